This design comes from an exercise in tuning for a short achievable clock period, few clock cycles and low power on the open sky130 flow, not from production work.
Where RTL was checked, it was by simulation tests only, not by an equivalence proof against the original.
Runs are listed by start time; runs that overlapped did not see each other's results, and the first one shown may already differ from the original design.
The series may have gaps, and a smaller design here may also do less where the tests do not look.
Function not checked in runs 5 to 8, 10 to 12, 14, 20, 21, 23, 25 and 28: the RTL went through the layout flow alone.

## design/flow/constraint.sdc

```tcl
create_clock -name core_clock -period 8.0 [get_ports {clk}]
set_input_delay 1.6000 -clock core_clock [delete_from_list [all_inputs] [get_ports {clk}]]
set_output_delay 1.6000 -clock core_clock [all_outputs]
set_load 0.01 [all_outputs]
```

## design/flow/config.mk

```make
export PLATFORM = sky130hd
export DESIGN_NAME = core_top
export DESIGN_NICKNAME = core_top
export VERILOG_FILES = /design/flow/design.v
export SDC_FILE = /design/flow/constraint.sdc
export NUM_CORES = 4
export LEC_CHECK = 0
export CAP_MARGIN = 20
export CORE_MARGIN = 2
export CORE_UTILIZATION = 40
export SLEW_MARGIN = 20
```

## design/flow/run.sh

```bash
#!/bin/bash
# synth_recipe.tcl (not shown) runs the flow's synth.tcl, then flattens the netlist and writes it again
# the make line also repeats each setting of config.mk as NAME=value (left out here)
make -C /OpenROAD-flow-scripts/flow DESIGN_CONFIG=/design/flow/config.mk WORK_HOME=/design/flow/orfs CLKGATE_MAP_FILE= SYNTH_SCRIPT=/design/flow/synth_recipe.tcl finish
```

## design/flow/design.v

```verilog
package cpu_pkg;
    parameter int WORD_W    = 16;
    parameter int BYTE_W    = 8;
    parameter int PADDR_W   = 20;
    parameter int REG_IDX_W = 3;
    typedef enum logic [2:0] {
        mov_imm,
        mov_reg_reg,
        mov_mem_to_reg,
        mov_reg_to_mem,
        push_reg,
        pop_reg,
        halt,
        nop
    } op_kind_e;
    typedef struct packed {
        logic [1:0] mod;
        logic [2:0] rm;
    } mod_rm_t;
    typedef struct packed {
        op_kind_e               kind;
        logic                   is_word;
        logic [REG_IDX_W-1:0]   dst;
        logic [REG_IDX_W-1:0]   src;
        mod_rm_t                mod_rm;
        logic [WORD_W-1:0]      disp;
        logic [WORD_W-1:0]      imm;
    } uop_t;
    parameter int UOP_W = 3 + 1 + 2 * REG_IDX_W + 5 + 2 * WORD_W;
    typedef struct packed {
        logic                   en;
        logic                   we;
        logic [PADDR_W-1:0]     addr;
        logic [WORD_W-1:0]      wdata;
    } mem_req_t;
endpackage
`timescale 1ns/100ps
import cpu_pkg::*;
module inst_decoder #(
    parameter logic [cpu_pkg::PADDR_W-1:0] CODE_BASE = '0
) (
    input  logic                         clk,
    input  logic                         rst,
    output logic [cpu_pkg::PADDR_W-1:0]  rom_addr,
    input  logic [cpu_pkg::BYTE_W-1:0]   rom_data,
    output logic                         push_req,
    output cpu_pkg::uop_t                push_uop,
    input  logic                         push_ack
);
    typedef enum logic [2:0] {
        S_OP,
        S_MODRM,
        S_DATA,
        S_REQ,
        S_ACK_LOW,
        S_HALT
    } dec_state_e;
    dec_state_e         state;
    logic [WORD_W-1:0]  fetch_off;
    logic [1:0]         left;
    logic               idx;
    logic [BYTE_W-1:0]  opcode;
    logic [BYTE_W-1:0]  modrm;
    logic [WORD_W-1:0]  data;
    function automatic logic [1:0] op_bytes(input logic [BYTE_W-1:0] op);
        logic [1:0] n;
        casez (op)
            8'b1011_0???:   n = 2'd1;
            8'b1011_1???:   n = 2'd2;
            8'hA1, 8'hA3:   n = 2'd2;
            default:        n = 2'd0;
        endcase
        op_bytes = n;
    endfunction
    function automatic logic has_modrm(input logic [BYTE_W-1:0] op);
        has_modrm = (op[7:2] == 6'b100010);
    endfunction
    function automatic logic [1:0] disp_bytes(input logic [BYTE_W-1:0] m);
        logic [1:0] n;
        case (m[7:6])
            2'b00:   n = (m[2:0] == 3'b110) ? 2'd2 : 2'd0;
            2'b01:   n = 2'd1;
            2'b10:   n = 2'd2;
            default: n = 2'd0;
        endcase
        disp_bytes = n;
    endfunction
    assign rom_addr = PADDR_W'(CODE_BASE << 4) + PADDR_W'(fetch_off);
    assign push_req = (state == S_REQ);
    always_ff @(posedge clk or negedge rst) begin
        if (!rst) begin
            state     <= S_OP;
            fetch_off <= '0;
            left      <= '0;
            idx       <= 1'b0;
        end else begin
            case (state)
                S_OP: begin
                    fetch_off <= fetch_off + 1'b1;
                    idx       <= 1'b0;
                    left      <= op_bytes(rom_data);
                    if (has_modrm(rom_data)) begin
                        state <= S_MODRM;
                    end else if (op_bytes(rom_data) != 2'd0) begin
                        state <= S_DATA;
                    end else begin
                        state <= S_REQ;
                    end
                end
                S_MODRM: begin
                    fetch_off <= fetch_off + 1'b1;
                    left      <= disp_bytes(rom_data);
                    state     <= (disp_bytes(rom_data) != 2'd0) ? S_DATA : S_REQ;
                end
                S_DATA: begin
                    fetch_off <= fetch_off + 1'b1;
                    idx       <= 1'b1;
                    left      <= left - 1'b1;
                    if (left == 2'd1) begin
                        state <= S_REQ;
                    end
                end
                S_REQ: begin
                    if (push_ack) begin
                        state <= S_ACK_LOW;
                    end
                end
                S_ACK_LOW: begin
                    if (!push_ack) begin
                        state <= (opcode == 8'hF4) ? S_HALT : S_OP;
                    end
                end
                default: begin
                    state <= S_HALT;
                end
            endcase
        end
    end
    always_ff @(posedge clk) begin
        if (state == S_OP) begin
            opcode <= rom_data;
            modrm  <= '0;
            data   <= '0;
        end
        if (state == S_MODRM) begin
            modrm <= rom_data;
        end
        if (state == S_DATA) begin
            if (idx) begin
                data[WORD_W-1:BYTE_W] <= rom_data;
            end else begin
                data[BYTE_W-1:0] <= rom_data;
            end
        end
    end
    always_comb begin
        push_uop         = '0;
        push_uop.kind    = nop;
        push_uop.is_word = 1'b1;
        casez (opcode)
            8'b1011_????: begin
                push_uop.kind    = mov_imm;
                push_uop.is_word = opcode[3];
                push_uop.dst     = opcode[2:0];
                push_uop.imm     = data;
            end
            8'hA1, 8'hA3: begin
                push_uop.kind       = opcode[1] ? mov_reg_to_mem : mov_mem_to_reg;
                push_uop.mod_rm.mod = 2'b00;
                push_uop.mod_rm.rm  = 3'b110;
                push_uop.disp       = data;
            end
            8'b1000_10??: begin
                push_uop.is_word    = opcode[0];
                push_uop.mod_rm.mod = modrm[7:6];
                push_uop.mod_rm.rm  = modrm[2:0];
                push_uop.disp       = (modrm[7:6] == 2'b01) ?
                                      {{BYTE_W{data[7]}}, data[BYTE_W-1:0]} : data;
                push_uop.dst        = opcode[1] ? modrm[5:3] : modrm[2:0];
                push_uop.src        = opcode[1] ? modrm[2:0] : modrm[5:3];
                if (modrm[7:6] == 2'b11) begin
                    push_uop.kind = mov_reg_reg;
                end else if (opcode[0]) begin
                    push_uop.kind = opcode[1] ? mov_mem_to_reg : mov_reg_to_mem;
                end
            end
            8'b0101_0???: begin
                push_uop.kind = push_reg;
                push_uop.src  = opcode[2:0];
            end
            8'b0101_1???: begin
                push_uop.kind = pop_reg;
                push_uop.dst  = opcode[2:0];
            end
            8'hF4: begin
                push_uop.kind = halt;
            end
            default: begin
                push_uop.kind = nop;
            end
        endcase
    end
endmodule
`timescale 1ns/100ps
import cpu_pkg::*;
module uop_queue #(
    parameter int  DEPTH = 4
) (
    input  logic clk,
    input  logic rst,
    input  logic push_req,
    input  cpu_pkg::uop_t push_data,
    output logic push_ack,
    output logic pop_req,
    output cpu_pkg::uop_t pop_data,
    input  logic pop_ack
);
    localparam int PTR_W = (DEPTH > 1) ? $clog2(DEPTH) : 1;
    localparam int CNT_W = $clog2(DEPTH + 1);
    logic [cpu_pkg::UOP_W-1:0] mem [DEPTH];
    logic [PTR_W-1:0] wr_ptr;
    logic [PTR_W-1:0] rd_ptr;
    logic [CNT_W-1:0] count;
    logic           do_push;
    logic           do_pop;
    assign do_push  = push_req && !push_ack && (count != CNT_W'(DEPTH));
    assign do_pop   = pop_req && pop_ack;
    assign pop_data = mem[rd_ptr];
    always_ff @(posedge clk or negedge rst) begin
        if (!rst) begin
            push_ack <= 1'b0;
            pop_req  <= 1'b0;
            wr_ptr   <= '0;
            rd_ptr   <= '0;
            count    <= '0;
        end else begin
            if (do_push) begin
                push_ack <= 1'b1;
                wr_ptr   <= (wr_ptr == PTR_W'(DEPTH - 1)) ? '0 : wr_ptr + 1'b1;
            end else if (!push_req) begin
                push_ack <= 1'b0;
            end
            if (do_pop) begin
                pop_req <= 1'b0;
                rd_ptr  <= (rd_ptr == PTR_W'(DEPTH - 1)) ? '0 : rd_ptr + 1'b1;
            end else if (!pop_ack && count != '0) begin
                pop_req <= 1'b1;
            end
            count <= count + CNT_W'(do_push) - CNT_W'(do_pop);
        end
    end
    always_ff @(posedge clk) begin
        if (do_push) begin
            mem[wr_ptr] <= push_data;
        end
    end
endmodule
`timescale 1ns/100ps
import cpu_pkg::*;
module gp_regfile #(
    parameter logic [cpu_pkg::WORD_W-1:0] SP_INIT = 16'h0100
) (
    input  logic                          clk,
    input  logic                          rst,
    input  logic [cpu_pkg::REG_IDX_W-1:0] rd_idx,
    input  logic                          rd_word,
    output logic [cpu_pkg::WORD_W-1:0]    rd_data,
    input  logic                          wr_en,
    input  logic [cpu_pkg::REG_IDX_W-1:0] wr_idx,
    input  logic                          wr_word,
    input  logic [cpu_pkg::WORD_W-1:0]    wr_data,
    input  logic                          sp_dec,
    input  logic                          sp_inc,
    output logic [cpu_pkg::WORD_W-1:0]    sp,
    output logic [cpu_pkg::WORD_W-1:0]    bx,
    output logic [cpu_pkg::WORD_W-1:0]    bp,
    output logic [cpu_pkg::WORD_W-1:0]    si,
    output logic [cpu_pkg::WORD_W-1:0]    di
);
    localparam int SP_IDX = 4;
    logic [WORD_W-1:0] regs [8];
    always_comb begin
        if (rd_word) begin
            rd_data = regs[rd_idx];
        end else if (rd_idx[2]) begin
            rd_data = {{(WORD_W-BYTE_W){1'b0}}, regs[rd_idx[1:0]][WORD_W-1:BYTE_W]};
        end else begin
            rd_data = {{(WORD_W-BYTE_W){1'b0}}, regs[rd_idx[1:0]][BYTE_W-1:0]};
        end
    end
    always_ff @(posedge clk or negedge rst) begin
        if (!rst) begin
            for (int i = 0; i < 8; i++) begin
                regs[i] <= (i == SP_IDX) ? SP_INIT : '0;
            end
        end else begin
            if (sp_dec) begin
                regs[SP_IDX] <= regs[SP_IDX] - WORD_W'(2);
            end else if (sp_inc) begin
                regs[SP_IDX] <= regs[SP_IDX] + WORD_W'(2);
            end
            if (wr_en) begin
                if (wr_word) begin
                    regs[wr_idx] <= wr_data;
                end else if (wr_idx[2]) begin
                    regs[wr_idx[1:0]][WORD_W-1:BYTE_W] <= wr_data[BYTE_W-1:0];
                end else begin
                    regs[wr_idx[1:0]][BYTE_W-1:0] <= wr_data[BYTE_W-1:0];
                end
            end
        end
    end
    assign sp = regs[SP_IDX];
    assign bx = regs[3];
    assign bp = regs[5];
    assign si = regs[6];
    assign di = regs[7];
endmodule
`timescale 1ns/100ps
import cpu_pkg::*;
module exec_unit #(
    parameter logic [cpu_pkg::PADDR_W-1:0] DATA_BASE  = '0,
    parameter logic [cpu_pkg::PADDR_W-1:0] STACK_BASE = '0,
    parameter logic [cpu_pkg::WORD_W-1:0]  SP_INIT    = 16'h0100
) (
    input  logic                       clk,
    input  logic                       rst,
    input  logic                       pop_req,
    input  cpu_pkg::uop_t              pop_uop,
    output logic                       pop_ack,
    output cpu_pkg::mem_req_t          mem_req,
    input  logic [cpu_pkg::WORD_W-1:0] mem_rdata,
    output logic                       halted
);
    typedef enum logic [1:0] {
        E_IDLE,
        E_EXEC,
        E_LOAD,
        E_HALT
    } exec_state_e;
    exec_state_e        state;
    cpu_pkg::uop_t               cur;
    logic [WORD_W-1:0]  rd_data;
    logic [WORD_W-1:0]  sp;
    logic [WORD_W-1:0]  bx;
    logic [WORD_W-1:0]  bp;
    logic [WORD_W-1:0]  si;
    logic [WORD_W-1:0]  di;
    logic [WORD_W-1:0]  ea_base;
    logic [WORD_W-1:0]  ea;
    logic               is_load;
    logic               is_store;
    logic               wr_en;
    logic [WORD_W-1:0]  wr_data;
    logic               sp_dec;
    logic               sp_inc;
    logic               take;
    logic [WORD_W-1:0]  sp_m2;
    assign take     = (state == E_IDLE) && pop_req && !pop_ack;
    assign is_load  = (cur.kind == mov_mem_to_reg) || (cur.kind == pop_reg);
    assign is_store = (cur.kind == mov_reg_to_mem) || (cur.kind == push_reg);
    always_comb begin
        case (cur.mod_rm.rm)
            3'b000:  ea_base = bx + si;
            3'b001:  ea_base = bx + di;
            3'b010:  ea_base = bp + si;
            3'b011:  ea_base = bp + di;
            3'b100:  ea_base = si;
            3'b101:  ea_base = di;
            3'b110:  ea_base = bp;
            default: ea_base = bx;
        endcase
        if (cur.mod_rm.mod == 2'b00 && cur.mod_rm.rm == 3'b110) begin
            ea = cur.disp;
        end else begin
            ea = ea_base + cur.disp;
        end
    end
    assign sp_m2 = sp - WORD_W'(2);
    always_comb begin
        mem_req.en    = (state == E_EXEC) && (is_load || is_store);
        mem_req.we    = is_store;
        mem_req.wdata = rd_data;
        case (cur.kind)
            push_reg: mem_req.addr = STACK_BASE + PADDR_W'(sp_m2);
            pop_reg:  mem_req.addr = STACK_BASE + PADDR_W'(sp);
            default:  mem_req.addr = DATA_BASE + PADDR_W'(ea);
        endcase
    end
    assign sp_dec  = (state == E_EXEC) && (cur.kind == push_reg);
    assign sp_inc  = (state == E_EXEC) && (cur.kind == pop_reg);
    assign wr_en   = ((state == E_EXEC) && (cur.kind == mov_imm || cur.kind == mov_reg_reg))
                     || (state == E_LOAD);
    assign wr_data = (state == E_LOAD) ? mem_rdata :
                     (cur.kind == mov_imm) ? cur.imm : rd_data;
    gp_regfile #(
        .SP_INIT (SP_INIT)
    ) u_regfile (
        .clk     (clk),
        .rst     (rst),
        .rd_idx  (cur.src),
        .rd_word (cur.is_word),
        .rd_data (rd_data),
        .wr_en   (wr_en),
        .wr_idx  (cur.dst),
        .wr_word (cur.is_word),
        .wr_data (wr_data),
        .sp_dec  (sp_dec),
        .sp_inc  (sp_inc),
        .sp      (sp),
        .bx      (bx),
        .bp      (bp),
        .si      (si),
        .di      (di)
    );
    always_ff @(posedge clk or negedge rst) begin
        if (!rst) begin
            state   <= E_IDLE;
            pop_ack <= 1'b0;
            halted  <= 1'b0;
        end else begin
            case (state)
                E_IDLE: begin
                    if (pop_ack && !pop_req) begin
                        pop_ack <= 1'b0;
                    end else if (take) begin
                        pop_ack <= 1'b1;
                        state   <= E_EXEC;
                    end
                end
                E_EXEC: begin
                    if (cur.kind == halt) begin
                        halted <= 1'b1;
                        state  <= E_HALT;
                    end else if (is_load) begin
                        state <= E_LOAD;
                    end else begin
                        state <= E_IDLE;
                    end
                end
                E_LOAD: begin
                    state <= E_IDLE;
                end
                default: begin
                    if (pop_ack && !pop_req) begin
                        pop_ack <= 1'b0;
                    end
                end
            endcase
        end
    end
    always_ff @(posedge clk) begin
        if (take) begin
            cur <= pop_uop;
        end
    end
endmodule
`timescale 1ns/100ps
import cpu_pkg::*;
module core_top #(
    parameter logic [cpu_pkg::PADDR_W-1:0] CODE_BASE   = '0,
    parameter logic [cpu_pkg::PADDR_W-1:0] DATA_BASE   = 20'h01000,
    parameter logic [cpu_pkg::PADDR_W-1:0] STACK_BASE  = 20'h02000,
    parameter logic [cpu_pkg::WORD_W-1:0]  SP_INIT     = 16'h0100,
    parameter int                          QUEUE_DEPTH = 4
) (
    input  logic                        clk,
    input  logic                        rst,
    output logic [cpu_pkg::PADDR_W-1:0] rom_addr,
    input  logic [cpu_pkg::BYTE_W-1:0]  rom_data,
    output logic                        mem_en,
    output logic                        mem_we,
    output logic [cpu_pkg::PADDR_W-1:0] mem_addr,
    output logic [cpu_pkg::WORD_W-1:0]  mem_wdata,
    input  logic [cpu_pkg::WORD_W-1:0]  mem_rdata,
    output logic                        halted
);
    cpu_pkg::mem_req_t mem_req;
    logic push_req;
    logic push_ack;
    cpu_pkg::uop_t push_uop;
    logic pop_req;
    logic pop_ack;
    cpu_pkg::uop_t pop_uop;
    inst_decoder #(
        .CODE_BASE (CODE_BASE)
    ) u_decoder (
        .clk      (clk),
        .rst      (rst),
        .rom_addr (rom_addr),
        .rom_data (rom_data),
        .push_req (push_req),
        .push_uop (push_uop),
        .push_ack (push_ack)
    );
    uop_queue #(
        .DEPTH (QUEUE_DEPTH)
    ) u_queue (
        .clk       (clk),
        .rst       (rst),
        .push_req  (push_req),
        .push_data (push_uop),
        .push_ack  (push_ack),
        .pop_req   (pop_req),
        .pop_data  (pop_uop),
        .pop_ack   (pop_ack)
    );
    exec_unit #(
        .DATA_BASE  (DATA_BASE),
        .STACK_BASE (STACK_BASE),
        .SP_INIT    (SP_INIT)
    ) u_exec (
        .clk       (clk),
        .rst       (rst),
        .pop_req   (pop_req),
        .pop_uop   (pop_uop),
        .pop_ack   (pop_ack),
        .mem_req   (mem_req),
        .mem_rdata (mem_rdata),
        .halted    (halted)
    );
    assign mem_en    = mem_req.en;
    assign mem_we    = mem_req.we;
    assign mem_addr  = mem_req.addr;
    assign mem_wdata = mem_req.wdata;
endmodule
```

==> results of run 1 <==
per-layer routing:
| metal | share of wire | up-vias |
|---|---|---|
| met5 | 0 | - |
| met4 | 0.039 | 0 |
| met3 | 0.048 | 104 |
| met2 | 0.48 | 458 |
| met1 | 0.43 | 7689 |
| li1 | - | 7146 |
sequential cells by signal (all words and copies together) (netlist names):
| register | flops |
|---|---|
| u_queue.rd_ptr | 2 |
| u_queue.wr_ptr | 2 |
| u_decoder.opcode | 8 |
| u_queue.mem | 188 |
| u_queue.count | 3 |
| u_decoder.idx | 1 |
| u_queue.push_ack | 1 |
| u_exec.pop_ack | 1 |
| u_exec.cur | 47 |
| u_exec.state | 2 |
| u_decoder.data | 16 |
| u_decoder.left | 2 |
| u_decoder.fetch_off | 16 |
| u_exec.u_regfile.regs | 128 |
| u_decoder.state | 3 |
| u_queue.pop_req | 1 |
| u_exec.halted | 1 |
| u_decoder.modrm | 8 |
cells in the mapped netlist, types with 20 or more instances:
| library cell | number |
|---|---|
| and2_1 | 33 |
| nand3_1 | 21 |
| mux4_2 | 70 |
| edfxtp_1 | 251 |
| nand2_1 | 262 |
| mux2_2 | 78 |
| clkbuf_1 | 75 |
| xor2_1 | 35 |
| nor3_1 | 24 |
| nor2_1 | 103 |
| o21ai_0 | 172 |
| ha_1 | 64 |
| dfrtp_1 | 162 |
| xnor2_1 | 52 |
| nor2b_1 | 20 |
| mux2i_1 | 24 |
| inv_1 | 38 |
| a21oi_1 | 93 |
logic make-up (layout without fill, tap and decap cells):
kind of cell,Yosys count,count (layout),share of synthesized area
buffers and inverters,150,244,0.0285
DFF,430,430,0.537
other,1,7,0.000169
and+or+nand+nor,552,552,0.116
xor gates and xnor gates,88,88,0.0350
muxes,173,173,0.122
adders and majority gates,68,68,0.0396
AOI/OAI and AO/OA,435,435,0.122
cell type report:
class / instances / area [um2]
well taps: 748 / 936
clock buffers: 64 / 1350
flip-flops and latches: 430 / 11900
fillers: 5056 / 29500
multi-input cells: 1323 / 9850
clock inverters: 22 / 164
repair buffers: 120 / 1120
inverters: 38 / 143
path summary, 6_finish.rpt:
kind	startpoint	end	slack (ns)	cells past startpoint
min in group asynchronous	rst	u_decoder.fetch_off[5]	1.02	1
min	u_exec.halted	u_exec.halted	0.47	1
max in group asynchronous	rst	u_exec.u_regfile.regs[5][6]	5.26	2
max reg2reg	u_exec.cur[38]	u_exec.u_regfile.regs[3][14]	3.74	12
max	u_exec.cur[33]	mem_addr[15]	0.26	24
min reg2reg	u_exec.halted	u_exec.halted	0.47	1
timing repair:
| item | 4_1_cts | 5_1_grt |
|---|---|---|
| endpoints found under the setup margin | 5 | 6 |
| resized for setup | 15 | 29 |
| setup buffers | 3 | 7 |
| pin swaps | 1 | 6 |
| hold buffers | 0 | 0 |
metrics by stage:
| step | area, um2 | instances | utilization |
|---|---|---|---|
| floorplan | 22300 | 1903 | - |
| global placement | 23700 | 2648 | 0.432 |
| detailed placement | 23700 | 2648 | 0.432 |
| CTS | 25300 | 2737 | 0.460 |
| global route | 25500 | 2745 | 0.464 |
| finish | 25500 | 2745 | 0.464 |
worst max-delay path, stage by stage (launching register included):
cell	delay, ns
edfxtp_1	0.42
and2b_1	0.22
nand2_4	0.12
buf_12	0.16
mux2_2	0.36
ha_1	0.33
a21o_1	0.18
or3_1	0.32
o211a_1	0.25
o21ai_0	0.20
nand2b_1	0.12
nand3_1	0.10
and2_1	0.17
xnor2_1	0.08
mux4_2	0.51
ha_4	0.31
nor2_1	0.06
a21oi_2	0.17
a31oi_4	0.12
o21a_1	0.21
or4_4	0.45
and3_4	0.20
o21a_1	0.17
o31ai_2	0.17
clkbuf_2	0.17
==> run_results.csv, run 1 <==
group,metric,value,unit
die,fp.dieH,240,um
final_layout,num_antenna_cells,0,
sta,tns,0,ns
worst_setup_path,critPathMaxFanout,13,
worst_hold_path,hold_class,"register to register",
worst_setup_path,cp.required,6.40,ns
final_layout,layout-drive-gt1-share,0.163,
drt,wl_per_cell,22.5,um
final_layout,final_common_cell,"nand2_1",
global_routing,grt_max_degree,89,
synthesis,async_flop_share,0.379,
drt,drc,0,
synthesis,yosysWarnings,5,
synthesis,synthCells,1897,
sta,clock-skew-final,0.0379,ns
sta,min_period,7.74,ns
place,hpwl,43800,um
sta,max_freq,129,MHz
synthesis,avgSynthCellArea,11.7,um2
flow_run,maxCapViolations,0,
run_status,status,"no timing/DRC/antenna violations",
sta,final_hold_viol_count,0,
drt,drt_wl_total,61700,um
synthesis,syn_area,0.0222,mm2
synthesis,yosys-top-cells-area,"edfxtp_1 34%, dfrtp_1 18%, mux4_2 7.1%",
global_routing,grt_pass1_wl,93500,um
sta,worstMarginPinSlew,1.21,ns
final_layout,area_delta_synth_final,14.7,%
global_routing,antenna_found_initial,0,
die,start_util,0.404,
sta,setup_viol,0,
global_routing,use_met2,0.362,
place,dp_slack,0.118,ns
synthesis,yosys.area.top_type,"edfxtp_1",
global_routing,overflow,0,
sta,slew_violations,0,
sta,timing.final.crit_share,0.968,
drt,drt-initial-drc-count,1239,
clock_tree,path_clk_slew,0.06,ns
clock_tree,cts_tree,"done",
synthesis,seq_area_frac_synth,0.537,
clock_tree,cts_max_path_buffers,3,
die,die_w,240,um
worst_setup_path,crit_type,"register to output port",
synthesis,yosysTopAreaCellShare,0.339,
global_routing,grt_pass1_vias,15300,
die,pin_count,85,
global_routing,grt_use_met3,0.0286,
clock_tree,clk_latency,0.60,ns
drt,num_vias,15400,
drt,antenna_left,0,
sta,slew_headroom,0.196,
clock_tree,clock_sinks,430,
final_layout,layout_common_cells,"261 x nand2_1, 251 x edfxtp_1, 171 x o21ai_0",
worst_setup_path,critical_path_arrival,6.14,ns
place,globalplace.congestion,0.930,
clock_tree,cts_buffers,48,
die,dieArea,0.0575,mm2
worst_setup_path,critPathCaptureType,"output port",
sta,setup_ws,0.260,ns
final_layout,final_nets,2055,
global_routing,grtUsageTotal,0.216,
global_routing,grtUsageMet1,0.285,
clock_tree,htreeDepth,2,
drt,drt-pass1-iter-count,5,
synthesis,synth_edf_count,251,
clock_tree,cts_root_buf,"clkbuf_16",
global_routing,top_usage_layer,"met2",
sta,whs,0.472,ns
die,rows,86,
worst_setup_path,start_kind,"register",
synthesis,yosys_most_used_dff,"edfxtp_1",
synthesis,synth_cell_types,87,
synthesis,ys_ff_latch,430,
die,core,0.0550,mm2
place,io_buffers,77,
drt,vias_per_cell,5.61,
Testbench counts, summed over its fixed seeds: cycles 81,841.
Power of run 1 is not shown: the default activity estimate is doubtful for this run.
==> inputs of run 2 (changes only) <==
==> design/flow/design.v (replaced) <==
package cpu_pkg;
    parameter int WORD_W    = 16;
    parameter int BYTE_W    = 8;
    parameter int PADDR_W   = 20;
    parameter int REG_IDX_W = 3;
endpackage
`timescale 1ns/100ps
import cpu_pkg::*;
module core_top #(
    parameter logic [cpu_pkg::PADDR_W-1:0] CODE_BASE   = '0,
    parameter logic [cpu_pkg::PADDR_W-1:0] DATA_BASE   = 20'h01000,
    parameter logic [cpu_pkg::PADDR_W-1:0] STACK_BASE  = 20'h02000,
    parameter logic [cpu_pkg::WORD_W-1:0]  SP_INIT     = 16'h0100,
    parameter int                          QUEUE_DEPTH = 4
) (
    input  logic                        clk,
    input  logic                        rst,
    output logic [cpu_pkg::PADDR_W-1:0] rom_addr,
    input  logic [cpu_pkg::BYTE_W-1:0]  rom_data,
    output logic                        mem_en,
    output logic                        mem_we,
    output logic [cpu_pkg::PADDR_W-1:0] mem_addr,
    output logic [cpu_pkg::WORD_W-1:0]  mem_wdata,
    input  logic [cpu_pkg::WORD_W-1:0]  mem_rdata,
    output logic                        halted
);
    localparam int PC_W = 12;
    localparam logic [2:0] S_OP    = 3'd0;
    localparam logic [2:0] S_MODRM = 3'd1;
    localparam logic [2:0] S_D1    = 3'd2;
    localparam logic [2:0] S_D2    = 3'd3;
    localparam logic [2:0] S_HALT  = 3'd4;
    localparam logic [2:0] K_IMM  = 3'd1;
    localparam logic [2:0] K_RR   = 3'd2;
    localparam logic [2:0] K_LD   = 3'd3;
    localparam logic [2:0] K_ST   = 3'd4;
    localparam logic [2:0] K_PUSH = 3'd5;
    localparam logic [2:0] K_POP  = 3'd6;
    logic [PC_W-1:0]    pc;
    logic [2:0]         st;
    logic               f_two;      
    logic               f_sext;     
    logic               f_opd;      
    logic               f_opw;      
    logic               x_valid;
    logic [2:0]         x_kind;
    logic               x_w;
    logic [2:0]         x_dst;
    logic [2:0]         x_src;
    logic [4:0]         x_use;      
    logic [WORD_W-1:0]  x_data;     
    logic               m_en;
    logic               m_we;
    logic               m_stack;
    logic [WORD_W-1:0]  m_a;
    logic [WORD_W-1:0]  m_wd;
    logic               ld1_v;
    logic [2:0]         ld1_dst;
    logic               ld2_v;
    logic [2:0]         ld2_dst;
    logic [WORD_W-1:0]  regs [8];
    logic               is_imm, is_rr, is_ld, is_st, is_push, is_pop, is_mem;
    logic [2:0]         src_p;
    logic [2:0]         dst_p;
    logic [7:0]         touch;
    logic [7:0]         pend;
    logic               stall;
    logic               go;
    logic               fen;
    logic [WORD_W-1:0]  rv;
    logic [BYTE_W-1:0]  rb;
    logic [WORD_W-1:0]  xv;
    logic [WORD_W-1:0]  wbus;
    logic [WORD_W-1:0]  base_b;
    logic [WORD_W-1:0]  base_i;
    logic [WORD_W-1:0]  ea;
    logic               xw;
    assign is_imm  = (x_kind == K_IMM);
    assign is_rr   = (x_kind == K_RR);
    assign is_ld   = (x_kind == K_LD);
    assign is_st   = (x_kind == K_ST);
    assign is_push = (x_kind == K_PUSH);
    assign is_pop  = (x_kind == K_POP);
    assign is_mem  = is_ld | is_st | is_push | is_pop;
    assign src_p = x_w ? x_src : {1'b0, x_src[1:0]};
    assign dst_p = x_w ? x_dst : {1'b0, x_dst[1:0]};
    always_comb begin
        touch = '0;
        if (is_rr || is_st || is_push) touch[src_p] = 1'b1;
        if (is_imm || is_rr)           touch[dst_p] = 1'b1;
        touch[3] = touch[3] | x_use[0];
        touch[5] = touch[5] | x_use[1];
        touch[6] = touch[6] | x_use[2];
        touch[7] = touch[7] | x_use[3];
        touch[4] = touch[4] | x_use[4];
        pend = '0;
        if (ld1_v) pend[ld1_dst] = 1'b1;
        if (ld2_v) pend[ld2_dst] = 1'b1;
    end
    assign stall = x_valid && ((|(touch & pend)) || (ld2_v && (is_imm || is_rr)));
    assign go    = x_valid && !stall;
    assign fen   = !stall;
    assign rv = regs[src_p];
    assign rb = x_src[2] ? rv[15:8] : rv[7:0];
    always_comb begin
        if (is_imm) xv = x_w ? x_data : {x_data[7:0], x_data[7:0]};
        else        xv = x_w ? rv : {rb, rb};
    end
    assign xw   = go && (is_imm || is_rr);
    assign wbus = ld2_v ? mem_rdata : xv;
    assign base_b = ({WORD_W{x_use[0]}} & regs[3]) |
                    ({WORD_W{x_use[1]}} & regs[5]) |
                    ({WORD_W{x_use[4]}} & regs[4]);
    assign base_i = ({WORD_W{x_use[2]}} & regs[6]) |
                    ({WORD_W{x_use[3]}} & regs[7]);
    assign ea     = base_b + base_i + x_data;
    always_ff @(posedge clk) begin
        m_a     <= ea;
        m_we    <= is_st || is_push;
        m_stack <= is_push || is_pop;
        m_wd    <= rv;
    end
    always_ff @(posedge clk or negedge rst) begin
        if (!rst) begin
            m_en  <= 1'b0;
            ld1_v <= 1'b0;
            ld2_v <= 1'b0;
        end else begin
            m_en  <= go && is_mem;
            ld1_v <= go && (is_ld || is_pop);
            ld2_v <= ld1_v;
        end
    end
    always_ff @(posedge clk) begin
        ld1_dst <= x_dst;
        ld2_dst <= ld1_dst;
    end
    always_ff @(posedge clk or negedge rst) begin
        if (!rst) begin
            for (int i = 0; i < 8; i++) begin
                regs[i] <= (i == 4) ? SP_INIT : '0;
            end
        end else begin
            for (int i = 0; i < 8; i++) begin
                if ((ld2_v && ld2_dst == 3'(i)) ||
                    (xw && dst_p == 3'(i) && (x_w || !x_dst[2]))) begin
                    regs[i][7:0] <= wbus[7:0];
                end
                if ((ld2_v && ld2_dst == 3'(i)) ||
                    (xw && dst_p == 3'(i) && (x_w || x_dst[2]))) begin
                    regs[i][15:8] <= wbus[15:8];
                end else if (i == 4 && go && is_push) begin
                    regs[i] <= regs[i] - WORD_W'(2);
                end else if (i == 4 && go && is_pop) begin
                    regs[i] <= regs[i] + WORD_W'(2);
                end
            end
        end
    end
    logic [BYTE_W-1:0]  b;
    logic               done;
    logic [1:0]         skip;
    logic               direct;
    assign b = rom_data;
    assign direct = (b[7:6] == 2'b00) && (b[2:0] == 3'b110);
    always_comb begin
        done = 1'b0;
        skip = 2'd0;
        case (st)
            S_OP:    done = (b[7:4] == 4'h5);
            S_MODRM: begin
                done = (b[7:6] == 2'b11) ||
                       (f_opw && b[7:6] == 2'b00 && b[2:0] != 3'b110);
                if (!f_opw && b[7:6] != 2'b11) begin
                    skip = (b[7:6] == 2'b01) ? 2'd1 :
                           (b[7:6] == 2'b10 || direct) ? 2'd2 : 2'd0;
                end
            end
            S_D1:    done = !f_two;
            S_D2:    done = 1'b1;
            default: done = 1'b0;
        endcase
    end
    always_ff @(posedge clk or negedge rst) begin
        if (!rst) begin
            pc      <= '0;
            st      <= S_OP;
            x_valid <= 1'b0;
            halted  <= 1'b0;
        end else begin
            halted <= (st == S_HALT) ||
                      (fen && st == S_OP && b == 8'hF4 && !(x_valid && is_mem));
            if (fen) begin
                x_valid <= done;
                if (st != S_HALT) begin
                    pc <= pc + PC_W'(skip) + PC_W'(1);
                end
                case (st)
                    S_OP: begin
                        if (b[7:2] == 6'b100010)      st <= S_MODRM;
                        else if (b[7:4] == 4'hB)      st <= S_D1;
                        else if (b == 8'hA1 || b == 8'hA3) st <= S_D1;
                        else if (b == 8'hF4)          st <= S_HALT;
                    end
                    S_MODRM: begin
                        if (!done && skip == 2'd0 && (f_opw || b[7:6] == 2'b11)) st <= S_D1;
                        else                          st <= S_OP;
                    end
                    S_D1: begin
                        st <= f_two ? S_D2 : S_OP;
                    end
                    S_D2: begin
                        st <= S_OP;
                    end
                    default: st <= S_HALT;
                endcase
            end
        end
    end
    always_ff @(posedge clk) begin
        if (fen) begin
            case (st)
                S_OP: begin
                    f_opd  <= b[1];
                    f_opw  <= b[0];
                    f_sext <= 1'b0;
                    x_dst  <= b[2:0];
                    x_src  <= b[2:0];
                    x_w    <= 1'b1;
                    x_use  <= 5'b10000;
                    if (b[7:4] == 4'hB) begin
                        x_kind <= K_IMM;
                        x_w    <= b[3];
                        f_two  <= b[3];
                    end else begin
                        x_kind <= b[1] ? K_ST : K_LD;
                        x_dst  <= 3'd0;
                        x_src  <= 3'd0;
                        f_two  <= 1'b1;
                        x_use  <= 5'b00000;
                    end
                    if (b[7:4] == 4'h5) begin
                        x_kind <= b[3] ? K_POP : K_PUSH;
                        x_dst  <= b[2:0];
                        x_src  <= b[2:0];
                        x_use  <= 5'b10000;
                    end
                    x_data <= b[3] ? 16'h0000 : 16'hFFFE;
                end
                S_MODRM: begin
                    x_w    <= f_opw;
                    f_sext <= (b[7:6] == 2'b01);
                    f_two  <= (b[7:6] != 2'b01);
                    x_data <= '0;
                    if (b[7:6] == 2'b11) begin
                        x_kind <= K_RR;
                        x_dst  <= f_opd ? b[5:3] : b[2:0];
                        x_src  <= f_opd ? b[2:0] : b[5:3];
                    end else begin
                        x_kind <= f_opd ? K_LD : K_ST;
                        x_dst  <= b[5:3];
                        x_src  <= b[5:3];
                    end
                    case (b[2:0])
                        3'd0:    x_use <= 5'b00101;
                        3'd1:    x_use <= 5'b01001;
                        3'd2:    x_use <= 5'b00110;
                        3'd3:    x_use <= 5'b01010;
                        3'd4:    x_use <= 5'b00100;
                        3'd5:    x_use <= 5'b01000;
                        3'd6:    x_use <= direct ? 5'b00000 : 5'b00010;
                        default: x_use <= 5'b00001;
                    endcase
                end
                S_D1: begin
                    x_data[7:0] <= b;
                    if (f_sext) x_data[15:8] <= {BYTE_W{b[7]}};
                end
                S_D2: begin
                    x_data[15:8] <= b;
                end
                default: ;
            endcase
        end
    end
    assign rom_addr  = PADDR_W'(CODE_BASE << 4) + PADDR_W'(pc);
    assign mem_en    = m_en;
    assign mem_we    = m_we;
    assign mem_addr  = (m_stack ? STACK_BASE : DATA_BASE) + PADDR_W'(m_a);
    assign mem_wdata = m_wd;
endmodule
==> run 2 against run 1 <==
  * Sequential share of layout area decreased by 10 points
  * Clock-buffer cell count decreased by 30
  * Still clean on timing, DRC and antenna
  * Register-to-register slack got worse by 0.92 ns
  * First-iteration DRC count decreased by 24%
  * Fmax increased by 49%
  * Cell count decreased by 36%
  * Flip-flop and latch count decreased by 207
  * Critical path type is now register to register
  * Worst hold slack got worse by 0.040 ns
  * Global-route usage increased by 1.4 points
==> run_results.csv, run 2 <==
group,metric,value,unit
global_routing,grt_pass1_vias,10100,
final_layout,layout_common_cells,"147 x dfrtp_1, 132 x mux2_2, 92 x inv_1",
clock_tree,cts_resized,0,
sta,rsz0062_at_grt,"false",
global_routing,antenna_found_initial,0,
synthesis,synthCells,1253,
final_layout,fin_cells,1756,
die,core,0.0327,mm2
final_layout,nFillCells,3104,
sta,slew_headroom,0.266,
worst_setup_path,start_kind,"register",
synthesis,yosysMostFrequentCell,"dfrtp_1",
synthesis,synth_cell_types,85,
clock_tree,post-cts-setup-buffer-count,0,
sta,timing.final.crit_share,0.647,
worst_setup_path,crit_type,"register to register",
place,hpwl,28200,um
drt,drt-pass1-iter-count,6,
worst_setup_path,critPathMaxFanout,33,
final_layout,largest_reg_flops,128,
clock_tree,cts_hold_buf,0,
drt,vias_per_cell,5.88,
global_routing,overflow,0,
final_layout,layout-drive-gt1-share,0.184,
synthesis,synth_common_cells,"147 x dfrtp_1, 132 x mux2_2, 92 x inv_1",
die,die_w,187,um
clock_tree,htreeDepth,1,
flow_run,maxCapViolations,0,
synthesis,avgSynthCellArea,10.6,um2
final_layout,area_delta_synth_final,14.4,%
synthesis,synth_edf_count,35,
worst_setup_path,critPathCaptureType,"register",
sta,setup_viol,0,
die,rows,66,
worst_hold_path,hold_class,"register to register",
place,globalplace.congestion,0.883,
clock_tree,clk_latency,0.54,ns
synthesis,syn_area,0.0133,mm2
final_layout,final_common_cell,"dfrtp_1",
place,dp_slack,2.86,ns
synthesis,seq_area_frac_synth,0.417,
place,placed_cell_area,0.0143,mm2
drt,drt-initial-drc-count,938,
clock_tree,path_clk_slew,0.06,ns
synthesis,yosysWarnings,2,
sta,tns,0,ns
sta,worstMarginPinSlew,1.10,ns
place,io_buffers,73,
drt,drt_wl_total,40300,um
run_status,status,"no timing/DRC/antenna violations",
die,fp.dieH,187,um
global_routing,use_met2,0.376,
sta,final_hold_viol_count,0,
clock_tree,cts_root_buf,"clkbuf_16",
clock_tree,cts_max_path_buffers,3,
synthesis,yosysTopAreaCellShare,0.276,
sta,setup_ws,2.82,ns
clock_tree,cts_buffers,27,
drt,num_vias,10300,
synthesis,yosys_most_used_dff,"dfrtp_1",
global_routing,grt_max_degree,80,
synthesis,yosys-top-cells-area,"dfrtp_1 28%, mux2_2 11%, edfxtp_1 7.9%",
final_layout,final_nets,1378,
synthesis,async_flop_share,0.664,
global_routing,grt_pass1_wl,62200,um
place,post-place-cells,1705,
global_routing,grt_use_met3,0.0393,
die,dieArea,0.0348,mm2
drt,drc,0,
synthesis,ys_ff_latch,223,
global_routing,grtUsageMet1,0.313,
sta,slew_violations,0,
worst_setup_path,critical_path_arrival,5.59,ns
worst_setup_path,cp.required,8.41,ns
sta,min_period,5.18,ns
sta,max_freq,193,MHz
global_routing,top_usage_layer,"met2",
final_layout,stdcell_area,0.0153,mm2
die,start_util,0.408,
global_routing,grtUsageTotal,0.230,
die,pin_count,85,
final_layout,largest_register,"regs",
clock_tree,cts_tree,"done",
sta,clock-skew-final,0.0195,ns
synthesis,yosys.area.top_type,"dfrtp_1",
final_layout,num_antenna_cells,0,
drt,wl_per_cell,23.0,um
drt,antenna_left,0,
clock_tree,clock_sinks,223,
## run 2: cell count changes after synthesis, moves of 29 or more
cell | previous run | this run
mux2i_1 | 24 | 58
edfxtp_1 | 251 | 35
nor2_1 | 103 | 69
a21oi_1 | 93 | 40
inv_1 | 38 | 92
nand2_1 | 262 | 55
and2_1 | 33 | 4
mux2_2 | 78 | 132
mux4_2 | 70 | 1
o21ai_0 | 172 | 36
## run 2: cells by family after synthesis
logic type	share of synthesized area
buffers and inverters	0.0643
adder cells (fa/ha/maj)	0.0646
multiplexers	0.157
XOR/XNOR	0.0244
AND/OR/NAND/NOR	0.110
other	0.000281
flip-flops	0.417
AO/OA/AOI/OAI	0.163
## run 2: path summary, 6_finish.rpt
check | slack, ns | cells after the start | endpoint | from
min | 0.43 | 0 | ld2_dst[1] | ld1_dst[1]
min in group asynchronous | 1.09 | 1 | regs[2][1] | rst
max | 2.82 | 11 | regs[2][13] | x_w
max in group asynchronous | 5.43 | 2 | pc[10] | rst
max reg2reg | 2.82 | 11 | regs[2][13] | x_w
min reg2reg | 0.43 | 0 | ld2_dst[1] | ld1_dst[1]
## run 2: final cells by class
cell class	count	area [um2]	area share
flip-flops and latches	223	5560	0.364
inverters	94	353	0.0231
multi-input cells	852	6960	0.456
repair buffers	96	897	0.0588
clock buffers	34	742	0.0486
well taps	442	553	0.0363
clock inverters	15	193	0.0126
## run 2: critical path: stages (launching register included)
cell	delay, ns
edfxtp_1	0.36
buf_4	0.26
nand2_1	0.13
clkinv_1	0.65
ha_1	0.68
a21oi_1	0.22
a32oi_1	0.08
o211ai_1	0.47
or3_1	0.86
nor3_2	0.17
a31oi_2	0.76
mux2_2	0.41
## run 2: per-stage QoR
stage	hold WS [ns]	utilization
6_report	0.432	0.466
5_1_grt	0.450	0.466
4_1_cts	0.435	0.466
3_5_place_dp	0.423	0.438
3_3_place_gp	0.423	0.437
2_1_floorplan	0.382	-
## run 2: per-layer routing
| metal | wire length (um) | part of all wire |
|---|---|---|
| met1 | 17400 | 0.43 |
| met5 | 0 | 0 |
| met2 | 18700 | 0.46 |
| met4 | 1190 | 0.029 |
| met3 | 3050 | 0.076 |
Testbench counts for the RTL of run 2, summed over its fixed seeds: cycles 32,000.
Power of run 2 is not shown: the default activity estimate is doubtful for this run.
==> inputs of run 3 (changes only) <==
--- a/design/flow/config.mk
+++ b/design/flow/config.mk
@@ -5,6 +5,7 @@
 export SDC_FILE = /design/flow/constraint.sdc
 export NUM_CORES = 4
 export LEC_CHECK = 0
+export ABC_CLOCK_PERIOD_IN_PS = 3000
 export CAP_MARGIN = 20
 export CORE_MARGIN = 2
 export CORE_UTILIZATION = 40
==> run 3 against run 2 <==
  * Critical path depth unchanged
  * First-iteration DRC count unchanged
  * Wire length unchanged
  * Critical endpoint unchanged
  * Synthesized cell count unchanged
  * Setup slack unchanged
  * Fmax unchanged
==> run_results.csv, run 3 <==
group,metric,value,unit
clock_tree,htreeDepth,1,
sta,final_hold_viol_count,0,
synthesis,synth_comb_area_leader,"compound AO/OA/AOI/OAI gates",
place,dp_slack,2.86,ns
final_layout,final_nets,1378,
synthesis,synthXorXnorAreaFrac,0.0244,
synthesis,synth_common_cells,"147 x dfrtp_1, 132 x mux2_2, 92 x inv_1",
synthesis,yosysWarnings,2,
global_routing,grt_max_degree,80,
synthesis,synthMuxAreaShare,0.157,
synthesis,synthSimpleGateAreaFrac,0.110,
drt,vias_per_cell,5.88,
clock_tree,clock_sinks,223,
clock_tree,path_clk_slew,0.06,ns
final_layout,nFillCells,3104,
final_layout,layout_common_cells,"147 x dfrtp_1, 132 x mux2_2, 92 x inv_1",
worst_setup_path,setup.worst_path.start,"x_w",
worst_setup_path,crit_type,"register to register",
final_layout,area_delta_synth_final,14.4,%
drt,num_vias,10300,
die,core,0.0327,mm2
final_layout,num_antenna_cells,0,
synthesis,synth_edf_count,35,
clock_tree,cts_buffers,27,
sta,slew_headroom,0.266,
synthesis,avgSynthCellArea,10.6,um2
synthesis,syn_area,0.0133,mm2
sta,max_freq,193,MHz
place,hpwl,28200,um
synthesis,synth_compound_area_frac,0.163,
drt,drt-pass1-iter-count,6,
place,globalplace.congestion,0.883,
worst_setup_path,rr_endpoint,"regs[2][13]",
global_routing,grtUsageTotal,0.230,
synthesis,ys_ff_latch,223,
synthesis,synth_cell_types,85,
synthesis,yosys-top-cells-area,"dfrtp_1 28%, mux2_2 11%, edfxtp_1 7.9%",
global_routing,overflow,0,
die,rows,66,
sta,slew_violations,0,
sta,tns,0,ns
global_routing,antenna_found_initial,0,
synthesis,synthCells,1253,
sta,rsz0062_at_grt,"false",
global_routing,grt_pass1_wl,62200,um
clock_tree,post-cts-setup-buffer-count,0,
clock_tree,cts_max_path_buffers,3,
drt,drt-initial-drc-count,938,
drt,drc,0,
synthesis,yosys_most_used_dff,"dfrtp_1",
worst_setup_path,endpoint,"regs[2][13]",
sta,clock-skew-final,0.0195,ns
final_layout,final_common_cell,"dfrtp_1",
place,io_buffers,73,
clock_tree,cts_resized,0,
die,pin_count,85,
die,dieArea,0.0348,mm2
clock_tree,cts_hold_buf,0,
worst_setup_path,critPathMaxFanout,33,
flow_run,maxCapViolations,0,
final_layout,multiInputGateArea,0.00696,mm2
worst_setup_path,cp.required,8.41,ns
final_layout,largest_register,"regs",
sta,min_period,5.18,ns
drt,drt_wl_total,40300,um
worst_setup_path,critical_path_arrival,5.59,ns
global_routing,grt_pass1_vias,10100,
synthesis,seq_area_frac_synth,0.417,
worst_hold_path,hold_class,"register to register",
synthesis,yosysMostFrequentCell,"dfrtp_1",
sta,setup_viol,0,
worst_setup_path,r2r_start,"x_w",
worst_setup_path,r2r_cells,11,
synthesis,async_flop_share,0.664,
synthesis,synthAdderAreaFrac,0.0646,
final_layout,layout-drive-gt1-share,0.184,
clock_tree,cts_root_buf,"clkbuf_16",
worst_setup_path,critPathCaptureType,"register",
drt,antenna_left,0,
synthesis,yosysTopAreaCellShare,0.276,
clock_tree,clk_latency,0.54,ns
clock_tree,cts_tree,"done",
sta,setup_ws,2.82,ns
sta,timing.final.crit_share,0.647,
synthesis,yosys.area.top_type,"dfrtp_1",
run_status,status,"no timing/DRC/antenna violations",
drt,wl_per_cell,23.0,um
final_layout,seqCellArea,0.00556,mm2
die,die_w,187,um
die,start_util,0.408,
sta,worstMarginPinSlew,1.10,ns
worst_setup_path,regToRegSetupSlack,2.82,ns
final_layout,largest_reg_flops,128,
worst_setup_path,start_kind,"register",
die,fp.dieH,187,um
[run 3: cells by family (layout without fill, tap and decap cells)]
| logic type | Yosys count | after routing |
|---|---|---|
| muxes | 191 | 191 |
| adders and majority gates | 58 | 58 |
| DFF | 223 | 223 |
| buffers and inverters | 188 | 239 |
| AOI/OAI and AO/OA | 279 | 279 |
| xor gates and xnor gates | 35 | 35 |
| other | 1 | 11 |
| and+or+nand+nor | 278 | 278 |
[run 3: worst min path at each step]
stage | from | endpoint | cells after the start
after global placement | ld1_dst[1] | ld2_dst[1] | 0
final | ld1_dst[1] | ld2_dst[1] | 0
after CTS | ld1_dst[1] | ld2_dst[1] | 0
after detailed placement | ld1_dst[1] | ld2_dst[1] | 0
after global routing | ld1_dst[1] | ld2_dst[1] | 0
after floorplan | ld1_dst[1] | ld2_dst[1] | 0
[run 3: per-stage QoR]
| step | util | cell area, um2 | cells | hold WS (ns) |
|---|---|---|---|---|
| 2_1_floorplan | - | 13400 | 1263 | 0.382 |
| 3_3_place_gp | 0.437 | 14300 | 1702 | 0.423 |
| 3_5_place_dp | 0.438 | 14300 | 1705 | 0.423 |
| 4_1_cts | 0.466 | 15200 | 1754 | 0.435 |
| 5_1_grt | 0.466 | 15300 | 1756 | 0.450 |
| 6_report | 0.466 | 15300 | 1756 | 0.432 |
[run 3: critical path, stage by stage, from the launching register on]
cell and delay, ns:
edfxtp_1 0.36, buf_4 0.26, nand2_1 0.13, clkinv_1 0.65, ha_1 0.68, a21oi_1 0.22
a32oi_1 0.08, o211ai_1 0.47, or3_1 0.86, nor3_2 0.17, a31oi_2 0.76, mux2_2 0.41
[run 3: cell type report]
type,count,share of cell area
inverter,94,0.0231
clock buffer,34,0.0486
sequential,223,0.364
timing repair buffer,96,0.0588
tap,442,0.0363
clock inverter,15,0.0126
multi-input combinational,852,0.456
[run 3: metal layers]
layer	vias up	global-route usage	part of all wire	wire, um
met4	0	0.0675	0.029	1190
met3	70	0.0393	0.076	3050
met2	455	0.376	0.46	18700
li1	4673	-	-	-
met5	-	0	0	0
met1	5134	0.313	0.43	17400
Power of run 3 is not shown: the default activity estimate is doubtful for this run.
==> inputs of run 4 (changes only) <==
--- a/design/flow/config.mk
+++ b/design/flow/config.mk
@@ -9,4 +9,5 @@
 export CAP_MARGIN = 20
 export CORE_MARGIN = 2
 export CORE_UTILIZATION = 40
+export SETUP_SLACK_MARGIN = 5
 export SLEW_MARGIN = 20
==> run 4 against run 3 <==
  * Design area is 17% higher
  * Sequential share of layout area is 5.2 points lower
  * Setup slack better by 1.6 ns
  * Worst hold slack worse by 0.025 ns
  * Critical path depth is 2 higher
  * Register-to-register slack better by 1.6 ns
  * Critical path type unchanged
  * Highest routed layer unchanged
==> run_results.csv, run 4 <==
group,metric,value,unit
final_layout,nFillCells,2802,
sta,worstMarginPinSlew,1.01,ns
synthesis,yosys-top-cells-area,"dfrtp_1 28%, mux2_2 11%, edfxtp_1 7.9%",
die,pin_count,85,
worst_setup_path,start_kind,"register",
worst_hold_path,hold_depth,0,
clock_tree,cts_buffers,27,
sta,tns,0,ns
clock_tree,cts_root_buf,"clkbuf_16",
synthesis,ys_ff_latch,223,
die,core,0.0327,mm2
clock_tree,cts_hold_buf,0,
die,fp.dieH,187,um
drt,drc,0,
final_layout,largest_register,"regs",
synthesis,synth_common_cells,"147 x dfrtp_1, 132 x mux2_2, 92 x inv_1",
worst_setup_path,cp.required,8.47,ns
synthesis,synthAdderAreaFrac,0.0646,
synthesis,seq_area_frac_synth,0.417,
drt,drt-initial-drc-count,1335,
synthesis,yosysMostFrequentCell,"dfrtp_1",
synthesis,synth_compound_area_frac,0.163,
place,hpwl,28600,um
synthesis,yosysWarnings,2,
synthesis,async_flop_share,0.664,
synthesis,synthSimpleGateAreaFrac,0.110,
clock_tree,cts_tree,"done",
run_status,status,"no timing/DRC/antenna violations",
final_layout,final_common_cell,"dfrtp_1",
worst_setup_path,critical_path_arrival,4.07,ns
clock_tree,clk_latency,0.54,ns
drt,drt_wl_total,45300,um
drt,wl_per_cell,24.2,um
die,dieArea,0.0348,mm2
worst_setup_path,crit_chain,"buf_4 -> a222oi_1 -> fa_1 -> inv_1 -> ha_1 -> a21o_1 -> a21o_1 -> a21oi_2 -> o21ai_2 -> a211oi_2 -> o31ai_2 -> a21oi_1 -> xnor2_1",
synthesis,yosysTopAreaCellShare,0.276,
worst_setup_path,crit_type,"register to register",
synthesis,yosys_most_used_dff,"dfrtp_1",
final_layout,area_delta_synth_final,33.7,%
final_layout,largest_reg_flops,128,
sta,clock-skew-final,0.0118,ns
synthesis,yosys.area.top_type,"dfrtp_1",
drt,num_vias,11300,
clock_tree,clock_sinks,223,
global_routing,overflow,0,
sta,max_freq,278,MHz
worst_setup_path,r2r_cells,13,
synthesis,synth_comb_area_leader,"compound AO/OA/AOI/OAI gates",
sta,setup_viol,0,
final_layout,layout-drive-gt1-share,0.339,
global_routing,grt_pass1_wl,67700,um
worst_setup_path,crit_path_top_delay_cell,"a222oi_1",
global_routing,grt_pass1_vias,11100,
synthesis,synthXorXnorAreaFrac,0.0244,
sta,slew_violations,0,
synthesis,synth_cell_types,85,
worst_setup_path,worst_path_largest_cell_delay,0.68,ns
synthesis,syn_area,0.0133,mm2
sta,slew_headroom,0.306,
worst_setup_path,worst-path-stages,13,
place,io_buffers,73,
global_routing,grt_max_degree,76,
worst_setup_path,cp_num_buf_inv,2,
worst_setup_path,crit_top_cell,"a21o_1",
worst_setup_path,critPathCaptureType,"register",
global_routing,antenna_found_initial,1,
sta,final_hold_viol_count,0,
sta,min_period,3.60,ns
final_layout,final_nets,1497,
worst_setup_path,regToRegSetupSlack,4.40,ns
clock_tree,path_clk_slew,0.06,ns
final_layout,layout_common_cells,"146 x dfrtp_1, 86 x inv_1, 82 x mux2_2",
die,die_w,187,um
synthesis,synthCells,1253,
sta,rsz0062_at_grt,"true",
worst_hold_path,hold_path_end,"ld2_dst[0]",
worst_hold_path,hp-start,"ld1_dst[0]",
worst_setup_path,path_delay_family,"compound AO/OA/AOI/OAI gates",
worst_setup_path,rr_endpoint,"m_a[14]",
final_layout,num_antenna_cells,0,
worst_hold_path,hold_class,"register to register",
synthesis,avgSynthCellArea,10.6,um2
clock_tree,cts_max_path_buffers,3,
die,start_util,0.408,
sta,timing.final.crit_share,0.450,
clock_tree,htreeDepth,1,
worst_setup_path,critPathMaxFanout,17,
global_routing,grtUsageTotal,0.249,
drt,drt-pass1-iter-count,6,
synthesis,synth_edf_count,35,
synthesis,synthMuxAreaShare,0.157,
drt,vias_per_cell,6.04,
drt,antenna_left,0,
place,globalplace.congestion,0.908,
worst_setup_path,r2r_start,"x_use[4]",
flow_run,maxCapViolations,0,
die,rows,66,
-- run 4: final cells by class --
| type | instances | area (um2) | area share |
|---|---|---|---|
| clock buffers | 31 | 742 | 0.0416 |
| clock inverters | 17 | 198 | 0.0111 |
| inverters | 94 | 387 | 0.0217 |
| multi-input cells | 857 | 8170 | 0.458 |
| flip-flops and latches | 223 | 5570 | 0.313 |
| well taps | 442 | 553 | 0.0310 |
| repair buffers | 210 | 2200 | 0.123 |
-- run 4: worst max path at each step --
stage / from / slack [ns] / end
after global routing: x_use[1] / 4.32 / m_a[14]
after CTS: x_use[0] / 4.45 / m_a[14]
final: x_use[4] / 4.40 / m_a[14]
after global placement: x_w / 3.40 / regs[2][14]
after floorplan: x_dst[2] / 4.89 / regs[5][0]
after detailed placement: x_src[2] / 3.27 / regs[2][14]
-- run 4: worst register-to-register path, delay by kind of cell, from the launching register on --
family / cells / cell delay, ns
flops: 1 / 0.36
compound gates: 8 / 1.90
buf+inv: 2 / 0.33
fa+ha+maj: 2 / 0.81
xor+xnor: 1 / 0.13
-- run 4: layer usage --
layer	share of wire	GRT usage	up-vias
met2	0.47	0.403	606
met1	0.40	0.328	5638
li1	-	-	4927
met4	0.049	0.114	0
met5	0	0	-
met3	0.083	0.0436	147
-- run 4: what timing repair did --
item / CTS / global route
setup endpoints to repair: 240 / 209
setup buffers: 86 / 28
hold endpoints to repair: 0 / 0
pin swaps: 63 / 56
cloned: 8 / 2
resized for setup: 215 / 103
-- run 4: per-stage QoR --
stage	cells	utilization	cell area [um2]	hold WS, ns	setup slack (ns)
2_1_floorplan	1263	-	13600	0.375	4.89
3_3_place_gp	1702	0.444	14500	0.397	3.40
3_5_place_dp	1702	0.444	14500	0.402	3.27
4_1_cts	1844	0.524	17100	0.398	4.45
5_1_grt	1874	0.545	17800	0.417	4.32
6_report	1874	0.545	17800	0.407	4.40
-- run 4: cell families after synthesis --
family / after synthesis
muxes: 191
xor gates and xnor gates: 35
DFF: 223
adders and majority gates: 58
and+or+nand+nor: 278
AOI/OAI and AO/OA: 279
other: 1
buffers and inverters: 188
Power of run 4 is not shown: the default activity estimate is doubtful for this run.
==> inputs of run 5 (changes only) <==
==> design/flow/design.v (replaced) <==
package cpu_pkg;
    parameter int WORD_W    = 16;
    parameter int BYTE_W    = 8;
    parameter int PADDR_W   = 20;
    parameter int REG_IDX_W = 3;
endpackage
`timescale 1ns/100ps
import cpu_pkg::*;
module core_top #(
    parameter logic [cpu_pkg::PADDR_W-1:0] CODE_BASE   = '0,
    parameter logic [cpu_pkg::PADDR_W-1:0] DATA_BASE   = 20'h01000,
    parameter logic [cpu_pkg::PADDR_W-1:0] STACK_BASE  = 20'h02000,
    parameter logic [cpu_pkg::WORD_W-1:0]  SP_INIT     = 16'h0100,
    parameter int                          QUEUE_DEPTH = 4
) (
    input  logic                        clk,
    input  logic                        rst,
    output logic [cpu_pkg::PADDR_W-1:0] rom_addr,
    input  logic [cpu_pkg::BYTE_W-1:0]  rom_data,
    output logic                        mem_en,
    output logic                        mem_we,
    output logic [cpu_pkg::PADDR_W-1:0] mem_addr,
    output logic [cpu_pkg::WORD_W-1:0]  mem_wdata,
    input  logic [cpu_pkg::WORD_W-1:0]  mem_rdata,
    output logic                        halted
);
    localparam int PC_W = 12;
    localparam int MA_W = 17;
    localparam logic [2:0] S_OP    = 3'd0;
    localparam logic [2:0] S_MODRM = 3'd1;
    localparam logic [2:0] S_D1    = 3'd2;
    localparam logic [2:0] S_D2    = 3'd3;
    localparam logic [2:0] S_HALT  = 3'd4;
    localparam logic [2:0] K_IMM  = 3'd1;
    localparam logic [2:0] K_RR   = 3'd2;
    localparam logic [2:0] K_LD   = 3'd3;
    localparam logic [2:0] K_ST   = 3'd4;
    localparam logic [2:0] K_PUSH = 3'd5;
    localparam logic [2:0] K_POP  = 3'd6;
    logic [PC_W-1:0]    pc;
    logic [2:0]         st;
    logic               run;
    logic               f_two;      
    logic               f_sext;     
    logic               f_opd;      
    logic               f_opw;      
    logic               x_valid;
    logic [2:0]         x_kind;
    logic [2:0]         x_wp;       
    logic               x_lo;       
    logic               x_hi;       
    logic [2:0]         x_sp;       
    logic               x_shi;      
    logic [4:0]         x_use;      
    logic [WORD_W-1:0]  x_data;     
    logic               m_en;
    logic               m_we;
    logic [MA_W-1:0]    m_a;
    logic [WORD_W-1:0]  m_wd;
    logic               ld1_v;
    logic [2:0]         ld1_dst;
    logic               ld2_v;
    logic [2:0]         ld2_dst;
    logic [WORD_W-1:0]  regs [8];
    logic               is_imm, is_rr, is_ld, is_st, is_push, is_pop, is_mem;
    logic               use_src, is_wr, xw;
    logic               haz1, haz2;
    logic               stall;
    logic               go;
    logic               fen;
    logic               fwd;
    logic [WORD_W-1:0]  rv;
    logic [BYTE_W-1:0]  rb;
    logic [WORD_W-1:0]  xv;
    logic [WORD_W-1:0]  base_b;
    logic [WORD_W-1:0]  base_i;
    logic [WORD_W-1:0]  ea;
    logic [MA_W-1:0]    addr;
    assign is_imm  = (x_kind == K_IMM);
    assign is_rr   = (x_kind == K_RR);
    assign is_ld   = (x_kind == K_LD);
    assign is_st   = (x_kind == K_ST);
    assign is_push = (x_kind == K_PUSH);
    assign is_pop  = (x_kind == K_POP);
    assign is_mem  = is_ld | is_st | is_push | is_pop;
    assign use_src = is_rr | is_st | is_push;
    assign is_wr   = is_imm | is_rr;
    assign xw      = x_lo & x_hi;
    function automatic logic base_hit(input logic [4:0] use_, input logic [2:0] r);
        base_hit = (use_[0] && r == 3'd3) || (use_[1] && r == 3'd5) ||
                   (use_[2] && r == 3'd6) || (use_[3] && r == 3'd7) ||
                   (use_[4] && r == 3'd4);
    endfunction
    assign haz1  = ld1_v && ((use_src && x_sp == ld1_dst) ||
                             (is_wr && x_wp == ld1_dst) ||
                             base_hit(x_use, ld1_dst));
    assign haz2  = ld2_v && base_hit(x_use, ld2_dst);
    assign stall = x_valid && (haz1 || haz2);
    assign go    = x_valid && !stall;
    assign fen   = run && !stall;
    assign fwd = ld2_v && (x_sp == ld2_dst);
    assign rv  = fwd ? mem_rdata : regs[x_sp];
    assign rb  = x_shi ? rv[15:8] : rv[7:0];
    always_comb begin
        if (is_imm) xv = xw ? x_data : {x_data[7:0], x_data[7:0]};
        else        xv = xw ? rv : {rb, rb};
    end
    function automatic logic [WORD_W-1:0] ks_add(input logic [WORD_W-1:0] x,
                                                 input logic [WORD_W-1:0] y);
        logic [WORD_W-1:0] g, p, g2, p2;
        g = x & y;
        p = x ^ y;
        for (int d = 1; d < WORD_W; d = d * 2) begin
            g2 = g;
            p2 = p;
            for (int i = d; i < WORD_W; i++) begin
                g2[i] = g[i] | (p[i] & g[i-d]);
                p2[i] = p[i] & p[i-d];
            end
            g = g2;
            p = p2;
        end
        ks_add = (x ^ y) ^ {g[WORD_W-2:0], 1'b0};
    endfunction
    assign base_b = ({WORD_W{x_use[0]}} & regs[3]) |
                    ({WORD_W{x_use[1]}} & regs[5]) |
                    ({WORD_W{x_use[4]}} & regs[4]);
    assign base_i = ({WORD_W{x_use[2]}} & regs[6]) |
                    ({WORD_W{x_use[3]}} & regs[7]);
    assign ea = ks_add(base_b ^ base_i ^ x_data,
                       {(base_b[14:0] & base_i[14:0]) | (base_b[14:0] & x_data[14:0]) |
                        (base_i[14:0] & x_data[14:0]), 1'b0});
    assign addr = {1'b0, ea} + ((is_push || is_pop) ? MA_W'(STACK_BASE) : MA_W'(DATA_BASE));
    always_ff @(posedge clk) begin
        m_a     <= addr;
        m_we    <= is_st || is_push;
        m_wd    <= rv;
        ld1_dst <= x_wp;
        ld2_dst <= ld1_dst;
    end
    always_ff @(posedge clk or negedge rst) begin
        if (!rst) begin
            m_en  <= 1'b0;
            ld1_v <= 1'b0;
            ld2_v <= 1'b0;
        end else begin
            m_en  <= go && is_mem;
            ld1_v <= go && (is_ld || is_pop);
            ld2_v <= ld1_v;
        end
    end
    always_ff @(posedge clk or negedge rst) begin
        if (!rst) begin
            for (int i = 0; i < 8; i++) begin
                regs[i] <= (i == 4) ? SP_INIT : '0;
            end
        end else begin
            for (int i = 0; i < 8; i++) begin
                if (i == 4 && go && is_push) begin
                    regs[i] <= regs[i] - WORD_W'(2);
                end else if (i == 4 && go && is_pop) begin
                    regs[i] <= regs[i] + WORD_W'(2);
                end else begin
                    if (go && is_wr && x_lo && x_wp == 3'(i)) begin
                        regs[i][7:0] <= xv[7:0];
                    end else if (ld2_v && ld2_dst == 3'(i)) begin
                        regs[i][7:0] <= mem_rdata[7:0];
                    end
                    if (go && is_wr && x_hi && x_wp == 3'(i)) begin
                        regs[i][15:8] <= xv[15:8];
                    end else if (ld2_v && ld2_dst == 3'(i)) begin
                        regs[i][15:8] <= mem_rdata[15:8];
                    end
                end
            end
        end
    end
    logic [BYTE_W-1:0]  b;
    logic               done;
    logic [1:0]         skip;
    logic               direct;
    assign b = rom_data;
    assign direct = (b[7:6] == 2'b00) && (b[2:0] == 3'b110);
    always_comb begin
        done = 1'b0;
        skip = 2'd0;
        case (st)
            S_OP:    done = (b[7:4] == 4'h5);
            S_MODRM: begin
                done = (b[7:6] == 2'b11) ||
                       (f_opw && b[7:6] == 2'b00 && b[2:0] != 3'b110);
                if (!f_opw && b[7:6] != 2'b11) begin
                    skip = (b[7:6] == 2'b01) ? 2'd1 :
                           (b[7:6] == 2'b10 || direct) ? 2'd2 : 2'd0;
                end
            end
            S_D1:    done = !f_two;
            S_D2:    done = 1'b1;
            default: done = 1'b0;
        endcase
    end
    always_ff @(posedge clk or negedge rst) begin
        if (!rst) begin
            pc      <= '0;
            st      <= S_OP;
            run     <= 1'b1;
            x_valid <= 1'b0;
        end else begin
            run     <= run && (st != S_HALT);
            x_valid <= stall || (fen && done);
            if (fen) begin
                pc <= pc + PC_W'(skip) + PC_W'(1);
                case (st)
                    S_OP: begin
                        if (b[7:2] == 6'b100010)           st <= S_MODRM;
                        else if (b[7:4] == 4'hB)           st <= S_D1;
                        else if (b == 8'hA1 || b == 8'hA3) st <= S_D1;
                        else if (b == 8'hF4)               st <= S_HALT;
                    end
                    S_MODRM: begin
                        if (!done && skip == 2'd0 && (f_opw || b[7:6] == 2'b11)) st <= S_D1;
                        else                                                   st <= S_OP;
                    end
                    S_D1: begin
                        st <= f_two ? S_D2 : S_OP;
                    end
                    default: st <= S_OP;
                endcase
            end
        end
    end
    always_ff @(posedge clk) begin
        if (fen) begin
            case (st)
                S_OP: begin
                    f_opd  <= b[1];
                    f_opw  <= b[0];
                    f_sext <= 1'b0;
                    f_two  <= 1'b1;
                    x_wp   <= b[2:0];
                    x_sp   <= b[2:0];
                    x_shi  <= 1'b0;
                    x_lo   <= 1'b1;
                    x_hi   <= 1'b1;
                    x_use  <= 5'b10000;
                    x_data <= b[3] ? 16'h0000 : 16'hFFFE;
                    if (b[7:4] == 4'hB) begin
                        x_kind <= K_IMM;
                        f_two  <= b[3];
                        if (!b[3]) begin
                            x_wp <= {1'b0, b[1:0]};
                            x_lo <= !b[2];
                            x_hi <= b[2];
                        end
                    end else if (b[7:4] == 4'h5) begin
                        x_kind <= b[3] ? K_POP : K_PUSH;
                    end else begin
                        x_kind <= b[1] ? K_ST : K_LD;
                        x_wp   <= 3'd0;
                        x_sp   <= 3'd0;
                        x_use  <= 5'b00000;
                    end
                end
                S_MODRM: begin
                    f_sext <= (b[7:6] == 2'b01);
                    f_two  <= (b[7:6] != 2'b01);
                    x_data <= '0;
                    if (b[7:6] == 2'b11) begin
                        x_kind <= K_RR;
                        if (f_opw) begin
                            x_wp  <= f_opd ? b[5:3] : b[2:0];
                            x_sp  <= f_opd ? b[2:0] : b[5:3];
                            x_shi <= 1'b0;
                            x_lo  <= 1'b1;
                            x_hi  <= 1'b1;
                        end else begin
                            x_wp  <= {1'b0, f_opd ? b[4:3] : b[1:0]};
                            x_sp  <= {1'b0, f_opd ? b[1:0] : b[4:3]};
                            x_shi <= f_opd ? b[2] : b[5];
                            x_lo  <= !(f_opd ? b[5] : b[2]);
                            x_hi  <= f_opd ? b[5] : b[2];
                        end
                    end else begin
                        x_kind <= f_opd ? K_LD : K_ST;
                        x_wp   <= b[5:3];
                        x_sp   <= b[5:3];
                    end
                    case (b[2:0])
                        3'd0:    x_use <= 5'b00101;
                        3'd1:    x_use <= 5'b01001;
                        3'd2:    x_use <= 5'b00110;
                        3'd3:    x_use <= 5'b01010;
                        3'd4:    x_use <= 5'b00100;
                        3'd5:    x_use <= 5'b01000;
                        3'd6:    x_use <= direct ? 5'b00000 : 5'b00010;
                        default: x_use <= 5'b00001;
                    endcase
                    if (b[7:6] == 2'b11) x_use <= 5'b00000;
                end
                S_D1: begin
                    x_data[7:0] <= b;
                    if (f_sext) x_data[15:8] <= {BYTE_W{b[7]}};
                end
                S_D2: begin
                    x_data[15:8] <= b;
                end
                default: ;
            endcase
        end
    end
    assign rom_addr  = PADDR_W'(CODE_BASE << 4) + PADDR_W'(pc);
    assign mem_en    = m_en;
    assign mem_we    = m_we;
    assign mem_addr  = PADDR_W'(m_a);
    assign mem_wdata = m_wd;
    assign halted    = !run || (st == S_HALT && !m_en);
endmodule
--- a/design/flow/config.mk
+++ b/design/flow/config.mk
@@ -5,7 +5,6 @@
 export SDC_FILE = /design/flow/constraint.sdc
 export NUM_CORES = 4
 export LEC_CHECK = 0
-export ABC_CLOCK_PERIOD_IN_PS = 3000
 export CAP_MARGIN = 20
 export CORE_MARGIN = 2
 export CORE_UTILIZATION = 40
==> run 5 against run 4 <==
  * Setup slack got worse by 0.44 ns
  * Wire length increased by 10%
  * Via count increased by 13%
  * Clock skew increased by 0.0069 ns
  * Global-route usage increased by 0.59 points
  * Worst hold slack improved by 0.012 ns
  * Area after synthesis increased by 7.7%
  * Non-clock buffer count decreased by 15
  * Clock-buffer cell count increased by 2
  * Sequential share of layout area increased by 0.53 points
  * Design area decreased by 0.60%
  * Critical endpoint unchanged
  * Largest cell class unchanged
==> run_results.csv, run 5 <==
group,metric,value,unit
run_status,status,"no timing/DRC/antenna violations",
synthesis,synthSimpleGateAreaFrac,0.156,
final_layout,area_delta_synth_final,23.5,%
global_routing,grt_max_degree,86,
clock_tree,htreeDepth,1,
clock_tree,cts_root_buf,"clkbuf_16",
global_routing,antenna_found_initial,0,
drt,drt-initial-drc-count,1209,
sta,final_hold_viol_count,0,
final_layout,nFillCells,3194,
place,placed_cell_area,0.0154,mm2
worst_setup_path,critPathCaptureType,"register",
drt,drt_wl_total,49900,um
final_layout,final_nets,1668,
sta,slew_violations,0,
drt,wl_per_cell,23.9,um
synthesis,synth_edf_count,37,
drt,antenna_left,0,
sta,max_freq,247,MHz
synthesis,synthAdderAreaFrac,0.0426,
synthesis,ys_ff_latch,225,
worst_setup_path,cp.required,8.42,ns
die,core,0.0355,mm2
synthesis,syn_area,0.0143,mm2
worst_setup_path,r2r_start,"x_use[1]",
die,start_util,0.404,
sta,rsz0062_at_grt,"true",
worst_setup_path,worst-path-stages,16,
synthesis,yosys-top-cells-area,"dfrtp_1 25%, mux2i_1 10%, edfxtp_1 7.7%",
synthesis,yosysWarnings,2,
die,dieArea,0.0374,mm2
synthesis,async_flop_share,0.658,
sta,timing.final.crit_share,0.505,
clock_tree,cts_hold_buf,0,
synthesis,yosysTopAreaCellShare,0.255,
clock_tree,path_clk_slew,0.06,ns
sta,min_period,4.04,ns
worst_setup_path,crit_chain,"buf_6 -> a222oi_1 -> fa_2 -> inv_2 -> ha_4 -> inv_2 -> fa_2 -> nor2b_2 -> o31a_1 -> o211ai_1 -> a21oi_2 -> o31ai_4 -> xnor2_2 -> inv_1 -> fa_2 -> xor2_1",
synthesis,synth_comb_area_leader,"compound AO/OA/AOI/OAI gates",
worst_setup_path,rr_endpoint,"m_a[14]",
final_layout,reg_top3,"regs: 128 flops, m_a: 17 flops",
die,fp.dieH,193,um
synthesis,synth_compound_area_frac,0.182,
worst_setup_path,start_kind,"register",
drt,num_vias,12800,
final_layout,layout_common_cells,"146 x mux2i_1, 140 x dfrtp_1, 126 x nor2_1",
die,rows,69,
clock_tree,clock_sinks,225,
synthesis,yosys_most_used_dff,"dfrtp_1",
synthesis,synth_cell_types,92,
final_layout,largest_register,"regs",
worst_setup_path,setup.worst_path.start,"x_use[1]",
sta,worstMarginPinSlew,1.34,ns
worst_setup_path,worst_path_largest_cell_delay,0.57,ns
die,die_w,193,um
final_layout,final_common_cell,"mux2i_1",
final_layout,largest_reg_flops,128,
synthesis,yosysMostFrequentCell,"mux2i_1",
clock_tree,clk_latency,0.56,ns
worst_setup_path,regToRegSetupSlack,3.96,ns
worst_hold_path,hold_class,"register to register",
drt,drc,0,
synthesis,synth_common_cells,"147 x mux2i_1, 146 x dfrtp_1, 131 x nor2_1",
synthesis,synthXorXnorAreaFrac,0.0244,
synthesis,synthMuxAreaShare,0.146,
sta,slew_headroom,0.102,
worst_setup_path,critPathMaxFanout,6,
flow_run,maxCapViolations,0,
global_routing,grt_pass1_vias,12200,
worst_setup_path,path_delay_family,"compound AO/OA/AOI/OAI gates",
global_routing,grt_pass1_wl,74400,um
final_layout,stdcell_area,0.0177,mm2
drt,drt-pass1-iter-count,6,
global_routing,grtUsageTotal,0.255,
synthesis,seq_area_frac_synth,0.392,
sta,setup_viol,0,
worst_setup_path,critical_path_arrival,4.46,ns
final_layout,layout-drive-gt1-share,0.228,
worst_setup_path,crit_type,"register to register",
synthesis,avgSynthCellArea,9.59,um2
die,pin_count,85,
place,globalplace.congestion,0.941,
clock_tree,cts_max_path_buffers,3,
place,hpwl,34600,um
worst_setup_path,endpoint,"m_a[14]",
clock_tree,cts_buffers,26,
sta,clock-skew-final,0.0188,ns
worst_setup_path,crit_path_top_delay_cell,"a222oi_1",
synthesis,yosys.area.top_type,"dfrtp_1",
sta,tns,0,ns
clock_tree,cts_tree,"done",
final_layout,num_antenna_cells,0,
worst_setup_path,cp_num_buf_inv,4,
global_routing,overflow,0,
worst_setup_path,crit_top_cell,"fa_2",
worst_setup_path,r2r_cells,16,
synthesis,synthCells,1497,
drt,vias_per_cell,6.15,
sta,whs,0.419,ns
place,io_buffers,73,
-- run 5: changes by cell type in the layout (fill, tap and decap cells not counted), moves of 19 or more --
cell,change
nand3_1,+21
a22oi_1,-20
mux2_4,-50
dlygate4sd2_1,+19
mux2_2,-30
inv_1,-34
nor2_1,+60
mux2i_1,+91
a21oi_1,+72
clkdlybuf4s50_1,-21
buf_6,-20
-- run 5: metrics by stage --
step                      setup WS (ns)  cells  utilization
after floorplan                    4.27   1507            -
after global placement             3.80   1938        0.433
after detailed placement           3.72   1938        0.433
after CTS                          3.96   2046        0.482
after global routing               3.85   2085        0.499
final                              3.96   2085        0.499
-- run 5: how the worst min path moves through the flow --
stage | slack, ns | start | depth (start not counted) | end
3_5_place_dp | 0.39 | ld1_v | 0 | ld2_v
2_1_floorplan | 0.33 | ld1_dst[1] | 0 | ld2_dst[1]
3_3_place_gp | 0.38 | ld1_v | 0 | ld2_v
5_1_grt | 0.43 | ld1_dst[0] | 0 | ld2_dst[0]
4_1_cts | 0.41 | ld1_v | 0 | ld2_v
6_report | 0.42 | ld1_dst[0] | 0 | ld2_dst[0]
-- run 5: cell type report --
class | count | area (um2) | share of cell area
clock buffers | 33 | 718 | 0.0405
clock inverters | 15 | 111 | 0.00629
inverters | 60 | 229 | 0.0129
multi-input cells | 1096 | 8630 | 0.487
flip-flops and latches | 225 | 5630 | 0.318
well taps | 461 | 577 | 0.0326
repair buffers | 195 | 1820 | 0.103
-- run 5: routing by layer --
metal,share of wire,vias up,track usage
met3,0.068,141,0.0389
met4,0.047,0,0.100
li1,-,5725,-
met5,0,-,0
met1,0.42,6370,0.335
met2,0.47,590,0.424
-- run 5: logic make-up after synthesis --
family                   Yosys count
multiplexers                     201
flip-flops                       225
other                              1
adder cells (fa/ha/maj)           38
AO/OA/AOI/OAI                    373
AND/OR/NAND/NOR                  430
XOR/XNOR                          40
buffers and inverters            189
-- run 5: what timing repair did --
item                                    CTS  global route
endpoints found under the setup margin  231           145
gates resized for setup                 167            78
setup buffers                            58            38
gates cloned                              2             1
pin swaps                                33            34
Power of run 5 is not shown: the default activity estimate is doubtful for this run.
==> inputs of run 6 (changes only) <==
--- a/design/flow/config.mk
+++ b/design/flow/config.mk
@@ -8,5 +8,6 @@
 export CAP_MARGIN = 20
 export CORE_MARGIN = 2
 export CORE_UTILIZATION = 40
+export CTS_BUF_LIST = sky130_fd_sc_hd__clkbuf_8
 export SETUP_SLACK_MARGIN = 5
 export SLEW_MARGIN = 20
==> run 6 against run 5 <==
  * Sequential share of layout area down 0.062 points
  * Setup slack worse by 0.016 ns
  * Clock-buffer cell count up 20
  * Utilization up 0.12 points
  * Non-clock buffer count down 3
  * Still clean
  * Via count up 0.90%
  * Highest routed layer unchanged
  * Synthesized cell count unchanged
  * Largest cell class unchanged
  * Flip-flop and latch count unchanged
  * Worst hold slack better by 0.0051 ns
==> run_results.csv, run 6 <==
group,metric,value,unit
run_status,status,"no timing/DRC/antenna violations",
synthesis,synth_cell_types,92,
global_routing,grt_pass1_wl,75200,um
sta,final_hold_viol_count,0,
synthesis,avgSynthCellArea,9.59,um2
worst_setup_path,start_kind,"register",
drt,drt-initial-drc-count,1172,
sta,min_period,4.06,ns
final_layout,nFillCells,3223,
die,dieArea,0.0374,mm2
synthesis,yosysMostFrequentCell,"mux2i_1",
worst_setup_path,path_delay_family,"adder cells",
place,globalplace.congestion,0.941,
synthesis,synth_edf_count,37,
sta,timing.final.crit_share,0.507,
flow_run,maxCapViolations,0,
worst_setup_path,crit_path_top_delay_cell,"fa_2",
synthesis,yosysWarnings,2,
final_layout,num_antenna_cells,0,
synthesis,yosys.area.top_type,"dfrtp_1",
worst_setup_path,crit_chain,"buf_4 -> a222oi_1 -> inv_1 -> fa_2 -> ha_4 -> inv_2 -> fa_2 -> nor2b_2 -> o31a_1 -> o211ai_1 -> a21oi_2 -> o31ai_4 -> xnor2_2 -> ha_1 -> a21oi_1 -> nor2_1 -> xor2_1",
final_layout,largest_register,"regs",
synthesis,synthCells,1497,
final_layout,layout_common_cells,"147 x mux2i_1, 140 x dfrtp_1, 125 x nor2_1",
synthesis,seq_area_frac_synth,0.392,
final_layout,area_delta_synth_final,23.8,%
synthesis,yosys-top-cells-area,"dfrtp_1 25%, mux2i_1 10%, edfxtp_1 7.7%",
place,io_buffers,73,
die,fp.dieH,193,um
synthesis,yosys_most_used_dff,"dfrtp_1",
die,pin_count,85,
drt,vias_per_cell,6.12,
clock_tree,cts_tree,"done",
place,hpwl,34600,um
drt,num_vias,12900,
clock_tree,cts_max_path_buffers,3,
die,die_w,193,um
worst_setup_path,cp_num_buf_inv,3,
global_routing,grt_pass1_vias,12400,
sta,slew_headroom,0.196,
die,start_util,0.404,
sta,rsz0062_at_grt,"true",
drt,antenna_left,0,
drt,drc,0,
clock_tree,path_clk_slew,0.06,ns
synthesis,ys_ff_latch,225,
drt,drt-pass1-iter-count,6,
global_routing,grtUsageTotal,0.259,
synthesis,async_flop_share,0.658,
drt,wl_per_cell,24.3,um
sta,max_freq,246,MHz
final_layout,final_nets,1683,
final_layout,reg_top3,"regs: 128 flops, m_a: 17 flops",
drt,drt_wl_total,51300,um
worst_setup_path,crit_top_cell,"fa_2",
final_layout,largest_reg_flops,128,
clock_tree,clock_sinks,225,
clock_tree,cts_root_buf,"clkbuf_8",
synthesis,yosysTopAreaCellShare,0.255,
final_layout,seqCellArea,0.00564,mm2
global_routing,grt_max_degree,86,
clock_tree,cts_hold_buf,0,
worst_setup_path,worst_path_largest_cell_delay,0.57,ns
sta,worstMarginPinSlew,1.20,ns
final_layout,final_common_cell,"mux2i_1",
sta,slew_violations,0,
worst_setup_path,critPathCaptureType,"register",
worst_hold_path,hold_class,"register to register",
clock_tree,htreeDepth,2,
die,rows,69,
sta,clock-skew-final,0.0356,ns
sta,setup_viol,0,
clock_tree,cts_buffers,43,
final_layout,layout-drive-gt1-share,0.233,
worst_setup_path,critical_path_arrival,4.50,ns
sta,tns,0,ns
synthesis,synth_common_cells,"147 x mux2i_1, 146 x dfrtp_1, 131 x nor2_1",
global_routing,antenna_found_initial,0,
final_layout,multiInputGateArea,0.00866,mm2
final_layout,final_util,0.500,
worst_setup_path,crit_type,"register to register",
die,core,0.0355,mm2
clock_tree,clk_latency,0.58,ns
worst_setup_path,critPathMaxFanout,4,
synthesis,syn_area,0.0143,mm2
worst_setup_path,cp.required,8.44,ns
global_routing,overflow,0,
==> run 6: cell counts after synthesis <==
No cell type changed its count.
==> run 6: kinds of logic (layout without fill, tap and decap cells) <==
family / count (synthesis) / after routing / share of synthesized area
AO/OA/AOI/OAI: 373 / 375 / 0.182
other: 1 / 11 / 0.000261
XOR/XNOR: 40 / 40 / 0.0244
adder cells (fa/ha/maj): 38 / 38 / 0.0426
flip-flops: 225 / 225 / 0.392
multiplexers: 201 / 201 / 0.146
AND/OR/NAND/NOR: 430 / 432 / 0.156
buffers and inverters: 189 / 330 / 0.0571
==> run 6: per-stage QoR <==
step / hold slack [ns] / cell area [um2] / std cells / setup WS (ns)
floorplan: 0.329 / 14500 / 1507 / 4.27
global placement: 0.384 / 15400 / 1938 / 3.80
detailed placement: 0.388 / 15400 / 1938 / 3.72
CTS: 0.407 / 17100 / 2070 / 4.00
global route: 0.429 / 17800 / 2113 / 3.85
finish: 0.424 / 17800 / 2113 / 3.94
==> run 6: layout make-up <==
| type | count | share of cell area |
|---|---|---|
| tap | 461 | 0.0325 |
| multi-input combinational | 1097 | 0.487 |
| sequential | 225 | 0.317 |
| inverter | 60 | 0.0129 |
| timing repair buffer | 192 | 0.101 |
| clock inverter | 25 | 0.00775 |
| clock buffer | 53 | 0.0411 |
==> run 6: path summary, 6_finish.rpt <==
| check | from | to | slack [ns] | cells past startpoint |
|---|---|---|---|---|
| worst min-delay path | ld1_v | ld2_v | 0.42 | 0 |
| worst max register to register | x_use[1] | m_a[15] | 3.94 | 17 |
| worst min register to register | ld1_v | ld2_v | 0.42 | 0 |
| max in group asynchronous | rst | st[2] | 5.36 | 2 |
| worst max-delay path | x_use[1] | m_a[15] | 3.94 | 17 |
| min in group asynchronous | rst | regs[3][11] | 1.10 | 1 |
==> run 6: routing by layer <==
layer / GRT usage / routed length (um) / vias to the layer above
met5: 0 / 0 / -
met4: 0.124 / 2550 / 0
met3: 0.0520 / 3910 / 165
met2: 0.426 / 24000 / 604
met1: 0.326 / 20900 / 6418
li1: - / - / 5754
==> run 6: timing repair <==
item	4_1_cts	5_1_grt
setup buffers	52	40
pin swaps	33	36
gates resized for setup	173	67
hold endpoints to repair	0	0
setup endpoints to repair	239	161
cloned	2	3
Power of run 6 is not shown: the default activity estimate is doubtful for this run.
==> inputs of run 7 (changes only) <==
--- a/design/flow/design.v
+++ b/design/flow/design.v
@@ -40,6 +40,7 @@
     logic [PC_W-1:0]    pc;
     logic [2:0]         st;
     logic               run;
+    logic               halted_q;
     logic               f_two;      
     logic               f_sext;     
     logic               f_opd;      
@@ -74,7 +75,13 @@
     logic [WORD_W-1:0]  xv;
     logic [WORD_W-1:0]  base_b;
     logic [WORD_W-1:0]  base_i;
-    logic [WORD_W-1:0]  ea;
+    logic [WORD_W-1:0]  cs_s;
+    logic [WORD_W-1:0]  cs_c;
+    logic [WORD_W-1:0]  lo13;
+    logic [3:0]         hs;
+    logic [4:0]         seg;
+    logic [4:0]         top0;
+    logic [4:0]         top1;
     logic [MA_W-1:0]    addr;
     assign is_imm  = (x_kind == K_IMM);
     assign is_rr   = (x_kind == K_RR);
@@ -127,10 +134,15 @@
                     ({WORD_W{x_use[4]}} & regs[4]);
     assign base_i = ({WORD_W{x_use[2]}} & regs[6]) |
                     ({WORD_W{x_use[3]}} & regs[7]);
-    assign ea = ks_add(base_b ^ base_i ^ x_data,
-                       {(base_b[14:0] & base_i[14:0]) | (base_b[14:0] & x_data[14:0]) |
-                        (base_i[14:0] & x_data[14:0]), 1'b0});
-    assign addr = {1'b0, ea} + ((is_push || is_pop) ? MA_W'(STACK_BASE) : MA_W'(DATA_BASE));
+    assign cs_s = base_b ^ base_i ^ x_data;
+    assign cs_c = {(base_b[14:0] & base_i[14:0]) | (base_b[14:0] & x_data[14:0]) |
+                   (base_i[14:0] & x_data[14:0]), 1'b0};
+    assign lo13 = ks_add({4'd0, cs_s[11:0]}, {4'd0, cs_c[11:0]});
+    assign hs   = cs_s[15:12] + cs_c[15:12];
+    assign seg  = (is_push || is_pop) ? 5'(STACK_BASE >> 12) : 5'(DATA_BASE >> 12);
+    assign top0 = {1'b0, hs} + seg;
+    assign top1 = {1'b0, hs + 4'd1} + seg;
+    assign addr = {lo13[12] ? top1 : top0, lo13[11:0]};
     always_ff @(posedge clk) begin
         m_a     <= addr;
         m_we    <= is_st || is_push;
@@ -204,9 +216,12 @@
             pc      <= '0;
             st      <= S_OP;
             run     <= 1'b1;
+            halted_q <= 1'b0;
             x_valid <= 1'b0;
         end else begin
             run     <= run && (st != S_HALT);
+            halted_q <= !run || (st == S_HALT) ||
+                        (fen && st == S_OP && b == 8'hF4 && !(go && is_mem));
             x_valid <= stall || (fen && done);
             if (fen) begin
                 pc <= pc + PC_W'(skip) + PC_W'(1);
@@ -313,5 +328,5 @@
     assign mem_we    = m_we;
     assign mem_addr  = PADDR_W'(m_a);
     assign mem_wdata = m_wd;
-    assign halted    = !run || (st == S_HALT && !m_en);
+    assign halted    = halted_q;
 endmodule
--- a/design/flow/config.mk
+++ b/design/flow/config.mk
@@ -8,6 +8,5 @@
 export CAP_MARGIN = 20
 export CORE_MARGIN = 2
 export CORE_UTILIZATION = 40
-export CTS_BUF_LIST = sky130_fd_sc_hd__clkbuf_8
 export SETUP_SLACK_MARGIN = 5
 export SLEW_MARGIN = 20
==> run 7 against run 6 <==
  * Design area decreased by 1.2%
  * Non-clock buffer count decreased by 30
  * Synthesized cell count increased by 4.5%
  * Fmax decreased by 3.0%
  * Critical path type unchanged
  * Wire length increased by 2.7%
  * First-iteration DRC count increased by 39%
  * Critical endpoint is now m_a[14]
==> run_results.csv, run 7 <==
group,metric,value,unit
run_status,status,"no timing/DRC/antenna violations",
final_layout,final_common_cell,"nand2_1",
flow_run,maxCapViolations,0,
final_layout,layout-drive-gt1-share,0.203,
final_layout,nFillCells,3331,
sta,max_freq,239,MHz
synthesis,yosysWarnings,2,
die,start_util,0.405,
synthesis,async_flop_share,0.659,
synthesis,synth_common_cells,"204 x nand2_1, 147 x dfrtp_1, 112 x o21ai_0",
final_layout,layout_common_cells,"200 x nand2_1, 147 x dfrtp_1, 104 x o21ai_0",
worst_setup_path,cp_num_buf_inv,4,
sta,rsz0062_at_grt,"true",
sta,slew_violations,0,
final_layout,fin_cells,2128,
worst_setup_path,critPathMaxFanout,6,
clock_tree,cts_hold_buf,0,
drt,wl_per_cell,24.8,um
sta,slew_headroom,0.237,
die,pin_count,85,
worst_setup_path,critical_path_arrival,4.63,ns
worst_setup_path,crit_path_top_delay_cell,"a222oi_1",
final_layout,final_nets,1711,
drt,vias_per_cell,6.20,
place,io_buffers,73,
synthesis,synthCells,1564,
global_routing,grtUsageTotal,0.272,
final_layout,num_antenna_cells,0,
sta,timing.final.crit_share,0.523,
worst_setup_path,r2r_cells,15,
global_routing,antenna_found_initial,1,
die,core,0.0356,mm2
worst_hold_path,hold_class,"register to register",
die,dieArea,0.0376,mm2
final_layout,reg_top3,"regs: 128 flops, m_a: 17 flops",
sta,final_hold_viol_count,0,
clock_tree,cts_max_path_buffers,3,
sta,clock-skew-final,0.0210,ns
die,die_w,194,um
synthesis,synth_edf_count,37,
global_routing,grt_pass1_vias,12500,
worst_setup_path,path_delay_family,"adder cells",
die,fp.dieH,194,um
clock_tree,cts_buffers,28,
drt,num_vias,13200,
final_layout,area_delta_synth_final,21.6,%
sta,min_period,4.18,ns
drt,antenna_left,0,
sta,worstMarginPinSlew,1.14,ns
place,hpwl,35300,um
clock_tree,htreeDepth,1,
synthesis,ys_ff_latch,226,
synthesis,yosys-top-cells-area,"dfrtp_1 26%, edfxtp_1 7.7%, mux2_2 5.9%",
sta,setup_viol,0,
synthesis,yosys_most_used_dff,"dfrtp_1",
drt,drt-initial-drc-count,1626,
synthesis,yosysTopAreaCellShare,0.255,
synthesis,avgSynthCellArea,9.22,um2
worst_setup_path,start_kind,"register",
global_routing,overflow,0,
final_layout,final_util,0.493,
worst_setup_path,cp.required,8.45,ns
worst_setup_path,worst-path-stages,15,
die,rows,69,
worst_setup_path,worst_path_largest_cell_delay,0.72,ns
global_routing,grt_pass1_wl,78300,um
clock_tree,cts_tree,"done",
worst_hold_path,hold_depth,0,
final_layout,largest_register,"regs",
final_layout,largest_reg_flops,128,
worst_setup_path,critPathCaptureType,"register",
worst_setup_path,crit_type,"register to register",
drt,drt-pass1-iter-count,7,
drt,drc,0,
synthesis,syn_area,0.0144,mm2
clock_tree,path_clk_slew,0.06,ns
synthesis,yosysMostFrequentCell,"nand2_1",
place,globalplace.congestion,0.957,
synthesis,synth_cell_types,93,
synthesis,seq_area_frac_synth,0.391,
drt,drt_wl_total,52700,um
sta,tns,0,ns
clock_tree,cts_root_buf,"clkbuf_16",
clock_tree,clk_latency,0.57,ns
synthesis,yosys.area.top_type,"dfrtp_1",
clock_tree,clock_sinks,226,
place,post-place-cells,1998,
worst_setup_path,crit_chain,"buf_6 -> buf_12 -> a222oi_1 -> inv_1 -> fa_1 -> ha_4 -> and3_4 -> nand3_4 -> a31oi_4 -> xor2_1 -> ha_2 -> inv_2 -> fa_2 -> xnor2_2 -> xnor2_1",
global_routing,grt_max_degree,81,
run 7: logic make-up (layout without fill, tap and decap cells):
logic type / count (synthesis) / count (layout) / synth area share
buffers and inverters: 197 / 286 / 0.0619
xor gates and xnor gates: 47 / 47 / 0.0285
adders and majority gates: 40 / 40 / 0.0446
and+or+nand+nor: 489 / 490 / 0.165
DFF: 226 / 226 / 0.391
AOI/OAI and AO/OA: 421 / 424 / 0.196
other: 1 / 11 / 0.000260
muxes: 143 / 143 / 0.112
run 7: area by class of cell:
cell class,count,area [um2],area share
Clock buffer,40,817,0.0466
Clock inverter,12,131,0.00749
Inverter,72,273,0.0156
Multi-Input combinational cell,1155,8590,0.490
Sequential cell,226,5640,0.322
Tap cell,461,577,0.0329
Timing Repair Buffer,162,1510,0.0858
run 7: worst reg2reg max path, cell delays in order (launching register included):
cell,delay (ns)
edfxtp_1,0.40
buf_6,0.15
buf_12,0.13
a222oi_1,0.73
inv_1,0.14
fa_1,0.54
ha_4,0.32
and3_4,0.19
nand3_4,0.09
a31oi_4,0.30
xor2_1,0.19
ha_2,0.21
inv_2,0.04
fa_2,0.38
xnor2_2,0.15
xnor2_1,0.13
run 7: worst paths after layout:
check                      startpoint  slack (ns)    endpoint
setup / recovery             x_use[1]        3.82     m_a[14]
hold / removal             ld1_dst[1]        0.46  ld2_dst[1]
setup reg to reg             x_use[1]        3.82     m_a[14]
hold reg to reg            ld1_dst[1]        0.46  ld2_dst[1]
max in group asynchronous         rst        5.67       pc[6]
min in group asynchronous         rst        1.07  regs[7][3]
run 7: per-layer routing:
metal | track usage | part of all wire | up-vias
met5 | 0 | 0 | -
met4 | 0.138 | 0.058 | 0
met3 | 0.0511 | 0.092 | 188
met2 | 0.419 | 0.44 | 728
met1 | 0.365 | 0.41 | 6453
li1 | - | - | 5822
run 7: repair_timing:
| action | 4_1_cts | 5_1_grt |
|---|---|---|
| setup endpoints to repair | 237 | 121 |
| setup buffers | 49 | 24 |
| gates cloned | 2 | 3 |
| pin swaps | 49 | 24 |
| resized for setup | 140 | 63 |
run 7: per-stage QoR:
stage / hold WS (ns) / cell area (um2) / worst slack (ns)
global route: 0.475 / 17500 / 3.82
global placement: 0.453 / 15300 / 3.75
detailed placement: 0.462 / 15300 / 3.61
finish: 0.462 / 17500 / 3.82
CTS: 0.464 / 17100 / 4.09
floorplan: 0.351 / 14500 / 4.40
Power of run 7 is not shown: the default activity estimate is doubtful for this run.
==> inputs of run 8 (changes only) <==
--- a/design/flow/config.mk
+++ b/design/flow/config.mk
@@ -7,6 +7,9 @@
 export LEC_CHECK = 0
 export CAP_MARGIN = 20
 export CORE_MARGIN = 2
-export CORE_UTILIZATION = 40
+export CORE_UTILIZATION = 65
+export CTS_CLUSTER_DIAMETER = 100
+export CTS_CLUSTER_SIZE = 25
+export PLACE_DENSITY = 0.75
 export SETUP_SLACK_MARGIN = 5
 export SLEW_MARGIN = 20
==> run 8 against run 7 <==
  * Still clean
  * Area after synthesis unchanged
  * Sequential share of layout area up 1.5 points
  * Fmax grew 6.4%
  * Non-clock buffer count up 4
  * Cell count fell by 9.9%
  * Wire length shrank 5.3%
  * Critical path depth unchanged
  * First-iteration DRC count grew 1.5%
  * Synthesized cell count unchanged
  * Largest cell class unchanged
==> run_results.csv, run 8 <==
group,metric,value,unit
clock_tree,cts_root_buf,"clkbuf_16",
synthesis,synthAdderAreaFrac,0.0446,
synthesis,synthXorXnorAreaFrac,0.0285,
synthesis,synth_comb_area_leader,"compound AO/OA/AOI/OAI gates",
global_routing,grtUsageMet1,0.544,
final_layout,largest_register,"regs",
place,io_buffers,73,
worst_setup_path,crit_chain,"buf_6 -> a222oi_1 -> inv_1 -> fa_1 -> ha_4 -> o21ai_2 -> o21ai_2 -> nand3_2 -> a31oi_4 -> xor2_1 -> ha_2 -> inv_2 -> fa_2 -> xnor2_2 -> xnor2_1",
sta,setup_viol,0,
final_layout,reg_top3,"regs: 128 flops, m_a: 17 flops",
synthesis,yosys_most_used_dff,"dfrtp_1",
global_routing,grt_max_degree,79,
clock_tree,cts_buffers,13,
global_routing,grt_use_met3,0.0822,
sta,slew_violations,0,
global_routing,overflow,0,
worst_setup_path,start_kind,"register",
sta,tns,0,ns
worst_setup_path,critPathCaptureType,"register",
synthesis,async_flop_share,0.659,
worst_hold_path,hold_class,"register to register",
global_routing,use_met2,0.628,
sta,timing.final.crit_share,0.491,
drt,vias_per_cell,6.95,
synthesis,yosys.area.top_type,"dfrtp_1",
synthesis,synth_compound_area_frac,0.196,
synthesis,synth_cell_types,93,
sta,slew_headroom,0.246,
drt,drt-initial-drc-count,1651,
sta,rsz0062_at_grt,"true",
drt,drc,0,
worst_setup_path,critPathMaxFanout,7,
worst_setup_path,crit_path_top_delay_cell,"fa_1",
global_routing,antenna_found_initial,0,
sta,max_freq,254,MHz
die,dieArea,0.0234,mm2
drt,drt-pass1-iter-count,10,
drt,drt_wl_total,49900,um
global_routing,grtUsageTotal,0.409,
sta,clock-skew-final,0.0422,ns
synthesis,synth_common_cells,"204 x nand2_1, 147 x dfrtp_1, 112 x o21ai_0",
place,globalplace.congestion,0.988,
worst_setup_path,path_delay_family,"adder cells",
final_layout,final_common_cell,"nand2_1",
synthesis,yosys-top-cells-area,"dfrtp_1 26%, edfxtp_1 7.7%, mux2_2 5.9%",
synthesis,synthSimpleGateAreaFrac,0.165,
synthesis,avgSynthCellArea,9.22,um2
worst_setup_path,cp.required,8.39,ns
sta,final_hold_viol_count,0,
global_routing,grt_pass1_wl,74300,um
die,start_util,0.661,
clock_tree,cts_max_path_buffers,3,
clock_tree,path_clk_slew,0.11,ns
worst_setup_path,critical_path_arrival,4.32,ns
clock_tree,cts_hold_buf,0,
run_status,status,"no timing/DRC/antenna violations",
synthesis,synthMuxAreaShare,0.112,
synthesis,syn_area,0.0144,mm2
clock_tree,clk_latency,0.51,ns
worst_setup_path,cp_num_buf_inv,3,
clock_tree,cts_tree,"done",
synthesis,yosysTopAreaCellShare,0.255,
clock_tree,clock_sinks,226,
sta,worstMarginPinSlew,1.13,ns
sta,setup_ws,4.07,ns
synthesis,yosysWarnings,2,
final_layout,largest_reg_flops,128,
worst_setup_path,worst_path_largest_cell_delay,0.53,ns
final_layout,area_delta_synth_final,16.4,%
die,die_w,153,um
die,rows,54,
final_layout,layout_common_cells,"202 x nand2_1, 147 x dfrtp_1, 105 x o21ai_0",
die,core,0.0218,mm2
worst_setup_path,crit_top_cell,"o21ai_2",
synthesis,yosysMostFrequentCell,"nand2_1",
synthesis,synth_edf_count,37,
global_routing,grt_pass1_vias,12600,
global_routing,top_usage_layer,"met2",
drt,antenna_left,0,
flow_run,maxCapViolations,0,
place,dp_slack,3.87,ns
final_layout,layout-drive-gt1-share,0.196,
drt,num_vias,13300,
die,pin_count,85,
die,fp.dieH,153,um
sta,min_period,3.93,ns
final_layout,final_nets,1699,
final_layout,num_antenna_cells,0,
clock_tree,htreeDepth,1,
synthesis,synthCells,1564,
drt,wl_per_cell,26.0,um
synthesis,seq_area_frac_synth,0.391,
place,hpwl,33600,um
synthesis,ys_ff_latch,226,
worst_setup_path,crit_type,"register to register",
-- run 8: per-layer routing --
layer  wire length [um]  up-vias
met3               5650      238
met2              21700      967
met4               4010        0
met1              18500     6362
met5                  0        -
li1                   -     5765
-- run 8: worst paths after layout --
kind	to	from	slack, ns	depth (start not counted)
max	m_a[14]	x_use[4]	4.07	15
min	pc[11]	pc[11]	0.48	1
max reg2reg	m_a[14]	x_use[4]	4.07	15
min reg2reg	pc[11]	pc[11]	0.48	1
max in group asynchronous	regs[0][11]	rst	5.63	2
min in group asynchronous	m_en	rst	1.11	1
-- run 8: kinds of logic after synthesis --
group	count (synthesis)
XOR/XNOR	47
adder cells (fa/ha/maj)	40
multiplexers	143
other	1
AO/OA/AOI/OAI	421
buffers and inverters	197
AND/OR/NAND/NOR	489
flip-flops	226
-- run 8: stage by stage --
step,util,area (um2),hold WS [ns],cells
final,0.769,16800,0.477,1918
after global routing,0.769,16800,0.494,1918
after CTS,0.745,16300,0.482,1885
after detailed placement,0.692,15100,0.444,1815
after global placement,0.692,15100,0.443,1815
after floorplan,-,14500,0.351,1574
-- run 8: layout make-up --
class | count | area, um2
flip-flops and latches | 226 | 5650
clock inverters | 3 | 53.8
well taps | 280 | 350
inverters | 72 | 270
repair buffers | 166 | 1530
clock buffers | 17 | 340
multi-input cells | 1154 | 8590
fillers | 1517 | 5040
-- run 8: what timing repair did --
item / CTS / global route
setup buffers: 48 / 29
endpoints found under the setup margin: 205 / 123
pin swaps: 37 / 27
gates cloned: 2 / 3
gates resized for setup: 102 / 73
-- run 8: worst reg2reg max path: stages, from the launching register on --
cell and delay, ns:
edfxtp_1 0.48, buf_6 0.19, a222oi_1 0.48, inv_1 0.14
fa_1 0.53, ha_4 0.30, o21ai_2 0.06, o21ai_2 0.17
nand3_2 0.15, a31oi_4 0.22, xor2_1 0.19, ha_2 0.22
inv_2 0.04, fa_2 0.36, xnor2_2 0.15, xnor2_1 0.14
Power of run 8 is not shown: the default activity estimate is doubtful for this run.
==> inputs of run 9 (changes only) <==
--- a/design/flow/design.v
+++ b/design/flow/design.v
@@ -78,8 +78,9 @@
     logic [WORD_W-1:0]  cs_s;
     logic [WORD_W-1:0]  cs_c;
     logic [WORD_W-1:0]  lo13;
-    logic [3:0]         hs;
-    logic [4:0]         seg;
+    logic [WORD_W-1:0]  hs;
+    logic [WORD_W-1:0]  spa;
+    logic [4:0]         sp_top;
     logic [4:0]         top0;
     logic [4:0]         top1;
     logic [MA_W-1:0]    addr;
@@ -129,20 +130,24 @@
         end
         ks_add = (x ^ y) ^ {g[WORD_W-2:0], 1'b0};
     endfunction
-    assign base_b = ({WORD_W{x_use[0]}} & regs[3]) |
-                    ({WORD_W{x_use[1]}} & regs[5]) |
-                    ({WORD_W{x_use[4]}} & regs[4]);
-    assign base_i = ({WORD_W{x_use[2]}} & regs[6]) |
-                    ({WORD_W{x_use[3]}} & regs[7]);
+    function automatic logic [4:0] inc4(input logic [3:0] h);
+        inc4 = {&h[3:0], h[3] ^ (&h[2:0]), h[2] ^ (&h[1:0]), h[1] ^ h[0], !h[0]};
+    endfunction
+    assign base_b = ({WORD_W{x_use[0]}} & regs[3]) | ({WORD_W{x_use[1]}} & regs[5]);
+    assign base_i = ({WORD_W{x_use[2]}} & regs[6]) | ({WORD_W{x_use[3]}} & regs[7]);
     assign cs_s = base_b ^ base_i ^ x_data;
     assign cs_c = {(base_b[14:0] & base_i[14:0]) | (base_b[14:0] & x_data[14:0]) |
                    (base_i[14:0] & x_data[14:0]), 1'b0};
     assign lo13 = ks_add({4'd0, cs_s[11:0]}, {4'd0, cs_c[11:0]});
-    assign hs   = cs_s[15:12] + cs_c[15:12];
-    assign seg  = (is_push || is_pop) ? 5'(STACK_BASE >> 12) : 5'(DATA_BASE >> 12);
-    assign top0 = {1'b0, hs} + seg;
-    assign top1 = {1'b0, hs + 4'd1} + seg;
-    assign addr = {lo13[12] ? top1 : top0, lo13[11:0]};
+    assign hs   = ks_add({12'd0, cs_s[15:12]}, {12'd0, cs_c[15:12]});
+    assign top0 = inc4(hs[3:0]);
+    assign top1 = inc4(4'(inc4(hs[3:0])));
+    assign spa  = is_push ? regs[4] - WORD_W'(2) : regs[4];
+    assign sp_top = 5'({1'b0, spa[15:12]} + 5'(STACK_BASE >> 12));
+    always_comb begin
+        if (is_push || is_pop) addr = {sp_top, spa[11:0]};
+        else                   addr = {lo13[12] ? top1 : top0, lo13[11:0]};
+    end
     always_ff @(posedge clk) begin
         m_a     <= addr;
         m_we    <= is_st || is_push;
@@ -192,6 +197,10 @@
     logic [1:0]         skip;
     logic               direct;
     assign b = rom_data;
+    assign f_opd  = x_shi;
+    assign f_opw  = x_lo;
+    assign f_sext = (x_kind != K_IMM) && x_shi;
+    assign f_two  = (x_kind == K_IMM) ? (x_lo && x_hi) : !x_shi;
     assign direct = (b[7:6] == 2'b00) && (b[2:0] == 3'b110);
     always_comb begin
         done = 1'b0;
@@ -248,10 +257,6 @@
         if (fen) begin
             case (st)
                 S_OP: begin
-                    f_opd  <= b[1];
-                    f_opw  <= b[0];
-                    f_sext <= 1'b0;
-                    f_two  <= 1'b1;
                     x_wp   <= b[2:0];
                     x_sp   <= b[2:0];
                     x_shi  <= 1'b0;
@@ -261,7 +266,6 @@
                     x_data <= b[3] ? 16'h0000 : 16'hFFFE;
                     if (b[7:4] == 4'hB) begin
                         x_kind <= K_IMM;
-                        f_two  <= b[3];
                         if (!b[3]) begin
                             x_wp <= {1'b0, b[1:0]};
                             x_lo <= !b[2];
@@ -275,10 +279,12 @@
                         x_sp   <= 3'd0;
                         x_use  <= 5'b00000;
                     end
+                    if (b[7:2] == 6'b100010) begin
+                        x_shi <= b[1];
+                        x_lo  <= b[0];
+                    end
                 end
                 S_MODRM: begin
-                    f_sext <= (b[7:6] == 2'b01);
-                    f_two  <= (b[7:6] != 2'b01);
                     x_data <= '0;
                     if (b[7:6] == 2'b11) begin
                         x_kind <= K_RR;
@@ -299,6 +305,7 @@
                         x_kind <= f_opd ? K_LD : K_ST;
                         x_wp   <= b[5:3];
                         x_sp   <= b[5:3];
+                        x_shi  <= (b[7:6] == 2'b01);
                     end
                     case (b[2:0])
                         3'd0:    x_use <= 5'b00101;
--- a/design/flow/config.mk
+++ b/design/flow/config.mk
@@ -7,9 +7,6 @@
 export LEC_CHECK = 0
 export CAP_MARGIN = 20
 export CORE_MARGIN = 2
-export CORE_UTILIZATION = 65
-export CTS_CLUSTER_DIAMETER = 100
-export CTS_CLUSTER_SIZE = 25
-export PLACE_DENSITY = 0.75
+export CORE_UTILIZATION = 40
 export SETUP_SLACK_MARGIN = 5
 export SLEW_MARGIN = 20
==> run 9 against run 8 <==
  * First-iteration DRC count is 23% lower
  * Clock-buffer cell count rose by 14
  * Die area increased by 62%
  * Register-to-register slack better by 0.52 ns
  * Still clean on timing, DRC and antenna
  * Clock skew down 0.010 ns
==> run_results.csv, run 9 <==
group,metric,value,unit
run_status,status,"no timing/DRC/antenna violations",
drt,wl_met3,4320,um
drt,num_vias,12700,
final_layout,area_delta_synth_final,21.9,%
synthesis,yosys-top-cells-area,"dfrtp_1 25%, mux2i_1 17%, edfxtp_1 6.8%",
final_layout,layout-drive-gt1-share,0.206,
die,start_util,0.408,
sta,slew_violations,0,
drt,antenna_left,0,
sta,slew_headroom,0.513,
worst_setup_path,crit_type,"register to register",
final_layout,layout_common_cells,"249 x mux2i_1, 144 x dfrtp_1, 84 x nand2_1",
worst_setup_path,worst_path_largest_cell_delay,0.61,ns
final_layout,reg_top3,"regs: 128 flops, m_a: 17 flops",
die,pin_count,85,
synthesis,yosys_most_used_dff,"dfrtp_1",
synthesis,synth_edf_count,33,
worst_setup_path,critPathCaptureType,"register",
clock_tree,clock_sinks,222,
sta,rsz0062_at_grt,"true",
worst_setup_path,crit_top_cell,"ha_4",
drt,drt-initial-drc-count,1268,
drt,wl_per_cell,25.9,um
final_layout,final_common_cell,"mux2i_1",
sta,setup_viol,0,
worst_setup_path,crit_path_top_delay_cell,"fa_2",
synthesis,yosysTopAreaCellShare,0.253,
final_layout,final_nets,1620,
sta,min_period,3.41,ns
place,hpwl,35400,um
clock_tree,cts_buffers,27,
synthesis,synth_common_cells,"249 x mux2i_1, 147 x dfrtp_1, 100 x nand2_1",
flow_run,maxCapViolations,0,
drt,vias_per_cell,6.23,
drt,drc,0,
synthesis,seq_area_frac_synth,0.380,
worst_setup_path,crit_chain,"buf_4 -> buf_6 -> a22o_1 -> fa_2 -> ha_4 -> inv_2 -> fa_2 -> inv_2 -> ha_4 -> ha_4 -> and3_4 -> o2bb2ai_1 -> nand2b_1 -> a21oi_1",
sta,final_hold_viol_count,0,
sta,tns,0,ns
synthesis,ys_ff_latch,222,
clock_tree,htreeDepth,1,
final_layout,largest_register,"regs",
worst_setup_path,cp.required,8.48,ns
place,globalplace.congestion,0.914,
die,core,0.0357,mm2
worst_setup_path,critPathMaxFanout,5,
global_routing,grt_pass1_vias,12400,
synthesis,async_flop_share,0.671,
die,die_w,195,um
drt,top_layer,"met5",
die,rows,69,
global_routing,grt_pass1_wl,78100,um
synthesis,syn_area,0.0145,mm2
die,fp.dieH,195,um
clock_tree,cts_max_path_buffers,3,
sta,clock-skew-final,0.0319,ns
drt,route.met2.wl,23800,um
sta,timing.final.crit_share,0.426,
global_routing,grtUsageTotal,0.269,
synthesis,synthCells,1485,
worst_hold_path,hold_class,"register to register",
clock_tree,clk_latency,0.56,ns
global_routing,antenna_found_initial,1,
final_layout,largest_reg_flops,128,
global_routing,grt_max_degree,60,
drt,drt_wl_total,52800,um
global_routing,overflow,0,
worst_setup_path,critical_path_arrival,3.89,ns
place,post-place-cells,1917,
place,io_buffers,73,
synthesis,avgSynthCellArea,9.79,um2
drt,wl_met1,21800,um
synthesis,yosysWarnings,2,
synthesis,synth_cell_types,87,
clock_tree,cts_root_buf,"clkbuf_16",
sta,max_freq,293,MHz
worst_setup_path,start_kind,"register",
drt,drt-pass1-iter-count,5,
clock_tree,path_clk_slew,0.06,ns
synthesis,yosysMostFrequentCell,"mux2i_1",
final_layout,fin_cells,2035,
die,dieArea,0.0379,mm2
sta,worstMarginPinSlew,0.730,ns
synthesis,yosys.area.top_type,"dfrtp_1",
clock_tree,cts_tree,"done",
-- run 9: cell types whose count changed after synthesis, moves of 11 or more --
cell / delta
a211oi_1: -11
a21oi_1: -20
a222oi_1: -17
a22o_1: +15
a31oi_1: -16
inv_1: -34
mux2_2: -59
mux2i_1: +189
nand2_1: -104
nand3_1: +11
nand4_1: -13
nor2_1: -12
o21ai_0: -31
-- run 9: metal layers --
layer	global-route usage	vias to the layer above
met5	0	-
met4	0.134	2
met3	0.0475	136
met2	0.421	595
met1	0.359	6387
li1	-	5568
-- run 9: final timing paths --
kind,start,to,slack (ns),depth (start not counted)
setup / recovery,x_use[3],m_a[16],4.59,14
hold / removal,ld1_v,ld2_v,0.41,0
setup reg to reg,x_use[3],m_a[16],4.59,14
hold reg to reg,ld1_v,ld2_v,0.41,0
max in group asynchronous,rst,pc[2],5.38,3
min in group asynchronous,rst,regs[2][14],1.02,1
-- run 9: layout make-up --
class,instances,area [um2]
diodes,1,2.50
repair buffers,161,1460
well taps,461,577
clock inverters,18,194
clock buffers,31,701
fillers,3285,17900
inverters,37,143
flip-flops and latches,222,5530
multi-input cells,1104,9110
-- run 9: kinds of logic (layout without fill, tap and decap cells) --
group	count (synthesis)	in the layout	synth area share
and+or+nand+nor	381	381	0.132
AOI/OAI and AO/OA	346	346	0.162
muxes	272	272	0.194
DFF	222	222	0.380
buffers and inverters	169	247	0.0551
xor gates and xnor gates	53	53	0.0319
adders and majority gates	41	41	0.0446
other	1	12	0.000258
-- run 9: metrics by stage --
step / hold WS (ns) / util / worst slack (ns) / area (um2)
after floorplan: 0.326 / - / 4.83 / 14700
after global placement: 0.390 / 0.434 / 4.07 / 15500
after detailed placement: 0.393 / 0.434 / 3.99 / 15500
after CTS: 0.417 / 0.483 / 4.68 / 17200
after global routing: 0.418 / 0.497 / 4.51 / 17700
final: 0.412 / 0.497 / 4.59 / 17700
-- run 9: repair_timing --
action / in CTS / in global routing
resized for setup: 180 / 87
endpoints found under the setup margin: 224 / 242
setup buffers: 47 / 19
pin swaps: 33 / 32
gates cloned: 0 / 2
hold buffers: 0 / 0
-- run 9: critical path, delay by kind of cell (launching register included) --
kind                     cells  cell delay, ns
AO/OA/AOI/OAI                3            0.41
AND/OR/NAND/NOR              2            0.24
adder cells (fa/ha/maj)      5            1.82
flip-flops                   1            0.48
buffers and inverters        4            0.40
Testbench counts for the RTL of run 9, summed over its fixed seeds: cycles 31,400.
Power of run 9 is not shown: the default activity estimate is doubtful for this run.
==> inputs of run 10 (changes only) <==
--- a/design/flow/design.v
+++ b/design/flow/design.v
@@ -52,8 +52,8 @@
     logic               x_hi;       
     logic [2:0]         x_sp;       
     logic               x_shi;      
-    logic [4:0]         x_use;      
-    logic [WORD_W-1:0]  x_data;     
+    logic [3:0]         x_use;      
+    logic [WORD_W-1:0]  x_data;
     logic               m_en;
     logic               m_we;
     logic [MA_W-1:0]    m_a;
@@ -77,12 +77,8 @@
     logic [WORD_W-1:0]  base_i;
     logic [WORD_W-1:0]  cs_s;
     logic [WORD_W-1:0]  cs_c;
-    logic [WORD_W-1:0]  lo13;
-    logic [WORD_W-1:0]  hs;
-    logic [WORD_W-1:0]  spa;
-    logic [4:0]         sp_top;
-    logic [4:0]         top0;
-    logic [4:0]         top1;
+    logic [WORD_W-1:0]  dsum;
+    logic [WORD_W-1:0]  ssum;
     logic [MA_W-1:0]    addr;
     assign is_imm  = (x_kind == K_IMM);
     assign is_rr   = (x_kind == K_RR);
@@ -99,10 +95,12 @@
                    (use_[2] && r == 3'd6) || (use_[3] && r == 3'd7) ||
                    (use_[4] && r == 3'd4);
     endfunction
+    logic [4:0] use5;
+    assign use5 = {is_push || is_pop, x_use};
     assign haz1  = ld1_v && ((use_src && x_sp == ld1_dst) ||
                              (is_wr && x_wp == ld1_dst) ||
-                             base_hit(x_use, ld1_dst));
-    assign haz2  = ld2_v && base_hit(x_use, ld2_dst);
+                             base_hit(use5, ld1_dst));
+    assign haz2  = ld2_v && base_hit(use5, ld2_dst);
     assign stall = x_valid && (haz1 || haz2);
     assign go    = x_valid && !stall;
     assign fen   = run && !stall;
@@ -130,23 +128,16 @@
         end
         ks_add = (x ^ y) ^ {g[WORD_W-2:0], 1'b0};
     endfunction
-    function automatic logic [4:0] inc4(input logic [3:0] h);
-        inc4 = {&h[3:0], h[3] ^ (&h[2:0]), h[2] ^ (&h[1:0]), h[1] ^ h[0], !h[0]};
-    endfunction
     assign base_b = ({WORD_W{x_use[0]}} & regs[3]) | ({WORD_W{x_use[1]}} & regs[5]);
     assign base_i = ({WORD_W{x_use[2]}} & regs[6]) | ({WORD_W{x_use[3]}} & regs[7]);
     assign cs_s = base_b ^ base_i ^ x_data;
     assign cs_c = {(base_b[14:0] & base_i[14:0]) | (base_b[14:0] & x_data[14:0]) |
                    (base_i[14:0] & x_data[14:0]), 1'b0};
-    assign lo13 = ks_add({4'd0, cs_s[11:0]}, {4'd0, cs_c[11:0]});
-    assign hs   = ks_add({12'd0, cs_s[15:12]}, {12'd0, cs_c[15:12]});
-    assign top0 = inc4(hs[3:0]);
-    assign top1 = inc4(4'(inc4(hs[3:0])));
-    assign spa  = is_push ? regs[4] - WORD_W'(2) : regs[4];
-    assign sp_top = 5'({1'b0, spa[15:12]} + 5'(STACK_BASE >> 12));
+    assign dsum = ks_add(cs_s, cs_c);
+    assign ssum = ks_add(regs[4], x_data);
     always_comb begin
-        if (is_push || is_pop) addr = {sp_top, spa[11:0]};
-        else                   addr = {lo13[12] ? top1 : top0, lo13[11:0]};
+        if (is_push || is_pop) addr = {ssum[15:12] < 4'(STACK_BASE >> 12), ssum};
+        else                   addr = {dsum[15:12] < 4'(DATA_BASE >> 12), dsum};
     end
     always_ff @(posedge clk) begin
         m_a     <= addr;
@@ -253,8 +244,17 @@
             end
         end
     end
-    always_ff @(posedge clk) begin
-        if (fen) begin
+    always_ff @(posedge clk or negedge rst) begin
+        if (!rst) begin
+            x_kind <= '0;
+            x_wp   <= '0;
+            x_lo   <= 1'b0;
+            x_hi   <= 1'b0;
+            x_sp   <= '0;
+            x_shi  <= 1'b0;
+            x_use  <= '0;
+            x_data <= '0;
+        end else if (fen) begin
             case (st)
                 S_OP: begin
                     x_wp   <= b[2:0];
@@ -262,8 +262,8 @@
                     x_shi  <= 1'b0;
                     x_lo   <= 1'b1;
                     x_hi   <= 1'b1;
-                    x_use  <= 5'b10000;
-                    x_data <= b[3] ? 16'h0000 : 16'hFFFE;
+                    x_use  <= 4'b0000;
+                    x_data <= b[3] ? WORD_W'(STACK_BASE) : WORD_W'(STACK_BASE - 2);
                     if (b[7:4] == 4'hB) begin
                         x_kind <= K_IMM;
                         if (!b[3]) begin
@@ -277,7 +277,7 @@
                         x_kind <= b[1] ? K_ST : K_LD;
                         x_wp   <= 3'd0;
                         x_sp   <= 3'd0;
-                        x_use  <= 5'b00000;
+                        x_use  <= 4'b0000;
                     end
                     if (b[7:2] == 6'b100010) begin
                         x_shi <= b[1];
@@ -285,7 +285,7 @@
                     end
                 end
                 S_MODRM: begin
-                    x_data <= '0;
+                    x_data <= WORD_W'(DATA_BASE);
                     if (b[7:6] == 2'b11) begin
                         x_kind <= K_RR;
                         if (f_opw) begin
@@ -308,23 +308,23 @@
                         x_shi  <= (b[7:6] == 2'b01);
                     end
                     case (b[2:0])
-                        3'd0:    x_use <= 5'b00101;
-                        3'd1:    x_use <= 5'b01001;
-                        3'd2:    x_use <= 5'b00110;
-                        3'd3:    x_use <= 5'b01010;
-                        3'd4:    x_use <= 5'b00100;
-                        3'd5:    x_use <= 5'b01000;
-                        3'd6:    x_use <= direct ? 5'b00000 : 5'b00010;
-                        default: x_use <= 5'b00001;
+                        3'd0:    x_use <= 4'b0101;
+                        3'd1:    x_use <= 4'b1001;
+                        3'd2:    x_use <= 4'b0110;
+                        3'd3:    x_use <= 4'b1010;
+                        3'd4:    x_use <= 4'b0100;
+                        3'd5:    x_use <= 4'b1000;
+                        3'd6:    x_use <= direct ? 4'b0000 : 4'b0010;
+                        default: x_use <= 4'b0001;
                     endcase
-                    if (b[7:6] == 2'b11) x_use <= 5'b00000;
+                    if (b[7:6] == 2'b11) x_use <= 4'b0000;
                 end
                 S_D1: begin
                     x_data[7:0] <= b;
-                    if (f_sext) x_data[15:8] <= {BYTE_W{b[7]}};
+                    if (f_sext) x_data[15:8] <= {BYTE_W{b[7]}} + BYTE_W'(DATA_BASE >> 8);
                 end
                 S_D2: begin
-                    x_data[15:8] <= b;
+                    x_data[15:8] <= (x_kind == K_IMM) ? b : b + BYTE_W'(DATA_BASE >> 8);
                 end
                 default: ;
             endcase
--- a/design/flow/config.mk
+++ b/design/flow/config.mk
@@ -7,6 +7,9 @@
 export LEC_CHECK = 0
 export CAP_MARGIN = 20
 export CORE_MARGIN = 2
-export CORE_UTILIZATION = 40
+export CORE_UTILIZATION = 65
+export CTS_CLUSTER_DIAMETER = 80
+export CTS_CLUSTER_SIZE = 20
+export PLACE_DENSITY = 0.75
 export SETUP_SLACK_MARGIN = 5
 export SLEW_MARGIN = 20
==> run 10 against run 9 <==
  * Register-to-register slack got worse by 0.07 ns
  * Design area fell by 1.7%
  * Utilization rose by 27 points
  * First-iteration DRC count rose by 28%
  * Critical path depth fell by 3
  * Fmax fell by 1.9%
  * Die area fell by 36%
  * Clock-buffer cell count fell by 8
  * Area after synthesis rose by 2.2%
  * Critical endpoint unchanged
==> run_results.csv, run 10 <==
group,metric,value,unit
run_status,status,"no timing/DRC/antenna violations",
final_layout,final_common_cell,"mux2i_1",
sta,worstMarginPinSlew,1.03,ns
final_layout,layout_common_cells,"219 x mux2i_1, 168 x dfrtp_1, 118 x nand2_1",
worst_setup_path,critPathMaxFanout,12,
clock_tree,cts_buffers,16,
drt,antenna_left,0,
clock_tree,cts_root_buf,"clkbuf_16",
final_layout,largest_reg_flops,128,
synthesis,synth_compound_area_frac,0.171,
sta,clock-skew-final,0.0269,ns
synthesis,synthXorXnorAreaFrac,0.0365,
synthesis,yosys-top-cells-area,"dfrtp_1 30%, mux2i_1 15%, dfxtp_1 5.4%",
synthesis,yosys.area.top_type,"dfrtp_1",
drt,vias_per_cell,7.05,
synthesis,synthCells,1562,
final_layout,num_antenna_cells,0,
place,globalplace.congestion,1.01,
synthesis,async_flop_share,0.819,
worst_setup_path,crit_type,"register to register",
synthesis,synthMuxAreaShare,0.185,
clock_tree,clk_latency,0.52,ns
worst_setup_path,path_delay_family,"compound AO/OA/AOI/OAI gates",
place,io_buffers,73,
worst_setup_path,cp.required,8.41,ns
global_routing,grtUsageMet1,0.562,
sta,timing.final.crit_share,0.435,
synthesis,avgSynthCellArea,9.51,um2
sta,min_period,3.48,ns
die,start_util,0.658,
die,core,0.0226,mm2
worst_setup_path,worst_path_largest_cell_delay,0.52,ns
die,dieArea,0.0241,mm2
synthesis,synthSimpleGateAreaFrac,0.141,
sta,slew_headroom,0.315,
worst_hold_path,hold_depth,0,
clock_tree,htreeDepth,1,
final_layout,layout-drive-gt1-share,0.186,
synthesis,yosysWarnings,2,
global_routing,grt_use_met3,0.0928,
global_routing,antenna_found_initial,0,
global_routing,use_met2,0.633,
worst_setup_path,r2r_cells,11,
worst_setup_path,crit_path_top_delay_cell,"or4_4",
sta,tns,0,ns
sta,setup_viol,0,
drt,drt-initial-drc-count,1617,
clock_tree,cts_tree,"done",
synthesis,yosysMostFrequentCell,"mux2i_1",
sta,max_freq,288,MHz
synthesis,synthAdderAreaFrac,0.0554,
die,fp.dieH,155,um
worst_hold_path,hold_class,"register to register",
sta,slew_violations,0,
place,hpwl,34800,um
worst_setup_path,worst-path-stages,11,
worst_setup_path,crit_chain,"buf_12 -> a22o_4 -> fa_1 -> ha_2 -> or4_4 -> o211ai_1 -> a21oi_2 -> a2111o_1 -> a21oi_2 -> xnor2_2 -> a31o_2",
global_routing,grtUsageTotal,0.424,
worst_setup_path,regToRegSetupSlack,4.52,ns
global_routing,top_usage_layer,"met2",
worst_setup_path,critPathCaptureType,"register",
drt,num_vias,13500,
die,rows,55,
drt,drt_wl_total,52000,um
global_routing,grt_pass1_vias,12900,
global_routing,grt_pass1_wl,77500,um
synthesis,syn_area,0.0149,mm2
die,pin_count,85,
worst_setup_path,crit_top_cell,"a21oi_2",
flow_run,maxCapViolations,0,
synthesis,synth_cell_types,91,
synthesis,yosysTopAreaCellShare,0.301,
worst_setup_path,start_kind,"register",
synthesis,synth_comb_area_leader,"multiplexers",
drt,drt-pass1-iter-count,6,
synthesis,synth_common_cells,"220 x mux2i_1, 179 x dfrtp_1, 122 x nand2_1",
drt,wl_per_cell,27.1,um
die,die_w,155,um
drt,drc,0,
global_routing,overflow,0,
synthesis,yosys_most_used_dff,"dfrtp_1",
final_layout,reg_top3,"regs: 128 flops, m_a: 17 flops",
final_layout,final_nets,1707,
final_layout,area_delta_synth_final,17.2,%
worst_setup_path,cp_num_buf_inv,1,
synthesis,synth_edf_count,0,
global_routing,grt_max_degree,112,
sta,rsz0062_at_grt,"true",
clock_tree,cts_max_path_buffers,3,
sta,final_hold_viol_count,0,
clock_tree,path_clk_slew,0.09,ns
clock_tree,clock_sinks,221,
clock_tree,cts_hold_buf,0,
synthesis,seq_area_frac_synth,0.359,
final_layout,largest_register,"regs",
worst_setup_path,critical_path_arrival,3.89,ns
synthesis,ys_ff_latch,221,
run 10: cell types whose count changed after synthesis, sizes merged, moves of 9 or more:
| cell | change |
|---|---|
| a211oi | +9 |
| a21oi | +31 |
| a22o | -10 |
| dfrtp | +32 |
| edfxtp | -33 |
| ha | +14 |
| inv | +14 |
| mux2 | +10 |
| mux2i | -32 |
| nand2 | +23 |
| nand2b | -10 |
| nor2 | +20 |
| o21a | +9 |
run 10: per-layer routing:
layer  vias up  part of all wire
met1      6624              0.37
met2       877              0.43
li1       5789                 -
met5         -                 0
met4         0             0.084
met3       257              0.11
run 10: worst paths after layout:
check,start,endpoint
setup / recovery,x_use[3],m_a[16]
hold / removal,ld1_v,ld2_v
setup reg to reg,x_use[3],m_a[16]
hold reg to reg,ld1_v,ld2_v
max in group asynchronous,rst,x_wp[1]
min in group asynchronous,rst,regs[6][5]
run 10: per-stage QoR:
stage               hold WS [ns]  cells  worst slack, ns  area (um2)   util
CTS                        0.409   1903             4.61       17000  0.752
global placement           0.377   1826             3.92       15700  0.694
finish                     0.409   1921             4.52       17400  0.772
detailed placement         0.383   1826             3.84       15700  0.695
floorplan                  0.345   1572             4.77       15100      -
global route               0.419   1921             4.42       17400  0.772
run 10: final cells by class:
type	count	area, um2
clock inverter	5	46.3
timing repair buffer	163	1600
clock buffer	23	448
multi-input combinational	1173	9400
fill	1571	5160
inverter	51	199
sequential	221	5360
tap	285	357
run 10: what timing repair did:
item | in CTS | in global routing
endpoints found under the setup margin | 206 | 182
pin swaps | 25 | 16
gates resized for setup | 144 | 76
setup buffers | 49 | 18
run 10: worst register-to-register path, delay by kind of cell (launching register included):
| kind | cells | cell delay, ns |
|---|---|---|
| xor gates and xnor gates | 1 | 0.12 |
| and+or+nand+nor | 1 | 0.52 |
| adders and majority gates | 2 | 0.65 |
| AOI/OAI and AO/OA | 6 | 1.49 |
| DFF | 1 | 0.44 |
| buffers and inverters | 1 | 0.17 |
run 10: cell families (layout without fill, tap and decap cells):
logic type               count (synthesis)  after routing
AO/OA/AOI/OAI                          374            374
buffers and inverters                  178            242
other                                    1             11
adder cells (fa/ha/maj)                 55             55
AND/OR/NAND/NOR                        415            415
multiplexers                           257            257
flip-flops                             221            221
XOR/XNOR                                61             61
Power of run 10 is not shown: the default activity estimate is doubtful for this run.
==> inputs of run 11 (changes only) <==
--- a/design/flow/design.v
+++ b/design/flow/design.v
@@ -244,17 +244,8 @@
             end
         end
     end
-    always_ff @(posedge clk or negedge rst) begin
-        if (!rst) begin
-            x_kind <= '0;
-            x_wp   <= '0;
-            x_lo   <= 1'b0;
-            x_hi   <= 1'b0;
-            x_sp   <= '0;
-            x_shi  <= 1'b0;
-            x_use  <= '0;
-            x_data <= '0;
-        end else if (fen) begin
+    always_ff @(posedge clk) begin
+        if (fen) begin
             case (st)
                 S_OP: begin
                     x_wp   <= b[2:0];
==> design/flow/flow/run.sh (new file) <==
#!/bin/bash
# Layout flow: the standard flow (standard.sh), with two changes after
# synthesis, which is run unchanged:
#  - the resizer may swap a cell for one of another footprint
#    (MATCH_CELL_FOOTPRINT=0; the platform sets 1), so repair_timing can
#    upsize gates and buffers;
#  - the port buffers that global placement inserts are buf_4 cells rather
#    than the resizer's default (a delay buffer).
# Each step's full output goes to a log file in the work folder; ORFS's own
# per-step logs are under orfs/logs.
set -euo pipefail
bash standard.sh synth > flow_synth.log 2>&1
bash standard.sh MATCH_CELL_FOOTPRINT=0 \
    "BUFFER_PORTS_ARGS=-buffer_cell sky130_fd_sc_hd__buf_4" \
    finish > flow_layout.log 2>&1
==> design/flow/standard.sh (new file) <==
#!/bin/bash
# synth_recipe.tcl (not shown) runs the flow's synth.tcl, then flattens the netlist and writes it again
# the make line also repeats each setting of config.mk as NAME=value (left out here)
make -C /OpenROAD-flow-scripts/flow DESIGN_CONFIG=/design/flow/config.mk WORK_HOME=/design/flow/orfs CLKGATE_MAP_FILE= SYNTH_SCRIPT=/design/flow/synth_recipe.tcl "${@:-finish}"
removed: design/flow/run.sh
==> run 11 against run 10 <==
  * Via count down 2.5%
  * Still clean
  * Critical path depth up 1
  * Register-to-register slack better by 0.15 ns
  * Wire length down 1.2%
  * Utilization down 0.61 points
  * Clock skew down 0.0086 ns
  * Die area about the same
  * Fmax up 4.6%
==> run_results.csv, run 11 <==
group,metric,value,unit
die,rows,55,
worst_setup_path,start_kind,"register",
worst_setup_path,critical_path_arrival,3.72,ns
synthesis,yosysTopAreaCellShare,0.248,
final_layout,largest_reg_flops,128,
sta,min_period,3.33,ns
final_layout,nFillCells,1542,
final_layout,fin_cells,1873,
drt,drc,0,
final_layout,layout_common_cells,"242 x mux2i_1, 146 x dfrtp_1, 127 x buf_4",
sta,setup_viol,0,
synthesis,yosys_most_used_dff,"dfrtp_1",
synthesis,ys_ff_latch,221,
sta,clock-skew-final,0.0183,ns
clock_tree,cts_hold_buf,0,
synthesis,yosys-top-cells-area,"dfrtp_1 25%, mux2i_1 17%, edfxtp_1 6.5%",
die,start_util,0.660,
worst_setup_path,crit_chain,"buf_12 -> buf_6 -> a22o_1 -> fa_1 -> ha_1 -> a21o_1 -> a21oi_1 -> nand2_1 -> o21ai_2 -> mux2i_1 -> nor2_1 -> a32o_1",
sta,worstMarginPinSlew,0.966,ns
clock_tree,cts_max_path_buffers,3,
flow_run,maxCapViolations,0,
drt,drt_wl_total,51400,um
die,die_w,155,um
run_status,status,"no timing/DRC/antenna violations",
synthesis,seq_area_frac_synth,0.370,
die,pin_count,85,
drt,vias_per_cell,7.05,
clock_tree,clock_sinks,221,
drt,drt-initial-drc-count,1706,
final_layout,final_nets,1659,
clock_tree,path_clk_slew,0.08,ns
place,post-place-cells,1779,
final_layout,area_delta_synth_final,16.0,%
global_routing,use_met2,0.646,
worst_hold_path,hold_class,"register to register",
place,hpwl,35400,um
sta,rsz0062_at_grt,"true",
worst_setup_path,critPathCaptureType,"register",
final_layout,seqCellArea,0.00550,mm2
worst_setup_path,crit_path_top_delay_cell,"fa_1",
die,core,0.0225,mm2
final_layout,final_common_cell,"mux2i_1",
final_layout,num_antenna_cells,0,
drt,num_vias,13200,
synthesis,async_flop_share,0.674,
worst_setup_path,r2r_cells,12,
global_routing,grt_pass1_wl,76300,um
place,io_buffers,73,
worst_setup_path,critPathMaxFanout,7,
worst_setup_path,worst-path-stages,12,
sta,slew_violations,0,
synthesis,synthCells,1518,
global_routing,grtUsageMet1,0.557,
worst_setup_path,cp.required,8.40,ns
global_routing,overflow,0,
drt,wl_per_cell,27.5,um
place,globalplace.congestion,1.05,
drt,drt-pass1-iter-count,5,
global_routing,antenna_found_initial,1,
worst_setup_path,crit_type,"register to register",
worst_setup_path,path_delay_family,"compound AO/OA/AOI/OAI gates",
worst_setup_path,worst_path_largest_cell_delay,0.49,ns
clock_tree,cts_buffers,16,
global_routing,grtUsageTotal,0.417,
synthesis,synth_edf_count,32,
final_layout,multiInputGateArea,0.00933,mm2
final_layout,reg_top3,"regs: 128 flops, m_a: 17 flops",
synthesis,synth_cell_types,86,
clock_tree,clk_latency,0.51,ns
synthesis,synth_common_cells,"247 x mux2i_1, 147 x dfrtp_1, 107 x nand2_1",
clock_tree,htreeDepth,1,
synthesis,syn_area,0.0148,mm2
synthesis,yosysWarnings,2,
sta,slew_headroom,0.350,
clock_tree,cts_tree,"done",
sta,final_hold_viol_count,0,
sta,tns,0,ns
worst_hold_path,hold_depth,0,
worst_setup_path,cp_num_buf_inv,2,
synthesis,avgSynthCellArea,9.78,um2
global_routing,grt_max_degree,82,
drt,antenna_left,0,
synthesis,yosysMostFrequentCell,"mux2i_1",
die,fp.dieH,155,um
sta,max_freq,301,MHz
synthesis,yosys.area.top_type,"dfrtp_1",
final_layout,largest_register,"regs",
sta,timing.final.crit_share,0.416,
global_routing,top_usage_layer,"met2",
clock_tree,cts_root_buf,"clkbuf_16",
global_routing,grt_use_met3,0.0819,
die,dieArea,0.0241,mm2
final_layout,layout-drive-gt1-share,0.203,
global_routing,grt_pass1_vias,12600,
-- run 11: area by class of cell --
class / instances / area share
multi-input combinational: 1144 / 0.542
sequential: 221 / 0.319
timing repair buffer: 150 / 0.0780
clock buffer: 23 / 0.0278
tap: 285 / 0.0207
inverter: 45 / 0.0100
clock inverter: 5 / 0.00247
-- run 11: per-stage QoR --
stage	utilization	hold slack [ns]	instance area, um2	worst slack, ns
after global placement	0.685	0.396	15400	4.13
final	0.765	0.431	17200	4.67
after CTS	0.743	0.429	16700	4.77
after floorplan	-	0.330	15000	4.86
after detailed placement	0.685	0.397	15400	4.19
after global routing	0.765	0.449	17200	4.59
-- run 11: per-layer routing --
layer | part of all wire | vias to the layer above
met5 | 0 | -
met4 | 0.069 | 0
met2 | 0.45 | 892
li1 | - | 5652
met1 | 0.38 | 6423
met3 | 0.10 | 243
-- run 11: what timing repair did --
| item | 4_1_cts | 5_1_grt |
|---|---|---|
| gates resized for setup | 79 | 53 |
| endpoints found under the setup margin | 185 | 173 |
| pin swaps | 28 | 12 |
| setup buffers | 43 | 21 |
| cloned | 0 | 2 |
-- run 11: worst register-to-register path: cells and delay by family (launching register included) --
family | cells | cell delay, ns
adders and majority gates | 2 | 0.87
muxes | 1 | 0.28
AOI/OAI and AO/OA | 5 | 1.18
and+or+nand+nor | 2 | 0.16
DFF | 1 | 0.42
buffers and inverters | 2 | 0.32
-- run 11: worst paths after layout --
kind	start	to	slack, ns
worst max-delay path	x_use[2]	m_a[16]	4.67
worst min-delay path	ld1_dst[2]	ld2_dst[2]	0.43
worst max register to register	x_use[2]	m_a[16]	4.67
worst min register to register	ld1_dst[2]	ld2_dst[2]	0.43
max in group asynchronous	rst	regs[7][6]	5.67
min in group asynchronous	rst	regs[2][0]	1.11
-- run 11: logic make-up (layout without fill, tap and decap cells) --
kind of cell             after synthesis  after routing  share of synthesized area
adder cells (fa/ha/maj)               55             55                     0.0555
AND/OR/NAND/NOR                      414            415                      0.146
multiplexers                         275            275                      0.199
XOR/XNOR                              54             54                     0.0324
flip-flops                           221            221                      0.370
AO/OA/AOI/OAI                        334            334                      0.149
other                                  1             11                   0.000253
buffers and inverters                164            223                     0.0483
Power of run 11 is not shown: the default activity estimate is doubtful for this run.
==> inputs of run 12 (changes only) <==
==> design/flow/run.sh (new file) <==
#!/bin/bash
# synth_recipe.tcl (not shown) runs the flow's synth.tcl, then flattens the netlist and writes it again
# the make line also repeats each setting of config.mk as NAME=value (left out here)
make -C /OpenROAD-flow-scripts/flow DESIGN_CONFIG=/design/flow/config.mk WORK_HOME=/design/flow/orfs CLKGATE_MAP_FILE= SYNTH_SCRIPT=/design/flow/synth_recipe.tcl finish
removed: design/flow/flow/run.sh
removed: design/flow/standard.sh
==> run 12 against run 11 <==
  * Worst hold slack better by 0.0064 ns
  * Sequential share of layout area increased by 0.11 points
  * Still clean
  * Critical endpoint unchanged
  * Clock skew increased by 0.0077 ns
  * Largest cell class unchanged
  * Highest routed layer unchanged
==> run_results.csv, run 12 <==
group,metric,value,unit
clock_tree,cts_hold_buf,0,
worst_setup_path,crit_path_top_delay_cell,"fa_1",
place,hpwl,34300,um
worst_hold_path,hold_class,"register to register",
synthesis,yosysWarnings,2,
clock_tree,clock_sinks,221,
clock_tree,clk_latency,0.52,ns
global_routing,antenna_found_initial,0,
sta,timing.final.crit_share,0.416,
synthesis,yosysMostFrequentCell,"mux2i_1",
final_layout,largest_reg_flops,128,
sta,setup_viol,0,
final_layout,layout-drive-gt1-share,0.145,
die,core,0.0225,mm2
final_layout,nFillCells,1598,
final_layout,final_common_cell,"mux2i_1",
run_status,status,"no timing/DRC/antenna violations",
synthesis,synth_cell_types,86,
sta,whs,0.437,ns
worst_setup_path,setup.worst_path.start,"x_use[0]",
die,fp.dieH,155,um
global_routing,grt_pass1_vias,12300,
synthesis,yosys_most_used_dff,"dfrtp_1",
worst_setup_path,endpoint,"m_a[16]",
global_routing,grt_pass1_wl,73700,um
drt,drc,0,
sta,clock-skew-final,0.0260,ns
drt,antenna_left,0,
sta,slew_violations,0,
sta,worstMarginPinSlew,1.01,ns
die,start_util,0.660,
sta,final_hold_viol_count,0,
worst_setup_path,critPathMaxFanout,8,
final_layout,layout_common_cells,"241 x mux2i_1, 146 x dfrtp_1, 103 x nand2_1",
clock_tree,cts_tree,"done",
drt,num_vias,13000,
die,pin_count,85,
drt,vias_per_cell,6.99,
clock_tree,path_clk_slew,0.08,ns
synthesis,async_flop_share,0.674,
synthesis,synth_common_cells,"247 x mux2i_1, 147 x dfrtp_1, 107 x nand2_1",
global_routing,grt_max_degree,78,
drt,drt-pass1-iter-count,5,
worst_setup_path,r2r_cells,12,
final_layout,largest_register,"regs",
worst_setup_path,start_kind,"register",
synthesis,synthCells,1518,
place,globalplace.congestion,1.03,
worst_setup_path,worst_path_largest_cell_delay,0.53,ns
final_layout,reg_top3,"regs: 128 flops, m_a: 17 flops",
worst_setup_path,critical_path_arrival,3.71,ns
worst_setup_path,rr_endpoint,"m_a[16]",
synthesis,ys_ff_latch,221,
final_layout,num_antenna_cells,0,
die,die_w,155,um
synthesis,yosys-top-cells-area,"dfrtp_1 25%, mux2i_1 17%, edfxtp_1 6.5%",
global_routing,overflow,0,
worst_setup_path,cp.required,8.39,ns
worst_setup_path,path_delay_family,"compound AO/OA/AOI/OAI gates",
synthesis,yosys.area.top_type,"dfrtp_1",
synthesis,synth_edf_count,32,
worst_setup_path,crit_type,"register to register",
final_layout,area_delta_synth_final,15.6,%
clock_tree,cts_buffers,15,
worst_setup_path,regToRegSetupSlack,4.67,ns
global_routing,grtUsageTotal,0.404,
sta,slew_headroom,0.321,
clock_tree,cts_root_buf,"clkbuf_16",
die,dieArea,0.0241,mm2
sta,rsz0062_at_grt,"true",
sta,tns,0,ns
clock_tree,cts_max_path_buffers,3,
synthesis,seq_area_frac_synth,0.370,
drt,wl_per_cell,26.4,um
synthesis,syn_area,0.0148,mm2
sta,max_freq,301,MHz
synthesis,yosysTopAreaCellShare,0.248,
worst_setup_path,worst-path-stages,12,
drt,drt-initial-drc-count,1535,
flow_run,maxCapViolations,0,
final_layout,final_nets,1646,
drt,drt_wl_total,49100,um
sta,min_period,3.33,ns
worst_setup_path,cp_num_buf_inv,2,
place,io_buffers,73,
worst_setup_path,r2r_start,"x_use[0]",
clock_tree,htreeDepth,1,
worst_setup_path,crit_chain,"buf_4 -> clkbuf_16 -> a22o_1 -> fa_1 -> ha_2 -> a21o_1 -> a21oi_1 -> nand2_1 -> o21ai_2 -> mux2i_1 -> nor2_1 -> a32o_1",
synthesis,avgSynthCellArea,9.78,um2
worst_setup_path,critPathCaptureType,"register",
die,rows,55,
## run 12: cell counts after synthesis
No cell type changed its count.
## run 12: how the worst min path moves through the flow
stage	startpoint	end	slack [ns]	depth (start not counted)
final	ld1_dst[2]	ld2_dst[2]	0.44	0
after global routing	ld1_dst[2]	ld2_dst[2]	0.45	0
after CTS	ld1_dst[2]	ld2_dst[2]	0.43	0
after detailed placement	ld1_v	ld2_v	0.40	0
after global placement	ld1_v	ld2_v	0.39	0
after floorplan	ld1_dst[1]	ld2_dst[1]	0.33	0
## run 12: cells by family (layout without fill, tap and decap cells)
group,Yosys count,in the layout,share of synthesized area
other cells,1,11,0.000253
compound gates,334,334,0.149
simple gates,414,414,0.146
mux,275,275,0.199
xor+xnor,54,54,0.0324
buf+inv,164,210,0.0483
flops,221,221,0.370
fa+ha+maj,55,55,0.0555
## run 12: area by class of cell
cell class | count | area (um2) | share of cell area
well taps | 285 | 357 | 0.0208
flip-flops and latches | 221 | 5490 | 0.320
repair buffers | 139 | 1450 | 0.0842
clock buffers | 23 | 437 | 0.0255
clock inverters | 3 | 25.0 | 0.00146
inverters | 45 | 173 | 0.0101
multi-input cells | 1143 | 9230 | 0.538
## run 12: timing repair
action	4_1_cts	5_1_grt
pin swaps	20	6
endpoints found under the setup margin	210	186
setup buffers	30	16
gates resized for setup	116	64
gates cloned	0	1
## run 12: metal layers
layer / up-vias / share of wire / track usage
met1: 6338 / 0.39 / 0.545
met2: 824 / 0.44 / 0.622
li1: 5620 / - / -
met5: - / 0 / 0
met4: 0 / 0.072 / 0.221
met3: 221 / 0.10 / 0.0741
## run 12: stage by stage
stage | utilization | instance area [um2] | std cells | setup WS, ns
global placement | 0.695 | 15600 | 1786 | 4.06
finish | 0.762 | 17200 | 1859 | 4.67
global route | 0.762 | 17200 | 1859 | 4.52
CTS | 0.746 | 16800 | 1842 | 4.72
floorplan | - | 15000 | 1528 | 4.84
detailed placement | 0.695 | 15600 | 1786 | 3.94
Power of run 12 is not shown: the default activity estimate is doubtful for this run.
==> inputs of run 13 (changes only) <==
==> design/flow/design.v: back to that of run 9 <==
==> run 13 against run 12 <==
  * Still clean on timing, DRC and antenna
  * Critical path depth did not move
  * Area after synthesis fell by 2.1%
  * Register-to-register slack got worse by 0.15 ns
  * Critical endpoint is now m_a[6]
==> run_results.csv, run 13 <==
group,metric,value,unit
drt,vias_per_cell,7.19,
die,start_util,0.664,
die,fp.dieH,154,um
drt,drt-initial-drc-count,2153,
drt,drt_wl_total,51900,um
worst_hold_path,hold_class,"register to register",
run_status,status,"no timing/DRC/antenna violations",
final_layout,nFillCells,1508,
clock_tree,htreeDepth,1,
sta,max_freq,288,MHz
worst_setup_path,regToRegSetupSlack,4.53,ns
final_layout,largest_reg_flops,128,
clock_tree,clk_latency,0.51,ns
sta,final_hold_viol_count,0,
worst_setup_path,r2r_start,"x_use[3]",
drt,antenna_left,0,
sta,setup_viol,0,
synthesis,yosys-top-cells-area,"dfrtp_1 25%, mux2i_1 17%, edfxtp_1 6.8%",
sta,tns,0,ns
sta,setup_ws,4.53,ns
global_routing,grt_max_degree,80,
sta,slew_headroom,0.228,
synthesis,yosysTopAreaCellShare,0.253,
sta,clock-skew-final,0.0230,ns
clock_tree,cts_tree,"done",
worst_setup_path,rr_endpoint,"m_a[6]",
sta,worstMarginPinSlew,1.15,ns
drt,num_vias,13200,
synthesis,synth_cell_types,87,
die,die_w,154,um
flow_run,maxCapViolations,0,
worst_hold_path,hp-start,"ld1_v",
sta,slew_violations,0,
clock_tree,cts_buffers,16,
synthesis,yosys_most_used_dff,"dfrtp_1",
die,dieArea,0.0236,mm2
place,io_buffers,73,
final_layout,layout_common_cells,"248 x mux2i_1, 142 x dfrtp_1, 88 x nand2_1",
final_layout,layout-drive-gt1-share,0.191,
clock_tree,path_clk_slew,0.09,ns
drt,drc,0,
synthesis,synthCells,1485,
final_layout,reg_top3,"regs: 128 flops, m_a: 17 flops",
synthesis,synth_common_cells,"249 x mux2i_1, 147 x dfrtp_1, 100 x nand2_1",
synthesis,yosysMostFrequentCell,"mux2i_1",
die,rows,54,
worst_setup_path,setup.worst_path.start,"x_use[3]",
clock_tree,cts_root_buf,"clkbuf_16",
synthesis,yosysWarnings,2,
synthesis,ys_ff_latch,222,
global_routing,antenna_found_initial,1,
global_routing,overflow,0,
final_layout,final_nets,1610,
sta,rsz0062_at_grt,"true",
global_routing,grtUsageTotal,0.424,
sta,timing.final.crit_share,0.434,
final_layout,largest_register,"regs",
die,pin_count,85,
place,hpwl,34700,um
synthesis,avgSynthCellArea,9.79,um2
final_layout,area_delta_synth_final,17.3,%
worst_hold_path,hold_path_end,"ld2_v",
die,core,0.0219,mm2
final_layout,final_common_cell,"mux2i_1",
clock_tree,cts_max_path_buffers,3,
synthesis,async_flop_share,0.671,
worst_setup_path,r2r_cells,12,
drt,wl_per_cell,28.3,um
sta,whs,0.449,ns
worst_hold_path,hold_depth,0,
clock_tree,clock_sinks,222,
worst_setup_path,crit_type,"register to register",
sta,min_period,3.47,ns
synthesis,syn_area,0.0145,mm2
synthesis,yosys.area.top_type,"dfrtp_1",
worst_setup_path,start_kind,"register",
synthesis,seq_area_frac_synth,0.380,
worst_setup_path,critPathMaxFanout,4,
global_routing,grt_pass1_vias,12500,
worst_setup_path,critPathCaptureType,"register",
worst_setup_path,cp.required,8.38,ns
global_routing,grt_pass1_wl,76700,um
worst_setup_path,critical_path_arrival,3.85,ns
place,globalplace.congestion,1.08,
place,dp_slack,4.00,ns
drt,drt-pass1-iter-count,13,
synthesis,synth_edf_count,33,
run 13: cell count changes in the layout (fill, tap and decap cells not counted), sizes merged, moves of 9 or more:
cell	previous run	this run
mux4	14	4
xor2	14	23
a21oi	86	71
xnor2	40	30
nand4	15	5
buf	68	90
nor2	114	88
ha	37	23
run 13: area by class of cell:
class | count | area, um2 | area share
Clock buffer | 22 | 444 | 0.0260
Multi-Input combinational cell | 1104 | 9020 | 0.529
Antenna cell | 1 | 2.50 | 0.000147
Clock inverter | 6 | 50.0 | 0.00293
Sequential cell | 222 | 5530 | 0.324
Timing Repair Buffer | 162 | 1520 | 0.0892
Tap cell | 280 | 350 | 0.0205
Inverter | 37 | 145 | 0.00851
run 13: worst max-delay path, stage by stage, from the launching register on:
cell and delay (ns):
edfxtp_1 0.49, buf_4 0.21, a22o_1 0.24, fa_2 0.58, ha_1 0.26, a211oi_1 0.45, nor2_1 0.16, o21a_1 0.21
nor2_1 0.17, xor2_1 0.26, o22ai_1 0.11, o21ai_0 0.13, o21ai_0 0.09
run 13: routing by layer:
layer | GRT usage | vias up | wire [um]
li1 | - | 5535 | -
met1 | 0.573 | 6286 | 19400
met2 | 0.619 | 1083 | 22100
met3 | 0.123 | 277 | 6870
met4 | 0.227 | 0 | 3540
met5 | 0 | - | 0
run 13: repair_timing:
action                     CTS  global route
setup endpoints to repair  211           189
pin swaps                   14            18
setup buffers               47            22
gates resized for setup    134           100
gates cloned                 1             0
hold buffers                 0             0
run 13: per-stage QoR:
| step | instance area (um2) | std cells | utilization |
|---|---|---|---|
| 2_1_floorplan | 14700 | 1495 | - |
| 3_3_place_gp | 15200 | 1734 | 0.696 |
| 3_5_place_dp | 15200 | 1735 | 0.696 |
| 4_1_cts | 16500 | 1811 | 0.756 |
| 5_1_grt | 17100 | 1833 | 0.779 |
| 6_report | 17100 | 1834 | 0.779 |
run 13: worst max path at each step:
stage	to	slack (ns)	cells after the start
after floorplan	m_a[11]	4.83	13
after global placement	regs[4][3]	4.06	7
after detailed placement	pc[3]	4.00	10
after CTS	m_a[11]	4.61	12
after global routing	m_a[6]	4.46	12
final	m_a[6]	4.53	12
run 13: logic make-up (layout without fill, tap and decap cells):
| logic type | after synthesis | in the layout | synth area share |
|---|---|---|---|
| multiplexers | 272 | 272 | 0.194 |
| XOR/XNOR | 53 | 53 | 0.0319 |
| other | 1 | 12 | 0.000258 |
| AND/OR/NAND/NOR | 381 | 381 | 0.132 |
| adder cells (fa/ha/maj) | 41 | 41 | 0.0446 |
| buffers and inverters | 169 | 227 | 0.0551 |
| AO/OA/AOI/OAI | 346 | 346 | 0.162 |
| flip-flops | 222 | 222 | 0.380 |
Testbench counts for the RTL of run 13, summed over its fixed seeds: cycles 31,400.
Power of run 13 is not shown: the default activity estimate is doubtful for this run.
==> inputs of run 14 (changes only) <==
==> design/flow/design.v: back to that of run 11 <==
==> design/flow/flow/run.sh (new file) <==
#!/bin/bash
# Layout flow: the standard flow (standard.sh), with these changes after
# synthesis, which is run unchanged:
#  - the resizer may swap a cell for one of another footprint
#    (MATCH_CELL_FOOTPRINT=0; the platform sets 1), so repair_timing can
#    upsize gates and buffers;
#  - the port buffers that global placement inserts are buf_4 cells rather
#    than the resizer's default (a delay buffer);
#  - clock tree synthesis clusters up to 24 flip-flops within 90 um per leaf
#    buffer and adds no dummy loads.
# Each step's full output goes to a log file in the work folder; ORFS's own
# per-step logs are under orfs/logs.
set -euo pipefail
bash standard.sh synth > flow_synth.log 2>&1
bash standard.sh MATCH_CELL_FOOTPRINT=0 \
    "BUFFER_PORTS_ARGS=-buffer_cell sky130_fd_sc_hd__buf_4" \
    "CTS_ARGS=-sink_clustering_enable -repair_clock_nets -sink_clustering_size 24 -sink_clustering_max_diameter 90 -dont_use_dummy_load" \
    finish > flow_layout.log 2>&1
==> design/flow/standard.sh (new file) <==
#!/bin/bash
# synth_recipe.tcl (not shown) runs the flow's synth.tcl, then flattens the netlist and writes it again
# the make line also repeats each setting of config.mk as NAME=value (left out here)
make -C /OpenROAD-flow-scripts/flow DESIGN_CONFIG=/design/flow/config.mk WORK_HOME=/design/flow/orfs CLKGATE_MAP_FILE= SYNTH_SCRIPT=/design/flow/synth_recipe.tcl "${@:-finish}"
--- a/design/flow/config.mk
+++ b/design/flow/config.mk
@@ -8,8 +8,6 @@
 export CAP_MARGIN = 20
 export CORE_MARGIN = 2
 export CORE_UTILIZATION = 65
-export CTS_CLUSTER_DIAMETER = 80
-export CTS_CLUSTER_SIZE = 20
 export PLACE_DENSITY = 0.75
 export SETUP_SLACK_MARGIN = 5
 export SLEW_MARGIN = 20
removed: design/flow/run.sh
==> run 14 against run 13 <==
  * Clock-buffer cell count is 9 lower
  * Register-to-register slack better by 0.14 ns
  * First-iteration DRC count is 31% lower
  * Synthesized cell count is 2.2% higher
  * Critical path type unchanged
==> run_results.csv, run 14 <==
group,metric,value,unit
clock_tree,path_clk_slew,0.10,ns
sta,final_hold_viol_count,0,
synthesis,yosysTopAreaCellShare,0.248,
die,pin_count,85,
worst_setup_path,critPathCaptureType,"register",
synthesis,yosys.area.top_type,"dfrtp_1",
drt,drt-pass1-iter-count,6,
worst_setup_path,r2r_start,"x_use[3]",
worst_hold_path,hold_class,"register to register",
clock_tree,cts_buffers,13,
worst_setup_path,cp.required,8.39,ns
final_layout,largest_reg_flops,128,
worst_hold_path,hold_depth,0,
clock_tree,htreeDepth,1,
synthesis,seq_area_frac_synth,0.370,
sta,setup_viol,0,
place,globalplace.congestion,1.05,
global_routing,grt_max_degree,82,
drt,drc,0,
global_routing,grt_pass1_wl,75800,um
global_routing,grt_pass1_vias,12500,
drt,num_vias,13200,
worst_setup_path,crit_type,"register to register",
final_layout,layout-drive-gt1-share,0.195,
worst_setup_path,r2r_cells,13,
die,core,0.0225,mm2
run_status,status,"no timing/DRC/antenna violations",
final_layout,final_nets,1653,
sta,min_period,3.33,ns
die,start_util,0.660,
sta,rsz0062_at_grt,"true",
final_layout,final_common_cell,"mux2i_1",
final_layout,area_delta_synth_final,14.2,%
sta,slew_violations,0,
synthesis,ys_ff_latch,221,
worst_hold_path,hold_path_end,"ld2_dst[2]",
final_layout,largest_register,"regs",
worst_setup_path,path_delay_family,"compound AO/OA/AOI/OAI gates",
synthesis,async_flop_share,0.674,
die,fp.dieH,155,um
worst_setup_path,rr_endpoint,"m_a[16]",
worst_setup_path,regToRegSetupSlack,4.67,ns
synthesis,yosys-top-cells-area,"dfrtp_1 25%, mux2i_1 17%, edfxtp_1 6.5%",
worst_setup_path,worst_path_largest_cell_delay,0.49,ns
global_routing,grtUsageTotal,0.414,
clock_tree,cts_root_buf,"clkbuf_16",
final_layout,final_util,0.753,
clock_tree,cts_max_path_buffers,3,
drt,antenna_left,0,
worst_hold_path,hp-start,"ld1_dst[2]",
worst_setup_path,cp_num_buf_inv,2,
worst_setup_path,crit_chain,"buf_12 -> buf_4 -> a22o_1 -> fa_1 -> ha_1 -> a21o_1 -> a21o_1 -> a21oi_1 -> nand2_1 -> o21ai_2 -> mux2i_1 -> nor2_1 -> a32o_1",
place,hpwl,35400,um
worst_setup_path,critical_path_arrival,3.72,ns
synthesis,synth_edf_count,32,
die,die_w,155,um
synthesis,yosysWarnings,2,
synthesis,yosysMostFrequentCell,"mux2i_1",
synthesis,yosys_most_used_dff,"dfrtp_1",
global_routing,overflow,0,
clock_tree,clock_sinks,221,
flow_run,maxCapViolations,0,
drt,vias_per_cell,7.10,
sta,whs,0.441,ns
clock_tree,cts_tree,"done",
clock_tree,clk_latency,0.50,ns
sta,tns,0,ns
synthesis,synth_common_cells,"247 x mux2i_1, 147 x dfrtp_1, 107 x nand2_1",
clock_tree,cts_hold_buf,0,
place,io_buffers,73,
worst_setup_path,critPathMaxFanout,10,
worst_setup_path,crit_path_top_delay_cell,"fa_1",
sta,timing.final.crit_share,0.417,
die,dieArea,0.0241,mm2
drt,drt_wl_total,51000,um
worst_setup_path,start_kind,"register",
sta,slew_headroom,0.385,
synthesis,avgSynthCellArea,9.78,um2
worst_setup_path,crit_top_cell,"a21o_1",
final_layout,reg_top3,"regs: 128 flops, m_a: 17 flops",
synthesis,synthCells,1518,
synthesis,synth_cell_types,86,
sta,clock-skew-final,0.0354,ns
global_routing,antenna_found_initial,1,
die,rows,55,
final_layout,layout_common_cells,"242 x mux2i_1, 145 x dfrtp_1, 126 x buf_4",
drt,drt-initial-drc-count,1483,
synthesis,syn_area,0.0148,mm2
sta,max_freq,300,MHz
drt,wl_per_cell,27.4,um
sta,worstMarginPinSlew,0.914,ns
==> run 14: changes by cell type after synthesis, moves of 9 or more <==
cell     before  now
mux4_2        4   13
xnor2_1      30   40
nor2_2        1   10
ha_1         23   37
nor2_1       87  101
a21oi_1      67   85
xor2_1       23   13
==> run 14: per-layer routing <==
metal	vias up	GRT usage	routed length, um
met5	-	0.0207	66
met2	822	0.639	22800
li1	5633	-	-
met1	6505	0.552	19500
met4	2	0.228	3690
met3	227	0.0811	4950
==> run 14: worst register-to-register path, stage by stage (launching register included) <==
cell      delay [ns]
edfxtp_1        0.44
buf_12          0.18
buf_4           0.17
a22o_1          0.28
fa_1            0.49
ha_1            0.25
a21o_1          0.19
a21o_1          0.16
a21oi_1         0.18
nand2_1         0.10
o21ai_2         0.19
mux2i_1         0.26
nor2_1          0.07
a32o_1          0.26
==> run 14: layout make-up <==
cell class | count | area, um2
sequential | 221 | 5500
tap | 285 | 357
clock buffer | 13 | 325
inverter | 45 | 173
timing repair buffer | 147 | 1310
fill | 1591 | 5550
antenna | 3 | 7.51
multi-input combinational | 1144 | 9280
==> run 14: repair_timing <==
item | CTS | global route
pin swaps | 23 | 15
gates cloned | 0 | 2
gates resized for setup | 74 | 46
endpoints found under the setup margin | 186 | 143
setup buffers | 43 | 18
==> run 14: metrics by stage <==
step | std cells | area, um2 | worst slack (ns)
detailed placement | 1779 | 15400 | 4.19
CTS | 1835 | 16500 | 4.76
finish | 1858 | 17000 | 4.67
global placement | 1779 | 15400 | 4.13
global route | 1855 | 16900 | 4.55
floorplan | 1528 | 15000 | 4.86
==> run 14: cell families after synthesis <==
| logic type | Yosys count | share of synthesized area |
|---|---|---|
| compound gates | 334 | 0.149 |
| simple gates | 414 | 0.146 |
| mux | 275 | 0.199 |
| xor+xnor | 54 | 0.0324 |
| fa+ha+maj | 55 | 0.0555 |
| flops | 221 | 0.370 |
| other cells | 1 | 0.000253 |
| buf+inv | 164 | 0.0483 |
==> run 14: worst max path at each step <==
stage	from	cells after the start	end	slack [ns]
final	x_use[3]	13	m_a[16]	4.67
after global routing	x_use[2]	14	m_a[16]	4.55
after CTS	x_use[3]	13	m_a[16]	4.76
after detailed placement	x_sp[2]	8	regs[4][7]	4.19
after global placement	x_sp[2]	8	regs[4][7]	4.13
after floorplan	x_use[2]	15	m_a[16]	4.86
Power of run 14 is not shown: the default activity estimate is doubtful for this run.
==> inputs of run 15 (changes only) <==
--- a/design/flow/design.v
+++ b/design/flow/design.v
@@ -56,7 +56,8 @@
     logic [WORD_W-1:0]  x_data;
     logic               m_en;
     logic               m_we;
-    logic [MA_W-1:0]    m_a;
+    logic [WORD_W-1:0]  m_a;
+    logic               m_stack;
     logic [WORD_W-1:0]  m_wd;
     logic               ld1_v;
     logic [2:0]         ld1_dst;
@@ -79,7 +80,7 @@
     logic [WORD_W-1:0]  cs_c;
     logic [WORD_W-1:0]  dsum;
     logic [WORD_W-1:0]  ssum;
-    logic [MA_W-1:0]    addr;
+    logic [WORD_W-1:0]  addr;
     assign is_imm  = (x_kind == K_IMM);
     assign is_rr   = (x_kind == K_RR);
     assign is_ld   = (x_kind == K_LD);
@@ -135,12 +136,10 @@
                    (base_i[14:0] & x_data[14:0]), 1'b0};
     assign dsum = ks_add(cs_s, cs_c);
     assign ssum = ks_add(regs[4], x_data);
-    always_comb begin
-        if (is_push || is_pop) addr = {ssum[15:12] < 4'(STACK_BASE >> 12), ssum};
-        else                   addr = {dsum[15:12] < 4'(DATA_BASE >> 12), dsum};
-    end
+    assign addr = (is_push || is_pop) ? ssum : dsum;
     always_ff @(posedge clk) begin
         m_a     <= addr;
+        m_stack <= is_push || is_pop;
         m_we    <= is_st || is_push;
         m_wd    <= rv;
         ld1_dst <= x_wp;
@@ -324,7 +323,10 @@
     assign rom_addr  = PADDR_W'(CODE_BASE << 4) + PADDR_W'(pc);
     assign mem_en    = m_en;
     assign mem_we    = m_we;
-    assign mem_addr  = PADDR_W'(m_a);
+    assign mem_addr  = {3'b000,
+                        m_stack ? (m_a[15:12] < 4'(STACK_BASE >> 12))
+                                : (m_a[15:12] < 4'(DATA_BASE >> 12)),
+                        m_a};
     assign mem_wdata = m_wd;
     assign halted    = halted_q;
 endmodule
==> design/flow/run.sh (new file) <==
#!/bin/bash
# synth_recipe.tcl (not shown) runs the flow's synth.tcl, then flattens the netlist and writes it again
# the make line also repeats each setting of config.mk as NAME=value (left out here)
make -C /OpenROAD-flow-scripts/flow DESIGN_CONFIG=/design/flow/config.mk WORK_HOME=/design/flow/orfs CLKGATE_MAP_FILE= SYNTH_SCRIPT=/design/flow/synth_recipe.tcl finish
--- a/design/flow/config.mk
+++ b/design/flow/config.mk
@@ -8,6 +8,8 @@
 export CAP_MARGIN = 20
 export CORE_MARGIN = 2
 export CORE_UTILIZATION = 65
+export CTS_CLUSTER_DIAMETER = 80
+export CTS_CLUSTER_SIZE = 20
 export PLACE_DENSITY = 0.75
 export SETUP_SLACK_MARGIN = 5
 export SLEW_MARGIN = 20
removed: design/flow/flow/run.sh
removed: design/flow/standard.sh
==> run 15 against run 14 <==
  * Critical path depth is 1 lower
  * Critical path type unchanged
  * Global-route usage fell by 0.23 points
  * Area after synthesis down 1.3%
  * Highest routed layer is now met4
  * Non-clock buffer count increased by 24
  * Still clean
==> run_results.csv, run 15 <==
group,metric,value,unit
drt,num_vias,13400,
worst_setup_path,critPathCaptureType,"register",
worst_setup_path,rr_endpoint,"m_a[15]",
die,dieArea,0.0238,mm2
sta,slew_violations,0,
worst_setup_path,r2r_cells,12,
die,core,0.0220,mm2
final_layout,largest_register,"regs",
sta,min_period,3.47,ns
sta,rsz0062_at_grt,"true",
die,start_util,0.668,
final_layout,layout_common_cells,"143 x dfrtp_1, 123 x a21oi_1, 112 x nor2_1",
drt,top_layer,"met4",
die,pin_count,85,
drt,drt-initial-drc-count,1871,
sta,clock-skew-final,0.0307,ns
clock_tree,clk_latency,0.51,ns
sta,final_hold_viol_count,0,
clock_tree,clock_sinks,221,
worst_setup_path,critPathMaxFanout,4,
global_routing,antenna_found_initial,0,
synthesis,synthCells,1531,
place,post-place-cells,1783,
worst_setup_path,crit_type,"register to register",
drt,vias_per_cell,7.06,
worst_setup_path,start_kind,"register",
drt,wl_per_cell,26.8,um
place,globalplace.congestion,0.986,
worst_setup_path,regToRegSetupSlack,4.53,ns
synthesis,seq_area_frac_synth,0.375,
synthesis,async_flop_share,0.674,
worst_setup_path,endpoint,"m_a[15]",
sta,tns,0,ns
clock_tree,cts_buffers,15,
synthesis,yosysMostFrequentCell,"dfrtp_1",
global_routing,grtUsageTotal,0.412,
synthesis,syn_area,0.0147,mm2
sta,max_freq,288,MHz
flow_run,maxCapViolations,0,
worst_hold_path,hold_class,"register to register",
final_layout,largest_reg_flops,128,
drt,drt-pass1-iter-count,7,
die,rows,54,
final_layout,final_common_cell,"dfrtp_1",
global_routing,grt_pass1_wl,74900,um
clock_tree,cts_hold_buf,0,
final_layout,num_antenna_cells,0,
worst_setup_path,r2r_start,"x_use[0]",
place,io_buffers,73,
global_routing,grt_max_degree,90,
final_layout,layout-drive-gt1-share,0.195,
final_layout,nFillCells,1477,
die,die_w,154,um
synthesis,yosysTopAreaCellShare,0.251,
drt,drc,0,
drt,wl_met1,18400,um
sta,timing.final.crit_share,0.434,
synthesis,ys_ff_latch,221,
final_layout,area_delta_synth_final,17.7,%
global_routing,overflow,0,
worst_setup_path,setup.worst_path.start,"x_use[0]",
clock_tree,cts_max_path_buffers,3,
worst_setup_path,cp.required,8.35,ns
sta,worstMarginPinSlew,1.02,ns
sta,setup_viol,0,
clock_tree,cts_tree,"done",
place,hpwl,33500,um
final_layout,final_nets,1686,
drt,route.met2.wl,22400,um
synthesis,synth_cell_types,90,
synthesis,yosys_most_used_dff,"dfrtp_1",
synthesis,synth_common_cells,"147 x dfrtp_1, 132 x a21oi_1, 116 x nor2_1",
synthesis,yosys-top-cells-area,"dfrtp_1 25%, mux2i_1 7.6%, edfxtp_1 6.6%",
drt,wl_met3,6280,um
clock_tree,path_clk_slew,0.09,ns
clock_tree,cts_root_buf,"clkbuf_16",
synthesis,yosys.area.top_type,"dfrtp_1",
worst_setup_path,critical_path_arrival,3.82,ns
global_routing,grt_pass1_vias,12500,
sta,slew_headroom,0.321,
run_status,status,"no timing/DRC/antenna violations",
drt,drt_wl_total,50700,um
synthesis,avgSynthCellArea,9.57,um2
synthesis,yosysWarnings,2,
clock_tree,htreeDepth,1,
final_layout,fin_cells,1893,
die,fp.dieH,154,um
synthesis,synth_edf_count,32,
drt,antenna_left,0,
==> run 15: metrics by stage <==
step | worst slack, ns | hold WS, ns | instance area [um2] | util
global placement | 3.80 | 0.365 | 15300 | 0.698
finish | 4.53 | 0.415 | 17300 | 0.786
floorplan | 4.60 | 0.326 | 14800 | -
global route | 4.44 | 0.425 | 17300 | 0.786
detailed placement | 3.69 | 0.377 | 15300 | 0.698
CTS | 4.66 | 0.414 | 16500 | 0.751
==> run 15: critical path: stages (launching register included) <==
cell and delay, ns:
edfxtp_1 0.49, buf_6 0.17, a22o_1 0.25, fa_2 0.63, ha_4 0.24, nor2b_2 0.16
o31a_1 0.30, o211a_1 0.27, or3_1 0.31, o211ai_1 0.13, o21ai_1 0.12, xnor2_1 0.16
a21oi_1 0.07
==> run 15: cell families after synthesis <==
family	Yosys count	share of synthesized area
adder cells (fa/ha/maj)	55	0.0562
buffers and inverters	159	0.0500
XOR/XNOR	58	0.0352
multiplexers	165	0.129
flip-flops	221	0.375
other	1	0.000256
AND/OR/NAND/NOR	454	0.165
AO/OA/AOI/OAI	418	0.190
==> run 15: final cells by class <==
class | instances | area [um2] | area share
tap | 280 | 350 | 0.0203
sequential | 221 | 5500 | 0.319
clock buffer | 21 | 398 | 0.0231
clock inverter | 4 | 57.6 | 0.00334
inverter | 35 | 139 | 0.00805
timing repair buffer | 171 | 1710 | 0.0989
multi-input combinational | 1161 | 9100 | 0.528
==> run 15: layer usage <==
metal  global-route usage  up-vias
li1                     -     5742
met5                    0        -
met1                0.561     6379
met3               0.0726      239
met2                0.641     1012
met4                0.208        0
==> run 15: timing repair <==
item                       4_1_cts  5_1_grt
setup endpoints to repair      212      141
cloned                           0        1
gates resized for setup        127       97
pin swaps                       16       42
setup buffers                   42       42
==> run 15: worst min-delay path by stage <==
stage | from | end | slack (ns) | cells after the start
2_1_floorplan | ld1_dst[1] | ld2_dst[1] | 0.33 | 0
3_3_place_gp | ld1_v | ld2_v | 0.36 | 0
3_5_place_dp | ld1_v | ld2_v | 0.38 | 0
4_1_cts | ld1_v | ld2_v | 0.41 | 0
5_1_grt | ld1_v | ld2_v | 0.43 | 0
6_report | ld1_v | ld2_v | 0.41 | 0
Testbench counts for the RTL of run 15, summed over its fixed seeds: cycles 31,386.
Power of run 15 is not shown: the default activity estimate is doubtful for this run.
==> inputs of run 16 (changes only) <==
--- a/design/flow/design.v
+++ b/design/flow/design.v
@@ -40,7 +40,6 @@
     logic [PC_W-1:0]    pc;
     logic [2:0]         st;
     logic               run;
-    logic               halted_q;
     logic               f_two;      
     logic               f_sext;     
     logic               f_opd;      
@@ -215,12 +214,9 @@
             pc      <= '0;
             st      <= S_OP;
             run     <= 1'b1;
-            halted_q <= 1'b0;
             x_valid <= 1'b0;
         end else begin
             run     <= run && (st != S_HALT);
-            halted_q <= !run || (st == S_HALT) ||
-                        (fen && st == S_OP && b == 8'hF4 && !(go && is_mem));
             x_valid <= stall || (fen && done);
             if (fen) begin
                 pc <= pc + PC_W'(skip) + PC_W'(1);
@@ -328,5 +324,5 @@
                                 : (m_a[15:12] < 4'(DATA_BASE >> 12)),
                         m_a};
     assign mem_wdata = m_wd;
-    assign halted    = halted_q;
+    assign halted    = !run || (st == S_HALT && !m_en);
 endmodule
==> design/flow/flow/run.sh (new file) <==
#!/bin/bash
# Layout flow: the standard flow (standard.sh), with these changes after
# synthesis, which is run unchanged:
#  - the resizer may swap a cell for one of another footprint
#    (MATCH_CELL_FOOTPRINT=0; the platform sets 1), so repair_timing can
#    upsize gates and buffers;
#  - the port buffers that global placement inserts are buf_4 cells rather
#    than the resizer's default (a delay buffer);
#  - clock tree synthesis clusters up to 24 flip-flops within 90 um per leaf
#    buffer and adds no dummy loads.
# Each step's full output goes to a log file in the work folder; ORFS's own
# per-step logs are under orfs/logs.
set -euo pipefail
bash standard.sh synth > flow_synth.log 2>&1
bash standard.sh MATCH_CELL_FOOTPRINT=0 \
    "BUFFER_PORTS_ARGS=-buffer_cell sky130_fd_sc_hd__buf_4" \
    "CTS_ARGS=-sink_clustering_enable -repair_clock_nets -sink_clustering_size 24 -sink_clustering_max_diameter 90 -dont_use_dummy_load" \
    finish > flow_layout.log 2>&1
==> design/flow/standard.sh (new file) <==
#!/bin/bash
# synth_recipe.tcl (not shown) runs the flow's synth.tcl, then flattens the netlist and writes it again
# the make line also repeats each setting of config.mk as NAME=value (left out here)
make -C /OpenROAD-flow-scripts/flow DESIGN_CONFIG=/design/flow/config.mk WORK_HOME=/design/flow/orfs CLKGATE_MAP_FILE= SYNTH_SCRIPT=/design/flow/synth_recipe.tcl "${@:-finish}"
--- a/design/flow/config.mk
+++ b/design/flow/config.mk
@@ -8,8 +8,6 @@
 export CAP_MARGIN = 20
 export CORE_MARGIN = 2
 export CORE_UTILIZATION = 65
-export CTS_CLUSTER_DIAMETER = 80
-export CTS_CLUSTER_SIZE = 20
 export PLACE_DENSITY = 0.75
-export SETUP_SLACK_MARGIN = 5
+export SETUP_SLACK_MARGIN = 4.7
 export SLEW_MARGIN = 20
removed: design/flow/run.sh
==> run 16 against run 15 <==
  * Still clean on timing, DRC and antenna
  * First-iteration DRC count down 15%
  * Worst hold slack better by 0.038 ns
  * Clock-buffer cell count is 8 lower
  * Critical path depth decreased by 3
  * Largest cell class unchanged
==> run_results.csv, run 16 <==
group,metric,value,unit
run_status,status,"no timing/DRC/antenna violations",
final_layout,fin_cells,1848,
synthesis,yosys-top-cells-area,"dfrtp_1 25%, mux2i_1 14%, edfxtp_1 6.6%",
sta,timing.final.crit_share,0.422,
sta,rsz0062_at_grt,"true",
place,post-place-cells,1796,
synthesis,yosysMostFrequentCell,"mux2i_1",
synthesis,synthCells,1530,
drt,route.met2.wl,22000,um
worst_setup_path,crit_chain,"buf_6 -> and3b_1 -> a222oi_1 -> o221a_2 -> o22ai_1 -> or3_1 -> o221ai_1 -> o21ai_0 -> a221o_1",
final_layout,final_nets,1651,
clock_tree,cts_hold_buf,0,
final_layout,area_delta_synth_final,12.6,%
drt,antenna_left,0,
sta,min_period,3.38,ns
sta,final_hold_viol_count,0,
clock_tree,cts_buffers,13,
drt,top_layer,"met4",
synthesis,async_flop_share,0.673,
synthesis,synth_common_cells,"208 x mux2i_1, 146 x dfrtp_1, 114 x nand2_1",
die,rows,54,
die,pin_count,85,
worst_setup_path,crit_type,"register to register",
synthesis,avgSynthCellArea,9.50,um2
worst_setup_path,critical_path_arrival,3.76,ns
synthesis,yosysWarnings,2,
worst_hold_path,hold_depth,0,
sta,setup_viol,0,
drt,drc,0,
sta,worstMarginPinSlew,0.950,ns
drt,drt_wl_total,50300,um
global_routing,overflow,0,
drt,drt-pass1-iter-count,6,
synthesis,yosys_most_used_dff,"dfrtp_1",
drt,drt-initial-drc-count,1595,
die,dieArea,0.0236,mm2
sta,clock-skew-final,0.0314,ns
drt,wl_met3,5370,um
sta,tns,0,ns
clock_tree,clk_latency,0.50,ns
global_routing,grt_max_degree,85,
worst_setup_path,worst_path_largest_cell_delay,0.41,ns
die,core,0.0219,mm2
final_layout,layout_common_cells,"205 x mux2i_1, 142 x dfrtp_1, 121 x buf_4",
sta,slew_violations,0,
clock_tree,cts_max_path_buffers,3,
worst_setup_path,r2r_cells,9,
worst_setup_path,critPathMaxFanout,45,
sta,max_freq,296,MHz
synthesis,seq_area_frac_synth,0.376,
final_layout,layout-drive-gt1-share,0.189,
die,start_util,0.664,
clock_tree,htreeDepth,1,
synthesis,syn_area,0.0145,mm2
place,io_buffers,73,
worst_setup_path,start_kind,"register",
drt,num_vias,13000,
final_layout,stdcell_area,0.0164,mm2
synthesis,synth_cell_types,83,
final_layout,num_antenna_cells,0,
place,globalplace.congestion,1.07,
global_routing,antenna_found_initial,1,
clock_tree,cts_tree,"done",
die,fp.dieH,154,um
place,placed_cell_area,0.0152,mm2
final_layout,largest_register,"regs",
worst_setup_path,crit_path_top_delay_cell,"or3_1",
worst_hold_path,hold_class,"register to register",
final_layout,final_common_cell,"mux2i_1",
synthesis,yosys.area.top_type,"dfrtp_1",
global_routing,grtUsageTotal,0.412,
global_routing,grt_pass1_wl,74900,um
drt,vias_per_cell,7.05,
die,die_w,154,um
place,hpwl,34900,um
global_routing,grt_pass1_vias,12300,
clock_tree,path_clk_slew,0.10,ns
final_layout,largest_reg_flops,128,
synthesis,yosysTopAreaCellShare,0.251,
sta,slew_headroom,0.367,
synthesis,ys_ff_latch,220,
clock_tree,cts_root_buf,"clkbuf_16",
worst_setup_path,cp.required,8.38,ns
drt,wl_per_cell,27.2,um
flow_run,maxCapViolations,0,
clock_tree,clock_sinks,220,
synthesis,synth_edf_count,32,
final_layout,final_util,0.748,
worst_setup_path,critPathCaptureType,"register",
drt,wl_met1,19600,um
==> run 16: cell count changes after synthesis, sizes merged, moves of 15 or more <==
cell	change
mux2i	+96
a21oi	-40
o31ai	+15
a211oi	-25
nor2b	-36
nand2	+15
mux4	-15
nand3	-16
==> run 16: logic make-up after synthesis <==
family	after synthesis	share of synthesized area
multiplexers	239	0.167
flip-flops	220	0.376
adder cells (fa/ha/maj)	55	0.0566
XOR/XNOR	57	0.0343
other	1	0.000258
AO/OA/AOI/OAI	382	0.178
AND/OR/NAND/NOR	406	0.139
buffers and inverters	170	0.0485
==> run 16: per-stage QoR <==
step	hold WS, ns	setup slack (ns)
global placement	0.442	4.05
CTS	0.453	4.59
detailed placement	0.448	4.04
global route	0.468	4.50
finish	0.453	4.62
floorplan	0.329	4.72
==> run 16: area by class of cell <==
| type | instances | area (um2) |
|---|---|---|
| Multi-Input combinational cell | 1150 | 8890 |
| Fill cell | 1625 | 5520 |
| Sequential cell | 220 | 5480 |
| Timing Repair Buffer | 136 | 1140 |
| Tap cell | 280 | 350 |
| Clock buffer | 13 | 325 |
| Inverter | 49 | 186 |
==> run 16: per-layer routing <==
layer,vias to the layer above,track usage
li1,5642,-
met1,6366,0.570
met2,838,0.614
met3,186,0.0775
met4,0,0.229
met5,-,0
==> run 16: critical path, delay by kind of cell, from the launching register on <==
family	cells	cell delay (ns)
DFF	1	0.37
buffers and inverters	1	0.39
and+or+nand+nor	2	0.75
AOI/OAI and AO/OA	6	1.74
==> run 16: repair_timing <==
action,4_1_cts,5_1_grt
pin swaps,14,24
hold endpoints to repair,0,0
resized for setup,51,57
setup buffers,25,13
endpoints found under the setup margin,160,144
gates cloned,0,1
==> run 16: path summary, 6_finish.rpt <==
kind,to,from,slack (ns)
worst max-delay path,regs[4][2],x_sp[2],4.62
worst min-delay path,ld2_dst[2],ld1_dst[2],0.45
worst max register to register,regs[4][2],x_sp[2],4.62
worst min register to register,ld2_dst[2],ld1_dst[2],0.45
max in group asynchronous,regs[2][7],rst,5.37
min in group asynchronous,regs[4][6],rst,1.18
Testbench counts for the RTL of run 16, summed over its fixed seeds: cycles 31,386.
Power of run 16 is not shown: the default activity estimate is doubtful for this run.
==> inputs of run 17 (changes only) <==
--- a/design/flow/design.v
+++ b/design/flow/design.v
@@ -40,6 +40,7 @@
     logic [PC_W-1:0]    pc;
     logic [2:0]         st;
     logic               run;
+    logic               halted_q;
     logic               f_two;      
     logic               f_sext;     
     logic               f_opd;      
@@ -214,9 +215,12 @@
             pc      <= '0;
             st      <= S_OP;
             run     <= 1'b1;
+            halted_q <= 1'b0;
             x_valid <= 1'b0;
         end else begin
             run     <= run && (st != S_HALT);
+            halted_q <= !run || (st == S_HALT) ||
+                        (fen && st == S_OP && b == 8'hF4 && !(go && is_mem));
             x_valid <= stall || (fen && done);
             if (fen) begin
                 pc <= pc + PC_W'(skip) + PC_W'(1);
@@ -324,5 +328,5 @@
                                 : (m_a[15:12] < 4'(DATA_BASE >> 12)),
                         m_a};
     assign mem_wdata = m_wd;
-    assign halted    = !run || (st == S_HALT && !m_en);
+    assign halted    = halted_q;
 endmodule
--- a/design/flow/config.mk
+++ b/design/flow/config.mk
@@ -9,5 +9,5 @@
 export CORE_MARGIN = 2
 export CORE_UTILIZATION = 65
 export PLACE_DENSITY = 0.75
-export SETUP_SLACK_MARGIN = 4.7
+export SETUP_SLACK_MARGIN = 5
 export SLEW_MARGIN = 20
==> run 17 against run 16 <==
  * Critical path type unchanged
  * Register-to-register slack worse by 0.03 ns
  * Global-route usage up 0.30 points
  * Clock-buffer cell count unchanged
  * Non-clock buffer count up 11
  * Synthesized cell count about the same
  * Setup slack worse by 0.034 ns
  * Worst hold slack worse by 0.044 ns
  * Clock skew down 0.0023 ns
  * Wire length up 0.15%
==> run_results.csv, run 17 <==
group,metric,value,unit
run_status,status,"no timing/DRC/antenna violations",
clock_tree,clk_latency,0.49,ns
synthesis,async_flop_share,0.674,
worst_setup_path,cp.required,8.36,ns
final_layout,layout-drive-gt1-share,0.222,
sta,min_period,3.41,ns
synthesis,synth_edf_count,32,
worst_setup_path,crit_chain,"buf_6 -> a22o_1 -> fa_1 -> ha_1 -> or3_1 -> o211a_1 -> or3_1 -> o211ai_1 -> o21ai_1 -> xnor2_1 -> a21oi_1",
place,globalplace.congestion,1.05,
place,io_buffers,73,
worst_setup_path,critPathMaxFanout,6,
die,core,0.0220,mm2
sta,setup_viol,0,
drt,wl_per_cell,27.1,um
synthesis,synthCells,1531,
clock_tree,cts_buffers,13,
worst_setup_path,critPathCaptureType,"register",
final_layout,num_antenna_cells,0,
worst_setup_path,regToRegSetupSlack,4.59,ns
final_layout,final_util,0.759,
synthesis,synth_compound_area_frac,0.190,
worst_setup_path,start_kind,"register",
worst_setup_path,critical_path_arrival,3.78,ns
clock_tree,htreeDepth,1,
final_layout,largest_reg_flops,128,
place,hpwl,34400,um
global_routing,grt_pass1_vias,12700,
global_routing,grtUsageTotal,0.415,
global_routing,grt_pass1_wl,75700,um
sta,max_freq,293,MHz
die,fp.dieH,154,um
synthesis,yosys_most_used_dff,"dfrtp_1",
drt,num_vias,13300,
synthesis,synthAdderAreaFrac,0.0562,
clock_tree,cts_max_path_buffers,3,
synthesis,synth_cell_types,90,
final_layout,layout_common_cells,"144 x dfrtp_1, 125 x buf_4, 124 x a21oi_1",
clock_tree,cts_hold_buf,0,
drt,drt-pass1-iter-count,7,
global_routing,antenna_found_initial,0,
global_routing,grt_max_degree,87,
worst_hold_path,hp-start,"ld1_v",
clock_tree,path_clk_slew,0.10,ns
worst_setup_path,rr_endpoint,"m_a[15]",
clock_tree,cts_tree,"done",
die,die_w,154,um
synthesis,avgSynthCellArea,9.57,um2
drt,drt-initial-drc-count,1726,
sta,final_hold_viol_count,0,
die,rows,54,
sta,rsz0062_at_grt,"true",
worst_hold_path,hold_depth,0,
synthesis,yosysWarnings,2,
sta,slew_violations,0,
sta,clock-skew-final,0.0291,ns
sta,worstMarginPinSlew,0.876,ns
drt,vias_per_cell,7.18,
sta,setup_ws,4.59,ns
synthesis,synthSimpleGateAreaFrac,0.165,
synthesis,synthXorXnorAreaFrac,0.0352,
synthesis,synth_common_cells,"147 x dfrtp_1, 132 x a21oi_1, 116 x nor2_1",
worst_setup_path,crit_path_top_delay_cell,"edfxtp_1",
drt,antenna_left,0,
sta,tns,0,ns
synthesis,yosys.area.top_type,"dfrtp_1",
synthesis,synthMuxAreaShare,0.129,
global_routing,overflow,0,
sta,slew_headroom,0.412,
worst_setup_path,crit_type,"register to register",
die,start_util,0.668,
clock_tree,clock_sinks,221,
clock_tree,cts_root_buf,"clkbuf_16",
die,dieArea,0.0238,mm2
worst_setup_path,worst_path_largest_cell_delay,0.58,ns
worst_hold_path,hold_class,"register to register",
worst_setup_path,r2r_cells,11,
final_layout,final_nets,1661,
sta,timing.final.crit_share,0.427,
final_layout,area_delta_synth_final,13.8,%
worst_setup_path,r2r_start,"x_use[3]",
worst_hold_path,hold_path_end,"ld2_v",
synthesis,ys_ff_latch,221,
synthesis,syn_area,0.0147,mm2
flow_run,maxCapViolations,0,
drt,drt_wl_total,50300,um
synthesis,synth_comb_area_leader,"compound AO/OA/AOI/OAI gates",
place,dp_slack,4.14,ns
worst_setup_path,crit_top_cell,"or3_1",
synthesis,yosysMostFrequentCell,"dfrtp_1",
synthesis,yosys-top-cells-area,"dfrtp_1 25%, mux2i_1 7.6%, edfxtp_1 6.6%",
synthesis,yosysTopAreaCellShare,0.251,
final_layout,largest_register,"regs",
die,pin_count,85,
drt,drc,0,
synthesis,seq_area_frac_synth,0.375,
final_layout,final_common_cell,"dfrtp_1",
## run 17: worst max path at each step
stage                           start      end  slack [ns]  cells past startpoint
after global routing         x_use[3]  m_a[15]        4.48                     13
after detailed placement     x_use[1]  m_a[15]        4.14                     14
after global placement        x_sp[1]  x_sp[2]        4.07                      8
after CTS                    x_use[1]  m_a[15]        4.63                     15
after floorplan           rom_data[6]    pc[8]        4.59                     10
final                        x_use[3]  m_a[15]        4.59                     11
## run 17: critical path, delay by kind of cell, from the launching register on
kind / cells / cell delay, ns
fa+ha+maj: 2 / 0.73
xor+xnor: 1 / 0.19
flops: 1 / 0.58
simple gates: 2 / 0.70
compound gates: 5 / 0.88
buf+inv: 1 / 0.19
## run 17: final cells by class
| cell class | count | area (um2) |
|---|---|---|
| multi-input combinational | 1162 | 9070 |
| sequential | 221 | 5500 |
| fill | 1595 | 5280 |
| timing repair buffer | 147 | 1300 |
| tap | 280 | 350 |
| clock buffer | 13 | 325 |
| inverter | 35 | 136 |
## run 17: layer usage
metal | vias up | part of all wire | global-route usage
met5 | - | 0 | 0.00414
met4 | 0 | 0.077 | 0.236
met3 | 275 | 0.11 | 0.0905
met2 | 991 | 0.44 | 0.639
met1 | 6383 | 0.37 | 0.547
li1 | 5683 | - | -
## run 17: kinds of logic after synthesis
group                      after synthesis
adders and majority gates               55
buffers and inverters                  159
xor gates and xnor gates                58
and+or+nand+nor                        454
muxes                                  165
DFF                                    221
AOI/OAI and AO/OA                      418
other                                    1
## run 17: what timing repair did
action,in CTS,in global routing
endpoints found under the setup margin,180,149
endpoints found under the hold margin,0,0
setup buffers,37,20
resized for setup,61,66
pin swaps,21,33
gates cloned,0,1
## run 17: metrics by stage
stage,cell area (um2),instances,hold WS (ns)
after global routing,16700,1858,0.432
after CTS,16200,1837,0.403
after detailed placement,15200,1787,0.380
after global placement,15200,1785,0.379
final,16700,1858,0.409
after floorplan,14800,1541,0.326
Testbench counts for the RTL of run 17, summed over its fixed seeds: cycles 31,386.
Power of run 17 is not shown: the default activity estimate is doubtful for this run.
==> inputs of run 18 (changes only) <==
--- a/design/flow/design.v
+++ b/design/flow/design.v
@@ -40,7 +40,6 @@
     logic [PC_W-1:0]    pc;
     logic [2:0]         st;
     logic               run;
-    logic               halted_q;
     logic               f_two;      
     logic               f_sext;     
     logic               f_opd;      
@@ -215,12 +214,9 @@
             pc      <= '0;
             st      <= S_OP;
             run     <= 1'b1;
-            halted_q <= 1'b0;
             x_valid <= 1'b0;
         end else begin
             run     <= run && (st != S_HALT);
-            halted_q <= !run || (st == S_HALT) ||
-                        (fen && st == S_OP && b == 8'hF4 && !(go && is_mem));
             x_valid <= stall || (fen && done);
             if (fen) begin
                 pc <= pc + PC_W'(skip) + PC_W'(1);
@@ -328,5 +324,5 @@
                                 : (m_a[15:12] < 4'(DATA_BASE >> 12)),
                         m_a};
     assign mem_wdata = m_wd;
-    assign halted    = halted_q;
+    assign halted    = !run || (st == S_HALT && !m_en);
 endmodule
--- a/design/flow/config.mk
+++ b/design/flow/config.mk
@@ -7,7 +7,7 @@
 export LEC_CHECK = 0
 export CAP_MARGIN = 20
 export CORE_MARGIN = 2
-export CORE_UTILIZATION = 65
-export PLACE_DENSITY = 0.75
+export CORE_UTILIZATION = 75
+export PLACE_DENSITY = 0.85
 export SETUP_SLACK_MARGIN = 5
 export SLEW_MARGIN = 20
==> run 18 against run 17 <==
  * Still clean on timing, DRC and antenna
  * Via count up 6.5%
  * Setup slack worse by 0.016 ns
  * Cell count down 1.1%
  * Die area down 14%
  * Clock-buffer cell count unchanged
  * Synthesized cell count about the same
  * Sequential share of layout area down 0.096 points
  * Worst hold slack better by 0.044 ns
  * Fmax down 0.45%
  * Design area about the same
  * Register-to-register slack worse by 0.02 ns
  * Area after synthesis down 0.82%
  * Critical endpoint unchanged
  * Largest cell class unchanged
==> run_results.csv, run 18 <==
group,metric,value,unit
run_status,status,"no timing/DRC/antenna violations",
synthesis,yosysTopAreaCellShare,0.251,
synthesis,yosys-top-cells-area,"dfrtp_1 25%, mux2i_1 14%, edfxtp_1 6.6%",
synthesis,async_flop_share,0.673,
global_routing,grt_pass1_vias,13200,
synthesis,synthCells,1530,
die,dieArea,0.0205,mm2
final_layout,layout-drive-gt1-share,0.209,
worst_hold_path,hold_depth,0,
synthesis,yosys.area.top_type,"dfrtp_1",
place,io_buffers,73,
sta,clock-skew-final,0.0549,ns
drt,antenna_left,0,
drt,drt-pass1-iter-count,10,
sta,timing.final.crit_share,0.428,
synthesis,synth_common_cells,"208 x mux2i_1, 146 x dfrtp_1, 114 x nand2_1",
place,hpwl,33800,um
clock_tree,path_clk_slew,0.10,ns
worst_setup_path,worst_path_largest_cell_delay,0.45,ns
final_layout,final_nets,1660,
drt,wl_per_cell,29.5,um
sta,worstMarginPinSlew,1.21,ns
die,die_w,143,um
flow_run,maxCapViolations,0,
die,rows,50,
final_layout,largest_register,"regs",
sta,max_freq,292,MHz
final_layout,nFillCells,913,
die,start_util,0.769,
worst_setup_path,crit_path_top_delay_cell,"edfxtp_1",
worst_setup_path,critPathCaptureType,"register",
worst_setup_path,crit_type,"register to register",
place,globalplace.congestion,1.09,
global_routing,antenna_found_initial,2,
worst_setup_path,r2r_cells,15,
worst_setup_path,start_kind,"register",
synthesis,synth_edf_count,32,
sta,setup_viol,0,
clock_tree,clock_sinks,220,
drt,num_vias,14200,
final_layout,num_antenna_cells,0,
worst_setup_path,cp_num_buf_inv,3,
sta,final_hold_viol_count,0,
drt,drt_wl_total,54200,um
sta,tns,0,ns
worst_setup_path,path_delay_family,"compound AO/OA/AOI/OAI gates",
synthesis,syn_area,0.0145,mm2
global_routing,grt_pass1_wl,76600,um
clock_tree,clk_latency,0.51,ns
drt,drc,0,
synthesis,yosys_most_used_dff,"dfrtp_1",
place,placed_cell_area,0.0152,mm2
worst_setup_path,worst-path-stages,15,
drt,drt-initial-drc-count,2396,
worst_setup_path,cp.required,8.39,ns
drt,vias_per_cell,7.73,
clock_tree,cts_max_path_buffers,3,
synthesis,ys_ff_latch,220,
synthesis,yosysWarnings,2,
synthesis,avgSynthCellArea,9.50,um2
global_routing,grt_max_degree,91,
clock_tree,cts_buffers,13,
final_layout,area_delta_synth_final,14.6,%
worst_hold_path,hold_class,"register to register",
final_layout,layout_common_cells,"205 x mux2i_1, 141 x dfrtp_1, 129 x buf_4",
final_layout,final_common_cell,"mux2i_1",
die,fp.dieH,143,um
global_routing,grtUsageTotal,0.495,
die,pin_count,85,
clock_tree,cts_root_buf,"clkbuf_16",
final_layout,largest_reg_flops,128,
sta,slew_headroom,0.188,
sta,slew_violations,0,
sta,rsz0062_at_grt,"true",
final_layout,stdcell_area,0.0167,mm2
worst_setup_path,crit_top_cell,"inv_1",
worst_setup_path,crit_chain,"buf_12 -> a22oi_1 -> fa_1 -> inv_1 -> ha_2 -> inv_1 -> fa_2 -> nand2b_4 -> a21oi_4 -> o211a_4 -> or3_1 -> o211ai_1 -> o21ai_1 -> xnor2_1 -> mux2i_1",
worst_setup_path,critical_path_arrival,3.82,ns
clock_tree,cts_tree,"done",
synthesis,synth_cell_types,83,
clock_tree,htreeDepth,1,
synthesis,seq_area_frac_synth,0.376,
synthesis,yosysMostFrequentCell,"mux2i_1",
worst_setup_path,critPathMaxFanout,13,
die,core,0.0189,mm2
global_routing,overflow,0,
sta,min_period,3.43,ns
run 18: cell count changes in the layout (fill, tap and decap cells not counted), sizes merged, moves of 15 or more:
cell	before	now
a21oi	135	95
nor2b	39	3
nand2	99	114
a211oi	40	15
mux4	15	0
mux2i	112	208
o31ai	4	19
nand3	47	31
run 18: logic make-up (layout without fill, tap and decap cells):
| kind of cell | count (synthesis) | in the layout | share of synthesized area |
|---|---|---|---|
| adder cells (fa/ha/maj) | 55 | 55 | 0.0566 |
| flip-flops | 220 | 220 | 0.376 |
| multiplexers | 239 | 239 | 0.167 |
| other | 1 | 11 | 0.000258 |
| AND/OR/NAND/NOR | 406 | 406 | 0.139 |
| XOR/XNOR | 57 | 57 | 0.0343 |
| AO/OA/AOI/OAI | 382 | 382 | 0.178 |
| buffers and inverters | 170 | 207 | 0.0485 |
run 18: per-layer routing:
| layer | vias to the layer above | wire length (um) | track usage |
|---|---|---|---|
| met5 | - | 13 | 0 |
| met4 | 2 | 5320 | 0.355 |
| met3 | 487 | 8250 | 0.166 |
| met2 | 1385 | 22800 | 0.728 |
| met1 | 6670 | 17800 | 0.611 |
| li1 | 5657 | - | - |
run 18: path summary, 6_finish.rpt:
kind                       slack [ns]     start     endpoint
max in group asynchronous        5.44       rst   regs[7][0]
hold / removal                   0.45     ld1_v        ld2_v
setup reg to reg                 4.57  x_use[2]      m_a[15]
hold reg to reg                  0.45     ld1_v        ld2_v
setup / recovery                 4.57  x_use[2]      m_a[15]
min in group asynchronous        1.21       rst  regs[4][10]
run 18: through the flow:
step	hold slack (ns)	setup WS [ns]	util	cells
3_5_place_dp	0.413	4.17	0.805	1772
2_1_floorplan	0.329	4.89	-	1540
4_1_cts	0.421	4.62	0.855	1816
6_report	0.454	4.57	0.882	1837
3_3_place_gp	0.409	4.25	0.805	1772
5_1_grt	0.447	4.47	0.882	1837
run 18: final cells by class:
cell class	count	area, um2	share of cell area
Multi-Input combinational cell	1150	9060	0.544
Sequential cell	220	5480	0.329
Timing Repair Buffer	145	1280	0.0767
Clock buffer	13	325	0.0195
Tap cell	260	325	0.0195
Inverter	49	191	0.0115
run 18: timing repair:
action                                  4_1_cts  5_1_grt
endpoints found under the setup margin      186      178
resized for setup                            73       61
gates cloned                                  0        1
pin swaps                                    10       23
setup buffers                                31       19
hold buffers                                  0        0
run 18: worst register-to-register path: stages (launching register included):
cell and delay [ns]:
edfxtp_1 0.45, buf_12 0.19, a22oi_1 0.41, fa_1 0.28, inv_1 0.06, ha_2 0.20, inv_1 0.08, fa_2 0.20
nand2b_4 0.15, a21oi_4 0.07, o211a_4 0.27, or3_1 0.37, o211ai_1 0.19, o21ai_1 0.15, xnor2_1 0.17, mux2i_1 0.08
Testbench counts for the RTL of run 18, summed over its fixed seeds: cycles 31,386.
Power of run 18 is not shown: the default activity estimate is doubtful for this run.
==> inputs of run 19 (changes only) <==
--- a/design/flow/config.mk
+++ b/design/flow/config.mk
@@ -7,7 +7,7 @@
 export LEC_CHECK = 0
 export CAP_MARGIN = 20
 export CORE_MARGIN = 2
-export CORE_UTILIZATION = 75
-export PLACE_DENSITY = 0.85
+export CORE_UTILIZATION = 65
+export PLACE_DENSITY = 0.75
 export SETUP_SLACK_MARGIN = 5
 export SLEW_MARGIN = 20
==> run 19 against run 18 <==
  * Global-route usage shrank 8.5 points
  * Design area is 0.36% lower
  * Cell count rose by 0.87%
  * Fmax rose by 4.1%
  * Critical path type unchanged
  * Largest cell class unchanged
==> run_results.csv, run 19 <==
group,metric,value,unit
global_routing,use_met2,0.606,
sta,max_freq,304,MHz
sta,slew_headroom,0.132,
worst_setup_path,cp.required,8.35,ns
global_routing,antenna_found_initial,0,
synthesis,async_flop_share,0.673,
synthesis,yosys_most_used_dff,"dfrtp_1",
worst_setup_path,rr_endpoint,"m_a[15]",
worst_setup_path,critPathCaptureType,"register",
flow_run,maxCapViolations,0,
global_routing,grtUsageMet1,0.560,
synthesis,synth_compound_area_frac,0.178,
worst_setup_path,crit_type,"register to register",
worst_setup_path,crit_top_cell,"fa_2",
synthesis,synth_comb_area_leader,"compound AO/OA/AOI/OAI gates",
synthesis,avgSynthCellArea,9.50,um2
synthesis,synth_cell_types,83,
worst_setup_path,cp_num_buf_inv,2,
synthesis,yosysTopAreaCellShare,0.251,
synthesis,synthSimpleGateAreaFrac,0.139,
clock_tree,htreeDepth,1,
drt,antenna_left,0,
global_routing,grt_pass1_wl,74800,um
final_layout,layout-drive-gt1-share,0.200,
final_layout,fin_cells,1853,
synthesis,synthMuxAreaShare,0.167,
synthesis,ys_ff_latch,220,
die,start_util,0.664,
global_routing,grtUsageTotal,0.410,
place,io_buffers,73,
clock_tree,clock_sinks,220,
worst_setup_path,critPathMaxFanout,5,
worst_setup_path,start_kind,"register",
synthesis,yosysWarnings,2,
worst_setup_path,regToRegSetupSlack,4.71,ns
drt,drt_wl_total,49900,um
worst_setup_path,worst-path-stages,14,
clock_tree,clk_latency,0.50,ns
sta,setup_viol,0,
sta,tns,0,ns
sta,timing.final.crit_share,0.412,
sta,rsz0062_at_grt,"true",
sta,clock-skew-final,0.0378,ns
global_routing,overflow,0,
worst_setup_path,setup.worst_path.start,"x_use[3]",
drt,wl_per_cell,26.9,um
global_routing,grt_use_met3,0.0854,
die,rows,54,
worst_setup_path,endpoint,"m_a[15]",
die,core,0.0219,mm2
drt,drc,0,
synthesis,yosys-top-cells-area,"dfrtp_1 25%, mux2i_1 14%, edfxtp_1 6.6%",
final_layout,final_nets,1656,
global_routing,grt_pass1_vias,12300,
die,die_w,154,um
place,globalplace.congestion,1.12,
final_layout,largest_reg_flops,128,
final_layout,final_util,0.758,
final_layout,num_antenna_cells,0,
worst_setup_path,crit_path_top_delay_cell,"fa_2",
sta,slew_violations,0,
place,post-place-cells,1794,
clock_tree,cts_buffers,13,
drt,drt-initial-drc-count,1627,
worst_setup_path,crit_chain,"buf_12 -> a22o_1 -> fa_2 -> ha_4 -> inv_2 -> fa_2 -> nand2b_4 -> a21oi_4 -> o211a_1 -> or3_1 -> o211ai_1 -> o21ai_1 -> xnor2_1 -> mux2i_1",
die,fp.dieH,154,um
worst_setup_path,r2r_cells,14,
clock_tree,cts_tree,"done",
clock_tree,cts_max_path_buffers,3,
worst_setup_path,worst_path_largest_cell_delay,0.57,ns
global_routing,top_usage_layer,"met2",
final_layout,final_common_cell,"mux2i_1",
global_routing,grt_max_degree,96,
synthesis,seq_area_frac_synth,0.376,
clock_tree,cts_root_buf,"clkbuf_16",
final_layout,largest_register,"regs",
worst_hold_path,hold_class,"register to register",
die,dieArea,0.0236,mm2
clock_tree,path_clk_slew,0.09,ns
sta,whs,0.433,ns
synthesis,syn_area,0.0145,mm2
run_status,status,"no timing/DRC/antenna violations",
final_layout,area_delta_synth_final,14.2,%
worst_setup_path,path_delay_family,"adder cells",
sta,worstMarginPinSlew,1.29,ns
synthesis,yosys.area.top_type,"dfrtp_1",
worst_setup_path,critical_path_arrival,3.64,ns
synthesis,yosysMostFrequentCell,"mux2i_1",
place,hpwl,34200,um
sta,final_hold_viol_count,0,
synthesis,synthAdderAreaFrac,0.0566,
worst_setup_path,r2r_start,"x_use[3]",
synthesis,synth_edf_count,32,
synthesis,synth_common_cells,"208 x mux2i_1, 146 x dfrtp_1, 114 x nand2_1",
die,pin_count,85,
drt,vias_per_cell,7.10,
drt,drt-pass1-iter-count,8,
final_layout,layout_common_cells,"205 x mux2i_1, 141 x dfrtp_1, 121 x buf_4",
drt,num_vias,13200,
synthesis,synthXorXnorAreaFrac,0.0343,
sta,min_period,3.29,ns
clock_tree,cts_hold_buf,0,
synthesis,synthCells,1530,
-- run 19: worst min-delay path by stage --
stage,cells past startpoint,to,from
finish,0,ld2_v,ld1_v
global route,1,run,st[2]
CTS,0,ld2_v,ld1_v
detailed placement,0,ld2_v,ld1_v
global placement,0,ld2_v,ld1_v
floorplan,0,ld2_dst[1],ld1_dst[1]
-- run 19: logic make-up after synthesis --
kind of cell,after synthesis
buffers and inverters,170
adders and majority gates,55
AOI/OAI and AO/OA,382
and+or+nand+nor,406
other,1
xor gates and xnor gates,57
DFF,220
muxes,239
-- run 19: repair_timing --
action	in CTS	in global routing
pin swaps	27	20
resized for setup	84	45
cloned	1	3
endpoints found under the setup margin	186	163
setup buffers	29	13
-- run 19: cell type report --
| class | instances | area [um2] |
|---|---|---|
| Multi-Input combinational cell | 1150 | 9020 |
| Sequential cell | 220 | 5480 |
| Fill cell | 1557 | 5290 |
| Timing Repair Buffer | 140 | 1230 |
| Tap cell | 280 | 350 |
| Clock buffer | 13 | 325 |
| Inverter | 49 | 191 |
| Timing Repair inverter | 1 | 5.00 |
-- run 19: per-stage QoR --
step,worst slack [ns],cell area [um2]
2_1_floorplan,4.89,14700
3_3_place_gp,4.19,15200
3_5_place_dp,4.13,15200
4_1_cts,4.66,16200
5_1_grt,4.57,16600
6_report,4.71,16600
-- run 19: per-layer routing --
metal	vias to the layer above	wire [um]
met4	0	4120
li1	5647	-
met1	6344	18900
met2	914	21100
met3	256	5710
met5	-	0
Power of run 19 is not shown: the default activity estimate is doubtful for this run.
==> inputs of run 20 (changes only) <==
--- a/design/flow/design.v
+++ b/design/flow/design.v
@@ -52,6 +52,7 @@
     logic [2:0]         x_sp;       
     logic               x_shi;      
     logic [3:0]         x_use;      
+    logic               x_usp;      
     logic [WORD_W-1:0]  x_data;
     logic               m_en;
     logic               m_we;
@@ -77,8 +78,6 @@
     logic [WORD_W-1:0]  base_i;
     logic [WORD_W-1:0]  cs_s;
     logic [WORD_W-1:0]  cs_c;
-    logic [WORD_W-1:0]  dsum;
-    logic [WORD_W-1:0]  ssum;
     logic [WORD_W-1:0]  addr;
     assign is_imm  = (x_kind == K_IMM);
     assign is_rr   = (x_kind == K_RR);
@@ -96,7 +95,7 @@
                    (use_[4] && r == 3'd4);
     endfunction
     logic [4:0] use5;
-    assign use5 = {is_push || is_pop, x_use};
+    assign use5 = {x_usp, x_use};
     assign haz1  = ld1_v && ((use_src && x_sp == ld1_dst) ||
                              (is_wr && x_wp == ld1_dst) ||
                              base_hit(use5, ld1_dst));
@@ -129,13 +128,12 @@
         ks_add = (x ^ y) ^ {g[WORD_W-2:0], 1'b0};
     endfunction
     assign base_b = ({WORD_W{x_use[0]}} & regs[3]) | ({WORD_W{x_use[1]}} & regs[5]);
-    assign base_i = ({WORD_W{x_use[2]}} & regs[6]) | ({WORD_W{x_use[3]}} & regs[7]);
+    assign base_i = ({WORD_W{x_use[2]}} & regs[6]) | ({WORD_W{x_use[3]}} & regs[7]) |
+                    ({WORD_W{x_usp}} & regs[4]);
     assign cs_s = base_b ^ base_i ^ x_data;
     assign cs_c = {(base_b[14:0] & base_i[14:0]) | (base_b[14:0] & x_data[14:0]) |
                    (base_i[14:0] & x_data[14:0]), 1'b0};
-    assign dsum = ks_add(cs_s, cs_c);
-    assign ssum = ks_add(regs[4], x_data);
-    assign addr = (is_push || is_pop) ? ssum : dsum;
+    assign addr = ks_add(cs_s, cs_c);
     always_ff @(posedge clk) begin
         m_a     <= addr;
         m_stack <= is_push || is_pop;
@@ -162,7 +160,9 @@
             end
         end else begin
             for (int i = 0; i < 8; i++) begin
-                if (i == 4 && go && is_push) begin
+                if (i == 4 && go && is_wr && x_wp == 3'd4) begin
+                    regs[i] <= xv;
+                end else if (i == 4 && go && is_push) begin
                     regs[i] <= regs[i] - WORD_W'(2);
                 end else if (i == 4 && go && is_pop) begin
                     regs[i] <= regs[i] + WORD_W'(2);
@@ -249,6 +249,7 @@
                     x_lo   <= 1'b1;
                     x_hi   <= 1'b1;
                     x_use  <= 4'b0000;
+                    x_usp  <= (b[7:4] == 4'h5);
                     x_data <= b[3] ? WORD_W'(STACK_BASE) : WORD_W'(STACK_BASE - 2);
                     if (b[7:4] == 4'hB) begin
                         x_kind <= K_IMM;
@@ -271,6 +272,7 @@
                     end
                 end
                 S_MODRM: begin
+                    x_usp  <= 1'b0;
                     x_data <= WORD_W'(DATA_BASE);
                     if (b[7:6] == 2'b11) begin
                         x_kind <= K_RR;
==> run 20 against run 19 <==
  * Still clean on timing, DRC and antenna
  * Design area fell by 1.2%
  * Clock-buffer cell count stayed put
  * Via count shrank 0.33%
  * Synthesized cell count shrank 0.33%
  * Wire length shrank 1.2%
  * Register-to-register slack lost 0.19 ns
  * Critical path depth is 2 higher
  * Cell count is 0.65% higher
  * Worst hold slack better by 0.035 ns
  * Sequential share of layout area increased by 0.61 points
  * Highest routed layer unchanged
==> run_results.csv, run 20 <==
group,metric,value,unit
run_status,status,"no timing/DRC/antenna violations",
die,pin_count,85,
place,dp_slack,3.63,ns
global_routing,grt_pass1_vias,12100,
global_routing,overflow,0,
drt,drt-pass1-iter-count,10,
clock_tree,clock_sinks,221,
sta,slew_violations,0,
drt,wl_per_cell,26.4,um
worst_setup_path,path_delay_family,"compound AO/OA/AOI/OAI gates",
synthesis,synth_edf_count,33,
synthesis,async_flop_share,0.670,
sta,setup_viol,0,
synthesis,syn_area,0.0140,mm2
clock_tree,clk_latency,0.49,ns
die,rows,53,
synthesis,ys_ff_latch,221,
worst_setup_path,critPathCaptureType,"register",
drt,vias_per_cell,7.03,
worst_setup_path,cp_num_buf_inv,4,
drt,drt_wl_total,49300,um
synthesis,yosys_most_used_dff,"dfrtp_1",
synthesis,yosysWarnings,2,
place,globalplace.congestion,1.01,
final_layout,nFillCells,1484,
sta,clock-skew-final,0.0210,ns
final_layout,layout_common_cells,"158 x nand2_1, 143 x buf_4, 141 x dfrtp_1",
clock_tree,cts_tree,"done",
synthesis,yosys-top-cells-area,"dfrtp_1 26%, edfxtp_1 7.1%, mux2_2 5.8%",
worst_setup_path,start_kind,"register",
synthesis,yosysTopAreaCellShare,0.261,
sta,tns,0,ns
sta,timing.final.crit_share,0.435,
sta,worstMarginPinSlew,1.05,ns
final_layout,largest_register,"regs",
synthesis,synthCells,1525,
sta,setup_ws,4.52,ns
clock_tree,cts_max_path_buffers,3,
worst_setup_path,crit_type,"register to register",
drt,num_vias,13100,
worst_setup_path,critPathMaxFanout,6,
sta,slew_headroom,0.293,
synthesis,yosysMostFrequentCell,"nand2_1",
final_layout,area_delta_synth_final,17.0,%
global_routing,grt_pass1_wl,71700,um
worst_hold_path,hp-start,"x_wp[1]",
final_layout,final_common_cell,"nand2_1",
worst_setup_path,critical_path_arrival,3.85,ns
worst_hold_path,hold_class,"register to register",
sta,max_freq,287,MHz
die,start_util,0.665,
synthesis,synth_cell_types,88,
global_routing,grt_max_degree,85,
final_layout,layout-drive-gt1-share,0.261,
worst_setup_path,r2r_start,"x_usp",
synthesis,synth_common_cells,"167 x nand2_1, 146 x dfrtp_1, 132 x o21ai_0",
synthesis,yosys.area.top_type,"dfrtp_1",
drt,drc,0,
worst_setup_path,crit_path_top_delay_cell,"fa_1",
clock_tree,cts_root_buf,"clkbuf_16",
clock_tree,path_clk_slew,0.10,ns
global_routing,antenna_found_initial,0,
global_routing,grtUsageTotal,0.419,
final_layout,final_nets,1656,
die,dieArea,0.0228,mm2
clock_tree,htreeDepth,1,
die,die_w,151,um
clock_tree,cts_hold_buf,0,
synthesis,seq_area_frac_synth,0.392,
drt,antenna_left,0,
place,io_buffers,73,
die,fp.dieH,151,um
synthesis,avgSynthCellArea,9.20,um2
sta,final_hold_viol_count,0,
worst_setup_path,setup.worst_path.start,"x_usp",
sta,min_period,3.48,ns
die,core,0.0211,mm2
sta,rsz0062_at_grt,"true",
final_layout,largest_reg_flops,128,
worst_setup_path,crit_chain,"buf_6 -> a222oi_1 -> inv_1 -> fa_1 -> ha_2 -> inv_2 -> fa_2 -> nor2b_2 -> o21ai_2 -> a21boi_2 -> o41ai_4 -> buf_4 -> o2111ai_4 -> a31o_2 -> a21oi_2 -> xnor2_1",
worst_setup_path,worst_path_largest_cell_delay,0.53,ns
flow_run,maxCapViolations,0,
worst_setup_path,cp.required,8.37,ns
drt,drt-initial-drc-count,1817,
place,hpwl,32500,um
clock_tree,cts_buffers,13,
[run 20: cell types whose count changed after synthesis, moves of 26 or more]
cell and delta:
mux2i_1 -158, nand2_1 +53, o21ai_0 +52, mux2_2 +41, nor2b_1 +32, a22o_1 -26
[run 20: layer usage]
layer  track usage  vias up  wire, um
met5             0        -         0
met4         0.223        0      3740
met3         0.102      261      6520
met2         0.638     1009     21600
met1         0.557     6230     17500
li1              -     5617         -
[run 20: kinds of logic (layout without fill, tap and decap cells)]
kind of cell             Yosys count  after routing  share of synthesized area
AO/OA/AOI/OAI                    427            427                      0.196
buffers and inverters            185            238                     0.0591
flip-flops                       221            221                      0.392
XOR/XNOR                          49             49                     0.0306
multiplexers                     136            136                      0.116
AND/OR/NAND/NOR                  467            468                      0.163
adder cells (fa/ha/maj)           39             39                     0.0439
other                              1             12                   0.000267
[run 20: what timing repair did]
| item | CTS | global route |
|---|---|---|
| setup endpoints to repair | 190 | 185 |
| resized for setup | 82 | 93 |
| setup buffers | 41 | 45 |
| pin swaps | 23 | 72 |
| cloned | 0 | 3 |
[run 20: layout make-up]
type / instances / area (um2) / area share
Multi-Input combinational cell: 1130 / 8480 / 0.517
Sequential cell: 221 / 5510 / 0.336
Timing Repair Buffer: 177 / 1550 / 0.0945
Tap cell: 275 / 344 / 0.0210
Clock buffer: 13 / 325 / 0.0198
Inverter: 48 / 184 / 0.0112
Antenna cell: 1 / 2.50 / 0.000153
[run 20: final timing paths]
check	to	slack, ns	cells after the start
min reg2reg	ld1_dst[1]	0.47	0
max in group asynchronous	regs[4][1]	5.62	2
min in group asynchronous	ld1_v	1.13	1
max reg2reg	m_a[15]	4.52	16
min	ld1_dst[1]	0.47	0
max	m_a[15]	4.52	16
[run 20: per-stage QoR]
stage                     hold slack (ns)  instance area [um2]   util  instances
after detailed placement            0.441                14500  0.689       1762
final                               0.468                16400  0.778       1865
after CTS                           0.471                15600  0.738       1816
after global routing                0.491                16400  0.778       1864
after floorplan                     0.326                14200      -       1535
after global placement              0.407                14500  0.688       1762
Power of run 20 is not shown: the default activity estimate is doubtful for this run.
==> inputs of run 21 (changes only) <==
--- a/design/flow/design.v
+++ b/design/flow/design.v
@@ -52,7 +52,6 @@
     logic [2:0]         x_sp;       
     logic               x_shi;      
     logic [3:0]         x_use;      
-    logic               x_usp;      
     logic [WORD_W-1:0]  x_data;
     logic               m_en;
     logic               m_we;
@@ -78,6 +77,8 @@
     logic [WORD_W-1:0]  base_i;
     logic [WORD_W-1:0]  cs_s;
     logic [WORD_W-1:0]  cs_c;
+    logic [WORD_W-1:0]  dsum;
+    logic [WORD_W-1:0]  ssum;
     logic [WORD_W-1:0]  addr;
     assign is_imm  = (x_kind == K_IMM);
     assign is_rr   = (x_kind == K_RR);
@@ -95,7 +96,7 @@
                    (use_[4] && r == 3'd4);
     endfunction
     logic [4:0] use5;
-    assign use5 = {x_usp, x_use};
+    assign use5 = {is_push || is_pop, x_use};
     assign haz1  = ld1_v && ((use_src && x_sp == ld1_dst) ||
                              (is_wr && x_wp == ld1_dst) ||
                              base_hit(use5, ld1_dst));
@@ -128,12 +129,13 @@
         ks_add = (x ^ y) ^ {g[WORD_W-2:0], 1'b0};
     endfunction
     assign base_b = ({WORD_W{x_use[0]}} & regs[3]) | ({WORD_W{x_use[1]}} & regs[5]);
-    assign base_i = ({WORD_W{x_use[2]}} & regs[6]) | ({WORD_W{x_use[3]}} & regs[7]) |
-                    ({WORD_W{x_usp}} & regs[4]);
+    assign base_i = ({WORD_W{x_use[2]}} & regs[6]) | ({WORD_W{x_use[3]}} & regs[7]);
     assign cs_s = base_b ^ base_i ^ x_data;
     assign cs_c = {(base_b[14:0] & base_i[14:0]) | (base_b[14:0] & x_data[14:0]) |
                    (base_i[14:0] & x_data[14:0]), 1'b0};
-    assign addr = ks_add(cs_s, cs_c);
+    assign dsum = ks_add(cs_s, cs_c);
+    assign ssum = ks_add(regs[4], x_data);
+    assign addr = (is_push || is_pop) ? ssum : dsum;
     always_ff @(posedge clk) begin
         m_a     <= addr;
         m_stack <= is_push || is_pop;
@@ -249,7 +251,6 @@
                     x_lo   <= 1'b1;
                     x_hi   <= 1'b1;
                     x_use  <= 4'b0000;
-                    x_usp  <= (b[7:4] == 4'h5);
                     x_data <= b[3] ? WORD_W'(STACK_BASE) : WORD_W'(STACK_BASE - 2);
                     if (b[7:4] == 4'hB) begin
                         x_kind <= K_IMM;
@@ -272,7 +273,6 @@
                     end
                 end
                 S_MODRM: begin
-                    x_usp  <= 1'b0;
                     x_data <= WORD_W'(DATA_BASE);
                     if (b[7:6] == 2'b11) begin
                         x_kind <= K_RR;
==> run 21 against run 20 <==
  * Via count grew 0.21%
  * Worst hold slack lost 0.0082 ns
  * Critical path depth shrank 3
  * Clock skew grew 0.031 ns
  * Clock-buffer cell count grew 1
  * Critical path type unchanged
==> run_results.csv, run 21 <==
group,metric,value,unit
run_status,status,"no timing/DRC/antenna violations",
global_routing,overflow,0,
sta,slew_headroom,0.214,
synthesis,yosysMostFrequentCell,"mux2i_1",
synthesis,avgSynthCellArea,9.61,um2
synthesis,seq_area_frac_synth,0.371,
drt,drt_wl_total,50200,um
drt,antenna_left,0,
flow_run,maxCapViolations,0,
die,dieArea,0.0239,mm2
synthesis,yosys.area.top_type,"dfrtp_1",
sta,clock-skew-final,0.0523,ns
clock_tree,clock_sinks,220,
synthesis,syn_area,0.0147,mm2
sta,tns,0,ns
synthesis,yosys_most_used_dff,"dfrtp_1",
worst_setup_path,cp.required,8.39,ns
final_layout,final_nets,1687,
worst_setup_path,critPathCaptureType,"register",
clock_tree,cts_root_buf,"clkbuf_16",
clock_tree,cts_max_path_buffers,3,
final_layout,largest_register,"regs",
clock_tree,htreeDepth,1,
drt,vias_per_cell,6.96,
final_layout,multiInputGateArea,0.00918,mm2
sta,slew_violations,0,
synthesis,synth_edf_count,32,
drt,drc,0,
global_routing,grt_pass1_wl,75100,um
place,globalplace.congestion,0.974,
sta,max_freq,293,MHz
global_routing,grt_max_degree,95,
die,core,0.0224,mm2
sta,rsz0062_at_grt,"true",
drt,drt-initial-drc-count,1449,
final_layout,nFillCells,1554,
die,pin_count,85,
synthesis,synth_cell_types,83,
die,rows,55,
die,fp.dieH,155,um
sta,worstMarginPinSlew,1.17,ns
clock_tree,cts_buffers,14,
clock_tree,clk_latency,0.50,ns
final_layout,num_antenna_cells,0,
final_layout,area_delta_synth_final,15.9,%
sta,setup_viol,0,
worst_setup_path,start_kind,"register",
die,die_w,155,um
synthesis,synthCells,1535,
die,start_util,0.657,
synthesis,yosysTopAreaCellShare,0.248,
clock_tree,cts_tree,"done",
final_layout,final_common_cell,"mux2i_1",
clock_tree,cts_hold_buf,0,
clock_tree,path_clk_slew,0.10,ns
final_layout,layout-drive-gt1-share,0.198,
final_layout,seqCellArea,0.00548,mm2
synthesis,synth_common_cells,"219 x mux2i_1, 146 x dfrtp_1, 117 x nor2_1",
drt,num_vias,13100,
sta,min_period,3.42,ns
drt,drt-pass1-iter-count,6,
place,post-place-cells,1792,
final_layout,largest_reg_flops,128,
final_layout,fin_cells,1889,
synthesis,async_flop_share,0.673,
global_routing,grt_pass1_vias,12600,
place,io_buffers,73,
worst_setup_path,crit_type,"register to register",
global_routing,antenna_found_initial,0,
sta,final_hold_viol_count,0,
worst_setup_path,critPathMaxFanout,4,
place,hpwl,33600,um
global_routing,grtUsageTotal,0.409,
worst_hold_path,hold_class,"register to register",
drt,wl_per_cell,26.6,um
final_layout,layout_common_cells,"217 x mux2i_1, 143 x dfrtp_1, 139 x buf_4",
worst_setup_path,critical_path_arrival,3.81,ns
synthesis,yosysWarnings,2,
sta,timing.final.crit_share,0.427,
synthesis,ys_ff_latch,220,
synthesis,yosys-top-cells-area,"dfrtp_1 25%, mux2i_1 15%, edfxtp_1 6.5%",
run 21: cells by family after synthesis:
group / Yosys count / synth area share
simple gates: 412 / 0.146
fa+ha+maj: 55 / 0.0558
mux: 237 / 0.172
flops: 220 / 0.371
xor+xnor: 66 / 0.0392
compound gates: 374 / 0.166
buf+inv: 170 / 0.0499
other cells: 1 / 0.000254
run 21: metrics by stage:
step                      utilization  hold slack (ns)  area (um2)  setup slack (ns)
after global placement          0.683            0.429       15300              3.94
after CTS                       0.737            0.456       16500              4.64
after global routing            0.762            0.476       17100              4.46
after floorplan                     -            0.329       14900              4.81
after detailed placement        0.684            0.434       15300              3.83
final                           0.762            0.460       17100              4.58
run 21: final cells by class:
class / instances / area share
Clock buffer: 14 / 0.0205
Multi-Input combinational cell: 1158 / 0.537
Inverter: 40 / 0.00900
Timing Repair Buffer: 172 / 0.0922
Tap cell: 285 / 0.0209
Sequential cell: 220 / 0.320
run 21: what timing repair did:
action | 4_1_cts | 5_1_grt
pin swaps | 25 | 28
endpoints found under the setup margin | 187 | 182
gates resized for setup | 70 | 53
gates cloned | 0 | 4
setup buffers | 49 | 30
run 21: path summary, 6_finish.rpt:
check                      startpoint         end  slack [ns]  cells past startpoint
max                          x_use[3]     m_a[15]        4.58                     13
min                        ld1_dst[1]  ld2_dst[1]        0.46                      0
max reg2reg                  x_use[3]     m_a[15]        4.58                     13
min reg2reg                ld1_dst[1]  ld2_dst[1]        0.46                      0
max in group asynchronous         rst       st[2]        5.41                      2
min in group asynchronous         rst  regs[1][1]        1.22                      1
run 21: layer usage:
layer  share of wire  wire [um]  global-route usage
met1            0.37      18600               0.534
met2            0.44      22300               0.650
met3            0.10       5240              0.0602
met4           0.081       4070               0.246
met5               0          0                   0
run 21: critical path, cell delays in order, from the launching register on:
cell,delay [ns]
edfxtp_1,0.44
buf_4,0.19
clkbuf_16,0.16
a22o_1,0.24
fa_1,0.48
ha_1,0.39
or3_1,0.38
o21ai_0,0.10
a21oi_2,0.07
a41o_1,0.23
o41ai_4,0.29
o21ai_2,0.09
xnor2_1,0.15
mux2i_1,0.09
Power of run 21 is not shown: the default activity estimate is doubtful for this run.
==> inputs of run 22 (changes only) <==
--- a/design/flow/design.v
+++ b/design/flow/design.v
@@ -162,9 +162,7 @@
             end
         end else begin
             for (int i = 0; i < 8; i++) begin
-                if (i == 4 && go && is_wr && x_wp == 3'd4) begin
-                    regs[i] <= xv;
-                end else if (i == 4 && go && is_push) begin
+                if (i == 4 && go && is_push) begin
                     regs[i] <= regs[i] - WORD_W'(2);
                 end else if (i == 4 && go && is_pop) begin
                     regs[i] <= regs[i] + WORD_W'(2);
--- a/design/flow/config.mk
+++ b/design/flow/config.mk
@@ -8,6 +8,7 @@
 export CAP_MARGIN = 20
 export CORE_MARGIN = 2
 export CORE_UTILIZATION = 65
+export GPL_TIMING_DRIVEN = 1
 export PLACE_DENSITY = 0.75
 export SETUP_SLACK_MARGIN = 5
 export SLEW_MARGIN = 20
==> run 22 against run 21 <==
  * Still clean on timing, DRC and antenna
  * Wire length decreased by 0.55%
  * Area after synthesis is 1.4% lower
  * Sequential share of layout area up 0.96 points
  * Register-to-register slack improved by 0.12 ns
  * Cell count down 1.9%
  * Die area shrank 1.4%
  * Flip-flop and latch count unchanged
  * First-iteration DRC count increased by 12%
  * Clock-buffer cell count is 1 lower
  * Worst hold slack lost 0.027 ns
  * Clock skew decreased by 0.015 ns
  * Critical path type unchanged
==> run_results.csv, run 22 <==
group,metric,value,unit
synthesis,synthAdderAreaFrac,0.0566,
global_routing,grt_max_degree,96,
place,hpwl,34200,um
worst_setup_path,r2r_cells,14,
sta,rsz0062_at_grt,"true",
place,dp_slack,4.13,ns
final_layout,num_antenna_cells,0,
synthesis,yosys-top-cells-area,"dfrtp_1 25%, mux2i_1 14%, edfxtp_1 6.6%",
synthesis,seq_area_frac_synth,0.376,
drt,wl_per_cell,26.9,um
die,pin_count,85,
clock_tree,cts_hold_buf,0,
sta,min_period,3.29,ns
clock_tree,clk_latency,0.50,ns
flow_run,maxCapViolations,0,
drt,drt-pass1-iter-count,8,
drt,drt_wl_total,49900,um
synthesis,yosysWarnings,2,
clock_tree,htreeDepth,1,
worst_hold_path,hold_class,"register to register",
sta,max_freq,304,MHz
synthesis,synth_common_cells,"208 x mux2i_1, 146 x dfrtp_1, 114 x nand2_1",
synthesis,synthMuxAreaShare,0.167,
global_routing,antenna_found_initial,0,
drt,num_vias,13200,
synthesis,synth_cell_types,83,
sta,clock-skew-final,0.0378,ns
synthesis,yosysMostFrequentCell,"mux2i_1",
synthesis,synthSimpleGateAreaFrac,0.139,
die,fp.dieH,154,um
synthesis,avgSynthCellArea,9.50,um2
final_layout,area_delta_synth_final,14.2,%
final_layout,largest_reg_flops,128,
worst_setup_path,regToRegSetupSlack,4.71,ns
worst_hold_path,hp-start,"ld1_v",
worst_setup_path,critical_path_arrival,3.64,ns
final_layout,largest_register,"regs",
drt,drt-initial-drc-count,1627,
worst_setup_path,critPathCaptureType,"register",
die,start_util,0.664,
clock_tree,cts_root_buf,"clkbuf_16",
worst_setup_path,rr_endpoint,"m_a[15]",
synthesis,yosys_most_used_dff,"dfrtp_1",
place,globalplace.congestion,1.12,
synthesis,synth_compound_area_frac,0.178,
drt,vias_per_cell,7.10,
die,die_w,154,um
worst_setup_path,start_kind,"register",
sta,final_hold_viol_count,0,
drt,antenna_left,0,
clock_tree,cts_tree,"done",
sta,timing.final.crit_share,0.412,
worst_setup_path,cp.required,8.35,ns
die,dieArea,0.0236,mm2
sta,slew_headroom,0.132,
global_routing,grt_pass1_vias,12300,
sta,worstMarginPinSlew,1.29,ns
synthesis,yosysTopAreaCellShare,0.251,
worst_setup_path,crit_type,"register to register",
clock_tree,path_clk_slew,0.09,ns
synthesis,synthCells,1530,
die,rows,54,
worst_hold_path,hold_path_end,"ld2_v",
worst_setup_path,critPathMaxFanout,5,
synthesis,synth_edf_count,32,
global_routing,grtUsageTotal,0.410,
sta,tns,0,ns
synthesis,ys_ff_latch,220,
final_layout,final_nets,1656,
drt,drc,0,
final_layout,layout-drive-gt1-share,0.200,
global_routing,overflow,0,
sta,setup_ws,4.71,ns
final_layout,layout_common_cells,"205 x mux2i_1, 141 x dfrtp_1, 121 x buf_4",
place,io_buffers,73,
sta,slew_violations,0,
worst_hold_path,hold_depth,0,
run_status,status,"no timing/DRC/antenna violations",
die,core,0.0219,mm2
synthesis,syn_area,0.0145,mm2
clock_tree,cts_max_path_buffers,3,
global_routing,grt_pass1_wl,74800,um
final_layout,final_common_cell,"mux2i_1",
synthesis,async_flop_share,0.673,
clock_tree,clock_sinks,220,
worst_setup_path,r2r_start,"x_use[3]",
synthesis,synth_comb_area_leader,"compound AO/OA/AOI/OAI gates",
synthesis,yosys.area.top_type,"dfrtp_1",
clock_tree,cts_buffers,13,
synthesis,synthXorXnorAreaFrac,0.0343,
sta,setup_viol,0,
## run 22: changes by cell type after synthesis, sizes merged, moves of 11 or more
cell | previous run | this run
nor3 | 33 | 20
a211oi | 37 | 15
nor2b | 30 | 3
a22oi | 5 | 16
mux2i | 219 | 208
nand2 | 98 | 114
a21oi | 112 | 95
mux4 | 13 | 0
mux2 | 5 | 31
a22o | 30 | 42
o31ai | 7 | 19
## run 22: layout make-up
| type | count | area [um2] |
|---|---|---|
| multi-input combinational | 1150 | 9020 |
| sequential | 220 | 5480 |
| fill | 1557 | 5290 |
| timing repair buffer | 140 | 1230 |
| tap | 280 | 350 |
| clock buffer | 13 | 325 |
| inverter | 49 | 191 |
| timing repair inverter | 1 | 5.00 |
## run 22: cells by family after synthesis
group / Yosys count
simple gates: 406
flops: 220
xor+xnor: 57
fa+ha+maj: 55
other cells: 1
compound gates: 382
buf+inv: 170
mux: 239
## run 22: how the worst max path moves through the flow
stage / endpoint / start / slack, ns
after CTS: m_a[14] / x_use[1] / 4.66
after detailed placement: x_data[6] / x_sp[2] / 4.13
after global placement: x_data[6] / x_sp[2] / 4.19
after global routing: m_a[15] / x_use[3] / 4.57
final: m_a[15] / x_use[3] / 4.71
after floorplan: pc[6] / rom_data[6] / 4.89
## run 22: per-layer routing
layer	track usage	vias to the layer above	wire length [um]
met5	0	-	0
met4	0.244	0	4120
met3	0.0854	256	5710
met2	0.606	914	21100
met1	0.560	6344	18900
li1	-	5647	-
## run 22: worst max-delay path: stages, from the launching register on
cell and delay [ns]:
edfxtp_1 0.47, buf_12 0.18, a22o_1 0.23, fa_2 0.57, ha_4 0.16, inv_2 0.04
fa_2 0.34, nand2b_4 0.17, a21oi_4 0.18, o211a_1 0.18, or3_1 0.11, o211ai_1 0.13
o21ai_1 0.18, xnor2_1 0.13, mux2i_1 0.08
## run 22: per-stage QoR
step / std cells / util / cell area, um2 / hold WS [ns]
global route: 1853 / 0.758 / 16600 / 0.467
global placement: 1794 / 0.696 / 15200 / 0.405
finish: 1853 / 0.758 / 16600 / 0.433
CTS: 1837 / 0.741 / 16200 / 0.424
detailed placement: 1794 / 0.696 / 15200 / 0.410
floorplan: 1540 / - / 14700 / 0.329
## run 22: timing repair
action                     4_1_cts  5_1_grt
setup buffers                   29       13
resized for setup               84       45
gates cloned                     1        3
setup endpoints to repair      186      163
pin swaps                       27       20
Testbench counts for the RTL of run 22, summed over its fixed seeds: cycles 31,386.
Power of run 22 is not shown: the default activity estimate is doubtful for this run.
==> inputs of run 23 (changes only) <==
--- a/design/flow/design.v
+++ b/design/flow/design.v
@@ -57,9 +57,8 @@
     logic               m_we;
     logic [WORD_W-1:0]  m_a;
     logic               m_stack;
-    logic [WORD_W-1:0]  m_wd;
     logic               ld1_v;
-    logic [2:0]         ld1_dst;
+    logic [2:0]         ld1_dst;    
     logic               ld2_v;
     logic [2:0]         ld2_dst;
     logic [WORD_W-1:0]  regs [8];
@@ -97,6 +96,7 @@
     endfunction
     logic [4:0] use5;
     assign use5 = {is_push || is_pop, x_use};
+    assign ld1_dst = x_data[2:0];
     assign haz1  = ld1_v && ((use_src && x_sp == ld1_dst) ||
                              (is_wr && x_wp == ld1_dst) ||
                              base_hit(use5, ld1_dst));
@@ -134,14 +134,12 @@
     assign cs_c = {(base_b[14:0] & base_i[14:0]) | (base_b[14:0] & x_data[14:0]) |
                    (base_i[14:0] & x_data[14:0]), 1'b0};
     assign dsum = ks_add(cs_s, cs_c);
-    assign ssum = ks_add(regs[4], x_data);
+    assign ssum = ks_add(regs[4], is_push ? WORD_W'(STACK_BASE - 2) : WORD_W'(STACK_BASE));
     assign addr = (is_push || is_pop) ? ssum : dsum;
     always_ff @(posedge clk) begin
         m_a     <= addr;
         m_stack <= is_push || is_pop;
         m_we    <= is_st || is_push;
-        m_wd    <= rv;
-        ld1_dst <= x_wp;
         ld2_dst <= ld1_dst;
     end
     always_ff @(posedge clk or negedge rst) begin
@@ -249,7 +247,6 @@
                     x_lo   <= 1'b1;
                     x_hi   <= 1'b1;
                     x_use  <= 4'b0000;
-                    x_data <= b[3] ? WORD_W'(STACK_BASE) : WORD_W'(STACK_BASE - 2);
                     if (b[7:4] == 4'hB) begin
                         x_kind <= K_IMM;
                         if (!b[3]) begin
@@ -315,6 +312,8 @@
                 default: ;
             endcase
         end
+        if (go && (is_st || is_push)) x_data <= rv;
+        if (go && (is_ld || is_pop))  x_data[2:0] <= x_wp;
     end
     assign rom_addr  = PADDR_W'(CODE_BASE << 4) + PADDR_W'(pc);
     assign mem_en    = m_en;
@@ -323,6 +322,6 @@
                         m_stack ? (m_a[15:12] < 4'(STACK_BASE >> 12))
                                 : (m_a[15:12] < 4'(DATA_BASE >> 12)),
                         m_a};
-    assign mem_wdata = m_wd;
+    assign mem_wdata = x_data;
     assign halted    = !run || (st == S_HALT && !m_en);
 endmodule
--- a/design/flow/config.mk
+++ b/design/flow/config.mk
@@ -8,7 +8,6 @@
 export CAP_MARGIN = 20
 export CORE_MARGIN = 2
 export CORE_UTILIZATION = 65
-export GPL_TIMING_DRIVEN = 1
 export PLACE_DENSITY = 0.75
 export SETUP_SLACK_MARGIN = 5
 export SLEW_MARGIN = 20
==> run 23 against run 22 <==
  * Clock skew increased by 0.022 ns
  * Register-to-register slack gained 0.03 ns
  * Wire length increased by 5.5%
  * Largest cell class unchanged
  * Non-clock buffer count grew 29
  * Clock-buffer cell count did not move
  * Still clean
==> run_results.csv, run 23 <==
group,metric,value,unit
worst_setup_path,crit_path_top_delay_cell,"edfxtp_1",
synthesis,seq_area_frac_synth,0.349,
place,io_buffers,73,
synthesis,synth_common_cells,"244 x mux2i_1, 146 x dfrtp_1, 117 x nor2_1",
sta,slew_violations,0,
worst_setup_path,r2r_start,"x_use[3]",
worst_setup_path,rr_endpoint,"m_a[15]",
die,start_util,0.665,
global_routing,grt_pass1_vias,12800,
sta,setup_viol,0,
synthesis,yosysTopAreaCellShare,0.251,
worst_setup_path,cp.required,8.37,ns
synthesis,async_flop_share,0.736,
worst_setup_path,start_kind,"register",
synthesis,syn_area,0.0146,mm2
final_layout,final_common_cell,"mux2i_1",
sta,timing.final.crit_share,0.408,
final_layout,stdcell_area,0.0169,mm2
synthesis,yosys_most_used_dff,"dfrtp_1",
sta,min_period,3.27,ns
clock_tree,clock_sinks,201,
clock_tree,cts_max_path_buffers,3,
die,core,0.0219,mm2
sta,clock-skew-final,0.0594,ns
run_status,status,"no timing/DRC/antenna violations",
drt,drc,0,
worst_setup_path,worst_path_largest_cell_delay,0.48,ns
synthesis,yosysWarnings,2,
die,pin_count,85,
synthesis,yosysMostFrequentCell,"mux2i_1",
final_layout,largest_reg_flops,128,
final_layout,layout-drive-gt1-share,0.224,
sta,final_hold_viol_count,0,
global_routing,grt_max_degree,76,
sta,rsz0062_at_grt,"true",
worst_setup_path,critPathCaptureType,"register",
sta,tns,0,ns
drt,drt-initial-drc-count,1931,
die,fp.dieH,154,um
sta,setup_ws,4.73,ns
final_layout,reg_top3,"regs: 128 flops, m_a: 16 flops, x_data: 16 flops",
die,die_w,154,um
worst_setup_path,r2r_cells,14,
global_routing,grt_pass1_wl,77700,um
synthesis,synth_cell_types,90,
clock_tree,htreeDepth,1,
sta,worstMarginPinSlew,1.15,ns
drt,drt-pass1-iter-count,7,
worst_setup_path,critical_path_arrival,3.63,ns
worst_setup_path,regToRegSetupSlack,4.73,ns
worst_hold_path,hold_depth,0,
synthesis,avgSynthCellArea,9.69,um2
worst_setup_path,crit_type,"register to register",
clock_tree,cts_root_buf,"clkbuf_16",
clock_tree,cts_hold_buf,0,
drt,drt_wl_total,52600,um
clock_tree,cts_tree,"done",
place,dp_slack,4.26,ns
final_layout,layout_common_cells,"241 x mux2i_1, 145 x buf_4, 141 x dfrtp_1",
die,rows,54,
drt,num_vias,13700,
final_layout,largest_register,"regs",
die,dieArea,0.0236,mm2
place,placed_cell_area,0.0151,mm2
final_layout,final_nets,1659,
sta,slew_headroom,0.228,
global_routing,overflow,0,
sta,max_freq,306,MHz
synthesis,ys_ff_latch,201,
worst_hold_path,hp-start,"ld1_v",
final_layout,area_delta_synth_final,16.1,%
place,hpwl,35100,um
synthesis,yosys.area.top_type,"dfrtp_1",
global_routing,antenna_found_initial,1,
drt,antenna_left,0,
worst_setup_path,critPathMaxFanout,5,
clock_tree,cts_buffers,13,
worst_setup_path,crit_chain,"buf_12 -> a22o_1 -> fa_1 -> ha_2 -> inv_2 -> fa_2 -> nor2b_4 -> o31a_1 -> o211ai_1 -> buf_4 -> a31oi_4 -> a31oi_1 -> xnor2_1 -> mux2i_1",
place,globalplace.congestion,1.01,
global_routing,grtUsageTotal,0.425,
drt,vias_per_cell,7.39,
worst_hold_path,hold_class,"register to register",
synthesis,synthCells,1503,
clock_tree,path_clk_slew,0.10,ns
clock_tree,clk_latency,0.51,ns
final_layout,num_antenna_cells,0,
drt,wl_per_cell,28.3,um
synthesis,yosys-top-cells-area,"dfrtp_1 25%, mux2i_1 17%, edfxtp_1 6.6%",
flow_run,maxCapViolations,0,
synthesis,synth_edf_count,32,
worst_hold_path,hold_path_end,"ld2_v",
-- run 23: timing repair --
item	in CTS	in global routing
setup buffers	41	27
setup endpoints to repair	182	82
gates resized for setup	91	58
endpoints found under the hold margin	0	0
pin swaps	25	28
gates cloned	2	6
-- run 23: cell type report --
class	count	area, um2
Inverter	37	145
Tap cell	280	350
Fill cell	1515	4990
Multi-Input combinational cell	1158	9440
Sequential cell	201	5100
Clock buffer	13	325
Timing Repair Buffer	169	1550
-- run 23: worst max-delay path by stage --
stage,startpoint,end,slack (ns),cells after the start
2_1_floorplan,x_use[1],m_a[15],4.93,14
3_3_place_gp,mem_rdata[12],regs[4][12],4.35,7
3_5_place_dp,x_kind[2],regs[1][0],4.26,7
4_1_cts,x_use[1],m_a[15],4.83,14
5_1_grt,x_use[3],m_a[15],4.65,14
6_report,x_use[3],m_a[15],4.73,14
-- run 23: layer usage --
layer / global-route usage / routed length, um / part of all wire
met5: 0 / 0 / 0
met4: 0.226 / 3800 / 0.072
met3: 0.0747 / 6660 / 0.13
met2: 0.646 / 22800 / 0.43
met1: 0.583 / 19300 / 0.37
-- run 23: cell families (layout without fill, tap and decap cells) --
kind of cell | count (synthesis) | count (layout) | share of synthesized area
XOR/XNOR | 52 | 52 | 0.0318
AO/OA/AOI/OAI | 340 | 342 | 0.163
AND/OR/NAND/NOR | 423 | 424 | 0.153
buffers and inverters | 157 | 219 | 0.0498
adder cells (fa/ha/maj) | 53 | 53 | 0.0548
flip-flops | 201 | 201 | 0.349
other | 1 | 11 | 0.000258
multiplexers | 276 | 276 | 0.199
-- run 23: per-stage QoR --
stage | utilization | cells | hold WS [ns]
finish | 0.772 | 1858 | 0.434
global route | 0.772 | 1858 | 0.446
CTS | 0.745 | 1824 | 0.404
detailed placement | 0.691 | 1768 | 0.389
global placement | 0.691 | 1768 | 0.376
floorplan | - | 1513 | 0.354
-- run 23: critical path, delay by kind of cell, from the launching register on --
kind / cells / cell delay (ns)
adder cells (fa/ha/maj): 3 / 1.03
buffers and inverters: 3 / 0.40
multiplexers: 1 / 0.09
flip-flops: 1 / 0.48
AO/OA/AOI/OAI: 5 / 0.80
XOR/XNOR: 1 / 0.17
AND/OR/NAND/NOR: 1 / 0.13
Power of run 23 is not shown: the default activity estimate is doubtful for this run.
==> inputs of run 24 (changes only) <==
--- a/design/flow/design.v
+++ b/design/flow/design.v
@@ -58,7 +58,7 @@
     logic [WORD_W-1:0]  m_a;
     logic               m_stack;
     logic               ld1_v;
-    logic [2:0]         ld1_dst;    
+    logic [2:0]         ld1_dst;
     logic               ld2_v;
     logic [2:0]         ld2_dst;
     logic [WORD_W-1:0]  regs [8];
@@ -96,7 +96,6 @@
     endfunction
     logic [4:0] use5;
     assign use5 = {is_push || is_pop, x_use};
-    assign ld1_dst = x_data[2:0];
     assign haz1  = ld1_v && ((use_src && x_sp == ld1_dst) ||
                              (is_wr && x_wp == ld1_dst) ||
                              base_hit(use5, ld1_dst));
@@ -140,6 +139,7 @@
         m_a     <= addr;
         m_stack <= is_push || is_pop;
         m_we    <= is_st || is_push;
+        ld1_dst <= x_wp;
         ld2_dst <= ld1_dst;
     end
     always_ff @(posedge clk or negedge rst) begin
@@ -313,7 +313,6 @@
             endcase
         end
         if (go && (is_st || is_push)) x_data <= rv;
-        if (go && (is_ld || is_pop))  x_data[2:0] <= x_wp;
     end
     assign rom_addr  = PADDR_W'(CODE_BASE << 4) + PADDR_W'(pc);
     assign mem_en    = m_en;
==> run 24 against run 23 <==
  * Flip-flop and latch count up 3
  * First-iteration DRC count shrank 4.3%
  * Utilization is 0.33 points higher
  * Area after synthesis rose by 0.73%
  * Cell count is 1.3% higher
  * Critical endpoint is now m_a[13]
  * Via count decreased by 0.87%
  * Global-route usage increased by 0.11 points
  * Setup slack lost 0.016 ns
  * Sequential share of layout area rose by 0.12 points
  * Largest cell class unchanged
  * Worst hold slack better by 0.011 ns
==> run_results.csv, run 24 <==
group,metric,value,unit
die,dieArea,0.0238,mm2
clock_tree,cts_root_buf,"clkbuf_16",
sta,rsz0062_at_grt,"true",
worst_setup_path,critPathMaxFanout,6,
synthesis,yosys_most_used_dff,"dfrtp_1",
place,hpwl,35900,um
synthesis,synth_cell_types,96,
place,globalplace.congestion,1.01,
flow_run,maxCapViolations,0,
clock_tree,cts_max_path_buffers,3,
die,rows,54,
worst_setup_path,r2r_start,"x_use[0]",
final_layout,nFillCells,1505,
sta,worstMarginPinSlew,1.17,ns
clock_tree,clock_sinks,204,
drt,wl_per_cell,27.8,um
final_layout,area_delta_synth_final,16.1,%
die,core,0.0220,mm2
drt,antenna_left,0,
clock_tree,cts_buffers,12,
sta,setup_viol,0,
die,fp.dieH,154,um
global_routing,antenna_found_initial,4,
global_routing,overflow,0,
die,pin_count,85,
drt,drt-initial-drc-count,1848,
drt,drt_wl_total,52400,um
worst_setup_path,cp.required,8.40,ns
synthesis,seq_area_frac_synth,0.351,
final_layout,final_nets,1682,
drt,vias_per_cell,7.23,
clock_tree,htreeDepth,1,
synthesis,ys_ff_latch,204,
sta,min_period,3.28,ns
synthesis,yosysMostFrequentCell,"mux2i_1",
sta,final_hold_viol_count,0,
worst_setup_path,r2r_cells,13,
drt,drt-pass1-iter-count,6,
synthesis,syn_area,0.0147,mm2
worst_hold_path,hp-start,"ld1_dst[2]",
sta,clock-skew-final,0.0489,ns
global_routing,grt_pass1_vias,12600,
clock_tree,path_clk_slew,0.10,ns
synthesis,async_flop_share,0.725,
run_status,status,"no timing/DRC/antenna violations",
worst_setup_path,crit_type,"register to register",
global_routing,grt_max_degree,69,
drt,drc,0,
worst_setup_path,critPathCaptureType,"register",
sta,timing.final.crit_share,0.410,
global_routing,grtUsageTotal,0.426,
worst_setup_path,regToRegSetupSlack,4.72,ns
sta,slew_violations,0,
place,io_buffers,73,
drt,num_vias,13600,
synthesis,yosys.area.top_type,"dfrtp_1",
global_routing,grt_pass1_wl,76800,um
sta,max_freq,305,MHz
synthesis,yosysWarnings,2,
worst_hold_path,hold_depth,0,
clock_tree,cts_tree,"done",
final_layout,reg_top3,"regs: 128 flops, m_a: 16 flops, x_data: 16 flops",
die,die_w,154,um
die,start_util,0.668,
synthesis,yosysTopAreaCellShare,0.249,
synthesis,synth_edf_count,32,
worst_setup_path,rr_endpoint,"m_a[13]",
synthesis,synthCells,1517,
final_layout,layout_common_cells,"235 x mux2i_1, 156 x buf_4, 141 x dfrtp_1",
final_layout,largest_reg_flops,128,
final_layout,final_common_cell,"mux2i_1",
synthesis,synth_common_cells,"237 x mux2i_1, 146 x dfrtp_1, 125 x nor2_1",
synthesis,avgSynthCellArea,9.67,um2
sta,slew_headroom,0.216,
synthesis,yosys-top-cells-area,"dfrtp_1 25%, mux2i_1 16%, edfxtp_1 6.6%",
sta,tns,0,ns
worst_setup_path,critical_path_arrival,3.68,ns
final_layout,layout-drive-gt1-share,0.220,
worst_hold_path,hold_class,"register to register",
final_layout,largest_register,"regs",
worst_setup_path,start_kind,"register",
clock_tree,clk_latency,0.50,ns
worst_hold_path,hold_path_end,"ld2_dst[2]",
-- run 24: changes by cell type after synthesis, sizes merged, moves of 9 or more --
cell,delta
and3,-9
nand3,+25
a211o,-9
inv,+11
-- run 24: worst max-delay path by stage --
stage	start	end	slack, ns	cells past startpoint
after floorplan	x_kind[1]	x_data[10]	4.92	9
after global placement	x_sp[2]	x_data[0]	3.46	8
after detailed placement	x_sp[2]	x_data[5]	3.26	8
after CTS	x_use[3]	m_a[13]	4.81	14
after global routing	x_use[3]	m_a[13]	4.64	14
final	x_use[0]	m_a[13]	4.72	13
-- run 24: worst max-delay path: stages, from the launching register on --
cell and delay, ns:
edfxtp_1 0.59, a22o_1 0.29, fa_1 0.51, ha_2 0.20, inv_2 0.04, fa_2 0.36, nor2b_4 0.13, o31a_1 0.19
o211ai_1 0.16, a31oi_1 0.22, buf_4 0.15, xor2_1 0.17, nor2_1 0.07, a21oi_1 0.12
-- run 24: routing by layer --
metal  track usage  share of wire  wire length, um  vias up
li1              -              -                -     5752
met1         0.566           0.37            19200     6571
met2         0.635           0.43            22600     1081
met3         0.143           0.15             7650      205
met4         0.192          0.055             2870        4
met5             0        0.00094               49        -
-- run 24: metrics by stage --
stage | setup WS, ns | hold slack [ns] | utilization | instance area (um2) | std cells
after global placement | 3.46 | 0.420 | 0.697 | 15300 | 1791
after global routing | 4.64 | 0.450 | 0.775 | 17000 | 1881
after floorplan | 4.92 | 0.326 | - | 14800 | 1527
final | 4.72 | 0.445 | 0.775 | 17000 | 1883
after CTS | 4.81 | 0.436 | 0.746 | 16400 | 1855
after detailed placement | 3.26 | 0.423 | 0.697 | 15300 | 1791
-- run 24: cells by family after synthesis --
kind of cell | share of synthesized area
buf+inv | 0.0510
other cells | 0.000256
mux | 0.192
compound gates | 0.163
simple gates | 0.154
flops | 0.351
xor+xnor | 0.0346
fa+ha+maj | 0.0544
-- run 24: repair_timing --
| item | CTS | global route |
|---|---|---|
| pin swaps | 28 | 21 |
| setup buffers | 52 | 24 |
| resized for setup | 71 | 74 |
| endpoints found under the setup margin | 189 | 165 |
| cloned | 0 | 2 |
| hold buffers | 0 | 0 |
-- run 24: final cells by class --
cell class                 count  area [um2]  share of cell area
antenna                        2        5.00            0.000294
clock buffer                  12         300              0.0176
inverter                      48         191              0.0112
multi-input combinational   1160        9540               0.560
sequential                   204        5150               0.303
tap                          280         350              0.0206
timing repair buffer         177        1490              0.0873
Testbench counts for the RTL of run 24, summed over its fixed seeds: cycles 31,386.
Power of run 24 is not shown: the default activity estimate is doubtful for this run.
==> inputs of run 25 (changes only) <==
--- a/design/flow/design.v
+++ b/design/flow/design.v
@@ -77,6 +77,9 @@
     logic [WORD_W-1:0]  cs_s;
     logic [WORD_W-1:0]  cs_c;
     logic [WORD_W-1:0]  dsum;
+    logic [8:0]         lo9;
+    logic [8:0]         hi0;
+    logic [8:0]         hi1;
     logic [WORD_W-1:0]  ssum;
     logic [WORD_W-1:0]  addr;
     assign is_imm  = (x_kind == K_IMM);
@@ -110,6 +113,24 @@
         if (is_imm) xv = xw ? x_data : {x_data[7:0], x_data[7:0]};
         else        xv = xw ? rv : {rb, rb};
     end
+    function automatic logic [8:0] ks_add8(input logic [7:0] x,
+                                           input logic [7:0] y,
+                                           input logic       ci);
+        logic [7:0] g, p, g2, p2;
+        g = (x & y) | {7'd0, ci & (x[0] | y[0])};
+        p = x ^ y;
+        for (int d = 1; d < 8; d = d * 2) begin
+            g2 = g;
+            p2 = p;
+            for (int i = d; i < 8; i++) begin
+                g2[i] = g[i] | (p[i] & g[i-d]);
+                p2[i] = p[i] & p[i-d];
+            end
+            g = g2;
+            p = p2;
+        end
+        ks_add8 = {g[7], (x ^ y) ^ {g[6:0], ci}};
+    endfunction
     function automatic logic [WORD_W-1:0] ks_add(input logic [WORD_W-1:0] x,
                                                  input logic [WORD_W-1:0] y);
         logic [WORD_W-1:0] g, p, g2, p2;
@@ -132,7 +153,10 @@
     assign cs_s = base_b ^ base_i ^ x_data;
     assign cs_c = {(base_b[14:0] & base_i[14:0]) | (base_b[14:0] & x_data[14:0]) |
                    (base_i[14:0] & x_data[14:0]), 1'b0};
-    assign dsum = ks_add(cs_s, cs_c);
+    assign lo9  = ks_add8(cs_s[7:0], cs_c[7:0], 1'b0);
+    assign hi0  = ks_add8(cs_s[15:8], cs_c[15:8], 1'b0);
+    assign hi1  = ks_add8(cs_s[15:8], cs_c[15:8], 1'b1);
+    assign dsum = {lo9[8] ? hi1[7:0] : hi0[7:0], lo9[7:0]};
     assign ssum = ks_add(regs[4], is_push ? WORD_W'(STACK_BASE - 2) : WORD_W'(STACK_BASE));
     assign addr = (is_push || is_pop) ? ssum : dsum;
     always_ff @(posedge clk) begin
==> run 25 against run 24 <==
  * Still clean
  * Non-clock buffer count is 8 lower
  * Flip-flop and latch count unchanged
  * Clock skew down 0.0067 ns
  * Largest cell class unchanged
  * Highest routed layer is now met4
==> run_results.csv, run 25 <==
group,metric,value,unit
run_status,status,"no timing/DRC/antenna violations",
die,pin_count,85,
sta,timing.final.crit_share,0.406,
synthesis,synthCells,1469,
global_routing,grt_pass1_vias,11900,
global_routing,grt_pass1_wl,71900,um
clock_tree,clk_latency,0.49,ns
drt,drt_wl_total,48100,um
clock_tree,cts_root_buf,"clkbuf_16",
sta,slew_violations,0,
drt,vias_per_cell,7.02,
worst_setup_path,r2r_start,"x_use[0]",
worst_setup_path,regToRegSetupSlack,4.76,ns
die,dieArea,0.0233,mm2
synthesis,yosys-top-cells-area,"dfrtp_1 25%, mux2i_1 18%, edfxtp_1 6.7%",
sta,worstMarginPinSlew,0.957,ns
worst_setup_path,crit_chain,"buf_6 -> a22o_1 -> fa_1 -> ha_4 -> o21ai_4 -> o21a_1 -> o2111ai_4 -> a31oi_4 -> a31o_4 -> a21oi_2 -> xnor2_1 -> a211oi_1",
drt,drt-initial-drc-count,1677,
die,fp.dieH,152,um
synthesis,syn_area,0.0143,mm2
synthesis,yosysWarnings,2,
synthesis,yosys.area.top_type,"dfrtp_1",
place,hpwl,31100,um
die,rows,54,
global_routing,grt_max_degree,93,
worst_setup_path,rr_endpoint,"m_a[15]",
synthesis,synth_common_cells,"251 x mux2i_1, 146 x dfrtp_1, 104 x nand2_1",
synthesis,yosysTopAreaCellShare,0.255,
place,globalplace.congestion,0.986,
worst_setup_path,crit_path_top_delay_cell,"fa_1",
worst_setup_path,endpoint,"m_a[15]",
flow_run,maxCapViolations,0,
drt,wl_per_cell,26.5,um
synthesis,synth_comb_area_leader,"multiplexers",
drt,num_vias,12700,
clock_tree,cts_buffers,13,
synthesis,synthMuxAreaShare,0.199,
sta,max_freq,308,MHz
final_layout,largest_reg_flops,128,
worst_setup_path,r2r_cells,12,
sta,final_hold_viol_count,0,
synthesis,synth_cell_types,88,
worst_setup_path,critPathMaxFanout,5,
synthesis,yosys_most_used_dff,"dfrtp_1",
synthesis,yosysMostFrequentCell,"mux2i_1",
final_layout,nFillCells,1540,
synthesis,synthAdderAreaFrac,0.0566,
synthesis,ys_ff_latch,204,
die,start_util,0.659,
worst_hold_path,hold_class,"register to register",
final_layout,num_antenna_cells,0,
place,io_buffers,73,
sta,rsz0062_at_grt,"true",
sta,slew_headroom,0.362,
clock_tree,htreeDepth,1,
synthesis,synth_edf_count,32,
worst_setup_path,worst_path_largest_cell_delay,0.52,ns
final_layout,layout_common_cells,"250 x mux2i_1, 148 x buf_4, 142 x dfrtp_1",
final_layout,area_delta_synth_final,15.6,%
sta,clock-skew-final,0.0422,ns
worst_setup_path,critical_path_arrival,3.63,ns
synthesis,seq_area_frac_synth,0.359,
synthesis,synthXorXnorAreaFrac,0.0329,
clock_tree,clock_sinks,204,
final_layout,final_nets,1616,
clock_tree,cts_max_path_buffers,3,
clock_tree,path_clk_slew,0.10,ns
worst_setup_path,start_kind,"register",
global_routing,overflow,0,
global_routing,grtUsageTotal,0.398,
drt,drc,0,
clock_tree,cts_tree,"done",
final_layout,final_common_cell,"mux2i_1",
die,die_w,152,um
synthesis,synthSimpleGateAreaFrac,0.139,
sta,min_period,3.24,ns
global_routing,antenna_found_initial,0,
clock_tree,cts_hold_buf,0,
synthesis,synth_compound_area_frac,0.157,
sta,setup_viol,0,
worst_setup_path,setup.worst_path.start,"x_use[0]",
drt,antenna_left,0,
synthesis,async_flop_share,0.725,
worst_setup_path,cp.required,8.39,ns
worst_setup_path,crit_type,"register to register",
final_layout,reg_top3,"regs: 128 flops, m_a: 16 flops, x_data: 16 flops",
die,core,0.0218,mm2
sta,tns,0,ns
worst_setup_path,critPathCaptureType,"register",
final_layout,largest_register,"regs",
synthesis,avgSynthCellArea,9.76,um2
drt,drt-pass1-iter-count,6,
final_layout,layout-drive-gt1-share,0.220,
-- run 25: cell type report --
cell class | count | area, um2 | share of cell area
Tap cell | 280 | 350 | 0.0212
Clock buffer | 13 | 325 | 0.0196
Sequential cell | 204 | 5150 | 0.311
Timing Repair Buffer | 169 | 1440 | 0.0872
Multi-Input combinational cell | 1113 | 9150 | 0.552
Inverter | 35 | 141 | 0.00854
-- run 25: how the worst min path moves through the flow --
stage,depth (start not counted),endpoint,slack [ns],start
global route,0,ld2_v,0.44,ld1_v
finish,0,ld2_v,0.43,ld1_v
floorplan,0,ld2_dst[1],0.33,ld1_dst[1]
CTS,0,ld2_v,0.43,ld1_v
detailed placement,0,ld2_v,0.39,ld1_v
global placement,0,ld2_v,0.41,ld1_v
-- run 25: critical path, delay by kind of cell, from the launching register on --
family	cells	cell delay [ns]
adders and majority gates	2	0.84
xor gates and xnor gates	1	0.07
buffers and inverters	1	0.19
DFF	1	0.51
AOI/OAI and AO/OA	8	1.53
-- run 25: per-layer routing --
metal  global-route usage  routed length, um  vias up
met5                    0                  0        -
met4                0.161               2580        0
met1                0.557              18700     6170
met2                0.608              21300      877
met3               0.0853               5500      208
li1                     -                  -     5485
-- run 25: logic make-up (layout without fill, tap and decap cells) --
kind of cell	Yosys count	count (layout)
buffers and inverters	164	217
XOR/XNOR	53	53
AND/OR/NAND/NOR	393	395
AO/OA/AOI/OAI	329	329
adder cells (fa/ha/maj)	54	54
flip-flops	204	204
other	1	11
multiplexers	271	271
-- run 25: metrics by stage --
step	setup slack [ns]	utilization	hold WS, ns	std cells	area, um2
detailed placement	4.02	0.679	0.388	1719	14800
floorplan	4.77	-	0.329	1479	14500
global route	4.66	0.761	0.436	1814	16600
global placement	4.04	0.679	0.409	1719	14800
finish	4.76	0.761	0.429	1814	16600
CTS	4.81	0.740	0.430	1790	16100
-- run 25: repair_timing --
| item | CTS | global route |
|---|---|---|
| resized for setup | 96 | 51 |
| setup buffers | 57 | 23 |
| gates cloned | 1 | 1 |
| pin swaps | 41 | 26 |
| endpoints found under the setup margin | 205 | 156 |
Power of run 25 is not shown: the default activity estimate is doubtful for this run.
==> inputs of run 26 (changes only) <==
--- a/design/flow/design.v
+++ b/design/flow/design.v
@@ -77,9 +77,6 @@
     logic [WORD_W-1:0]  cs_s;
     logic [WORD_W-1:0]  cs_c;
     logic [WORD_W-1:0]  dsum;
-    logic [8:0]         lo9;
-    logic [8:0]         hi0;
-    logic [8:0]         hi1;
     logic [WORD_W-1:0]  ssum;
     logic [WORD_W-1:0]  addr;
     assign is_imm  = (x_kind == K_IMM);
@@ -113,24 +110,6 @@
         if (is_imm) xv = xw ? x_data : {x_data[7:0], x_data[7:0]};
         else        xv = xw ? rv : {rb, rb};
     end
-    function automatic logic [8:0] ks_add8(input logic [7:0] x,
-                                           input logic [7:0] y,
-                                           input logic       ci);
-        logic [7:0] g, p, g2, p2;
-        g = (x & y) | {7'd0, ci & (x[0] | y[0])};
-        p = x ^ y;
-        for (int d = 1; d < 8; d = d * 2) begin
-            g2 = g;
-            p2 = p;
-            for (int i = d; i < 8; i++) begin
-                g2[i] = g[i] | (p[i] & g[i-d]);
-                p2[i] = p[i] & p[i-d];
-            end
-            g = g2;
-            p = p2;
-        end
-        ks_add8 = {g[7], (x ^ y) ^ {g[6:0], ci}};
-    endfunction
     function automatic logic [WORD_W-1:0] ks_add(input logic [WORD_W-1:0] x,
                                                  input logic [WORD_W-1:0] y);
         logic [WORD_W-1:0] g, p, g2, p2;
@@ -153,10 +132,7 @@
     assign cs_s = base_b ^ base_i ^ x_data;
     assign cs_c = {(base_b[14:0] & base_i[14:0]) | (base_b[14:0] & x_data[14:0]) |
                    (base_i[14:0] & x_data[14:0]), 1'b0};
-    assign lo9  = ks_add8(cs_s[7:0], cs_c[7:0], 1'b0);
-    assign hi0  = ks_add8(cs_s[15:8], cs_c[15:8], 1'b0);
-    assign hi1  = ks_add8(cs_s[15:8], cs_c[15:8], 1'b1);
-    assign dsum = {lo9[8] ? hi1[7:0] : hi0[7:0], lo9[7:0]};
+    assign dsum = ks_add(cs_s, cs_c);
     assign ssum = ks_add(regs[4], is_push ? WORD_W'(STACK_BASE - 2) : WORD_W'(STACK_BASE));
     assign addr = (is_push || is_pop) ? ssum : dsum;
     always_ff @(posedge clk) begin
--- a/design/flow/config.mk
+++ b/design/flow/config.mk
@@ -8,6 +8,6 @@
 export CAP_MARGIN = 20
 export CORE_MARGIN = 2
 export CORE_UTILIZATION = 65
-export PLACE_DENSITY = 0.75
+export PLACE_DENSITY = 0.9
 export SETUP_SLACK_MARGIN = 5
 export SLEW_MARGIN = 20
==> run 26 against run 25 <==
  * The layout now fails its checks (max-capacitance violations)
  * Wire length increased by 18%
  * Area after synthesis increased by 2.3%
  * Utilization increased by 2.7 points
  * Design area increased by 4.5%
  * Via count increased by 16%
  * Clock-buffer cell count unchanged
  * Sequential share of layout area decreased by 1.3 points
  * Synthesized cell count increased by 3.3%
  * Register-to-register slack got worse by 0.43 ns
==> run_results.csv, run 26 <==
group,metric,value,unit
drt,wl_per_cell,29.8,um
final_layout,layout-drive-gt1-share,0.234,
sta,worstMarginPinSlew,1.47,ns
die,pin_count,85,
die,die_w,154,um
sta,tns,0,ns
final_layout,largest_register,"regs",
die,rows,54,
synthesis,synthXorXnorAreaFrac,0.0346,
synthesis,async_flop_share,0.725,
drt,drc,0,
synthesis,synth_compound_area_frac,0.163,
place,io_buffers,73,
synthesis,synth_comb_area_leader,"multiplexers",
global_routing,antenna_found_initial,0,
drt,vias_per_cell,7.75,
clock_tree,clock_sinks,204,
clock_tree,cts_tree,"done",
run_status,status,"failed layout checks",
synthesis,synth_cell_types,96,
worst_hold_path,hold_class,"register to register",
synthesis,seq_area_frac_synth,0.351,
synthesis,synthMuxAreaShare,0.192,
place,hpwl,34200,um
synthesis,avgSynthCellArea,9.67,um2
drt,antenna_left,0,
clock_tree,cts_max_path_buffers,3,
final_layout,layout_common_cells,"235 x mux2i_1, 171 x buf_4, 141 x dfrtp_1",
drt,drt-initial-drc-count,2718,
clock_tree,htreeDepth,1,
drt,drt-pass1-iter-count,9,
sta,whs,0.475,ns
die,start_util,0.668,
sta,slew_headroom,0.00610,
clock_tree,clk_latency,0.50,ns
global_routing,grtUsageTotal,0.425,
drt,drt_wl_total,56700,um
worst_setup_path,critPathCaptureType,"register",
worst_setup_path,cp.required,8.38,ns
global_routing,grt_max_degree,84,
final_layout,final_nets,1704,
sta,setup_viol,0,
place,globalplace.congestion,1.01,
worst_setup_path,critical_path_arrival,4.06,ns
global_routing,overflow,0,
synthesis,syn_area,0.0147,mm2
clock_tree,cts_buffers,13,
sta,rsz0062_at_grt,"true",
sta,min_period,3.67,ns
die,fp.dieH,154,um
final_layout,reg_top3,"regs: 128 flops, m_a: 16 flops, x_data: 16 flops",
synthesis,synth_edf_count,32,
synthesis,yosysWarnings,2,
synthesis,yosys_most_used_dff,"dfrtp_1",
global_routing,grt_pass1_wl,77900,um
sta,slew_violations,0,
flow_run,maxCapViolations,1,
sta,clock-skew-final,0.0474,ns
synthesis,synthCells,1517,
clock_tree,path_clk_slew,0.10,ns
sta,max_freq,272,MHz
drt,num_vias,14800,
synthesis,synth_common_cells,"237 x mux2i_1, 146 x dfrtp_1, 125 x nor2_1",
die,dieArea,0.0238,mm2
worst_setup_path,crit_type,"register to register",
final_layout,area_delta_synth_final,18.0,%
synthesis,yosys.area.top_type,"dfrtp_1",
run_status,violations,"max-capacitance violations",
synthesis,ys_ff_latch,204,
synthesis,yosysTopAreaCellShare,0.249,
die,core,0.0220,mm2
final_layout,largest_reg_flops,128,
clock_tree,cts_root_buf,"clkbuf_16",
final_layout,final_common_cell,"mux2i_1",
sta,final_hold_viol_count,0,
synthesis,yosys-top-cells-area,"dfrtp_1 25%, mux2i_1 16%, edfxtp_1 6.6%",
synthesis,synthAdderAreaFrac,0.0544,
synthesis,synthSimpleGateAreaFrac,0.154,
sta,timing.final.crit_share,0.459,
synthesis,yosysMostFrequentCell,"mux2i_1",
global_routing,grt_pass1_vias,13200,
worst_setup_path,start_kind,"register",
worst_setup_path,critPathMaxFanout,8,
==> run 26: changes by cell type after synthesis, sizes merged, moves of 8 or more <==
cell and change:
nor2 +28, o21ai -23, nand3 +22, nand2 -21, nor3 +17, a21oi +15, a31oi +12, inv +12
mux2i -11, a21o -10, clkbuf -10, o221ai -10, a221oi +9, xor2 +8
==> run 26: critical path: stages (launching register included) <==
cell and delay [ns]:
edfxtp_1 0.50, clkbuf_16 0.22, xor2_4 0.21, o41ai_1 1.30, o22ai_4 0.26, mux2_2 0.40, mux2i_4 0.34, mux2i_2 0.17
a2bb2oi_1 0.16
==> run 26: what timing repair did <==
item                                    CTS  global route
setup buffers                            58            42
endpoints found under the setup margin  201           157
pin swaps                                33            37
resized for setup                        69            83
gates cloned                              2             2
hold buffers                              0             0
==> run 26: path summary, 6_finish.rpt <==
| check | cells after the start | slack, ns | to | from |
|---|---|---|---|---|
| worst max-delay path | 8 | 4.33 | regs[4][6] | x_sp[2] |
| min in group asynchronous | 1 | 1.11 | st[0] | rst |
| max in group asynchronous | 2 | 5.37 | regs[7][4] | rst |
| worst min register to register | 1 | 0.48 | pc[11] | pc[11] |
| worst max register to register | 8 | 4.33 | regs[4][6] | x_sp[2] |
| worst min-delay path | 1 | 0.48 | pc[11] | pc[11] |
==> run 26: stage by stage <==
step,setup slack (ns),std cells,cell area [um2],utilization
after floorplan,4.92,1527,14800,-
after global placement,4.07,1785,15300,0.695
after detailed placement,4.07,1786,15300,0.696
after CTS,4.82,1859,16500,0.752
after global routing,4.36,1903,17300,0.788
final,4.33,1904,17300,0.788
==> run 26: logic make-up after synthesis <==
family | count (synthesis)
fa+ha+maj | 53
buf+inv | 163
simple gates | 440
compound gates | 336
xor+xnor | 55
other cells | 1
mux | 265
flops | 204
==> run 26: per-layer routing <==
layer,GRT usage,vias to the layer above,wire length (um)
met5,0,-,0
met4,0.219,0,5050
met3,0.145,494,9470
met2,0.630,1601,23700
met1,0.555,6866,18600
li1,-,5794,-
==> run 26: area by class of cell <==
class | instances | area (um2)
Tap cell | 280 | 350
Timing Repair Buffer | 197 | 1680
Inverter | 48 | 188
Antenna cell | 1 | 2.50
Fill cell | 1188 | 4650
Clock buffer | 13 | 325
Multi-Input combinational cell | 1161 | 9610
Sequential cell | 204 | 5160
Testbench counts for the RTL of run 26, summed over its fixed seeds: cycles 31,386.
Power of run 26 is not shown: the default activity estimate is doubtful for this run.
==> inputs of run 27 (changes only) <==
--- a/design/flow/config.mk
+++ b/design/flow/config.mk
@@ -7,7 +7,7 @@
 export LEC_CHECK = 0
 export CAP_MARGIN = 20
 export CORE_MARGIN = 2
-export CORE_UTILIZATION = 65
-export PLACE_DENSITY = 0.9
+export CORE_UTILIZATION = 55
+export PLACE_DENSITY = 0.65
 export SETUP_SLACK_MARGIN = 5
 export SLEW_MARGIN = 20
==> run 27 against run 26 <==
  * The run now finishes clean
  * Utilization shrank 13 points
  * Sequential share of layout area grew 0.25 points
  * Fmax rose by 12%
  * Critical endpoint is now m_a[13]
  * Flip-flop and latch count unchanged
  * Global-route usage is 5.6 points lower
  * Synthesized cell count stayed put
  * Critical path depth grew 4
  * Register-to-register slack better by 0.41 ns
  * Clock-buffer cell count rose by 2
  * Non-clock buffer count down 17
  * Via count fell by 9.5%
==> run_results.csv, run 27 <==
group,metric,value,unit
die,start_util,0.561,
drt,drt_wl_total,53800,um
synthesis,yosys.area.top_type,"dfrtp_1",
global_routing,grt_pass1_vias,12500,
synthesis,synthAdderAreaFrac,0.0544,
place,io_buffers,73,
synthesis,yosysTopAreaCellShare,0.249,
drt,vias_per_cell,6.87,
place,hpwl,36200,um
sta,final_hold_viol_count,0,
clock_tree,clk_latency,0.51,ns
worst_setup_path,r2r_start,"x_use[1]",
synthesis,async_flop_share,0.725,
final_layout,final_nets,1690,
drt,drc,0,
drt,wl_per_cell,27.6,um
clock_tree,clock_sinks,204,
clock_tree,cts_buffers,15,
synthesis,synthXorXnorAreaFrac,0.0346,
synthesis,synth_cell_types,96,
drt,drt-initial-drc-count,1667,
synthesis,synthCells,1517,
global_routing,grt_pass1_wl,78300,um
drt,drt-pass1-iter-count,16,
worst_setup_path,critical_path_arrival,3.61,ns
synthesis,yosys_most_used_dff,"dfrtp_1",
clock_tree,cts_max_path_buffers,3,
sta,rsz0062_at_grt,"true",
final_layout,largest_register,"regs",
sta,min_period,3.27,ns
synthesis,seq_area_frac_synth,0.351,
worst_setup_path,critPathMaxFanout,5,
die,fp.dieH,167,um
clock_tree,cts_hold_buf,0,
worst_setup_path,setup.worst_path.start,"x_use[1]",
worst_hold_path,hp-start,"ld1_dst[2]",
sta,tns,0,ns
die,rows,59,
place,globalplace.congestion,0.930,
place,dp_slack,3.88,ns
sta,slew_violations,0,
place,placed_cell_area,0.0154,mm2
clock_tree,path_clk_slew,0.08,ns
sta,max_freq,306,MHz
synthesis,synth_compound_area_frac,0.163,
die,core,0.0261,mm2
worst_setup_path,crit_chain,"buf_6 -> clkbuf_16 -> a22o_1 -> fa_1 -> ha_2 -> or3_1 -> o211ai_1 -> a31oi_1 -> buf_4 -> xor2_1 -> nor2_1 -> a21oi_1",
clock_tree,cts_root_buf,"clkbuf_16",
worst_setup_path,r2r_cells,12,
run_status,status,"no timing/DRC/antenna violations",
sta,clock-skew-final,0.0448,ns
die,pin_count,85,
worst_setup_path,worst-path-stages,12,
worst_hold_path,hold_class,"register to register",
die,dieArea,0.0280,mm2
synthesis,ys_ff_latch,204,
sta,timing.final.crit_share,0.409,
final_layout,area_delta_synth_final,17.1,%
worst_setup_path,cp.required,8.34,ns
final_layout,final_common_cell,"mux2i_1",
die,die_w,167,um
sta,worstMarginPinSlew,0.985,ns
worst_setup_path,crit_type,"register to register",
sta,setup_viol,0,
synthesis,yosys-top-cells-area,"dfrtp_1 25%, mux2i_1 16%, edfxtp_1 6.6%",
synthesis,synth_edf_count,32,
synthesis,synth_common_cells,"237 x mux2i_1, 146 x dfrtp_1, 125 x nor2_1",
global_routing,grtUsageTotal,0.369,
worst_setup_path,start_kind,"register",
clock_tree,cts_tree,"done",
drt,antenna_left,0,
flow_run,maxCapViolations,0,
final_layout,layout_common_cells,"236 x mux2i_1, 156 x buf_4, 141 x dfrtp_1",
worst_setup_path,worst_path_largest_cell_delay,0.55,ns
worst_setup_path,cp_num_buf_inv,3,
worst_setup_path,critPathCaptureType,"register",
global_routing,antenna_found_initial,2,
final_layout,largest_reg_flops,128,
final_layout,stdcell_area,0.0172,mm2
synthesis,yosysWarnings,2,
synthesis,synth_comb_area_leader,"multiplexers",
sta,setup_ws,4.73,ns
worst_setup_path,path_delay_family,"adder cells",
drt,num_vias,13400,
global_routing,grt_max_degree,78,
synthesis,synthSimpleGateAreaFrac,0.154,
final_layout,reg_top3,"regs: 128 flops, m_a: 16 flops, x_data: 16 flops",
synthesis,avgSynthCellArea,9.67,um2
global_routing,overflow,0,
clock_tree,htreeDepth,1,
final_layout,layout-drive-gt1-share,0.230,
worst_setup_path,crit_path_top_delay_cell,"fa_1",
worst_hold_path,hold_depth,0,
synthesis,syn_area,0.0147,mm2
sta,slew_headroom,0.343,
synthesis,yosysMostFrequentCell,"mux2i_1",
synthesis,synthMuxAreaShare,0.192,
[run 27: routing by layer]
metal	GRT usage	share of wire	vias to the layer above
li1	-	-	5782
met1	0.513	0.40	6525
met2	0.554	0.44	888
met3	0.102	0.12	158
met4	0.133	0.042	2
met5	0	0.00033	-
[run 27: area by class of cell]
class,instances,area [um2]
Tap cell,335,419
Sequential cell,204,5160
Multi-Input combinational cell,1162,9500
Antenna cell,1,2.50
Timing Repair Buffer,180,1530
Inverter,48,188
Fill cell,2121,8960
Clock buffer,15,375
[run 27: cell families after synthesis]
logic type | after synthesis
multiplexers | 265
adder cells (fa/ha/maj) | 53
buffers and inverters | 163
flip-flops | 204
AO/OA/AOI/OAI | 336
XOR/XNOR | 55
other | 1
AND/OR/NAND/NOR | 440
[run 27: path summary, 6_finish.rpt]
check,slack [ns],to
setup / recovery,4.73,m_a[13]
hold / removal,0.43,ld2_dst[2]
setup reg to reg,4.73,m_a[13]
hold reg to reg,0.43,ld2_dst[2]
max in group asynchronous,5.28,regs[3][2]
min in group asynchronous,1.16,pc[9]
[run 27: timing repair]
action,4_1_cts,5_1_grt
pin swaps,21,33
setup endpoints to repair,201,171
cloned,1,4
gates resized for setup,71,71
setup buffers,48,28
hold endpoints to repair,0,0
[run 27: worst reg2reg max path, cell delays in order, from the launching register on]
cell and delay, ns:
edfxtp_1 0.45, buf_6 0.17, clkbuf_16 0.16, a22o_1 0.21
fa_1 0.55, ha_2 0.29, or3_1 0.40, o211ai_1 0.28
a31oi_1 0.16, buf_4 0.16, xor2_1 0.13, nor2_1 0.13
a21oi_1 0.06
[run 27: stage by stage]
stage,hold WS (ns),utilization,instances
after global placement,0.421,0.588,1846
after global routing,0.450,0.657,1944
after floorplan,0.326,-,1527
after CTS,0.429,0.634,1912
final,0.434,0.657,1945
after detailed placement,0.416,0.589,1848
Power of run 27 is not shown: the default activity estimate is doubtful for this run.
==> inputs of run 28 (changes only) <==
--- a/design/flow/design.v
+++ b/design/flow/design.v
@@ -58,7 +58,7 @@
     logic [WORD_W-1:0]  m_a;
     logic               m_stack;
     logic               ld1_v;
-    logic [2:0]         ld1_dst;
+    logic [2:0]         ld1_dst;    
     logic               ld2_v;
     logic [2:0]         ld2_dst;
     logic [WORD_W-1:0]  regs [8];
@@ -77,6 +77,9 @@
     logic [WORD_W-1:0]  cs_s;
     logic [WORD_W-1:0]  cs_c;
     logic [WORD_W-1:0]  dsum;
+    logic [8:0]         lo9;
+    logic [8:0]         hi0;
+    logic [8:0]         hi1;
     logic [WORD_W-1:0]  ssum;
     logic [WORD_W-1:0]  addr;
     assign is_imm  = (x_kind == K_IMM);
@@ -96,6 +99,7 @@
     endfunction
     logic [4:0] use5;
     assign use5 = {is_push || is_pop, x_use};
+    assign ld1_dst = x_data[2:0];
     assign haz1  = ld1_v && ((use_src && x_sp == ld1_dst) ||
                              (is_wr && x_wp == ld1_dst) ||
                              base_hit(use5, ld1_dst));
@@ -110,6 +114,24 @@
         if (is_imm) xv = xw ? x_data : {x_data[7:0], x_data[7:0]};
         else        xv = xw ? rv : {rb, rb};
     end
+    function automatic logic [8:0] ks_add8(input logic [7:0] x,
+                                           input logic [7:0] y,
+                                           input logic       ci);
+        logic [7:0] g, p, g2, p2;
+        g = (x & y) | {7'd0, ci & (x[0] | y[0])};
+        p = x ^ y;
+        for (int d = 1; d < 8; d = d * 2) begin
+            g2 = g;
+            p2 = p;
+            for (int i = d; i < 8; i++) begin
+                g2[i] = g[i] | (p[i] & g[i-d]);
+                p2[i] = p[i] & p[i-d];
+            end
+            g = g2;
+            p = p2;
+        end
+        ks_add8 = {g[7], (x ^ y) ^ {g[6:0], ci}};
+    endfunction
     function automatic logic [WORD_W-1:0] ks_add(input logic [WORD_W-1:0] x,
                                                  input logic [WORD_W-1:0] y);
         logic [WORD_W-1:0] g, p, g2, p2;
@@ -132,14 +154,16 @@
     assign cs_s = base_b ^ base_i ^ x_data;
     assign cs_c = {(base_b[14:0] & base_i[14:0]) | (base_b[14:0] & x_data[14:0]) |
                    (base_i[14:0] & x_data[14:0]), 1'b0};
-    assign dsum = ks_add(cs_s, cs_c);
+    assign lo9  = ks_add8(cs_s[7:0], cs_c[7:0], 1'b0);
+    assign hi0  = ks_add8(cs_s[15:8], cs_c[15:8], 1'b0);
+    assign hi1  = ks_add8(cs_s[15:8], cs_c[15:8], 1'b1);
+    assign dsum = {lo9[8] ? hi1[7:0] : hi0[7:0], lo9[7:0]};
     assign ssum = ks_add(regs[4], is_push ? WORD_W'(STACK_BASE - 2) : WORD_W'(STACK_BASE));
     assign addr = (is_push || is_pop) ? ssum : dsum;
     always_ff @(posedge clk) begin
         m_a     <= addr;
         m_stack <= is_push || is_pop;
         m_we    <= is_st || is_push;
-        ld1_dst <= x_wp;
         ld2_dst <= ld1_dst;
     end
     always_ff @(posedge clk or negedge rst) begin
@@ -313,6 +337,7 @@
             endcase
         end
         if (go && (is_st || is_push)) x_data <= rv;
+        if (go && (is_ld || is_pop))  x_data[2:0] <= x_wp;
     end
     assign rom_addr  = PADDR_W'(CODE_BASE << 4) + PADDR_W'(pc);
     assign mem_en    = m_en;
--- a/design/flow/config.mk
+++ b/design/flow/config.mk
@@ -7,7 +7,7 @@
 export LEC_CHECK = 0
 export CAP_MARGIN = 20
 export CORE_MARGIN = 2
-export CORE_UTILIZATION = 55
-export PLACE_DENSITY = 0.65
+export CORE_UTILIZATION = 65
+export PLACE_DENSITY = 0.75
 export SETUP_SLACK_MARGIN = 5
 export SLEW_MARGIN = 20
==> run 28 against run 27 <==
  * Via count fell by 6.0%
  * Critical path type unchanged
  * Register-to-register slack got worse by 0.08 ns
  * Sequential share of layout area rose by 0.90 points
  * Fmax fell by 2.3%
  * Synthesized cell count fell by 3.9%
  * Design area fell by 4.2%
  * Non-clock buffer count fell by 5
  * Global-route usage rose by 3.1 points
  * Die area fell by 18%
  * Utilization rose by 10 points
  * Setup slack got worse by 0.079 ns
  * Wire length fell by 12%
==> run_results.csv, run 28 <==
group,metric,value,unit
run_status,status,"no timing/DRC/antenna violations",
final_layout,largest_register,"regs",
synthesis,synthSimpleGateAreaFrac,0.145,
drt,drt_wl_total,47500,um
worst_setup_path,crit_type,"register to register",
synthesis,seq_area_frac_synth,0.358,
global_routing,grt_pass1_wl,72400,um
synthesis,synthAdderAreaFrac,0.0571,
final_layout,reg_top3,"regs: 128 flops, m_a: 16 flops, x_data: 16 flops",
place,hpwl,31600,um
global_routing,grt_pass1_vias,12100,
synthesis,synth_cell_types,84,
worst_setup_path,regToRegSetupSlack,4.65,ns
sta,max_freq,299,MHz
final_layout,layout_common_cells,"247 x mux2i_1, 152 x buf_4, 143 x dfrtp_1",
synthesis,yosysTopAreaCellShare,0.257,
final_layout,final_common_cell,"mux2i_1",
flow_run,maxCapViolations,0,
place,post-place-cells,1713,
sta,rsz0062_at_grt,"true",
place,globalplace.congestion,0.987,
global_routing,grt_max_degree,80,
worst_setup_path,critPathCaptureType,"register",
die,rows,54,
clock_tree,cts_hold_buf,0,
drt,antenna_left,0,
place,placed_cell_area,0.0148,mm2
final_layout,largest_reg_flops,128,
global_routing,overflow,0,
synthesis,synth_common_cells,"251 x mux2i_1, 146 x dfrtp_1, 118 x nand2_1",
place,io_buffers,73,
sta,setup_viol,0,
synthesis,synthMuxAreaShare,0.206,
synthesis,ys_ff_latch,201,
final_layout,nFillCells,1519,
synthesis,synth_comb_area_leader,"multiplexers",
sta,min_period,3.35,ns
synthesis,yosys-top-cells-area,"dfrtp_1 26%, mux2i_1 18%, edfxtp_1 6.8%",
synthesis,yosysWarnings,2,
worst_setup_path,cp.required,8.36,ns
final_layout,fin_cells,1811,
clock_tree,clk_latency,0.49,ns
clock_tree,clock_sinks,201,
die,fp.dieH,152,um
sta,tns,0,ns
sta,clock-skew-final,0.0259,ns
die,start_util,0.657,
die,dieArea,0.0231,mm2
worst_setup_path,start_kind,"register",
die,pin_count,85,
synthesis,synthXorXnorAreaFrac,0.0369,
final_layout,layout-drive-gt1-share,0.219,
drt,drt-pass1-iter-count,6,
clock_tree,cts_root_buf,"clkbuf_16",
final_layout,num_antenna_cells,0,
worst_hold_path,hold_class,"register to register",
synthesis,synthCells,1458,
synthesis,synth_compound_area_frac,0.147,
die,core,0.0216,mm2
synthesis,yosys_most_used_dff,"dfrtp_1",
final_layout,stdcell_area,0.0165,mm2
synthesis,yosys.area.top_type,"dfrtp_1",
global_routing,grtUsageTotal,0.400,
sta,slew_violations,0,
sta,final_hold_viol_count,0,
final_layout,area_delta_synth_final,15.8,%
drt,drc,0,
drt,vias_per_cell,6.94,
sta,slew_headroom,0.492,
clock_tree,htreeDepth,1,
global_routing,antenna_found_initial,1,
synthesis,yosysMostFrequentCell,"mux2i_1",
clock_tree,cts_buffers,12,
clock_tree,cts_max_path_buffers,3,
worst_setup_path,critical_path_arrival,3.71,ns
synthesis,synth_edf_count,32,
final_layout,final_nets,1613,
worst_setup_path,critPathMaxFanout,4,
sta,worstMarginPinSlew,0.762,ns
drt,num_vias,12600,
die,die_w,152,um
clock_tree,cts_tree,"done",
synthesis,syn_area,0.0142,mm2
drt,drt-initial-drc-count,1567,
synthesis,async_flop_share,0.736,
clock_tree,path_clk_slew,0.09,ns
synthesis,avgSynthCellArea,9.74,um2
drt,wl_per_cell,26.2,um
sta,timing.final.crit_share,0.418,
-- run 28: changes by cell type after synthesis, moves of 12 or more --
cell and change:
mux2i_1 +14, o221ai_1 +14, nand2_1 +35, nor3_1 -13
inv_1 -12, clkbuf_1 +13, a21oi_1 -20, nor2_1 -32
-- run 28: timing repair --
item / CTS / global route
pin swaps: 22 / 23
endpoints found under the setup margin: 200 / 170
setup buffers: 63 / 23
gates resized for setup: 79 / 57
-- run 28: metal layers --
metal	share of wire	routed length [um]	track usage	vias to the layer above
li1	-	-	-	5459
met1	0.38	18200	0.544	6089
met2	0.45	21500	0.629	845
met3	0.12	5500	0.0990	167
met4	0.048	2270	0.143	0
met5	0	0	0	-
-- run 28: cell families after synthesis --
logic type / after synthesis
other: 1
buffers and inverters: 159
AOI/OAI and AO/OA: 296
xor gates and xnor gates: 59
adders and majority gates: 54
DFF: 201
muxes: 278
and+or+nand+nor: 410
-- run 28: path summary, 6_finish.rpt --
path                               to  startpoint  depth (start not counted)
max                           m_a[15]    x_use[0]                         12
min                            pc[11]      pc[11]                          1
max reg2reg                   m_a[15]    x_use[0]                         12
min reg2reg                    pc[11]      pc[11]                          1
max in group asynchronous  regs[0][6]         rst                          2
min in group asynchronous  regs[0][7]         rst                          1
-- run 28: through the flow --
step	utilization	hold slack, ns	setup slack [ns]
after CTS	0.739	0.480	4.70
after global placement	0.683	0.429	4.04
after floorplan	-	0.392	4.75
after global routing	0.761	0.487	4.59
after detailed placement	0.683	0.432	3.99
final	0.761	0.478	4.65
-- run 28: final cells by class --
| cell class | instances | area (um2) | area share |
|---|---|---|---|
| clock buffers | 12 | 300 | 0.0182 |
| multi-input cells | 1108 | 9070 | 0.552 |
| inverters | 35 | 139 | 0.00844 |
| flip-flops and latches | 201 | 5090 | 0.309 |
| repair buffers | 175 | 1500 | 0.0911 |
| well taps | 280 | 350 | 0.0213 |
-- run 28: worst max-delay path, stage by stage (launching register included) --
cell and delay, ns:
edfxtp_1 0.46, buf_6 0.17, a22o_1 0.22, fa_2 0.59, ha_1 0.27, a211oi_1 0.23, nor2_1 0.14, o22ai_4 0.23
mux2i_2 0.30, a21oi_2 0.13, a211oi_2 0.22, mux2i_1 0.21, o31ai_1 0.09
Power of run 28 is not shown: the default activity estimate is doubtful for this run.

[afterwards: timing with drivers on the ports]
Ports are ideal in the flow. The routed layouts listed here were re-timed in OpenROAD. Step 1, drivers: a clkbuf_16 drives clk and a buf_2 each remaining input, both assumed. Step 2, shift: input delay + t, output delay - t, t = (earliest + latest rising clock arrival at the registers) / 2. This alone moves slack from input paths to output paths. Slacks: ideal ports / drivers / drivers and shift; pairs: ideal ports / drivers.
run	t, ns	slack for setup (ns)	worst setup path after step 2	cell pins on the clock port's net
run 1	0.637	0.260 / 0.209 / 0.846	register to output	1
run 2	0.583	2.821 / 2.821 / 2.821	register to register	1
run 3	0.583	2.821 / 2.821 / 2.821	register to register	1
run 4	0.582	4.399 / 4.399 / 4.396	input to register	1
run 5	0.597	3.959 / 3.959 / 3.959	register to register	1
run 6	0.615	3.943 / 3.943 / 3.943	register to register	1
run 7	0.621	3.818 / 3.818 / 3.818	register to register	1
run 8	0.541	4.070 / 4.070 / 4.070	register to register	1
run 9	0.597	4.589 / 4.589 / 4.474	input to register	1
run 10	0.558	4.523 / 4.523 / 4.455	input to register	1
run 11	0.556	4.675 / 4.675 / 4.604	input to register	1
run 12	0.552	4.675 / 4.675 / 4.475	input to register	1
run 13	0.548	4.529 / 4.529 / 4.489	input to register	1
run 14	0.530	4.667 / 4.667 / 4.637	input to register	1
run 15	0.551	4.525 / 4.525 / 4.497	input to register	1
run 16	0.530	4.622 / 4.622 / 4.405	input to register	1
run 17	0.534	4.588 / 4.588 / 4.526	input to register	1
run 18	0.534	4.572 / 4.572 / 4.477	input to register	1
run 19	0.532	4.707 / 4.707 / 4.450	input to register	1
run 20	0.530	4.516 / 4.516 / 4.516	register to register	1
run 21	0.527	4.583 / 4.583 / 4.583	register to register	1
run 22	0.532	4.707 / 4.707 / 4.450	input to register	1
run 23	0.535	4.734 / 4.734 / 4.621	input to register	1
run 24	0.524	4.718 / 4.718 / 4.538	input to register	1
run 25	0.524	4.755 / 4.755 / 4.609	input to register	1
run 26	0.532	4.326 / 4.326 / 4.326	register to register	1
run 27	0.538	4.732 / 4.732 / 4.524	input to register	1
run 28	0.522	4.653 / 4.653 / 4.483	input to register	1
